This is an optimization exercise on Yosys and OpenROAD, whose aim is small area, a short achievable clock period and few clock cycles per item, not a production implementation.
At most, simulation tests tie the RTL to the original design; equivalence was not proved.
The runs stand in the order in which they began. Some may have run side by side, so a run need not build on the results above it, and the first need not be the original design.
Some runs may be left out. An edit can pass the tests and still lose a function that they never use.
For runs 2, 3, 6 to 12 and 14, only the layout was checked, not whether the RTL still works.
Power and IR drop assume default switching activity.

**flow/design.v**
```verilog
`default_nettype none
package tvas_pkg;
  localparam int SAMPLE_W         = 16;
  localparam int DATA_W           = 20;
  localparam int TURN_W           = 16;
  localparam int CORDIC_STAGES    = 16;
  localparam int SECTOR_W         = 5;
  localparam int SECTOR_COUNT_DEF = 32;
  localparam int CORDIC_W         = 1 + 2*DATA_W + TURN_W;
  localparam logic [TURN_W-1:0] ZERO_TURN          = 16'h0000;
  localparam logic [TURN_W-1:0] QUARTER_TURN       = 16'h4000;
  localparam logic [TURN_W-1:0] HALF_TURN          = 16'h8000;
  localparam logic [TURN_W-1:0] THREE_QUARTER_TURN = 16'hC000;
  typedef struct packed {
    logic                     bypass;
    logic signed [DATA_W-1:0] x;
    logic signed [DATA_W-1:0] y;
    logic [TURN_W-1:0]        z;
  } cordic_t;
  function automatic logic [TURN_W-1:0] atan_turn(input int idx);
    case (idx)
      0:       atan_turn = 16'd8192;
      1:       atan_turn = 16'd4836;
      2:       atan_turn = 16'd2555;
      3:       atan_turn = 16'd1297;
      4:       atan_turn = 16'd651;
      5:       atan_turn = 16'd326;
      6:       atan_turn = 16'd163;
      7:       atan_turn = 16'd81;
      8:       atan_turn = 16'd41;
      9:       atan_turn = 16'd20;
      10:      atan_turn = 16'd10;
      11:      atan_turn = 16'd5;
      12:      atan_turn = 16'd3;
      13:      atan_turn = 16'd1;
      14:      atan_turn = 16'd1;
      default: atan_turn = 16'd0;
    endcase
  endfunction
endpackage
`default_nettype wire
`default_nettype none
import tvas_pkg::*;
module tvas_prep
(
  input  wire logic                       clk,
  input  wire logic                       rst,
  input  wire logic                       up_valid,
  output logic                            up_ready,
  input  wire logic signed [SAMPLE_W-1:0] accel_x,
  input  wire logic signed [SAMPLE_W-1:0] accel_y,
  output logic                            dn_valid,
  input  wire logic                       dn_ready,
  output tvas_pkg::cordic_t                         dn_data
);
  logic signed [DATA_W-1:0] x_scaled;
  logic signed [DATA_W-1:0] y_scaled;
  tvas_pkg::cordic_t                  data_next;
  assign up_ready = !dn_valid || dn_ready;
  always_comb begin
    x_scaled  = {{2{accel_x[SAMPLE_W-1]}}, accel_x, 2'b00};
    y_scaled  = -{{2{accel_y[SAMPLE_W-1]}}, accel_y, 2'b00};
    data_next = '0;
    if (accel_y == '0) begin
      data_next.bypass = 1'b1;
      data_next.z      = accel_x[SAMPLE_W-1] ? HALF_TURN : ZERO_TURN;
    end else if (accel_x == '0) begin
      data_next.bypass = 1'b1;
      data_next.z      = accel_y[SAMPLE_W-1] ? QUARTER_TURN : THREE_QUARTER_TURN;
    end else if (x_scaled[DATA_W-1]) begin
      data_next.x = -x_scaled;
      data_next.y = -y_scaled;
      data_next.z = HALF_TURN;
    end else begin
      data_next.x = x_scaled;
      data_next.y = y_scaled;
      data_next.z = ZERO_TURN;
    end
  end
  always_ff @(posedge clk) begin
    if (rst) begin
      dn_valid <= 1'b0;
    end else if (up_ready) begin
      dn_valid <= up_valid;
    end
  end
  always_ff @(posedge clk) begin
    if (up_ready && up_valid) begin
      dn_data <= data_next;
    end
  end
endmodule
`default_nettype wire
`default_nettype none
import tvas_pkg::*;
module tvas_cordic_stage
#(
  parameter int STAGE_IDX = 0
) (
  input  wire logic    clk,
  input  wire logic    rst,
  input  wire logic    up_valid,
  output logic         up_ready,
  input  wire tvas_pkg::cordic_t up_data,
  output logic         dn_valid,
  input  wire logic    dn_ready,
  output tvas_pkg::cordic_t      dn_data
);
  localparam logic [TURN_W-1:0] ATAN_STEP = tvas_pkg::atan_turn(STAGE_IDX);
  tvas_pkg::cordic_t                  data_next;
  logic signed [DATA_W-1:0] x_shift;
  logic signed [DATA_W-1:0] y_shift;
  assign up_ready = !dn_valid || dn_ready;
  always_comb begin
    x_shift   = up_data.x >>> STAGE_IDX;
    y_shift   = up_data.y >>> STAGE_IDX;
    data_next = up_data;
    if (!up_data.bypass) begin
      if (!up_data.y[DATA_W-1]) begin
        data_next.x = up_data.x + y_shift;
        data_next.y = up_data.y - x_shift;
        data_next.z = up_data.z + ATAN_STEP;
      end else begin
        data_next.x = up_data.x - y_shift;
        data_next.y = up_data.y + x_shift;
        data_next.z = up_data.z - ATAN_STEP;
      end
    end
  end
  always_ff @(posedge clk) begin
    if (rst) begin
      dn_valid <= 1'b0;
    end else if (up_ready) begin
      dn_valid <= up_valid;
    end
  end
  always_ff @(posedge clk) begin
    if (up_ready && up_valid) begin
      dn_data <= data_next;
    end
  end
endmodule
`default_nettype wire
`default_nettype none
import tvas_pkg::*;
module tvas_sector
#(
  parameter int SECTOR_COUNT = SECTOR_COUNT_DEF
) (
  input  wire logic               clk,
  input  wire logic               rst,
  input  wire logic               up_valid,
  output logic                    up_ready,
  input  wire tvas_pkg::cordic_t            up_data,
  output logic                    dn_valid,
  input  wire logic               dn_ready,
  output logic [SECTOR_W-1:0]     sector
);
  localparam int COUNT_W = $clog2(SECTOR_COUNT) + 1;
  localparam logic [COUNT_W-1:0] COUNT = COUNT_W'(SECTOR_COUNT);
  logic [TURN_W+COUNT_W-1:0]   product;
  logic [COUNT_W+SECTOR_W-1:0] index;
  assign up_ready = !dn_valid || dn_ready;
  always_comb begin
    product = {{COUNT_W{1'b0}}, up_data.z} * {{TURN_W{1'b0}}, COUNT};
    index   = {{SECTOR_W{1'b0}}, product[TURN_W+COUNT_W-1:TURN_W]};
  end
  always_ff @(posedge clk) begin
    if (rst) begin
      dn_valid <= 1'b0;
    end else if (up_ready) begin
      dn_valid <= up_valid;
    end
  end
  always_ff @(posedge clk) begin
    if (up_ready && up_valid) begin
      sector <= index[SECTOR_W-1:0];
    end
  end
endmodule
`default_nettype wire
`default_nettype none
import tvas_pkg::*;
module tilt_vector_to_angle_sector
#(
  parameter int SECTOR_COUNT = SECTOR_COUNT_DEF
) (
  input  wire logic                       clk,
  input  wire logic                       rst,
  input  wire logic                       accel_valid,
  output logic                            accel_stall,
  input  wire logic signed [SAMPLE_W-1:0] accel_x,
  input  wire logic signed [SAMPLE_W-1:0] accel_y,
  output logic                            sector_valid,
  input  wire logic                       sector_stall,
  output logic [SECTOR_W-1:0]             sector
);
  logic [(CORDIC_STAGES+1)*CORDIC_W-1:0] stg_data;
  logic              [CORDIC_STAGES:0]   stg_valid;
  logic              [CORDIC_STAGES+1:0] stg_ready;
  tvas_prep u_prep (
    .clk      (clk),
    .rst      (rst),
    .up_valid (accel_valid),
    .up_ready (stg_ready[0]),
    .accel_x  (accel_x),
    .accel_y  (accel_y),
    .dn_valid (stg_valid[0]),
    .dn_ready (stg_ready[1]),
    .dn_data  (stg_data[0 +: CORDIC_W])
  );
  assign accel_stall = !stg_ready[0];
  for (genvar k = 0; k < CORDIC_STAGES; k++) begin : g_stage
    tvas_cordic_stage #(
      .STAGE_IDX (k)
    ) u_stage (
      .clk      (clk),
      .rst      (rst),
      .up_valid (stg_valid[k]),
      .up_ready (stg_ready[k+1]),
      .up_data  (stg_data[k*CORDIC_W +: CORDIC_W]),
      .dn_valid (stg_valid[k+1]),
      .dn_ready (stg_ready[k+2]),
      .dn_data  (stg_data[(k+1)*CORDIC_W +: CORDIC_W])
    );
  end
  tvas_sector #(
    .SECTOR_COUNT (SECTOR_COUNT)
  ) u_sector (
    .clk      (clk),
    .rst      (rst),
    .up_valid (stg_valid[CORDIC_STAGES]),
    .up_ready (stg_ready[CORDIC_STAGES+1]),
    .up_data  (stg_data[CORDIC_STAGES*CORDIC_W +: CORDIC_W]),
    .dn_valid (sector_valid),
    .dn_ready (!sector_stall),
    .sector   (sector)
  );
endmodule
`default_nettype wire
```
**flow/run.sh**
```bash
#!/bin/bash
# synth_recipe.tcl (not shown) runs the flow's synth.tcl, then flattens the netlist and writes it again
# the make line also repeats each setting of config.mk as NAME=value (left out here)
make -C /OpenROAD-flow-scripts/flow DESIGN_CONFIG=/design/flow/config.mk WORK_HOME=/design/flow/orfs CLKGATE_MAP_FILE= SYNTH_SCRIPT=/design/flow/synth_recipe.tcl finish
```
**flow/config.mk**
```make
export PLATFORM = sky130hd
export DESIGN_NAME = tilt_vector_to_angle_sector
export DESIGN_NICKNAME = tilt_vector_to_angle_sector
export VERILOG_FILES = /design/flow/design.v
export SDC_FILE = /design/flow/constraint.sdc
export NUM_CORES = 4
export LEC_CHECK = 0
export CAP_MARGIN = 20
export CORE_MARGIN = 2
export CORE_UTILIZATION = 40
export SLEW_MARGIN = 20
```
**flow/constraint.sdc**
```tcl
create_clock -name core_clock -period 5.0 [get_ports {clk}]
set_input_delay 1.0000 -clock core_clock [delete_from_list [all_inputs] [get_ports {clk}]]
set_output_delay 1.0000 -clock core_clock [all_outputs]
set_load 0.01 [all_outputs]
```
==> results of run 1 <==
## synth_stat cells, types with 18 or more instances
library cell | instances | area (um^2)
inv_1 | 313 | 1170
clkbuf_1 | 193 | 724
buf_1 | 38 | 143
nand4_1 | 21 | 131
nor4_1 | 51 | 319
or4_1 | 27 | 203
mux2i_1 | 39 | 390
fa_1 | 39 | 781
ha_1 | 729 | 9120
o21ai_0 | 739 | 3700
a31oi_1 | 53 | 332
nand2_1 | 820 | 3080
nand2b_1 | 101 | 632
and2_1 | 32 | 200
and3_1 | 83 | 519
or2_2 | 26 | 163
o31ai_1 | 92 | 691
a21o_1 | 235 | 1760
xor2_1 | 382 | 3350
o21bai_1 | 66 | 495
mux2_2 | 96 | 1080
edfxtp_1 | 771 | 23200
o211ai_1 | 36 | 270
nor3_1 | 232 | 1160
a211oi_1 | 81 | 608
nand3b_1 | 19 | 143
nand3_1 | 97 | 485
o21ai_1 | 44 | 220
a21boi_0 | 29 | 218
nor2_1 | 672 | 2520
o41ai_1 | 41 | 359
or3_1 | 62 | 388
a21oi_1 | 573 | 2870
dfxtp_1 | 18 | 360
o21a_1 | 96 | 721
nor2b_1 | 89 | 557
xnor2_1 | 447 | 3920
nor3b_1 | 25 | 188
## registers in the layout, indices dropped and copies added, names as in the netlist
register / cells
u_sector.dn_valid: 1
u_prep.dn_valid: 1
u_sector.sector: 5
u_prep.dn_data: 39
g_stage.u_stage.dn_data: 727
g_stage.u_stage.dn_valid: 16
## layer usage
| layer | up-vias | part of all wire | global-route usage |
|---|---|---|---|
| met2 | 1005 | 0.47 | 0.323 |
| met4 | 0 | 0.025 | 0.0492 |
| met5 | - | 0 | 0 |
| met1 | 26515 | 0.47 | 0.262 |
| met3 | 239 | 0.036 | 0.0197 |
| li1 | 28416 | - | - |
## cells in the final DEF, fill, tap and decap left out, types with 235 or more instances in the layout
cell type	n
nand2_1	820
edfxtp_1	771
o21ai_0	739
ha_1	729
nor2_1	671
a21oi_1	572
xnor2_1	447
xor2_1	382
inv_1	313
a21o_1	235
## path summary, 6_finish.rpt
kind | to | slack [ns]
hold reg to reg | u_sector.sector[4] | 0.41
setup reg to reg | g_stage[4].u_stage.dn_data[55] | 0.56
hold / removal | u_sector.sector[4] | 0.41
setup / recovery | g_stage[4].u_stage.dn_data[55] | 0.56
## worst max-delay path, delay by kind of cell (launching register included)
kind                     cells  cell delay, ns
flip-flops                   1            0.48
adder cells (fa/ha/maj)      1            0.31
AO/OA/AOI/OAI                6            1.08
AND/OR/NAND/NOR              6            1.98
XOR/XNOR                     2            0.31
## report_power, final
| part | switching, mW | total [mW] | leakage, nW | internal, mW |
|---|---|---|---|---|
| clock | 2.90 | 7.26 | 1.57 | 4.36 |
| combinational | 1.12 | 1.94 | 21.5 | 0.826 |
| sequential | 0.126 | 7.46 | 7.11 | 7.33 |
| total | 4.14 | 16.7 | 30.2 | 12.5 |
## stage by stage
step | utilization | power [mW] | hold WS, ns
final | 0.442 | 16.7 | 0.414
after global routing | 0.442 | 17.3 | 0.426
after CTS | 0.442 | 16.9 | 0.422
after detailed placement | 0.423 | 9.52 | 0.405
after global placement | 0.423 | 9.49 | 0.401
after floorplan | - | 9.05 | 0.400
## cell type report
type                            instances  area share
Inverter                              322      0.0159
Antenna cell                            1   0.0000329
Multi-Input combinational cell       6421       0.579
Sequential cell                       789       0.309
Clock inverter                         65      0.0106
Timing Repair Buffer                  123      0.0148
Clock buffer                          111      0.0323
Tap cell                             2310      0.0380
## kinds of logic (layout without fill, tap and decap cells)
group                      count (synthesis)  after routing  share of synthesized area
DFF                                      789            789                      0.338
muxes                                    135            135                     0.0212
adders and majority gates                768            768                      0.142
buffers and inverters                    559            621                     0.0303
xor gates and xnor gates                 829            829                      0.104
other                                      0              1                          0
and+or+nand+nor                         2405           2405                      0.161
AOI/OAI and AO/OA                       2284           2284                      0.203
==> run notes, run 1 <==
CTS sink count=789; CP required=5.42 ns; CP startpoint=g_stage[3].u_stage.dn_data[24]; clock latency on the worst-skew pair=0.71 ns; # hold bufs at CTS=0; global-route wire length before repair=279000 um; Worst setup EP type=register; multi-input logic area=44000 um^2; Post-Syn Area=approximately 70000 um^2; CP arrival=4.86 ns; RSZ-0062 raised after global routing=false; Max Freq=0.225 GHz; Hold Path Class=reg2reg; port bufs=42; post-CTS setup buffer count=0; CP max FO=6; Mapped Avg Cell Area=8.95 um^2; crit-path cells=or4_1, or3_1, nor3_1, nand2b_1, o21ai_0, xor2_1, ha_1, a21o_1, a21o_1, a21o_1, or4b_1, nand2_1, o21ai_1, a21o_1, xor2_1; Final Slew Violations=0; Setup-failing EPs final=0; non-filler instance count after layout=10142; # IOs=43; CP most frequent cell=a21o_1; actual slew at the worst max-slew pin=~1.1 ns; Residual DRC=0; CTS max path bufs=3; Fin. Hold Viols=0; FF-to-FF Start=g_stage[3].u_stage.dn_data[24]; WHS Path Cells=0; CTS tree=built; vias in the first global route=52923; Detailed Routing Iterations Pass 1=5; initial DRC count=3873; power per cell area=219 nW/um^2; die extent in y=421 um; core area=roughly 170000 um^2; initial antenna violation count=4; HP Start=g_stage[15].u_stage.dn_data[15]; final net count=8555; DP Worst Slack=0.576 ns; crit-path max cell delay=0.59 ns; chip width=421 um; Area after DPL=72800 um^2; FF+latch area=23500 um^2; Post-Route WL=173000 um; clk root buf=clkbuf_16; htree depth=3; Max Cap Violations=0; count of flip-flops with a built-in enable after synthesis=771; register area share after synthesis=0.338; fin area=around 76000 um^2; DP Wirelength=between 100000 and 150000 um; Layout area overhead=9.40%; CTS clk-pin slew, worst paths=0.06 ns; Rel. slew slack=0.259; largest net degree at the start of global routing=112; Synth Warn #=18; setup_tns=0 ns; row cnt=between 150 and 200; Leak Pwr=about 30 nW; die area=between 150000 and 200000 um^2; clock skew=0.0338 ns; vias per cell=about 5.5; antenna viol nets, final=0; Initial Utilization=0.404; WL/cell=17.1 um; min Tclk post-route=4.44 ns; Crit Path Category=reg2reg; Top FF cell, synth=edfxtp_1; PostCTS Resize Cnt=0; status=finished clean; Synth Instances=7769; total track usage=0.192; gr ovfl total=0; IR drop worst, VDD=0.000246 V; syn nets=8573; share of cells above drive strength 1=0.0518; Fill cells=16465; synthesized flop and latch total=789; slowest cell on the critical path=or4_1; CP Launch Type=register; r2r worst-path depth=15; ys async rst share=0; CTS buffer count=94; Setup WS post-layout=between 0.5 and 0.6 ns; post-synth cell types=95; gpl congestion=just under 0.9; period utilisation layout=0.888; via count=56175; DP Cell Count=9965
Testbench counts, summed over its fixed seeds: cycles 16,144, items 16,000.
==> inputs of run 2 (changes only) <==
==> flow/design.v (replaced) <==
`default_nettype none
package tvas_pkg;
  localparam int SAMPLE_W = 16;
  localparam int SECTOR_W = 5;
endpackage
`default_nettype wire
`default_nettype none
module tilt_vector_to_angle_sector (
  input  wire         clk,
  input  wire         rst,
  input  wire         accel_valid,
  output wire         accel_stall,
  input  wire  [15:0] accel_x,
  input  wire  [15:0] accel_y,
  output wire         sector_valid,
  input  wire         sector_stall,
  output wire  [4:0]  sector
);
  localparam integer NIT = 14;           
  localparam integer XW  = 19;
  function automatic integer wy(input integer k);
    case (k)
      1: wy = 18; 2: wy = 18; 3: wy = 17; 4: wy = 16; 5: wy = 16;
      6: wy = 15; 7: wy = 14; 8: wy = 13; 9: wy = 12; 10: wy = 11;
      11: wy = 10; 12: wy = 9; 13: wy = 8; default: wy = 7;
    endcase
  endfunction
  function automatic [13:0] atan_step(input integer i);
    case (i)
      0: atan_step = 14'd8192; 1: atan_step = 14'd4836; 2: atan_step = 14'd2555;
      3: atan_step = 14'd1297; 4: atan_step = 14'd651;  5: atan_step = 14'd326;
      6: atan_step = 14'd163;  7: atan_step = 14'd81;   8: atan_step = 14'd41;
      9: atan_step = 14'd20;   10: atan_step = 14'd10;  11: atan_step = 14'd5;
      12: atan_step = 14'd3;   13: atan_step = 14'd1;   14: atan_step = 14'd1;
      default: atan_step = 14'd0;
    endcase
  endfunction
  localparam integer DEPTH = 15;         
  localparam integer CAP   = DEPTH + 2;  
  localparam integer FQ    = CAP - 1;    
  localparam integer CW    = 5;
  localparam integer PW    = 4;
  reg           stall_q;
  reg  [CW-1:0] cnt_q;
  reg           out_v;
  reg  [4:0]    out_d;
  wire accept = accel_valid & ~stall_q;
  wire take   = out_v & ~sector_stall;
  wire [CW-1:0] cnt_n = cnt_q + {{(CW-1){1'b0}}, accept} - {{(CW-1){1'b0}}, take};
  always @(posedge clk) begin
    if (rst) begin
      cnt_q   <= {CW{1'b0}};
      stall_q <= 1'b0;
    end else begin
      cnt_q   <= cnt_n;
      stall_q <= (cnt_n >= CAP[CW-1:0]);
    end
  end
  assign accel_stall  = stall_q;
  assign sector_valid = out_v;
  assign sector       = out_d;
  reg        v0;
  reg [15:0] x0, y0;
  always @(posedge clk) begin
    if (rst) v0 <= 1'b0;
    else     v0 <= accept;
    x0 <= accel_x;
    y0 <= accel_y;
  end
  wire sx = x0[15];
  wire sy = y0[15];
  wire [16:0] xe = {x0[15], x0};
  wire [16:0] ye = {y0[15], y0};
  wire [16:0] ax = sx ? -xe : xe;
  wire [16:0] ay = sy ? -ye : ye;
  wire [16:0] s1x = ax + ay;
  wire [15:0] s1y = (sy ? -x0 : x0) + (sx ? y0 : -y0);
  wire yz = (y0 == 16'd0);
  wire xz = (x0 == 16'd0);
  reg [16:0] n1x;
  reg [15:0] n1y;
  reg        n1d, n1b;
  always @* begin
    n1x = s1x; n1y = s1y; n1d = sx ^ sy; n1b = sx;
    if (yz) begin
      n1x = 17'd32768; n1y = 16'd0 - 16'd32766; n1d = 1'b1; n1b = sx;
    end else if (xz) begin
      n1x = 17'd22000; n1y = 16'd0 - 16'd18000; n1d = 1'b0; n1b = sy;
    end
  end
  reg        v1, d0_1, b1;
  reg [16:0] x1;
  reg [15:0] y1;
  always @(posedge clk) begin
    if (rst) v1 <= 1'b0;
    else     v1 <= v0;
    x1   <= n1x;
    y1   <= n1y;
    d0_1 <= n1d;
    b1   <= n1b;
  end
  wire [XW*(NIT+1)-1:0]  vx_bus;
  wire [18*(NIT+1)-1:0]  vy_bus;
  wire [15*(NIT+1)-1:0]  d_bus;
  wire [NIT:0]           b_bus;
  wire [NIT:0]           v_bus;
  assign vx_bus[XW*1 +: XW] = {x1, 2'b00};
  assign vy_bus[18*1 +: 18] = {y1, 2'b00};
  assign d_bus[15*1 +: 15]  = {14'd0, d0_1};
  assign b_bus[1]           = b1;
  assign v_bus[1]           = v1;
  genvar k;
  generate
    for (k = 1; k < NIT; k = k + 1) begin : g_rot
      localparam integer W  = wy(k);
      localparam integer WN = wy(k + 1);
      localparam integer MW = W - 1 - k;   
      wire [XW-1:0]       vx = vx_bus[XW*k +: XW];
      wire signed [W-1:0] vy = vy_bus[18*k +: W];
      wire                dk = ~vy[W-1];     
      wire signed [W-1:0] ysh = vy >>> k;
      wire [XW-1:0]       xsh = vx >> k;
      wire [XW-1:0] nx;
      if (MW > 0) begin : g_m
        wire [MW-1:0] m = ysh[MW-1:0] ^ {MW{~dk}};
        assign nx = vx + {{(XW-MW){1'b0}}, m} + {{(XW-1){1'b0}}, ~dk};
      end else begin : g_inc
        assign nx = vx + {{(XW-1){1'b0}}, ~dk};
      end
      wire [WN-1:0] xs = xsh[WN-1:0] ^ {WN{dk}};
      wire [WN-1:0] ny = vy[WN-1:0] + xs + {{(WN-1){1'b0}}, dk};
      reg [XW-1:0] xq;
      reg [WN-1:0] yq;
      reg          bq, vq;
      always @(posedge clk) begin
        if (rst) vq <= 1'b0;
        else     vq <= v_bus[k];
        xq <= nx;
        yq <= ny;
        bq <= b_bus[k];
      end
      assign vx_bus[XW*(k+1) +: XW] = xq;
      assign vy_bus[18*(k+1) +: 18] = {{(18-WN){yq[WN-1]}}, yq};
      if (k < NIT - 1) begin : g_d
        reg [k:0] dq;
        always @(posedge clk) dq <= {dk, d_bus[15*k +: k]};
        assign d_bus[15*(k+1) +: 15] = {{(14-k){1'b0}}, dq};
      end else begin : g_nod
        assign d_bus[15*(k+1) +: 15] = 15'd0;
      end
      assign b_bus[k+1]             = bq;
      assign v_bus[k+1]             = vq;
    end
  endgenerate
  wire [13:0] dsum = {~vy_bus[18*(NIT-1) + wy(NIT-1) - 1], d_bus[15*(NIT-1) +: 13]};
  reg  [14:0] ssum;
  integer i;
  always @* begin
    ssum = 15'd23677;                    
    for (i = 0; i < 14; i = i + 1)
      ssum = ssum + ({15{dsum[i]}} & {1'b0, atan_step(i)});
  end
  reg [14:0] s14;
  always @(posedge clk) s14 <= ssum;
  wire [6:0]  y14  = vy_bus[18*NIT +: 7];
  wire [14:0] ufin = s14 + {14'd0, ~y14[6]};
  wire [4:0]  pd   = ufin[14:10] ^ {b_bus[NIT], 4'b0000};
  wire        pv   = v_bus[NIT];
  reg  [4:0]    fq [0:FQ-1];
  reg  [PW-1:0] wp, rp;
  reg  [PW:0]   fn;                      
  wire          f_empty = (fn == 0);
  wire          out_free = ~out_v | take;
  wire          pop  = out_free & ~f_empty;
  wire          push = pv & ~(out_free & f_empty);
  always @(posedge clk) begin
    if (rst) begin
      out_v <= 1'b0;
      wp    <= {PW{1'b0}};
      rp    <= {PW{1'b0}};
      fn    <= {(PW+1){1'b0}};
    end else begin
      if (out_free) out_v <= pv | ~f_empty;
      if (push) wp <= (wp == FQ - 1) ? {PW{1'b0}} : wp + 1'b1;
      if (pop)  rp <= (rp == FQ - 1) ? {PW{1'b0}} : rp + 1'b1;
      fn <= fn + push - pop;
    end
  end
  always @(posedge clk) begin
    if (out_free) out_d <= f_empty ? pd : fq[rp];
    if (push) fq[wp] <= pd;
  end
endmodule
`default_nettype wire
==> run 2 against run 1 <==
Clock-buffer cell count is 9 lower. Non-clock buffer count down 63. Critical path depth decreased by 2. Worst setup slack gained 0.34 ns. Highest routed layer unchanged. Register-to-register slack improved by 0.34 ns.
==> run notes, run 2 <==
CTS clk-pin slew, worst paths=about 0.060 ns; antenna viol nets, final=0; CP arrival=4.69 ns; Largest regs=g_rot.xq: 214 flops, g_rot.yq: 159 flops, g_rot.g_d.dq: 90 flops; most frequent cell after synthesis=dfxtp_1; Top FF cell, synth=dfxtp_1; die extent in y=298 um; core area=85300 um^2; Residual DRC=0; Post-Route WL=67500 um; Synth top area share=0.346; Hold Path Class=reg2reg; met2 routed WL=31000 um; synth top area cells=dfxtp_1, ha_1, xnor2_1; row cnt=107; min Tclk post-route=4.10 ns; Fin. Hold Viols=0; Synth Warn #=1; CTS buffer count=just under 80; global-route wire length before repair=between 100000 and 150000 um; count of flip-flops with a built-in enable after synthesis=85; top sig layer=met4; Largest Register=g_rot.xq; share of cells above drive strength 1=0.0680; non-filler instance count after layout=4614; Initial Utilization=0.404; RSZ-0062 raised after global routing=false; CTS max path bufs=3; Synth Instances=approximately 3300; Max Cap Violations=0; largest net degree at the start of global routing=36; Post-Syn Area=34500 um^2; # IOs=43; initial antenna violation count=1; register area share after synthesis=0.420; CTS tree=built; die area=88500 um^2; Mapped Avg Cell Area=slightly above 10 um^2; CTS sink count=about 700; DP Cell Count=4471; Rel. slew slack=0.292; M1 wire length=between 30000 and 40000 um; setup_tns=0 ns; WL/cell=14.6 um; synth cell count leaders=dfxtp_1, xnor2_1, ha_1; CP max FO=8; post-CTS setup buffer count=0; via count=~23000; gpl congestion=0.831; Final Slew Violations=0; slowest cell on the critical path=dfxtp_1; vias per cell=~5; synthesized flop and latch total=just under 700; gr ovfl total=0; most frequent cells in the layout=dfxtp_1, xnor2_1, ha_1, xor2_1, a21oi_1; chip width=298 um; Synth area leader=dfxtp_1; clock skew=roughly 0.04 ns; post-synth cell types=89; ys async rst share=0; period utilisation layout=0.819; status=finished clean; actual slew at the worst max-slew pin=1.05 ns; crit-path cells=fa_1, fa_1, fa_1, inv_1, ha_1, fa_1, a21oi_1, o211a_1, nor2_1, a2111oi_0, o21ai_0, a21oi_1, xnor2_1; # hold bufs at CTS=0; CP Launch Type=register; CP most frequent cell=fa_1; PostCTS Resize Cnt=0; commonest non-fill, non-tap cell in the layout=dfxtp_1; max reg flops=214; WL met3=2380 um; Detailed Routing Iterations Pass 1=5; final net count=3796; Max Freq=0.244 GHz; Setup-failing EPs final=0; clk root buf=clkbuf_16; crit-path max cell delay=roughly 0.56 ns; Layout area overhead=13.1%; port bufs=42; number of diodes=0; syn nets=3721; total track usage=0.153; clock latency on the worst-skew pair=approximately 0.64 ns; vias in the first global route=~22000; htree depth=3; Worst setup EP type=register; CP required=5.59 ns; DP Wirelength=51900 um; Crit Path Category=reg2reg; initial DRC count=between 1000 and 1500
run 2: cell types whose count changed in the layout (fill, tap and decap cells not counted), moves of 155 or more:
cell	delta
nand2_1	-656
inv_1	-156
nor3_1	-182
o21ai_0	-635
dfxtp_1	+575
a21oi_1	-386
xor2_1	-155
edfxtp_1	-686
nor2_1	-496
a21o_1	-156
ha_1	-420
run 2: final timing paths:
check	from	end	slack, ns	cells after the start
setup / recovery	g_rot[12].yq[7]	s14[14]	0.90	13
hold / removal	g_rot[2].g_d.dq[2]	g_rot[3].g_d.dq[2]	0.30	0
hold reg to reg	g_rot[2].g_d.dq[2]	g_rot[3].g_d.dq[2]	0.30	0
setup reg to reg	g_rot[12].yq[7]	s14[14]	0.90	13
run 2: layout make-up:
cell class	count	area [um^2]
Clock buffer	102	2160
Clock inverter	41	621
Fill cell	8040	46300
Inverter	157	589
Multi-Input combinational cell	2429	19100
Sequential cell	681	14500
Tap cell	1144	1430
Timing Repair Buffer	60	556
run 2: layer usage:
layer	track usage	up-vias
met2	0.257	265
li1	-	11740
met5	0	-
met3	0.0213	86
met4	0.0452	0
met1	0.206	10503
run 2: through the flow:
stage / worst slack, ns / hold slack [ns] / area [um^2] / util
3_3_place_gp: 0.907 / 0.310 / 36200 / 0.424
3_5_place_dp: 0.880 / 0.312 / 36200 / 0.424
2_1_floorplan: 1.23 / 0.310 / 34500 / -
6_report: 0.903 / 0.301 / 39000 / 0.457
4_1_cts: 0.897 / 0.296 / 39000 / 0.457
5_1_grt: 0.471 / 0.306 / 39000 / 0.457
run 2: kinds of logic after synthesis:
family | Yosys count | synth area share
multiplexers | 44 | 0.0228
buffers and inverters | 221 | 0.0251
flip-flops | 681 | 0.420
AND/OR/NAND/NOR | 778 | 0.116
adder cells (fa/ha/maj) | 354 | 0.138
XOR/XNOR | 642 | 0.163
AO/OA/AOI/OAI | 611 | 0.114
run 2: critical path, delay by kind of cell, from the launching register on:
kind / cells / cell delay [ns]
adder cells (fa/ha/maj): 5 / 2.08
AO/OA/AOI/OAI: 5 / 1.17
flip-flops: 1 / 0.56
XOR/XNOR: 1 / 0.12
AND/OR/NAND/NOR: 1 / 0.08
buffers and inverters: 1 / 0.04
Power of run 2 is not shown: default switching activity piles up to over one toggle a cycle in this logic, so the estimate is an artifact.
==> inputs of run 3 (changes only) <==
--- a/flow/config.mk
+++ b/flow/config.mk
@@ -10,2 +10,3 @@
 export CORE_UTILIZATION = 40
+export SETUP_SLACK_MARGIN = 1.5
 export SLEW_MARGIN = 20
==> run 3 against run 2 <==
Area after synthesis did not move. Via count rose by 0.54%. Die area did not move. Worst setup slack improved by 0.38 ns. Clock-buffer cell count rose by 1. Cell area rose by 0.46%. Wire length rose by 0.57%. Hold slack improved by 0.0094 ns. Critical path type unchanged. Largest cell class unchanged.
==> run notes, run 3 <==
status=finished clean; RSZ-0062 raised after global routing=true; Max Freq=~0.27 GHz; Largest Register=g_rot.xq; most frequent cell after synthesis=dfxtp_1; vias per cell=4.91; actual slew at the worst max-slew pin=1.10 ns; gpl congestion=0.826; vias in the first global route=22637; gr ovfl total=0; crit-path max cell delay=0.55 ns; CTS sink count=681; die extent in y=298 um; Largest regs=g_rot.xq: 214 flops, g_rot.yq: 159 flops, g_rot.g_d.dq: 90 flops; period utilisation layout=0.744; antenna viol nets, final=0; row cnt=~110; Detailed Routing Iterations Pass 1=5; Mapped Avg Cell Area=10.3 um^2; commonest non-fill, non-tap cell in the layout=dfxtp_1; core area=85300 um^2; Fill cells=8000; CP most frequent cell=fa_1; min Tclk post-route=3.72 ns; Worst setup EP type=register; chip width=298 um; CTS buffer count=75; Post-Syn Area=34500 um^2; slowest cell on the critical path=fa_1; # IOs=43; htree depth=3; Initial Utilization=0.404; most frequent cells in the layout=dfxtp_1, xnor2_1, ha_1, xor2_1, a21oi_1; final core utilization=0.459; number of diodes=0; CP Launch Type=register; synth top area cells=dfxtp_1, ha_1, xnor2_1; Max Cap Violations=0; Crit Path Category=reg2reg; share of cells above drive strength 1=0.0781; Synth Instances=3331; die area=approximately 89000 um^2; CTS max path bufs=3; CP max FO=3; register area share after synthesis=0.420; Final Slew Violations=0; Setup-failing EPs final=0; ys async rst share=0; crit-path cells=inv_2, fa_1, fa_1, fa_1, inv_2, ha_4, fa_2, a21oi_2, o211a_1, nor2_4, a2111oi_4, o21ai_1, a21oi_1, xnor2_1; setup_tns=0 ns; syn nets=3721; via count=22716; CP arrival=4.30 ns; CP required=5.58 ns; count of flip-flops with a built-in enable after synthesis=85; CTS tree=built; port bufs=42; clk root buf=clkbuf_16; Residual DRC=0; max reg flops=214; Top FF cell, synth=dfxtp_1; clock latency on the worst-skew pair=0.64 ns; synthesized flop and latch total=~700; Synth Warn #=1; post-synth cell types=89; Layout area overhead=13.6%; largest net degree at the start of global routing=36; Fin. Hold Viols=0; Rel. slew slack=0.260; DP Wirelength=51700 um; WL/cell=14.7 um; CTS clk-pin slew, worst paths=0.07 ns; Synth top area share=0.346; final net count=3812; initial antenna violation count=0; Synth area leader=dfxtp_1; Hold Path Class=reg2reg; clock skew=0.0446 ns; global-route wire length before repair=114000 um; synth cell count leaders=dfxtp_1, xnor2_1, ha_1; total track usage=0.154; initial DRC count=1089; Post-Route WL=67900 um
[run 3: cell counts after synthesis]
No cell type changed its count.
[run 3: layout make-up]
class                      instances  area (um^2)  share of cell area
clock buffer                     103         2140              0.0546
clock inverter                    34          500              0.0128
inverter                         157          593              0.0151
multi-input combinational       2429        19300               0.492
sequential                       681        14500               0.370
tap                             1144         1430              0.0366
timing repair buffer              78          713              0.0182
[run 3: repair_timing]
action                                  4_1_cts  5_1_grt
pin swaps                                    12       21
resized for setup                            26       23
hold buffers                                  0        0
endpoints found under the setup margin       12       20
setup buffers                                11        6
[run 3: critical path, delay by kind of cell (launching register included)]
| kind | cells | cell delay [ns] |
|---|---|---|
| adders and majority gates | 5 | 2.07 |
| DFF | 1 | 0.33 |
| xor gates and xnor gates | 1 | 0.13 |
| AOI/OAI and AO/OA | 5 | 0.98 |
| buffers and inverters | 2 | 0.09 |
| and+or+nand+nor | 1 | 0.07 |
[run 3: cells by family after synthesis]
group                    share of synthesized area
XOR/XNOR                                     0.163
adder cells (fa/ha/maj)                      0.138
multiplexers                                0.0228
buffers and inverters                       0.0251
AND/OR/NAND/NOR                              0.116
AO/OA/AOI/OAI                                0.114
flip-flops                                   0.420
[run 3: layer usage]
layer	up-vias	wire length, um	GRT usage
li1	11761	-	-
met5	-	0	0
met1	10583	32600	0.207
met3	77	2360	0.0224
met4	0	1330	0.0445
met2	295	31600	0.258
[run 3: path summary, 6_finish.rpt]
kind                        from            endpoint  slack [ns]  depth (start not counted)
max          g_rot[12].g_d.dq[7]             s14[14]        1.28                         14
min reg2reg   g_rot[4].g_d.dq[1]  g_rot[5].g_d.dq[1]        0.31                          0
min           g_rot[4].g_d.dq[1]  g_rot[5].g_d.dq[1]        0.31                          0
max reg2reg  g_rot[12].g_d.dq[7]             s14[14]        1.28                         14
[run 3: metrics by stage]
step / cell area, um^2 / hold WS (ns) / cells / setup WS [ns]
6_report: 39200 / 0.310 / 4626 / 1.28
5_1_grt: 39200 / 0.323 / 4626 / 1.10
4_1_cts: 39000 / 0.319 / 4620 / 1.30
3_5_place_dp: 36200 / 0.312 / 4472 / 1.02
3_3_place_gp: 36200 / 0.310 / 4472 / 1.06
2_1_floorplan: 34500 / 0.310 / 3331 / 1.40
Power of run 3 is left out for the same reason.
==> inputs of run 4 (changes only) <==
--- a/flow/design.v
+++ b/flow/design.v
@@ -37,3 +37,3 @@
   endfunction
-  localparam integer DEPTH = 15;         
+  localparam integer DEPTH = 14;         
   localparam integer CAP   = DEPTH + 2;  
@@ -61,4 +61,4 @@
   assign sector       = out_d;
-  reg        v0;
-  reg [15:0] x0, y0;
+  reg        v0, sx, sy;
+  reg [15:0] ax, ay;
   always @(posedge clk) begin
@@ -66,15 +66,12 @@
     else     v0 <= accept;
-    x0 <= accel_x;
-    y0 <= accel_y;
-  end
-  wire sx = x0[15];
-  wire sy = y0[15];
-  wire [16:0] xe = {x0[15], x0};
-  wire [16:0] ye = {y0[15], y0};
-  wire [16:0] ax = sx ? -xe : xe;
-  wire [16:0] ay = sy ? -ye : ye;
-  wire [16:0] s1x = ax + ay;
-  wire [15:0] s1y = (sy ? -x0 : x0) + (sx ? y0 : -y0);
-  wire yz = (y0 == 16'd0);
-  wire xz = (x0 == 16'd0);
+    sx <= accel_x[15];
+    sy <= accel_y[15];
+    ax <= accel_x[15] ? 16'd0 - accel_x : accel_x;
+    ay <= accel_y[15] ? 16'd0 - accel_y : accel_y;
+  end
+  wire        d0  = sx ^ sy;
+  wire [16:0] s1x = {1'b0, ax} + {1'b0, ay};
+  wire [15:0] s1y = d0 ? ay - ax : ax - ay;
+  wire        yz  = (ay == 16'd0);
+  wire        xz  = (ax == 16'd0);
   reg [16:0] n1x;
@@ -83,3 +80,3 @@
   always @* begin
-    n1x = s1x; n1y = s1y; n1d = sx ^ sy; n1b = sx;
+    n1x = s1x; n1y = s1y; n1d = d0; n1b = sx;
     if (yz) begin
@@ -103,3 +100,3 @@
   wire [18*(NIT+1)-1:0]  vy_bus;
-  wire [15*(NIT+1)-1:0]  d_bus;
+  wire [16*(NIT+1)-1:0]  d_bus;
   wire [NIT:0]           b_bus;
@@ -108,3 +105,3 @@
   assign vy_bus[18*1 +: 18] = {y1, 2'b00};
-  assign d_bus[15*1 +: 15]  = {14'd0, d0_1};
+  assign d_bus[16*1 +: 16]  = {15'd0, d0_1};
   assign b_bus[1]           = b1;
@@ -113,3 +110,3 @@
   generate
-    for (k = 1; k < NIT; k = k + 1) begin : g_rot
+    for (k = 1; k < NIT - 1; k = k + 1) begin : g_rot
       localparam integer W  = wy(k);
@@ -143,8 +140,105 @@
       assign vy_bus[18*(k+1) +: 18] = {{(18-WN){yq[WN-1]}}, yq};
-      if (k < NIT - 1) begin : g_d
+      if (k < 10) begin : g_d
         reg [k:0] dq;
-        always @(posedge clk) dq <= {dk, d_bus[15*k +: k]};
-        assign d_bus[15*(k+1) +: 15] = {{(14-k){1'b0}}, dq};
-      end else begin : g_nod
-        assign d_bus[15*(k+1) +: 15] = 15'd0;
+        always @(posedge clk) dq <= {dk, d_bus[16*k +: k]};
+        assign d_bus[16*(k+1) +: 16] = {{(15-k){1'b0}}, dq};
+      end else begin : g_l
+        wire [5:0] dlo = d_bus[16*k +: 6];
+        wire [8:0] lin;
+        if (k == 10) begin : g_l0
+          wire [3:0] dm = d_bus[16*k + 6 +: 4];
+          assign lin = ({9{dm[0]}} & 9'd163) + ({9{dm[1]}} & 9'd81) +
+                       ({9{dm[2]}} & 9'd41)  + ({9{dm[3]}} & 9'd20);
+        end else begin : g_l1
+          assign lin = d_bus[16*k + 6 +: 9];
+        end
+        localparam [13:0] AK = atan_step(k);
+        wire [8:0] lnx = lin + ({9{dk}} & AK[8:0]);
+        if (k < NIT - 2) begin : g_lr
+          reg [8:0] lq;
+          reg [5:0] dq;
+          always @(posedge clk) begin
+            lq <= lnx;
+            dq <= dlo;
+          end
+          assign d_bus[16*(k+1) +: 16] = {1'b0, lq, dq};
+        end else begin : g_t
+          reg [14:0] tlo;
+          always @* begin
+            case (dlo)
+              6'd0: tlo = 15'd23677;
+              6'd1: tlo = 15'd31869;
+              6'd2: tlo = 15'd28513;
+              6'd3: tlo = 15'd3937;
+              6'd4: tlo = 15'd26232;
+              6'd5: tlo = 15'd1656;
+              6'd6: tlo = 15'd31068;
+              6'd7: tlo = 15'd6492;
+              6'd8: tlo = 15'd24974;
+              6'd9: tlo = 15'd398;
+              6'd10: tlo = 15'd29810;
+              6'd11: tlo = 15'd5234;
+              6'd12: tlo = 15'd27529;
+              6'd13: tlo = 15'd2953;
+              6'd14: tlo = 15'd32365;
+              6'd15: tlo = 15'd7789;
+              6'd16: tlo = 15'd24328;
+              6'd17: tlo = 15'd32520;
+              6'd18: tlo = 15'd29164;
+              6'd19: tlo = 15'd4588;
+              6'd20: tlo = 15'd26883;
+              6'd21: tlo = 15'd2307;
+              6'd22: tlo = 15'd31719;
+              6'd23: tlo = 15'd7143;
+              6'd24: tlo = 15'd25625;
+              6'd25: tlo = 15'd1049;
+              6'd26: tlo = 15'd30461;
+              6'd27: tlo = 15'd5885;
+              6'd28: tlo = 15'd28180;
+              6'd29: tlo = 15'd3604;
+              6'd30: tlo = 15'd248;
+              6'd31: tlo = 15'd8440;
+              6'd32: tlo = 15'd24003;
+              6'd33: tlo = 15'd32195;
+              6'd34: tlo = 15'd28839;
+              6'd35: tlo = 15'd4263;
+              6'd36: tlo = 15'd26558;
+              6'd37: tlo = 15'd1982;
+              6'd38: tlo = 15'd31394;
+              6'd39: tlo = 15'd6818;
+              6'd40: tlo = 15'd25300;
+              6'd41: tlo = 15'd724;
+              6'd42: tlo = 15'd30136;
+              6'd43: tlo = 15'd5560;
+              6'd44: tlo = 15'd27855;
+              6'd45: tlo = 15'd3279;
+              6'd46: tlo = 15'd32691;
+              6'd47: tlo = 15'd8115;
+              6'd48: tlo = 15'd24654;
+              6'd49: tlo = 15'd78;
+              6'd50: tlo = 15'd29490;
+              6'd51: tlo = 15'd4914;
+              6'd52: tlo = 15'd27209;
+              6'd53: tlo = 15'd2633;
+              6'd54: tlo = 15'd32045;
+              6'd55: tlo = 15'd7469;
+              6'd56: tlo = 15'd25951;
+              6'd57: tlo = 15'd1375;
+              6'd58: tlo = 15'd30787;
+              6'd59: tlo = 15'd6211;
+              6'd60: tlo = 15'd28506;
+              6'd61: tlo = 15'd3930;
+              6'd62: tlo = 15'd574;
+              6'd63: tlo = 15'd8766;
+              default: tlo = 15'd0;
+            endcase
+          end
+          reg [4:0]  hq;
+          reg [10:0] sq;
+          always @(posedge clk) begin
+            hq <= tlo[14:10];
+            sq <= {1'b0, tlo[9:0]} + {2'b00, lnx};
+          end
+          assign d_bus[16*(k+1) +: 16] = {hq, sq};
+        end
       end
@@ -154,16 +248,17 @@
   endgenerate
-  wire [13:0] dsum = {~vy_bus[18*(NIT-1) + wy(NIT-1) - 1], d_bus[15*(NIT-1) +: 13]};
-  reg  [14:0] ssum;
-  integer i;
-  always @* begin
-    ssum = 15'd23677;                    
-    for (i = 0; i < 14; i = i + 1)
-      ssum = ssum + ({15{dsum[i]}} & {1'b0, atan_step(i)});
-  end
-  reg [14:0] s14;
-  always @(posedge clk) s14 <= ssum;
-  wire [6:0]  y14  = vy_bus[18*NIT +: 7];
-  wire [14:0] ufin = s14 + {14'd0, ~y14[6]};
-  wire [4:0]  pd   = ufin[14:10] ^ {b_bus[NIT], 4'b0000};
-  wire        pv   = v_bus[NIT];
+  wire [XW-1:0] x13  = vx_bus[XW*(NIT-1) +: XW];
+  wire [7:0]    y13  = vy_bus[18*(NIT-1) +: 8];
+  wire [10:0]   s13  = d_bus[16*(NIT-1) +: 11];
+  wire [4:0]    h13  = d_bus[16*(NIT-1) + 11 +: 5];
+  wire          d13  = ~y13[7];
+  wire [6:0]    xs13 = {1'b0, x13[18:13]} ^ {7{d13}};
+  wire [6:0]    y14  = y13[6:0] + xs13 + {6'd0, d13};
+  wire          d14  = ~y14[6];
+  wire          all1 = &s13[9:1];
+  wire          cy   = s13[10] | (all1 & s13[0] & (d13 | d14)) |
+                       (all1 & ~s13[0] & d13 & d14);
+  wire [4:0]    hb   = h13 ^ {b_bus[NIT-1], 4'b0000};
+  wire [4:0]    hb1  = (h13 + 5'd1) ^ {b_bus[NIT-1], 4'b0000};
+  wire [4:0]    pd   = cy ? hb1 : hb;
+  wire          pv   = v_bus[NIT-1];
   reg  [4:0]    fq [0:FQ-1];
--- a/flow/config.mk
+++ b/flow/config.mk
@@ -10,3 +10,3 @@
 export CORE_UTILIZATION = 40
-export SETUP_SLACK_MARGIN = 1.5
+export SETUP_SLACK_MARGIN = 2.5
 export SLEW_MARGIN = 20
==> run 4 against run 3 <==
Still clean on timing, DRC and antenna. Worst setup slack gained 0.76 ns. Area after synthesis shrank 0.83%. Clock skew shrank 0.0055 ns. First-iteration DRC count grew 1.7%. Maximum frequency grew 26%. Register-to-register slack gained 0.76 ns. Global-route usage grew 0.73 points. Die area shrank 0.82%. Synthesized cell count grew 2.0%. Wire length grew 6.3%. Sequential cell count shrank 3. Largest cell class unchanged.
==> run notes, run 4 <==
RSZ-0062 raised after global routing=true; die extent in y=296 um; Residual DRC=0; DP Wirelength=about 51000 um; CTS buffer count=76; row cnt=~110; via count=23995; Final Slew Violations=0; Setup WS post-layout=2.04 ns; die area=87800 um^2; period utilisation layout=0.593; setup_tns=0 ns; crit-path max cell delay=0.39 ns; Layout area overhead=24.1%; largest net degree at the start of global routing=34; Max Cap Violations=0; Synth Instances=3399; Top FF cell, synth=dfxtp_1; gpl congestion=0.818; htree depth=3; FF-to-FF Start=g_rot[12].yq[7]; Area after DPL=36300 um^2; vias per cell=between 4 and 5; CTS clk-pin slew, worst paths=0.06 ns; crit-path cells=xnor2_2, ha_1, o21a_1, buf_6, o211ai_1, o31ai_2, o311a_1, or3_4, buf_12, xor2_4, mux2_4; antenna viol nets, final=0; chip width=296 um; Detailed Routing Iterations Pass 1=5; most frequent cells in the layout=dfxtp_1, xnor2_1, ha_1, nor2_1, xor2_1; Max Freq=0.337 GHz; ys async rst share=0; core area=about 85000 um^2; RR Endpoint=out_d[0]; count of flip-flops with a built-in enable after synthesis=80; total track usage=0.162; Fin. Hold Viols=0; post-synth cell types=73; R2R setup slack=2.04 ns; HP Start=g_rot[2].g_d.dq[2]; WL/cell=~15 um; CP arrival=3.36 ns; Largest Register=g_rot.xq; share of cells above drive strength 1=0.197; Post-Route WL=slightly above 70000 um; crit path buf inv count=2; WHS Path Cells=0; CP Launch Type=register; CP max FO=7; clock skew=0.0391 ns; Synth area leader=dfxtp_1; initial antenna violation count=0; synth cell count leaders=dfxtp_1, xnor2_1, ha_1; clock latency on the worst-skew pair=around 0.63 ns; commonest non-fill, non-tap cell in the layout=dfxtp_1; CTS sink count=roughly 680; vias in the first global route=23494; Fill cells=7695; status=finished clean; port bufs=42; crit-path leading delay family=compound AO/OA/AOI/OAI gates; r2r worst-path depth=11; register area share after synthesis=0.421; # IOs=between 40 and 50; Mapped Avg Cell Area=approximately 10 um^2; final net count=4039; Synth Warn #=1; actual slew at the worst max-slew pin=1.12 ns; syn nets=3780; Rel. slew slack=0.252; Hold Path End=g_rot[3].g_d.dq[2]; minimum hold slack=0.311 ns; Crit Path Category=reg2reg; CTS max path bufs=3; Post-Syn Area=roughly 34000 um^2; Hold Path Class=reg2reg; Synth top area share=0.350; max reg flops=214; # hold bufs at CTS=0; min Tclk post-route=roughly 3.0 ns; CP required=5.39 ns; Setup-failing EPs final=0; Largest regs=g_rot.xq: 214 flops, g_rot.yq: 158 flops, fq: 75 flops; synthesized flop and latch total=678; Worst setup EP type=register; DP Worst Slack=1.38 ns; slowest cell on the critical path=or3_4; global-route wire length before repair=~120000 um; most frequent cell after synthesis=dfxtp_1; fin area=around 42000 um^2; gr ovfl total=0; clk root buf=clkbuf_16; CTS tree=built; initial DRC count=approximately 1100; Initial Utilization=0.403; synth top area cells=dfxtp_1, ha_1, xnor2_1
[run 4: cell types whose count changed after synthesis, moves of 9 or more]
cell      previous run  this run
buf_2               19         5
nand3_1             82        92
nor2_1             175       222
a21oi_1            186       216
o21a_1              38        27
mux2i_1              3        15
nand2_1            164       175
xor2_1             227       217
nor3_1              50        59
and2_1              31        18
o21ai_0            104       125
fa_1                45        28
clkbuf_1            24        54
[run 4: cell type report]
| type | count | area [um^2] | area share |
|---|---|---|---|
| repair buffers | 251 | 2280 | 0.0538 |
| multi-input cells | 2499 | 21100 | 0.496 |
| clock inverters | 45 | 623 | 0.0147 |
| inverters | 152 | 576 | 0.0136 |
| diodes | 1 | 2.50 | 0.0000590 |
| clock buffers | 91 | 2000 | 0.0471 |
| well taps | 1144 | 1430 | 0.0337 |
| flip-flops and latches | 678 | 14500 | 0.341 |
[run 4: worst reg2reg max path, stage by stage, from the launching register on]
cell and delay [ns]:
dfxtp_4 0.38, xnor2_2 0.13, ha_1 0.26, o21a_1 0.19, buf_6 0.12, o211ai_1 0.19
o31ai_2 0.11, o311a_1 0.35, or3_4 0.39, buf_12 0.15, xor2_4 0.17, mux2_4 0.29
[run 4: per-layer routing]
layer,up-vias,share of wire,GRT usage
li1,12319,-,-
met1,11304,0.47,0.211
met2,289,0.48,0.277
met3,83,0.033,0.0253
met4,0,0.017,0.0418
met5,-,0,0
[run 4: what timing repair did]
item                                    CTS  global route
endpoints found under the setup margin  297           200
pin swaps                               133           198
resized for setup                       235           225
setup buffers                           116            72
gates cloned                              3             0
[run 4: how the worst max path moves through the flow]
stage | start | end | slack [ns] | cells after the start
final | g_rot[12].yq[7] | out_d[0] | 2.04 | 11
after CTS | g_rot[12].yq[7] | out_d[4] | 1.97 | 10
after detailed placement | sector_stall | fn[4] | 1.38 | 13
after floorplan | g_rot[12].yq[7] | out_d[1] | 1.93 | 11
after global placement | sector_stall | fn[4] | 1.38 | 13
after global routing | g_rot[12].yq[7] | out_d[4] | 1.90 | 11
[run 4: cell families after synthesis]
kind of cell,count (synthesis),share of synthesized area
simple gates,817,0.116
flops,678,0.421
compound gates,648,0.119
xor+xnor,639,0.164
fa+ha+maj,345,0.132
buf+inv,222,0.0248
mux,50,0.0227
[run 4: per-stage QoR]
stage	utilization	std cells
floorplan	-	3399
global placement	0.427	4533
detailed placement	0.427	4533
CTS	0.480	4788
global route	0.500	4860
finish	0.500	4861
Testbench counts for the RTL of run 4, summed over its fixed seeds: cycles 16,120, items 16,000.
Power of run 4 is left out for the same reason.
==> inputs of run 5 (changes only) <==
--- a/flow/config.mk
+++ b/flow/config.mk
@@ -10,3 +10,3 @@
 export CORE_UTILIZATION = 40
-export SETUP_SLACK_MARGIN = 2.5
+export SETUP_SLACK_MARGIN = 1.5
 export SLEW_MARGIN = 20
==> run 5 against run 4 <==
Global-route usage decreased by 0.67 points. Cell area decreased by 9.1%. Hold slack improved by 0.0036 ns.
==> run notes, run 5 <==
CTS sink count=between 600 and 700; port bufs=42; most frequent cells in the layout=dfxtp_1, xnor2_1, ha_1, nor2_1, a21oi_1; vias per cell=4.91; Initial Utilization=0.403; clock skew=about 0.034 ns; synth top area cells=dfxtp_1, ha_1, xnor2_1; Mapped Avg Cell Area=about 10 um^2; CP most frequent cell=mux2_4; status=finished clean; global-route wire length before repair=113000 um; ys async rst share=0; synth cell count leaders=dfxtp_1, xnor2_1, ha_1; Synth Instances=3399; row cnt=107; clk root buf=clkbuf_16; CTS tree=built; CP max FO=16; number of diodes=0; gr ovfl total=0; slowest cell on the critical path=or3_1; die extent in y=296 um; min Tclk post-route=between 3 and 4 ns; RSZ-0062 raised after global routing=true; Detailed Routing Iterations Pass 1=5; Layout area overhead=12.9%; crit-path leading delay family=multiplexers; largest net degree at the start of global routing=34; setup_tns=0 ns; vias in the first global route=22840; crit-path cells=xnor2_1, ha_1, o21a_1, o211a_1, mux2_4, o311a_1, or3_1, mux2_4, mux2_2; chip width=296 um; post-CTS setup buffer count=0; Post-Syn Area=34200 um^2; total track usage=0.155; DP Wirelength=approximately 50000 um; max reg flops=214; DP Cell Count=~4500; Largest regs=g_rot.xq: 214 flops, g_rot.yq: 158 flops, fq: 75 flops; actual slew at the worst max-slew pin=around 1.0 ns; CP required=approximately 5.4 ns; Top FF cell, synth=dfxtp_1; Fill cells=8061; Most Used Layer, Global Route=met2; met3 global-route usage=0.0215; antenna viol nets, final=0; period utilisation layout=0.656; CP arrival=3.67 ns; count of flip-flops with a built-in enable after synthesis=80; post-synth cell types=73; Final Slew Violations=0; gpl congestion=around 0.8; Crit Path Category=reg2reg; CTS max path bufs=3; Post-Route WL=66700 um; core area=84900 um^2; Largest Register=g_rot.xq; met1 Usage GRT=0.202; CTS buffer count=76; Hold Path Class=reg2reg; share of cells above drive strength 1=0.0599; crit path buf inv count=0; Residual DRC=0; via count=~23000; syn nets=about 3800; WL/cell=14.3 um; register area share after synthesis=0.421; final net count=3849; initial antenna violation count=1; Rel. slew slack=0.327; non-filler instance count after layout=4669; clock latency on the worst-skew pair=approximately 0.63 ns; Worst setup EP type=register; Synth Warn #=1; Max Freq=0.305 GHz; Synth top area share=0.350; crit-path max cell delay=roughly 0.48 ns; most frequent cell after synthesis=dfxtp_1; initial DRC count=1262; CP Launch Type=register; Setup-failing EPs final=0; # IOs=43; die area=between 80000 and 90000 um^2; htree depth=3; Max Cap Violations=0; CTS clk-pin slew, worst paths=~0.060 ns; commonest non-fill, non-tap cell in the layout=dfxtp_1; synthesized flop and latch total=678; grt met2 use=0.265; Fin. Hold Viols=0; Synth area leader=dfxtp_1
## run 5: area by class of cell
| cell class | instances | area (um^2) | share of cell area |
|---|---|---|---|
| clock buffers | 108 | 2200 | 0.0569 |
| clock inverters | 27 | 419 | 0.0109 |
| flip-flops and latches | 678 | 14400 | 0.373 |
| inverters | 152 | 571 | 0.0148 |
| well taps | 1144 | 1430 | 0.0371 |
| multi-input cells | 2499 | 19000 | 0.493 |
| repair buffers | 61 | 571 | 0.0148 |
## run 5: kinds of logic after synthesis
| logic type | synth area share |
|---|---|
| compound gates | 0.119 |
| xor+xnor | 0.164 |
| fa+ha+maj | 0.132 |
| buf+inv | 0.0248 |
| flops | 0.421 |
| mux | 0.0227 |
| simple gates | 0.116 |
## run 5: per-layer routing
| layer | routed length [um] | vias up | share of wire |
|---|---|---|---|
| met3 | 2020 | 95 | 0.030 |
| met1 | 32200 | 10632 | 0.48 |
| met5 | 0 | - | 0 |
| met2 | 31100 | 275 | 0.47 |
| li1 | - | 11938 | - |
| met4 | 1410 | 0 | 0.021 |
## run 5: worst paths after layout
check	from	to	slack (ns)	cells past startpoint
worst min register to register	g_rot[4].g_d.dq[4]	g_rot[5].g_d.dq[4]	0.31	0
worst max-delay path	g_rot[12].yq[7]	out_d[1]	1.72	9
worst max register to register	g_rot[12].yq[7]	out_d[1]	1.72	9
worst min-delay path	g_rot[4].g_d.dq[4]	g_rot[5].g_d.dq[4]	0.31	0
## run 5: through the flow
step	utilization	setup slack [ns]	instance area [um^2]	hold slack, ns
after detailed placement	0.423	1.03	35900	0.312
after global routing	0.455	1.50	38600	0.320
after CTS	0.454	1.57	38500	0.316
final	0.455	1.72	38600	0.315
after floorplan	-	1.61	34200	0.310
after global placement	0.423	1.03	35900	0.310
## run 5: timing repair
action,in CTS,in global routing
resized for setup,1,12
hold buffers,0,0
endpoints found under the hold margin,0,0
setup endpoints to repair,16,38
Power of run 5 is left out for the same reason.
==> inputs of run 6 (changes only) <==
--- a/flow/design.v
+++ b/flow/design.v
@@ -7,2 +7,35 @@
 `default_nettype none
+module tvas_ks_add #(
+  parameter integer W = 8
+) (
+  input  wire [W-1:0] a,
+  input  wire [W-1:0] b,
+  input  wire         ci,
+  output wire [W-1:0] s
+);
+  localparam integer L = (W <= 1) ? 1 : $clog2(W);
+  wire [W-1:0] p0 = a ^ b;
+  wire [W-1:0] g0 = a & b;
+  wire [W-1:0] g [0:L];
+  wire [W-1:0] p [0:L];
+  assign g[0] = {g0[W-1:1], g0[0] | (p0[0] & ci)};
+  assign p[0] = p0;
+  genvar l, i;
+  generate
+    for (l = 0; l < L; l = l + 1) begin : g_lvl
+      for (i = 0; i < W; i = i + 1) begin : g_bit
+        if (i >= (1 << l)) begin : g_op
+          assign g[l+1][i] = g[l][i] | (p[l][i] & g[l][i - (1 << l)]);
+          assign p[l+1][i] = p[l][i] & p[l][i - (1 << l)];
+        end else begin : g_pass
+          assign g[l+1][i] = g[l][i];
+          assign p[l+1][i] = p[l][i];
+        end
+      end
+    end
+  endgenerate
+  assign s = p0 ^ {g[L][W-2:0], ci};
+endmodule
+`default_nettype wire
+`default_nettype none
 module tilt_vector_to_angle_sector (
@@ -122,3 +155,3 @@
         wire [MW-1:0] m = ysh[MW-1:0] ^ {MW{~dk}};
-        assign nx = vx + {{(XW-MW){1'b0}}, m} + {{(XW-1){1'b0}}, ~dk};
+        tvas_ks_add #(.W(XW)) u_xa (.a(vx), .b({{(XW-MW){1'b0}}, m}), .ci(~dk), .s(nx));
       end else begin : g_inc
@@ -127,3 +160,4 @@
       wire [WN-1:0] xs = xsh[WN-1:0] ^ {WN{dk}};
-      wire [WN-1:0] ny = vy[WN-1:0] + xs + {{(WN-1){1'b0}}, dk};
+      wire [WN-1:0] ny;
+      tvas_ks_add #(.W(WN)) u_ya (.a(vy[WN-1:0]), .b(xs), .ci(dk), .s(ny));
       reg [XW-1:0] xq;
--- a/flow/config.mk
+++ b/flow/config.mk
@@ -10,3 +10,3 @@
 export CORE_UTILIZATION = 40
-export SETUP_SLACK_MARGIN = 1.5
+export SETUP_SLACK_MARGIN = 2.5
 export SLEW_MARGIN = 20
==> run 6 against run 5 <==
Maximum frequency is 21% higher. Clock skew decreased by 0.0087 ns. Worst setup slack improved by 0.56 ns. Global-route usage increased by 0.84 points. Core utilization up 4.3 points. Non-clock buffer count grew 193. Die area grew 3.4%. Critical endpoint is now out_d[2]. Largest cell class unchanged. Cell count increased by 8.8%.
==> run notes, run 6 <==
core area=88000 um^2; Final Slew Violations=0; CTS max path bufs=3; CP Launch Type=register; setup_tns=0 ns; CTS sink count=678; synth cell count leaders=dfxtp_1, xnor2_1, ha_1; vias in the first global route=24701; port bufs=42; Post-Route WL=77600 um; clock latency on the worst-skew pair=0.62 ns; Rel. slew slack=0.405; number of diodes=0; max reg flops=between 200 and 250; Max Cap Violations=0; gr ovfl total=0; most frequent cells in the layout=dfxtp_1, xnor2_1, ha_1, nor2_1, nand2_1; die extent in y=301 um; Initial Utilization=0.402; # IOs=43; status=finished clean; syn nets=3990; Setup-failing EPs final=0; Fill cells=7878; post-synth cell types=88; slowest cell on the critical path=dfxtp_4; Max Freq=0.368 GHz; die area=~91000 um^2; Crit Path Category=reg2reg; Layout area overhead=23.9%; Mapped Avg Cell Area=about 10 um^2; count of flip-flops with a built-in enable after synthesis=80; chip width=approximately 300 um; htree depth=3; most frequent cell after synthesis=dfxtp_1; total track usage=0.163; initial antenna violation count=1; register area share after synthesis=0.407; antenna viol nets, final=0; Largest regs=g_rot.xq: 214 flops, g_rot.yq: 158 flops, fq: 75 flops; ys async rst share=0; crit-path cells=xnor2_2, ha_1, and2_1, o211ai_1, nand4_1, a31o_4, a31oi_4, xor2_4, buf_12, mux2_4; initial DRC count=1463; CTS clk-pin slew, worst paths=around 0.06 ns; clk root buf=clkbuf_16; Synth top area share=0.339; actual slew at the worst max-slew pin=~0.89 ns; period utilisation layout=0.544; synth top area cells=dfxtp_1, ha_1, xnor2_1; CP required=between 5 and 6 ns; Top FF cell, synth=dfxtp_1; Post-Syn Area=between 30000 and 40000 um^2; WL/cell=15.3 um; DP Wirelength=54000 um; crit-path max cell delay=0.38 ns; Detailed Routing Iterations Pass 1=5; Synth Warn #=13; Residual DRC=0; Hold Path Class=reg2reg; final net count=4233; CTS tree=built; share of cells above drive strength 1=0.187; Fin. Hold Viols=0; Synth Instances=3612; largest net degree at the start of global routing=44; via count=25789; clock skew=0.0256 ns; row cnt=~110; global-route wire length before repair=around 120000 um; RSZ-0062 raised after global routing=true; synthesized flop and latch total=678; CP max FO=7; Synth area leader=dfxtp_1; Largest Register=g_rot.xq; Worst setup EP type=register; vias per cell=5.08; gpl congestion=0.832; min Tclk post-route=2.72 ns; CTS buffer count=76; CP arrival=3.11 ns; commonest non-fill, non-tap cell in the layout=dfxtp_1
==> run 6: cell types whose count changed after synthesis, moves of 12 or more <==
cell / previous run / this run
xnor2_1: 422 / 400
o211ai_1: 14 / 30
a21oi_1: 216 / 200
nand2_1: 175 / 213
inv_1: 151 / 189
or2_2: 17 / 5
buf_1: 10 / 25
nor3_1: 59 / 77
a21o_1: 81 / 61
nor2b_1: 53 / 66
nand3_1: 92 / 106
==> run 6: metrics by stage <==
stage                     hold WS [ns]  std cells  utilization  cell area, um^2  setup slack (ns)
after floorplan                  0.310       3612            -            35700              2.31
after global placement           0.310       4744        0.423            37300              1.56
after detailed placement         0.312       4744        0.423            37200              1.57
after CTS                        0.321       4975        0.471            41400              2.30
after global routing             0.329       5080        0.498            43800              2.17
final                            0.321       5080        0.498            43800              2.28
==> run 6: routing by layer <==
layer,global-route usage,wire length [um],up-vias
met1,0.212,35400,12203
met3,0.0237,2800,101
li1,-,-,13101
met5,0,14,-
met2,0.282,38000,382
met4,0.0461,1390,2
==> run 6: cell families (layout without fill, tap and decap cells) <==
family	Yosys count	count (layout)	share of synthesized area
XOR/XNOR	614	615	0.152
adder cells (fa/ha/maj)	342	342	0.127
multiplexers	50	50	0.0217
flip-flops	678	678	0.407
buffers and inverters	280	581	0.0302
AND/OR/NAND/NOR	950	950	0.134
AO/OA/AOI/OAI	698	699	0.128
==> run 6: path summary, 6_finish.rpt <==
kind | endpoint | cells after the start | slack (ns) | start
setup reg to reg | out_d[2] | 10 | 2.28 | g_rot[12].yq[7]
hold reg to reg | g_rot[10].g_l.g_lr.dq[0] | 0 | 0.32 | g_rot[9].g_d.dq[0]
setup / recovery | out_d[2] | 10 | 2.28 | g_rot[12].yq[7]
hold / removal | g_rot[10].g_l.g_lr.dq[0] | 0 | 0.32 | g_rot[9].g_d.dq[0]
==> run 6: worst max-delay path, delay by kind of cell (launching register included) <==
kind | cells | cell delay [ns]
flops | 1 | 0.38
simple gates | 2 | 0.37
mux | 1 | 0.26
compound gates | 3 | 0.80
xor+xnor | 2 | 0.25
fa+ha+maj | 1 | 0.28
buf+inv | 1 | 0.14
==> run 6: final cells by class <==
class                           count  area [um^2]  share of cell area
Multi-Input combinational cell   2656        22200               0.506
Sequential cell                   678        14500               0.330
Timing Repair Buffer              254         2450              0.0559
Clock buffer                       98         2090              0.0478
Tap cell                         1165         1460              0.0333
Inverter                          189          716              0.0163
Clock inverter                     40          458              0.0105
==> run 6: repair_timing <==
| action | in CTS | in global routing |
|---|---|---|
| resized for setup | 203 | 298 |
| pin swaps | 76 | 157 |
| setup buffers | 88 | 98 |
| gates cloned | 5 | 6 |
| endpoints found under the setup margin | 271 | 201 |
| hold buffers | 0 | 0 |
Power of run 6 is left out for the same reason.
==> inputs of run 7 (changes only) <==
--- a/flow/design.v
+++ b/flow/design.v
@@ -51,3 +51,2 @@
 );
-  localparam integer NIT = 14;           
   localparam integer XW  = 19;
@@ -70,26 +69,4 @@
   endfunction
-  localparam integer DEPTH = 14;         
-  localparam integer CAP   = DEPTH + 2;  
-  localparam integer FQ    = CAP - 1;    
-  localparam integer CW    = 5;
-  localparam integer PW    = 4;
-  reg           stall_q;
-  reg  [CW-1:0] cnt_q;
-  reg           out_v;
-  reg  [4:0]    out_d;
-  wire accept = accel_valid & ~stall_q;
-  wire take   = out_v & ~sector_stall;
-  wire [CW-1:0] cnt_n = cnt_q + {{(CW-1){1'b0}}, accept} - {{(CW-1){1'b0}}, take};
-  always @(posedge clk) begin
-    if (rst) begin
-      cnt_q   <= {CW{1'b0}};
-      stall_q <= 1'b0;
-    end else begin
-      cnt_q   <= cnt_n;
-      stall_q <= (cnt_n >= CAP[CW-1:0]);
-    end
-  end
-  assign accel_stall  = stall_q;
-  assign sector_valid = out_v;
-  assign sector       = out_d;
+  reg        stall_q;
+  wire       accept = accel_valid & ~stall_q;
   reg        v0, sx, sy;
@@ -131,7 +108,8 @@
   end
-  wire [XW*(NIT+1)-1:0]  vx_bus;
-  wire [18*(NIT+1)-1:0]  vy_bus;
-  wire [16*(NIT+1)-1:0]  d_bus;
-  wire [NIT:0]           b_bus;
-  wire [NIT:0]           v_bus;
+  wire [XW*13-1:0] vx_bus;
+  wire [18*13-1:0] vy_bus;
+  wire [16*14-1:0] d_bus;
+  wire [13:1]      b_bus;
+  wire [13:1]      v_bus;
+  wire [1:0]       d1314;             
   assign vx_bus[XW*1 +: XW] = {x1, 2'b00};
@@ -143,3 +121,3 @@
   generate
-    for (k = 1; k < NIT - 1; k = k + 1) begin : g_rot
+    for (k = 1; k <= 12; k = k + 1) begin : g_rot
       localparam integer W  = wy(k);
@@ -162,5 +140,3 @@
       tvas_ks_add #(.W(WN)) u_ya (.a(vy[WN-1:0]), .b(xs), .ci(dk), .s(ny));
-      reg [XW-1:0] xq;
-      reg [WN-1:0] yq;
-      reg          bq, vq;
+      reg bq, vq;
       always @(posedge clk) begin
@@ -168,8 +144,16 @@
         else     vq <= v_bus[k];
-        xq <= nx;
-        yq <= ny;
         bq <= b_bus[k];
       end
-      assign vx_bus[XW*(k+1) +: XW] = xq;
-      assign vy_bus[18*(k+1) +: 18] = {{(18-WN){yq[WN-1]}}, yq};
+      assign b_bus[k+1] = bq;
+      assign v_bus[k+1] = vq;
+      if (k < 12) begin : g_xy
+        reg [XW-1:0] xq;
+        reg [WN-1:0] yq;
+        always @(posedge clk) begin
+          xq <= nx;
+          yq <= ny;
+        end
+        assign vx_bus[XW*(k+1) +: XW] = xq;
+        assign vy_bus[18*(k+1) +: 18] = {{(18-WN){yq[WN-1]}}, yq};
+      end
       if (k < 10) begin : g_d
@@ -190,3 +174,3 @@
         wire [8:0] lnx = lin + ({9{dk}} & AK[8:0]);
-        if (k < NIT - 2) begin : g_lr
+        if (k < 12) begin : g_lr
           reg [8:0] lq;
@@ -276,23 +260,36 @@
           assign d_bus[16*(k+1) +: 16] = {hq, sq};
+          wire       d13 = ~ny[WN-1];
+          wire [5:0] x13s = vx[18:13] + {5'd0, ~dk & (&vx[12:0])};
+          wire [6:0] t12  = xs[6:0] + {6'd0, dk};
+          wire [6:0] y14a = vy[6:0] + t12 - {1'b0, x13s};
+          wire [6:0] y14b = vy[6:0] + t12 + {1'b0, x13s};
+          reg d13q, d14q;
+          always @(posedge clk) begin
+            d13q <= d13;
+            d14q <= d13 ? ~y14a[6] : ~y14b[6];
+          end
+          assign d1314 = {d14q, d13q};
         end
       end
-      assign b_bus[k+1]             = bq;
-      assign v_bus[k+1]             = vq;
     end
   endgenerate
-  wire [XW-1:0] x13  = vx_bus[XW*(NIT-1) +: XW];
-  wire [7:0]    y13  = vy_bus[18*(NIT-1) +: 8];
-  wire [10:0]   s13  = d_bus[16*(NIT-1) +: 11];
-  wire [4:0]    h13  = d_bus[16*(NIT-1) + 11 +: 5];
-  wire          d13  = ~y13[7];
-  wire [6:0]    xs13 = {1'b0, x13[18:13]} ^ {7{d13}};
-  wire [6:0]    y14  = y13[6:0] + xs13 + {6'd0, d13};
-  wire          d14  = ~y14[6];
-  wire          all1 = &s13[9:1];
-  wire          cy   = s13[10] | (all1 & s13[0] & (d13 | d14)) |
-                       (all1 & ~s13[0] & d13 & d14);
-  wire [4:0]    hb   = h13 ^ {b_bus[NIT-1], 4'b0000};
-  wire [4:0]    hb1  = (h13 + 5'd1) ^ {b_bus[NIT-1], 4'b0000};
-  wire [4:0]    pd   = cy ? hb1 : hb;
-  wire          pv   = v_bus[NIT-1];
+  wire [10:0] s13  = d_bus[16*13 +: 11];
+  wire [4:0]  h13  = d_bus[16*13 + 11 +: 5];
+  wire        d13f = d1314[0];
+  wire        d14f = d1314[1];
+  wire        all1 = &s13[9:1];
+  wire        cy   = s13[10] | (all1 & s13[0] & (d13f | d14f)) |
+                     (all1 & ~s13[0] & d13f & d14f);
+  wire [4:0]  hb   = h13 ^ {b_bus[13], 4'b0000};
+  wire [4:0]  hb1  = (h13 + 5'd1) ^ {b_bus[13], 4'b0000};
+  wire [4:0]  pd   = cy ? hb1 : hb;
+  wire        pv   = v_bus[13];
+  localparam integer DEPTH = 14;         
+  localparam integer CAP   = DEPTH + 2;  
+  localparam integer FQ    = CAP - 1;    
+  localparam integer CW    = 5;
+  localparam integer PW    = 4;
+  reg  [CW-1:0] cnt_q;
+  reg           out_v;
+  reg  [4:0]    out_d;
   reg  [4:0]    fq [0:FQ-1];
@@ -301,16 +298,39 @@
   wire          f_empty = (fn == 0);
-  wire          out_free = ~out_v | take;
-  wire          pop  = out_free & ~f_empty;
-  wire          push = pv & ~(out_free & f_empty);
+  wire [PW-1:0] wp_inc = (wp == FQ - 1) ? {PW{1'b0}} : wp + 1'b1;
+  wire [PW-1:0] rp_inc = (rp == FQ - 1) ? {PW{1'b0}} : rp + 1'b1;
+  wire [4:0]    fhead  = fq[rp];
+  wire          push_go = pv & ~f_empty;
+  wire          push_ho = pv & (out_v | ~f_empty);
+  wire          pop_go  = ~f_empty;
+  wire          pop_ho  = ~out_v & ~f_empty;
+  wire [PW:0]   fn_go   = fn - {{PW{1'b0}}, pop_go & ~push_go};
+  wire [PW:0]   fn_ho   = fn + {{PW{1'b0}}, push_ho & ~pop_ho} - {{PW{1'b0}}, pop_ho & ~push_ho};
+  wire          ov_go   = pv | ~f_empty;
+  wire          ov_ho   = out_v | pv | ~f_empty;
+  wire [4:0]    od_go   = f_empty ? pd : fhead;
+  wire [4:0]    od_ho   = out_v ? out_d : od_go;
+  wire          push = sector_stall ? push_ho : push_go;
+  wire          pop  = sector_stall ? pop_ho  : pop_go;
+  wire [CW-1:0] cnt_p   = cnt_q + 1'b1;
+  wire [CW-1:0] cnt_m   = cnt_q - 1'b1;
+  wire [CW-1:0] cnt_go  = ~out_v ? (accept ? cnt_p : cnt_q) : (accept ? cnt_q : cnt_m);
+  wire [CW-1:0] cnt_ho  = accept ? cnt_p : cnt_q;
+  wire          st_go   = ~out_v ? (accept ? (cnt_q >= CAP - 1) : (cnt_q >= CAP))
+                                 : (accept ? (cnt_q >= CAP)     : (cnt_q >= CAP + 1));
+  wire          st_ho   = accept ? (cnt_q >= CAP - 1) : (cnt_q >= CAP);
   always @(posedge clk) begin
     if (rst) begin
-      out_v <= 1'b0;
-      wp    <= {PW{1'b0}};
-      rp    <= {PW{1'b0}};
-      fn    <= {(PW+1){1'b0}};
+      cnt_q   <= {CW{1'b0}};
+      stall_q <= 1'b0;
+      out_v   <= 1'b0;
+      wp      <= {PW{1'b0}};
+      rp      <= {PW{1'b0}};
+      fn      <= {(PW+1){1'b0}};
     end else begin
-      if (out_free) out_v <= pv | ~f_empty;
-      if (push) wp <= (wp == FQ - 1) ? {PW{1'b0}} : wp + 1'b1;
-      if (pop)  rp <= (rp == FQ - 1) ? {PW{1'b0}} : rp + 1'b1;
-      fn <= fn + push - pop;
+      cnt_q   <= sector_stall ? cnt_ho : cnt_go;
+      stall_q <= sector_stall ? st_ho  : st_go;
+      out_v   <= sector_stall ? ov_ho  : ov_go;
+      fn      <= sector_stall ? fn_ho  : fn_go;
+      if (push) wp <= wp_inc;
+      if (pop)  rp <= rp_inc;
     end
@@ -318,5 +338,8 @@
   always @(posedge clk) begin
-    if (out_free) out_d <= f_empty ? pd : fq[rp];
+    out_d <= sector_stall ? od_ho : od_go;
     if (push) fq[wp] <= pd;
   end
+  assign accel_stall  = stall_q;
+  assign sector_valid = out_v;
+  assign sector       = out_d;
 endmodule
==> run 7 against run 6 <==
Cell area down 2.5%. Clock skew shrank 0.0081 ns. Register-to-register slack worse by 0.18 ns. First-iteration DRC count decreased by 5.1%. Non-clock buffer count down 37. Via count is 1.8% lower. Synthesized cell count is 1.6% lower. Highest routed layer is now met4. Still clean. Cell count shrank 1.9%. Sequential cell count shrank 11. Hold slack worse by 0.0095 ns.
==> run notes, run 7 <==
Synth Warn #=13; Worst setup EP type=register; DP Wirelength=~55000 um; antenna viol nets, final=0; chip width=about 300 um; total track usage=0.163; most frequent cell after synthesis=dfxtp_1; CTS sink count=667; Residual DRC=0; synthesized flop and latch total=between 600 and 700; Top FF cell, synth=dfxtp_1; Synth Instances=3554; Fin. Hold Viols=0; clock skew=0.0176 ns; row cnt=108; RR Endpoint=fn[4]; RSZ-0062 raised after global routing=true; crit-path max cell delay=~0.42 ns; count of flip-flops with a built-in enable after synthesis=80; max reg flops=roughly 210; non-filler instance count after layout=4982; synth top area cells=dfxtp_1, ha_1, xnor2_1; register area share after synthesis=0.403; actual slew at the worst max-slew pin=0.982 ns; FF-to-FF Start=fn[2]; gr ovfl total=0; CP arrival=3.41 ns; r2r worst-path depth=17; Largest regs=g_rot.g_xy.xq: 208 flops, g_rot.g_xy.yq: 150 flops, fq: 75 flops; Layout area overhead=21.6%; R2R setup slack=2.10 ns; number of diodes=0; Synth area leader=dfxtp_1; crit-path cells=inv_2, ha_4, inv_2, or4_4, o21ai_2, ha_1, inv_2, ha_4, inv_2, fa_2, nor2_2, nor2_1, o21bai_1, xnor2_1, a21oi_1, xor2_1, nor2_1; commonest non-fill, non-tap cell in the layout=dfxtp_1; CP most frequent cell=inv_2; htree depth=3; Max Cap Violations=0; synth cell count leaders=dfxtp_1, xnor2_1, ha_1; CTS tree=built; syn nets=3942; CP Launch Type=register; port bufs=between 40 and 50; Synth top area share=0.335; CTS buffer count=73; WL/cell=15.4 um; # IOs=43; largest net degree at the start of global routing=31; Setup-failing EPs final=0; vias in the first global route=24308; final net count=4156; CP max FO=2; Hold Path Class=reg2reg; clk root buf=clkbuf_16; Max Freq=between 0.3 and 0.4 GHz; post-synth cell types=92; most frequent cells in the layout=dfxtp_1, xnor2_1, ha_1, nor2_1, nand2_1; Initial Utilization=0.404; CTS max path bufs=3; Rel. slew slack=0.344; via count=25316; initial DRC count=1389; share of cells above drive strength 1=0.180; CP required=5.51 ns; Hold Path End=g_rot[7].g_d.dq[2]; Mapped Avg Cell Area=between 9 and 10 um^2; setup_tns=0 ns; Post-Route WL=between 70000 and 80000 um; HP Start=g_rot[6].g_d.dq[2]; status=finished clean; global-route wire length before repair=121000 um; gpl congestion=between 0.8 and 0.9; clock latency on the worst-skew pair=slightly above 0.6 ns; WHS Path Cells=0; DP Cell Count=4685; CTS clk-pin slew, worst paths=~0.060 ns; Final Slew Violations=0; Post-Syn Area=35100 um^2; vias per cell=5.08; Crit Path Category=reg2reg; Largest Register=g_rot.g_xy.xq; slowest cell on the critical path=or4_4; die area=90200 um^2; period utilisation layout=0.579; die extent in y=around 300 um; min Tclk post-route=2.90 ns; ys async rst share=0; Detailed Routing Iterations Pass 1=5; core area=86900 um^2; initial antenna violation count=0
run 7: stage by stage:
step	util	cell area (um^2)	setup slack, ns	hold WS [ns]
after global placement	0.425	36900	1.34	0.310
after detailed placement	0.425	36900	1.23	0.312
after CTS	0.466	40500	2.11	0.310
after global routing	0.491	42700	1.87	0.310
after floorplan	-	35400	2.12	0.310
final	0.491	42700	2.10	0.311
run 7: worst max path at each step:
stage | startpoint | to | slack [ns] | cells after the start
2_1_floorplan | fn[3] | fn[4] | 2.12 | 18
3_3_place_gp | sector_stall | fq[1][0] | 1.34 | 7
3_5_place_dp | sector_stall | fq[6][0] | 1.23 | 6
4_1_cts | fn[3] | fn[4] | 2.11 | 17
5_1_grt | fn[2] | fn[4] | 1.87 | 17
6_report | fn[2] | fn[4] | 2.10 | 17
run 7: what timing repair did:
| action | in CTS | in global routing |
|---|---|---|
| setup endpoints to repair | 316 | 168 |
| hold buffers | 0 | 0 |
| gates resized for setup | 137 | 287 |
| pin swaps | 63 | 188 |
| endpoints found under the hold margin | 0 | 0 |
| setup buffers | 64 | 99 |
run 7: cells by family after synthesis:
kind of cell / synth area share
AOI/OAI and AO/OA: 0.138
xor gates and xnor gates: 0.155
adders and majority gates: 0.131
buffers and inverters: 0.0302
DFF: 0.403
muxes: 0.0235
and+or+nand+nor: 0.119
run 7: area by class of cell:
class / instances / area, um^2
fillers: 7830 / 44200
multi-input cells: 2612 / 21800
flip-flops and latches: 667 / 14200
clock buffers: 95 / 2050
repair buffers: 217 / 1940
well taps: 1155 / 1450
inverters: 197 / 742
clock inverters: 39 / 497
run 7: worst max-delay path: cells and delay by family, from the launching register on:
kind,cells,cell delay (ns)
adder cells (fa/ha/maj),4,0.87
flip-flops,1,0.32
buffers and inverters,4,0.21
XOR/XNOR,2,0.24
AO/OA/AOI/OAI,3,0.50
AND/OR/NAND/NOR,4,0.64
run 7: layer usage:
metal,track usage,part of all wire,vias to the layer above
met1,0.209,0.46,11995
met2,0.282,0.49,357
met4,0.0437,0.020,0
met3,0.0267,0.038,112
li1,-,-,12852
met5,0,0,-
Power of run 7 is left out for the same reason.
==> inputs of run 8 (changes only) <==
--- a/flow/config.mk
+++ b/flow/config.mk
@@ -9,4 +9,4 @@
 export CORE_MARGIN = 2
-export CORE_UTILIZATION = 40
-export SETUP_SLACK_MARGIN = 2.5
+export CORE_UTILIZATION = 60
+export SETUP_SLACK_MARGIN = 3.0
 export SLEW_MARGIN = 20
==> run 8 against run 7 <==
Die area decreased by 33%. Clock skew increased by 0.014 ns. Still clean. Global-route usage increased by 12 points. Largest cell class unchanged. Sequential share of layout area decreased by 3.9 points. Hold slack improved by 0.0090 ns. First-iteration DRC count increased by 62%. Via count increased by 17%. Synthesized cell count unchanged. Highest routed layer unchanged. Sequential cell count unchanged.
==> run notes, run 8 <==
most frequent cell after synthesis=dfxtp_1; synthesized flop and latch total=between 600 and 700; vias per cell=6.02; Max Freq=0.339 GHz; Setup-failing EPs final=0; Mapped Avg Cell Area=9.88 um^2; total track usage=0.285; Residual DRC=0; commonest non-fill, non-tap cell in the layout=dfxtp_1; CTS clk-pin slew, worst paths=about 0.06 ns; period utilisation layout=0.590; Detailed Routing Iterations Pass 1=6; Initial Utilization=0.607; Post-Route WL=107000 um; count of flip-flops with a built-in enable after synthesis=80; # IOs=43; setup_tns=0 ns; CTS buffer count=72; Top FF cell, synth=dfxtp_1; final net count=~4500; gr ovfl total=0; Synth top area share=0.335; htree depth=3; clock skew=0.0320 ns; clock latency on the worst-skew pair=0.64 ns; minimum hold slack=0.320 ns; non-filler instance count after layout=4910; status=finished clean; FF-to-FF Start=g_rot[11].g_xy.yq[8]; DP Cell Count=4289; initial antenna violation count=0; CP required=5.50 ns; CTS max path bufs=3; CTS tree=built; Layout area overhead=38.9%; DP Wirelength=around 57000 um; global-route wire length before repair=140000 um; Largest regs=g_rot.g_xy.xq: 208 flops, g_rot.g_xy.yq: 150 flops, fq: 75 flops; Max Cap Violations=0; final core utilization=0.843; Rel. slew slack=0.423; WL/cell=21.7 um; CP max FO=6; Synth Instances=around 3600; clk root buf=clkbuf_16; RSZ-0062 raised after global routing=true; CP arrival=around 3.5 ns; syn nets=3942; post-synth cell types=92; die extent in y=between 200 and 250 um; gpl congestion=0.897; largest net degree at the start of global routing=35; Synth Warn #=13; synth top area cells=dfxtp_1, ha_1, xnor2_1; # hold bufs at CTS=0; share of cells above drive strength 1=0.361; row cnt=88; Largest Register=g_rot.g_xy.xq; Fill cells=2813; Fin. Hold Viols=0; synth cell count leaders=dfxtp_1, xnor2_1, ha_1; Hold Path Class=reg2reg; most frequent cells in the layout=dfxtp_1, xnor2_1, buf_4, ha_1, nor2_1; antenna viol nets, final=0; Worst setup EP type=register; Crit Path Category=reg2reg; die area=60500 um^2; CP startpoint=g_rot[11].g_xy.yq[8]; Synth area leader=dfxtp_1; core area=57800 um^2; CP Launch Type=register; actual slew at the worst max-slew pin=0.863 ns; max reg flops=208; port bufs=42; number of diodes=0; register area share after synthesis=0.403; CTS sink count=between 600 and 700; ys async rst share=0; chip width=246 um; via count=29560; HP Start=g_rot[4].g_d.dq[2]; Final Slew Violations=0; initial DRC count=approximately 2300; Post-Syn Area=35100 um^2; vias in the first global route=27782; min Tclk post-route=2.95 ns
==> run 8: cell types whose count changed in the layout (fill, tap and decap cells not counted), sizes merged <==
cell,change
clkinvlp,+7
clkbuf,-4
clkdlybuf4s50,-13
buf,+330
bufinv,+3
dlymetal6s2s,+3
clkdlybuf4s15,-1
clkinv,-6
dlygate4sd2,-1
==> run 8: cell families (layout without fill, tap and decap cells) <==
kind of cell,count (synthesis),in the layout,share of synthesized area
muxes,53,53,0.0235
buffers and inverters,275,866,0.0302
AOI/OAI and AO/OA,740,740,0.138
xor gates and xnor gates,621,621,0.155
adders and majority gates,352,352,0.131
and+or+nand+nor,846,846,0.119
DFF,667,667,0.403
==> run 8: final cells by class <==
class | count | area [um^2] | area share
clock buffers | 91 | 2000 | 0.0409
clock inverters | 43 | 549 | 0.0113
inverters | 197 | 779 | 0.0160
multi-input cells | 2612 | 25200 | 0.516
flip-flops and latches | 667 | 14300 | 0.294
well taps | 765 | 957 | 0.0196
repair buffers | 535 | 4970 | 0.102
==> run 8: timing repair <==
action                                  4_1_cts  5_1_grt
setup buffers                               313      171
endpoints found under the setup margin      478      386
gates resized for setup                     564      507
pin swaps                                   353      400
cloned                                        3        0
endpoints found under the hold margin         0        0
==> run 8: through the flow <==
step	cell area, um^2	worst slack (ns)
after floorplan	36600	2.14
after global placement	37400	1.56
after detailed placement	37400	1.48
after CTS	44700	2.11
after global routing	48700	1.90
final	48700	2.05
==> run 8: path summary, 6_finish.rpt <==
check                            to  slack (ns)  cells past startpoint
max          g_rot[12].g_l.g_t.d14q        2.05                     12
min              g_rot[5].g_d.dq[2]        0.32                      0
max reg2reg  g_rot[12].g_l.g_t.d14q        2.05                     12
min reg2reg      g_rot[5].g_d.dq[2]        0.32                      0
==> run 8: worst max-delay path, cell delays in order (launching register included) <==
cell	delay, ns
dfxtp_4	0.41
nand4_1	0.17
nor4_4	0.41
ha_2	0.30
ha_4	0.16
nand3_2	0.09
xnor2_2	0.17
ha_1	0.30
and3b_1	0.18
a211o_1	0.22
a31oi_1	0.15
mux2i_1	0.12
xnor2_1	0.14
==> run 8: layer usage <==
metal  part of all wire  routed length [um]  up-vias  global-route usage
li1                   -                   -    13496                   -
met1               0.40               42400    14443               0.367
met2               0.50               53300     1269               0.501
met3              0.064                6780      352              0.0361
met4              0.039                4210        0              0.0786
met5                  0                   0        -                   0
Power of run 8 is left out for the same reason.
==> inputs of run 9 (changes only) <==
--- a/flow/design.v
+++ b/flow/design.v
@@ -129,3 +129,3 @@
       wire signed [W-1:0] ysh = vy >>> k;
-      wire [XW-1:0]       xsh = vx >> k;
+      wire [XW-1:0]       xsh = (k < 10) ? (vx >> k) : (vx >> (k - 8));
       wire [XW-1:0] nx;
@@ -134,4 +134,12 @@
         tvas_ks_add #(.W(XW)) u_xa (.a(vx), .b({{(XW-MW){1'b0}}, m}), .ci(~dk), .s(nx));
-      end else begin : g_inc
+      end else if (k < 10) begin : g_inc
         assign nx = vx + {{(XW-1){1'b0}}, ~dk};
+      end else begin : g_inc_s
+        assign nx = {8'd0, vx[10:0] + {10'd0, ~dk}};
+      end
+      wire [XW-1:0] nxr;                   
+      if (k == 9) begin : g_sat
+        assign nxr = {8'd0, nx[18:10], (&nx[9:2]) ? nx[1:0] : 2'b00};
+      end else begin : g_nosat
+        assign nxr = nx;
       end
@@ -149,9 +157,9 @@
       if (k < 12) begin : g_xy
-        reg [XW-1:0] xq;
+        reg [((k < 9) ? XW : 11)-1:0] xq;
         reg [WN-1:0] yq;
         always @(posedge clk) begin
-          xq <= nx;
+          xq <= nxr;
           yq <= ny;
         end
-        assign vx_bus[XW*(k+1) +: XW] = xq;
+        assign vx_bus[XW*(k+1) +: XW] = {{(XW - $bits(xq)){1'b0}}, xq};
         assign vy_bus[18*(k+1) +: 18] = {{(18-WN){yq[WN-1]}}, yq};
@@ -261,6 +269,12 @@
           wire       d13 = ~ny[WN-1];
-          wire [5:0] x13s = vx[18:13] + {5'd0, ~dk & (&vx[12:0])};
-          wire [6:0] t12  = xs[6:0] + {6'd0, dk};
-          wire [6:0] y14a = vy[6:0] + t12 - {1'b0, x13s};
-          wire [6:0] y14b = vy[6:0] + t12 + {1'b0, x13s};
+          wire [5:0] x13s = nx[10:5];
+          wire [6:0] ua = {1'b1, ~x13s};       
+          wire [6:0] ub = {1'b0, x13s};
+          wire [6:0] sa = vy[6:0] ^ xs[6:0] ^ ua;
+          wire [6:0] sb = vy[6:0] ^ xs[6:0] ^ ub;
+          wire [6:0] ca = {(vy[5:0] & xs[5:0]) | (vy[5:0] & ua[5:0]) | (xs[5:0] & ua[5:0]), dk};
+          wire [6:0] cb = {(vy[5:0] & xs[5:0]) | (vy[5:0] & ub[5:0]) | (xs[5:0] & ub[5:0]), dk};
+          wire [6:0] y14a, y14b;
+          tvas_ks_add #(.W(7)) u_y14a (.a(sa), .b(ca), .ci(1'b1), .s(y14a));
+          tvas_ks_add #(.W(7)) u_y14b (.a(sb), .b(cb), .ci(1'b0), .s(y14b));
           reg d13q, d14q;
@@ -288,5 +302,4 @@
   localparam integer CAP   = DEPTH + 2;  
-  localparam integer FQ    = CAP - 1;    
   localparam integer CW    = 5;
-  localparam integer PW    = 4;
+  localparam integer PW    = 4;          
   reg  [CW-1:0] cnt_q;
@@ -294,9 +307,6 @@
   reg  [4:0]    out_d;
-  reg  [4:0]    fq [0:FQ-1];
+  reg  [4:0]    fq [0:(1 << PW) - 1];
   reg  [PW-1:0] wp, rp;
-  reg  [PW:0]   fn;                      
-  wire          f_empty = (fn == 0);
-  wire [PW-1:0] wp_inc = (wp == FQ - 1) ? {PW{1'b0}} : wp + 1'b1;
-  wire [PW-1:0] rp_inc = (rp == FQ - 1) ? {PW{1'b0}} : rp + 1'b1;
-  wire [4:0]    fhead  = fq[rp];
+  wire          f_empty = (wp == rp);
+  wire [4:0]    fhead   = fq[rp];
   wire          push_go = pv & ~f_empty;
@@ -305,4 +315,2 @@
   wire          pop_ho  = ~out_v & ~f_empty;
-  wire [PW:0]   fn_go   = fn - {{PW{1'b0}}, pop_go & ~push_go};
-  wire [PW:0]   fn_ho   = fn + {{PW{1'b0}}, push_ho & ~pop_ho} - {{PW{1'b0}}, pop_ho & ~push_ho};
   wire          ov_go   = pv | ~f_empty;
@@ -327,3 +335,2 @@
       rp      <= {PW{1'b0}};
-      fn      <= {(PW+1){1'b0}};
     end else begin
@@ -332,5 +339,4 @@
       out_v   <= sector_stall ? ov_ho  : ov_go;
-      fn      <= sector_stall ? fn_ho  : fn_go;
-      if (push) wp <= wp_inc;
-      if (pop)  rp <= rp_inc;
+      if (push) wp <= wp + 1'b1;
+      if (pop)  rp <= rp + 1'b1;
     end
--- a/flow/config.mk
+++ b/flow/config.mk
@@ -9,4 +9,4 @@
 export CORE_MARGIN = 2
-export CORE_UTILIZATION = 60
-export SETUP_SLACK_MARGIN = 3.0
+export CORE_UTILIZATION = 40
+export SETUP_SLACK_MARGIN = 2.5
 export SLEW_MARGIN = 20
==> run 9 against run 8 <==
Register-to-register slack improved by 0.03 ns. Area after synthesis is 2.2% lower. Critical path type unchanged. Cell area is 14% lower. Via count shrank 15%. Global-route usage decreased by 12 points. Wire length fell by 28%. First-iteration DRC count shrank 40%. Critical path depth grew 3. Clock skew increased by 0.015 ns.
==> run notes, run 9 <==
status=finished clean; setup_tns=0 ns; min Tclk post-route=just under 3 ns; crit-path cells=nand4_1, nor2_2, and2_4, and3_4, nand3_4, xor2_2, fa_2, inv_2, ha_4, nor3_2, a31oi_1, a21boi_2, o311ai_1, mux2i_1, xnor2_1; CP startpoint=g_rot[11].g_xy.xq[3]; chip width=approximately 300 um; share of cells above drive strength 1=0.185; Largest regs=g_rot.g_xy.xq: 184 flops, g_rot.g_xy.yq: 150 flops, fq: 80 flops; total track usage=0.165; Max Freq=0.343 GHz; Largest Register=g_rot.g_xy.xq; crit-path leading delay family=adder cells; Max Cap Violations=0; slowest cell on the critical path=fa_2; vias per cell=5.07; FF-to-FF Start=g_rot[11].g_xy.xq[3]; crit-path max cell delay=0.58 ns; gpl congestion=0.845; CTS buffer count=72; Worst setup EP type=register; Synth Warn #=14; max reg flops=184; DP Wirelength=around 54000 um; non-filler instance count after layout=just under 5000; clock skew=~0.047 ns; CTS sink count=643; Final Slew Violations=0; actual slew at the worst max-slew pin=0.898 ns; FF+latch area=13800 um^2; r2r worst-path depth=15; vias in the first global route=about 24000; Fin. Hold Viols=0; synthesized flop and latch total=around 640; fin area=42200 um^2; crit path to=g_rot[12].g_l.g_t.d14q; post-synth cell types=76; Rel. slew slack=0.400; commonest non-fill, non-tap cell in the layout=dfxtp_1; Detailed Routing Iterations Pass 1=6; CTS tree=built; clk root buf=clkbuf_16; most frequent cell after synthesis=dfxtp_1; CTS max path bufs=3; most frequent cells in the layout=dfxtp_1, xnor2_1, ha_1, nor2_1, xor2_1; CTS clk-pin slew, worst paths=0.06 ns; synth top area cells=dfxtp_1, ha_1, xnor2_1; CP required=5.51 ns; Mapped Avg Cell Area=9.81 um^2; die extent in y=297 um; via count=24986; CP Launch Type=register; # hold bufs at CTS=0; DP Cell Count=roughly 4600; multi-input logic area=21500 um^2; final net count=4112; CP max FO=3; row cnt=about 110; R2R setup slack=roughly 2.1 ns; Synth area leader=dfxtp_1; largest net degree at the start of global routing=43; Post-Syn Area=34400 um^2; Fill cells=7777; number of diodes=0; Post-Route WL=76400 um; Synth Instances=3502; Hold Path Class=reg2reg; period utilisation layout=0.584; Synth top area share=0.325; initial antenna violation count=0; antenna viol nets, final=0; global-route wire length before repair=between 100000 and 150000 um; die area=88200 um^2; WL/cell=15.5 um; Layout area overhead=22.7%; # IOs=43; count of flip-flops with a built-in enable after synthesis=85; clock latency on the worst-skew pair=~0.64 ns; core area=85100 um^2; register area share after synthesis=0.400; Initial Utilization=0.403; syn nets=between 3000 and 4000; gr ovfl total=0; port bufs=42; Setup-failing EPs final=0; RR Endpoint=g_rot[12].g_l.g_t.d14q; Residual DRC=0; Crit path depth=15; crit path buf inv count=1; ys async rst share=0; initial DRC count=between 1000 and 1500; synth cell count leaders=dfxtp_1, xnor2_1, ha_1; Area after DPL=roughly 36000 um^2; Top FF cell, synth=dfxtp_1; htree depth=3; Crit Path Category=reg2reg; CP arrival=3.43 ns; RSZ-0062 raised after global routing=true
-- run 9: cell count changes after synthesis, moves of 10 or more --
cell      delta
dfxtp_1     -29
mux2i_1     -10
o21ai_1     -48
nand3_1     -10
or3_1       +15
nor2_1      +14
o21bai_1    -14
o21ai_0     +61
clkbuf_1    +16
xnor2_1     -40
nor3_1      +15
nand2b_1    +18
-- run 9: area by class of cell --
type	instances	area share
clock buffers	99	0.0474
clock inverters	34	0.0137
multi-input cells	2580	0.510
flip-flops and latches	643	0.327
repair buffers	230	0.0508
well taps	1144	0.0340
inverters	194	0.0175
-- run 9: repair_timing --
item | 4_1_cts | 5_1_grt
setup endpoints to repair | 191 | 226
gates resized for setup | 204 | 282
pin swaps | 109 | 165
cloned | 3 | 0
setup buffers | 90 | 74
-- run 9: worst min-delay path by stage --
stage	startpoint	end	cells past startpoint
4_1_cts	g_rot[7].g_d.dq[7]	g_rot[8].g_d.dq[7]	0
5_1_grt	g_rot[7].g_d.dq[3]	g_rot[8].g_d.dq[3]	0
2_1_floorplan	g_rot[9].bq	g_rot[10].bq	0
3_3_place_gp	b1	g_rot[1].bq	0
3_5_place_dp	g_rot[12].g_l.g_t.tlo[10]	g_rot[12].g_l.g_t.hq[0]	0
6_report	g_rot[7].g_d.dq[3]	g_rot[8].g_d.dq[3]	0
-- run 9: kinds of logic (layout without fill, tap and decap cells) --
kind of cell               count (synthesis)  count (layout)  synth area share
and+or+nand+nor                          879             879             0.126
adders and majority gates                355             355             0.137
muxes                                     53              53            0.0256
xor gates and xnor gates                 587             587             0.150
DFF                                      643             643             0.400
AOI/OAI and AO/OA                        706             706             0.131
buffers and inverters                    279             557            0.0309
-- run 9: metal layers --
metal / vias to the layer above / track usage / wire length (um)
met5: - / 0 / 0
met4: 0 / 0.0409 / 1310
met3: 106 / 0.0251 / 2810
met2: 394 / 0.278 / 36100
met1: 11855 / 0.222 / 36100
li1: 12631 / - / -
-- run 9: worst register-to-register path, cell delays in order, from the launching register on --
cell	delay, ns
dfxtp_1	0.31
nand4_1	0.13
nor2_2	0.16
and2_4	0.17
and3_4	0.22
nand3_4	0.08
xor2_2	0.17
fa_2	0.58
inv_2	0.05
ha_4	0.27
nor3_2	0.04
a31oi_1	0.12
a21boi_2	0.16
o311ai_1	0.09
mux2i_1	0.16
xnor2_1	0.09
-- run 9: metrics by stage --
stage | worst slack [ns] | utilization | hold WS [ns]
finish | 2.08 | 0.495 | 0.324
global route | 1.90 | 0.495 | 0.325
CTS | 2.09 | 0.474 | 0.325
detailed placement | 1.72 | 0.425 | 0.312
global placement | 1.78 | 0.425 | 0.310
floorplan | 2.28 | - | 0.310
Power of run 9 is left out for the same reason.
==> inputs of run 10 (changes only) <==
--- a/flow/config.mk
+++ b/flow/config.mk
@@ -7,2 +7,3 @@
 export LEC_CHECK = 0
+export ABC_AREA = 1
 export CAP_MARGIN = 20
==> run 10 against run 9 <==
Synthesized cell count increased by 27%. Cell area decreased by 2.9%. Clock skew decreased by 0.0095 ns. Wire length increased by 8.2%. Critical path depth increased by 4. Area after synthesis increased by 5.3%. First-iteration DRC count increased by 20%. Still clean. Clock-buffer cell count decreased by 2. Global-route usage increased by 1.2 points.
==> run notes, run 10 <==
status=finished clean; Max Freq=0.348 GHz; largest net degree at the start of global routing=42; R2R setup slack=about 2.1 ns; crit path buf inv count=3; Post-Syn Area=36200 um^2; Synth Warn #=14; Initial Utilization=0.403; clock latency on the worst-skew pair=between 0.6 and 0.7 ns; period utilisation layout=0.574; RSZ-0062 raised after global routing=true; CTS sink count=643; clk root buf=clkbuf_16; commonest non-fill, non-tap cell in the layout=nand2_1; synthesized flop and latch total=643; die extent in y=between 300 and 400 um; vias in the first global route=27414; r2r worst-path depth=19; Crit path depth=19; slowest cell on the critical path=fa_2; post-synth cell types=60; Worst setup EP type=register; Hold Path Class=reg2reg; min Tclk post-route=roughly 2.9 ns; vias per cell=roughly 4.9; Largest regs=g_rot.g_xy.xq: 184 flops, g_rot.g_xy.yq: 150 flops, fq: 80 flops; port bufs=42; CP required=5.50 ns; WL/cell=14.3 um; clock skew=approximately 0.037 ns; syn nets=4828; Largest Register=g_rot.g_xy.xq; CP Launch Type=register; actual slew at the worst max-slew pin=0.967 ns; Synth Instances=4437; Setup-failing EPs final=0; die area=92900 um^2; antenna viol nets, final=0; CTS clk-pin slew, worst paths=0.06 ns; most frequent cells in the layout=nand2_1, dfxtp_1, inv_1, nor2_1, xor2_1; chip width=305 um; crit-path cells=nand4_1, nor2_2, nand2_2, nor2_2, nand2_1, nor2_2, nand2_2, xor2_2, fa_2, inv_1, ha_4, nand2_1, buf_4, inv_1, nand4_1, nand3_1, nand2_1, nand3_1, nand2_1; row cnt=110; CTS max path bufs=3; global-route wire length before repair=137000 um; CTS tree=built; Fin. Hold Viols=0; Rel. slew slack=0.355; CP most frequent cell=nand2_1; via count=28226; Crit Path Category=reg2reg; register area share after synthesis=0.379; initial DRC count=1633; Detailed Routing Iterations Pass 1=7; htree depth=3; FF-to-FF Start=g_rot[11].g_xy.xq[3]; Mapped Avg Cell Area=8.15 um^2; Layout area overhead=13.2%; share of cells above drive strength 1=0.0593; number of diodes=0; synth cell count leaders=nand2_1, dfxtp_1, inv_1; setup_tns=0 ns; count of flip-flops with a built-in enable after synthesis=85; CP startpoint=g_rot[11].g_xy.xq[3]; synth top area cells=dfxtp_1, ha_1, nand2_1; Residual DRC=0; max reg flops=184; DP Wirelength=64300 um; most frequent cell after synthesis=nand2_1; Synth area leader=dfxtp_1; CTS buffer count=72; final net count=4916; crit-path leading delay family=simple AND/OR/NAND/NOR gates; Top FF cell, synth=dfxtp_1; ys async rst share=0; Synth top area share=0.309; Max Cap Violations=0; RR Endpoint=g_rot[12].g_l.g_t.d14q; gr ovfl total=0; Post-Route WL=82600 um; initial antenna violation count=0; crit-path max cell delay=~0.57 ns; crit path to=g_rot[12].g_l.g_t.d14q; CP arrival=3.37 ns; CP max FO=2; gpl congestion=0.896; # IOs=43; total track usage=0.177; Final Slew Violations=0; core area=89900 um^2
run 10: logic make-up (layout without fill, tap and decap cells):
kind of cell / Yosys count / count (layout) / share of synthesized area
and+or+nand+nor: 1646 / 1646 / 0.189
AOI/OAI and AO/OA: 651 / 651 / 0.104
DFF: 643 / 643 / 0.379
buffers and inverters: 590 / 736 / 0.0635
xor gates and xnor gates: 551 / 551 / 0.133
adders and majority gates: 355 / 355 / 0.130
muxes: 1 / 1 / 0.000277
run 10: per-layer routing:
metal / share of wire / track usage
met3: 0.047 / 0.0242
met1: 0.47 / 0.234
met4: 0.019 / 0.0472
met2: 0.47 / 0.302
met5: 0 / 0
run 10: how the worst min path moves through the flow:
stage                       startpoint                 end  slack [ns]  cells past startpoint
global route        g_rot[1].g_d.dq[0]  g_rot[2].g_d.dq[0]        0.30                      0
finish              g_rot[1].g_d.dq[0]  g_rot[2].g_d.dq[0]        0.30                      0
CTS                 g_rot[1].g_d.dq[0]  g_rot[2].g_d.dq[0]        0.30                      0
detailed placement  g_rot[2].g_d.dq[2]  g_rot[3].g_d.dq[2]        0.31                      0
floorplan                  g_rot[9].bq        g_rot[10].bq        0.31                      0
global placement    g_rot[5].g_d.dq[1]  g_rot[6].g_d.dq[1]        0.31                      0
run 10: area by class of cell:
type | count | area [um^2]
clock buffers | 97 | 2060
clock inverters | 35 | 435
fillers | 8710 | 48900
inverters | 511 | 1930
multi-input cells | 3204 | 20500
flip-flops and latches | 643 | 13800
well taps | 1176 | 1470
repair buffers | 92 | 832
repair inverters | 1 | 7.51
run 10: timing repair:
action	4_1_cts	5_1_grt
setup buffers	14	26
pin swaps	13	17
resized for setup	39	55
hold buffers	0	0
endpoints found under the hold margin	0	0
endpoints found under the setup margin	104	66
cloned	0	1
run 10: per-stage QoR:
stage,area (um^2),setup slack [ns],utilization,hold slack (ns),std cells
finish,40900,2.13,0.456,0.299,5759
global placement,37800,1.71,0.421,0.310,5586
CTS,40500,2.13,0.451,0.297,5732
global route,40900,1.94,0.456,0.297,5759
detailed placement,37800,1.73,0.421,0.312,5586
floorplan,36200,2.29,-,0.310,4437
Power of run 10 is left out for the same reason.
==> inputs of run 11 (changes only) <==
--- a/flow/design.v
+++ b/flow/design.v
@@ -269,3 +269,4 @@
           wire       d13 = ~ny[WN-1];
-          wire [5:0] x13s = nx[10:5];
+          wire       e    = ~dk & (&vx[4:0]);
+          wire [5:0] x13s = vx[10:5];
           wire [6:0] ua = {1'b1, ~x13s};       
@@ -277,4 +278,4 @@
           wire [6:0] y14a, y14b;
-          tvas_ks_add #(.W(7)) u_y14a (.a(sa), .b(ca), .ci(1'b1), .s(y14a));
-          tvas_ks_add #(.W(7)) u_y14b (.a(sb), .b(cb), .ci(1'b0), .s(y14b));
+          tvas_ks_add #(.W(7)) u_y14a (.a(sa), .b(ca), .ci(~e), .s(y14a));
+          tvas_ks_add #(.W(7)) u_y14b (.a(sb), .b(cb), .ci(e), .s(y14b));
           reg d13q, d14q;
--- a/flow/config.mk
+++ b/flow/config.mk
@@ -7,3 +7,2 @@
 export LEC_CHECK = 0
-export ABC_AREA = 1
 export CAP_MARGIN = 20
==> run 11 against run 10 <==
First-iteration DRC count decreased by 23%. Hold slack improved by 0.0048 ns. Sequential share of layout area increased by 0.28 points. Still clean. Die area decreased by 7.4%. Sequential cell count unchanged.
==> run notes, run 11 <==
global-route wire length before repair=118000 um; CTS clk-pin slew, worst paths=0.06 ns; row cnt=approximately 110; CTS max path bufs=3; total track usage=0.168; syn nets=roughly 3700; Synth Warn #=14; Synth Instances=3346; R2R setup slack=2.31 ns; RR Endpoint=g_rot[3].g_xy.xq[16]; CTS tree=built; number of diodes=0; vias in the first global route=22683; die area=around 86000 um^2; # IOs=43; share of cells above drive strength 1=0.182; Max Freq=0.372 GHz; CTS buffer count=71; clock latency on the worst-skew pair=0.62 ns; setup_tns=0 ns; post-synth cell types=80; Synth top area share=0.334; Fill cells=around 7600; clock skew=0.0276 ns; initial DRC count=between 1000 and 1500; CP required=5.49 ns; Initial Utilization=0.402; Hold Path Class=reg2reg; Compound-Gate Fraction of Synth Area=0.123; Rel. slew slack=0.367; CP startpoint=g_rot[2].g_xy.yq[16]; clk root buf=clkbuf_16; Largest regs=g_rot.g_xy.xq: 184 flops, g_rot.g_xy.yq: 150 flops, fq: 80 flops; Detailed Routing Iterations Pass 1=5; core area=approximately 83000 um^2; chip width=293 um; vias per cell=4.96; initial antenna violation count=1; FF-to-FF Start=g_rot[2].g_xy.yq[16]; Residual DRC=0; antenna viol nets, final=0; via count=between 20000 and 25000; Post-Syn Area=between 30000 and 40000 um^2; Mapped Avg Cell Area=10.0 um^2; FF+latch area=13800 um^2; status=finished clean; CP max FO=6; crit-path max cell delay=about 0.43 ns; DP Wirelength=53300 um; Final Slew Violations=0; Synth area leader=dfxtp_1; largest family of logic cells by synthesized area=XOR/XNOR gates; synth cell count leaders=dfxtp_1, xnor2_1, ha_1; CTS sink count=643; synthesized flop and latch total=643; most frequent cells in the layout=dfxtp_1, xnor2_1, ha_1, inv_1, xor2_1; crit path to=g_rot[3].g_xy.xq[16]; simple-gate share of the synthesized area=0.107; xor/xnor share of the synthesized area=0.157; actual slew at the worst max-slew pin=0.948 ns; synth top area cells=dfxtp_1, ha_1, xnor2_1; CP most frequent cell=buf_6; Layout area overhead=21.7%; CP arrival=3.18 ns; WL/cell=15.6 um; Largest Register=g_rot.g_xy.xq; slowest cell on the critical path=o41a_1; period utilisation layout=0.538; crit-path cells=buf_6, buf_6, mux2i_4, fa_2, nor2b_2, o21ai_2, a21boi_2, o41a_1, a311o_1, a21oi_2, nor2b_1, xor2_1; port bufs=42; count of flip-flops with a built-in enable after synthesis=between 80 and 90; commonest non-fill, non-tap cell in the layout=dfxtp_1; gpl congestion=about 0.86; Crit Path Category=reg2reg; # hold bufs at CTS=0; Max Cap Violations=0; Top FF cell, synth=dfxtp_1; gr ovfl total=0; mux cell area share after synthesis=0.0263; most frequent cell after synthesis=dfxtp_1; final net count=3967; ys async rst share=0; Post-Route WL=73300 um; Fin. Hold Viols=0; minimum hold slack=0.304 ns; Setup-failing EPs final=0; r2r worst-path depth=12; RSZ-0062 raised after global routing=true; max reg flops=184; register area share after synthesis=0.410; htree depth=3; min Tclk post-route=approximately 2.7 ns; multi-input logic area=20300 um^2; die extent in y=roughly 300 um; largest net degree at the start of global routing=43; Adder-Cell Fraction of Synth Area=0.143; CP Launch Type=register; Worst setup EP type=register
## run 11: worst min path at each step
stage          slack (ns)                  to               start  cells past startpoint
5_1_grt              0.31         g_rot[3].bq         g_rot[2].bq                      0
4_1_cts              0.30         g_rot[3].bq         g_rot[2].bq                      0
6_report             0.30         g_rot[3].bq         g_rot[2].bq                      0
2_1_floorplan        0.31        g_rot[10].bq         g_rot[9].bq                      0
3_3_place_gp         0.31         g_rot[1].bq                  b1                      0
3_5_place_dp         0.31  g_rot[5].g_d.dq[3]  g_rot[4].g_d.dq[3]                      0
## run 11: timing repair
item                       4_1_cts  5_1_grt
pin swaps                       65      176
resized for setup              150      244
hold endpoints to repair         0        0
setup endpoints to repair      262      203
setup buffers                   79       88
## run 11: kinds of logic after synthesis
logic type,after synthesis
xor+xnor,601
mux,53
compound gates,647
simple gates,750
fa+ha+maj,359
buf+inv,293
flops,643
## run 11: cell type report
cell class | instances | share of cell area
clock buffer | 99 | 0.0502
clock inverter | 29 | 0.0106
inverter | 220 | 0.0204
multi-input combinational | 2410 | 0.499
sequential | 643 | 0.339
tap | 1080 | 0.0332
timing repair buffer | 226 | 0.0480
## run 11: per-stage QoR
step	cells	instance area (um^2)	utilization	setup slack (ns)
5_1_grt	4707	40700	0.489	2.19
3_3_place_gp	4412	35200	0.423	1.68
3_5_place_dp	4412	35200	0.423	1.58
4_1_cts	4619	38900	0.467	2.35
2_1_floorplan	3346	33700	-	2.38
6_report	4707	40700	0.489	2.31
## run 11: per-layer routing
metal	track usage	share of wire	vias up
met5	0	0	-
met4	0.0438	0.022	0
met3	0.0251	0.036	111
met2	0.277	0.46	348
met1	0.230	0.48	10936
li1	-	-	11962
## run 11: worst max-delay path, delay by kind of cell (launching register included)
kind	cells	cell delay (ns)
fa+ha+maj	1	0.25
buf+inv	2	0.27
compound gates	5	1.24
flops	1	0.39
mux	1	0.15
xor+xnor	1	0.14
simple gates	2	0.12
Power of run 11 is left out for the same reason.
==> inputs of run 12 (changes only) <==
--- a/flow/design.v
+++ b/flow/design.v
@@ -261,2 +261,9 @@
           end
+          wire [10:0] o1 = {1'b0, tlo[9:0]};
+          wire [10:0] o2 = {2'b00, lin};
+          wire [10:0] o3 = {9'd0, dk, dk};
+          wire [10:0] cs = o1 ^ o2 ^ o3;
+          wire [10:0] cc = {(o1[9:0] & o2[9:0]) | (o1[9:0] & o3[9:0]) | (o2[9:0] & o3[9:0]), 1'b0};
+          wire [10:0] sq_n;
+          tvas_ks_add #(.W(11)) u_sq (.a(cs), .b(cc), .ci(1'b0), .s(sq_n));
           reg [4:0]  hq;
@@ -265,3 +272,3 @@
             hq <= tlo[14:10];
-            sq <= {1'b0, tlo[9:0]} + {2'b00, lnx};
+            sq <= sq_n;
           end
--- a/flow/config.mk
+++ b/flow/config.mk
@@ -7,2 +7,3 @@
 export LEC_CHECK = 0
+export ABC_AREA = 1
 export CAP_MARGIN = 20
==> run 12 against run 11 <==
Still clean on timing, DRC and antenna. Clock-buffer cell count shrank 13. Wire length grew 12%. Register-to-register slack gained 0.32 ns. Hold slack gained 0.014 ns. Via count grew 20%. Area after synthesis grew 8.4%. Critical path type unchanged. Critical endpoint is now g_rot[3].g_xy.xq[13]. Largest cell class unchanged.
==> run notes, run 12 <==
most frequent cells in the layout=nand2_1, dfxtp_1, inv_1, nor2_1, xor2_1; CP Launch Type=register; CP arrival=2.85 ns; Rel. slew slack=0.337; Hold Path Class=reg2reg; die extent in y=305 um; Fin. Hold Viols=0; period utilisation layout=0.473; Fill cells=8740; Hold Path End=g_rot[12].g_l.g_t.hq[3]; final net count=slightly below 5000; via count=about 28000; Largest Register=g_rot.g_xy.xq; actual slew at the worst max-slew pin=0.994 ns; post-synth cell types=64; antenna viol nets, final=0; CTS max path bufs=3; Worst setup EP type=register; CTS sink count=643; CTS tree=built; r2r worst-path depth=8; RR Endpoint=g_rot[3].g_xy.xq[13]; largest net degree at the start of global routing=42; chip width=305 um; R2R setup slack=2.63 ns; synth cell count leaders=nand2_1, dfxtp_1, inv_1; syn nets=about 4800; initial DRC count=1878; most frequent cell after synthesis=nand2_1; total track usage=0.175; gr ovfl total=0; clk root buf=clkbuf_16; Max Cap Violations=0; setup_tns=0 ns; port bufs=42; Mapped Avg Cell Area=8.24 um^2; Synth area leader=dfxtp_1; Detailed Routing Iterations Pass 1=6; synth top area cells=dfxtp_1, ha_1, nand2_1; status=finished clean; number of diodes=0; Max Freq=0.423 GHz; register area share after synthesis=0.378; global-route wire length before repair=roughly 130000 um; clock latency on the worst-skew pair=0.62 ns; vias per cell=4.91; CTS buffer count=71; gpl congestion=0.883; Synth top area share=0.308; Post-Syn Area=36300 um^2; commonest non-fill, non-tap cell in the layout=nand2_1; count of flip-flops with a built-in enable after synthesis=85; # IOs=43; WHS Path Cells=0; die area=93100 um^2; Layout area overhead=11.9%; HP Start=g_rot[12].g_l.g_t.tlo[13]; core area=around 90000 um^2; DP Wirelength=64500 um; ys async rst share=0; initial antenna violation count=0; Crit Path Category=reg2reg; CTS clk-pin slew, worst paths=0.06 ns; Largest regs=g_rot.g_xy.xq: 184 flops, g_rot.g_xy.yq: 150 flops, fq: 80 flops; htree depth=3; Final Slew Violations=0; FF-to-FF Start=g_rot[2].g_xy.yq[16]; CP required=5.48 ns; synthesized flop and latch total=approximately 640; max reg flops=184; Setup-failing EPs final=0; Initial Utilization=0.404; RSZ-0062 raised after global routing=false; Crit path depth=8; crit path buf inv count=1; row cnt=110; crit-path leading delay family=compound AO/OA/AOI/OAI gates; clock skew=roughly 0.023 ns; share of cells above drive strength 1=0.0513; CP max FO=29; slowest cell on the critical path=a21oi_1; vias in the first global route=approximately 27000; Post-Route WL=82300 um; WL/cell=~14 um; min Tclk post-route=2.37 ns; crit-path max cell delay=0.49 ns; Synth Instances=4402; Synth Warn #=14; Residual DRC=0; # hold bufs at CTS=0; Top FF cell, synth=dfxtp_1; crit-path cells=buf_6, xor2_1, ha_1, a21oi_1, o21ai_1, a21oi_1, o21ai_2, xor2_1
[run 12: per-layer routing]
metal	vias up	track usage	wire, um
met5	-	0	0
met4	0	0.0484	1450
met3	108	0.0216	3740
met2	574	0.283	36800
met1	12750	0.246	40400
li1	14539	-	-
[run 12: logic make-up (layout without fill, tap and decap cells)]
family,after synthesis,count (layout),synth area share
adder cells (fa/ha/maj),363,363,0.133
multiplexers,2,2,0.000552
AO/OA/AOI/OAI,661,661,0.105
AND/OR/NAND/NOR,1620,1620,0.189
flip-flops,643,643,0.378
buffers and inverters,568,690,0.0623
XOR/XNOR,545,545,0.132
[run 12: layout make-up]
class,count,area [um^2],area share
multi-input combinational,3191,20400,0.502
sequential,643,13800,0.339
clock buffer,86,1890,0.0467
inverter,496,1870,0.0460
tap,1176,1470,0.0363
timing repair buffer,69,694,0.0171
clock inverter,39,529,0.0130
[run 12: worst max-delay path by stage]
stage / to / slack, ns / from
2_1_floorplan: g_rot[2].g_xy.yq[12] / 2.69 / g_rot[1].g_xy.yq[17]
3_3_place_gp: g_rot[5].g_xy.yq[10] / 2.03 / g_rot[4].g_xy.yq[15]
3_5_place_dp: fq[8][0] / 2.02 / sector_stall
4_1_cts: g_rot[5].g_xy.yq[10] / 2.50 / g_rot[4].g_xy.yq[15]
5_1_grt: g_rot[2].g_xy.yq[12] / 2.51 / g_rot[1].g_xy.yq[17]
6_report: g_rot[3].g_xy.xq[13] / 2.63 / g_rot[2].g_xy.yq[16]
[run 12: through the flow]
stage | instances | hold slack [ns] | instance area, um^2 | worst slack (ns) | util
6_report | 5700 | 0.318 | 40600 | 2.63 | 0.451
2_1_floorplan | 4402 | 0.310 | 36300 | 2.69 | -
4_1_cts | 5682 | 0.317 | 40300 | 2.50 | 0.448
3_5_place_dp | 5556 | 0.312 | 37800 | 2.02 | 0.421
5_1_grt | 5700 | 0.324 | 40600 | 2.51 | 0.451
3_3_place_gp | 5556 | 0.310 | 37800 | 2.03 | 0.421
[run 12: what timing repair did]
item | 4_1_cts | 5_1_grt
setup endpoints to repair | 104 | 63
gates resized for setup | 19 | 26
hold endpoints to repair | 0 | 0
setup buffers | 1 | 17
Power of run 12 is left out for the same reason.
==> inputs of run 13 (changes only) <==
--- a/flow/design.v
+++ b/flow/design.v
@@ -163,3 +163,3 @@
         end
-        assign vx_bus[XW*(k+1) +: XW] = {{(XW - $bits(xq)){1'b0}}, xq};
+        assign vx_bus[XW*(k+1) +: XW] = {{(XW - ((k < 9) ? XW : 11)){1'b0}}, xq};
         assign vy_bus[18*(k+1) +: 18] = {{(18-WN){yq[WN-1]}}, yq};
==> run 13 against run 12 <==
Clock-buffer cell count stayed put. Area after synthesis stayed put. Sequential share of layout area stayed put. Cell count stayed put. Worst setup slack stayed put. Maximum frequency stayed put. Via count stayed put. Global-route usage stayed put. Synthesized cell count stayed put. Critical path type unchanged. Largest cell class unchanged. Highest routed layer unchanged.
==> run notes, run 13 <==
gr ovfl total=0; synth cell count leaders=nand2_1, dfxtp_1, inv_1; most frequent cell after synthesis=nand2_1; actual slew at the worst max-slew pin=0.994 ns; largest net degree at the start of global routing=42; Fin. Hold Viols=0; setup_tns=0 ns; CTS clk-pin slew, worst paths=0.06 ns; Rel. slew slack=0.337; Synth Warn #=14; register area share after synthesis=0.378; count of flip-flops with a built-in enable after synthesis=85; Layout area overhead=11.9%; WL/cell=between 10 and 15 um; Largest regs=g_rot.g_xy.xq: 184 flops, g_rot.g_xy.yq: 150 flops, fq: 80 flops; Worst setup EP type=register; CP arrival=approximately 2.9 ns; # IOs=43; min Tclk post-route=roughly 2.4 ns; row cnt=110; RSZ-0062 raised after global routing=false; max reg flops=about 180; via count=27971; share of cells above drive strength 1=0.0513; Mapped Avg Cell Area=8.24 um^2; CP max FO=29; FF-to-FF Start=g_rot[2].g_xy.yq[16]; initial antenna violation count=0; CTS sink count=roughly 640; Largest Register=g_rot.g_xy.xq; Synth area leader=dfxtp_1; Post-Route WL=a little over 80000 um; clock skew=0.0231 ns; Setup WS post-layout=~2.6 ns; Setup-failing EPs final=0; multi-input logic area=20400 um^2; # hold bufs at CTS=0; number of diodes=0; syn nets=4801; r2r worst-path depth=8; CP Launch Type=register; Synth top area share=0.308; vias in the first global route=between 20000 and 30000; status=finished clean; Initial Utilization=0.404; Detailed Routing Iterations Pass 1=6; ys async rst share=0; Synth Instances=4402; gpl congestion=0.883; clk root buf=clkbuf_16; Hold Path Class=reg2reg; die area=93100 um^2; R2R setup slack=2.63 ns; Top FF cell, synth=dfxtp_1; core area=~90000 um^2; chip width=305 um; Crit Path Category=reg2reg; Fill cells=8740; Post-Syn Area=36300 um^2; CTS buffer count=71; synthesized flop and latch total=643; crit path to=g_rot[3].g_xy.xq[13]; final net count=4871; antenna viol nets, final=0; Max Freq=0.423 GHz; Max Cap Violations=0; Residual DRC=0; synth top area cells=dfxtp_1, ha_1, nand2_1; CTS tree=built; DP Wirelength=between 60000 and 70000 um; CP startpoint=g_rot[2].g_xy.yq[16]; RR Endpoint=g_rot[3].g_xy.xq[13]; DP Worst Slack=around 2.0 ns; minimum hold slack=0.318 ns; vias per cell=4.91; clock latency on the worst-skew pair=about 0.62 ns; total track usage=0.175; post-synth cell types=64; die extent in y=305 um; global-route wire length before repair=135000 um; htree depth=3; port bufs=42; most frequent cells in the layout=nand2_1, dfxtp_1, inv_1, nor2_1, xor2_1; CP required=5.48 ns; Final Slew Violations=0; commonest non-fill, non-tap cell in the layout=nand2_1; initial DRC count=1878; period utilisation layout=0.473; FF+latch area=about 14000 um^2; CTS max path bufs=3
## run 13: cell counts in the layout (fill, tap and decap cells not counted)
No cell type changed its count.
## run 13: how the worst min path moves through the flow
stage | startpoint | depth (start not counted) | slack [ns] | endpoint
floorplan | g_rot[9].bq | 0 | 0.31 | g_rot[10].bq
finish | g_rot[12].g_l.g_t.tlo[13] | 0 | 0.32 | g_rot[12].g_l.g_t.hq[3]
global placement | g_rot[9].g_d.dq[0] | 0 | 0.31 | g_rot[10].g_l.g_lr.dq[0]
CTS | g_rot[6].g_d.dq[1] | 0 | 0.32 | g_rot[7].g_d.dq[1]
global route | g_rot[4].g_d.dq[4] | 0 | 0.32 | g_rot[5].g_d.dq[4]
detailed placement | g_rot[8].g_d.dq[5] | 0 | 0.31 | g_rot[9].g_d.dq[5]
## run 13: critical path, cell delays in order, from the launching register on
cell     delay, ns
dfxtp_1       0.32
buf_6         0.30
xor2_1        0.18
ha_1          0.29
a21oi_1       0.15
o21ai_1       0.14
a21oi_1       0.49
o21ai_2       0.18
xor2_1        0.18
## run 13: cells by family (layout without fill, tap and decap cells)
| logic type | after synthesis | count (layout) | synth area share |
|---|---|---|---|
| DFF | 643 | 643 | 0.378 |
| AOI/OAI and AO/OA | 661 | 661 | 0.105 |
| and+or+nand+nor | 1620 | 1620 | 0.189 |
| xor gates and xnor gates | 545 | 545 | 0.132 |
| buffers and inverters | 568 | 690 | 0.0623 |
| adders and majority gates | 363 | 363 | 0.133 |
| muxes | 2 | 2 | 0.000552 |
## run 13: final cells by class
| cell class | instances | area share |
|---|---|---|
| inverters | 496 | 0.0460 |
| flip-flops and latches | 643 | 0.339 |
| repair buffers | 69 | 0.0171 |
| multi-input cells | 3191 | 0.502 |
| well taps | 1176 | 0.0363 |
| clock buffers | 86 | 0.0467 |
| clock inverters | 39 | 0.0130 |
## run 13: timing repair
item                                    in CTS  in global routing
endpoints found under the setup margin     104                 63
gates resized for setup                     19                 26
setup buffers                                1                 17
pin swaps                                    0                  0
## run 13: per-layer routing
layer	track usage	wire length, um
met3	0.0216	3740
met5	0	0
met4	0.0484	1450
met1	0.246	40400
met2	0.283	36800
## run 13: per-stage QoR
step,std cells,area (um^2),utilization
CTS,5682,40300,0.448
detailed placement,5556,37800,0.421
global placement,5556,37800,0.421
finish,5700,40600,0.451
floorplan,4402,36300,-
global route,5700,40600,0.451
Testbench counts for the RTL of run 13, summed over its fixed seeds: cycles 16,120, items 16,000.
Power of run 13 is left out for the same reason.
==> inputs of run 14 (changes only) <==
--- a/flow/design.v
+++ b/flow/design.v
@@ -69,2 +69,13 @@
   endfunction
+  function automatic [15:0] abs16(input [15:0] v);
+    integer j;
+    reg     any;
+    begin
+      any = 1'b0;
+      for (j = 0; j < 16; j = j + 1) begin
+        abs16[j] = v[j] ^ (v[15] & any);
+        any = any | v[j];
+      end
+    end
+  endfunction
   reg        stall_q;
@@ -78,4 +89,4 @@
     sy <= accel_y[15];
-    ax <= accel_x[15] ? 16'd0 - accel_x : accel_x;
-    ay <= accel_y[15] ? 16'd0 - accel_y : accel_y;
+    ax <= abs16(accel_x);
+    ay <= abs16(accel_y);
   end
@@ -353,3 +364,3 @@
     out_d <= sector_stall ? od_ho : od_go;
-    if (push) fq[wp] <= pd;
+    if (pv) fq[wp] <= pd;
   end
==> run 14 against run 13 <==
Still clean. Sequential cell count unchanged. Critical path depth grew 5. Worst setup slack got worse by 0.18 ns. Area after synthesis decreased by 2.8%. Critical path type unchanged.
==> run notes, run 14 <==
Max Cap Violations=0; global-route wire length before repair=128000 um; Initial Utilization=0.405; Synth area leader=dfxtp_1; clock skew=0.0335 ns; number of diodes=0; Setup-failing EPs final=0; setup_tns=0 ns; Crit Path Category=reg2reg; vias per cell=4.88; Detailed Routing Iterations Pass 1=7; CTS sink count=643; CP required=5.51 ns; Post-Syn Area=35300 um^2; Synth Warn #=14; gr ovfl total=0; synthesized flop and latch total=about 640; count of flip-flops with a built-in enable after synthesis=85; CP most frequent cell=nand2_1; initial DRC count=about 1800; most frequent cell after synthesis=nand2_1; DP Wirelength=between 50000 and 60000 um; final net count=4584; gpl congestion=0.888; Top FF cell, synth=dfxtp_1; R2R setup slack=2.45 ns; clk root buf=clkbuf_16; Fin. Hold Viols=0; Mapped Avg Cell Area=8.59 um^2; largest net degree at the start of global routing=42; crit-path max cell delay=0.51 ns; commonest non-fill, non-tap cell in the layout=nand2_1; post-synth cell types=65; CTS tree=built; CTS max path bufs=3; chip width=301 um; Max Freq=just under 0.4 GHz; slowest cell on the critical path=fa_1; initial antenna violation count=1; status=finished clean; total track usage=0.171; Largest regs=g_rot.g_xy.xq: 184 flops, g_rot.g_xy.yq: 150 flops, fq: 80 flops; die extent in y=301 um; crit-path leading delay family=adder cells; via count=26354; Largest Register=g_rot.g_xy.xq; Synth Instances=4103; share of cells above drive strength 1=0.0694; Worst setup EP type=register; Rel. slew slack=0.393; CP max FO=10; core area=87000 um^2; Synth top area share=0.317; Post-Route WL=77900 um; DP Cell Count=5232; actual slew at the worst max-slew pin=0.906 ns; Residual DRC=0; final core utilization=0.458; htree depth=3; row cnt=~110; CP arrival=3.06 ns; non-filler instance count after layout=around 5400; Layout area overhead=13.1%; # IOs=43; # hold bufs at CTS=0; CP Launch Type=register; min Tclk post-route=2.55 ns; crit-path cells=fa_1, inv_1, ha_1, fa_2, nand3_1, nand3_1, nand2_1, nand2_1, a21oi_2, o21ai_0, nand2_1, nand2_1, xor2_1; synth top area cells=dfxtp_1, ha_1, xor2_1; register area share after synthesis=0.389; antenna viol nets, final=0; die area=90500 um^2; Final Slew Violations=0; crit path buf inv count=1; Hold Path Class=reg2reg; port bufs=between 40 and 50; max reg flops=184; WL/cell=14.4 um; RSZ-0062 raised after global routing=true; syn nets=4500; CTS buffer count=74; clock latency on the worst-skew pair=0.61 ns; CTS clk-pin slew, worst paths=0.06 ns; ys async rst share=0; most frequent cells in the layout=nand2_1, dfxtp_1, inv_1, xor2_1, ha_1; period utilisation layout=0.509; vias in the first global route=25417; synth cell count leaders=nand2_1, dfxtp_1, inv_1
==> run 14: repair_timing <==
| item | CTS | global route |
|---|---|---|
| gates cloned | 0 | 1 |
| setup endpoints to repair | 119 | 77 |
| setup buffers | 0 | 33 |
| gates resized for setup | 26 | 26 |
| endpoints found under the hold margin | 0 | 0 |
==> run 14: cell type report <==
class / count / area (um^2)
clock buffer: 108 / 2180
clock inverter: 29 / 422
tap: 1155 / 1450
timing repair buffer: 85 / 820
fill: 8489 / 47200
multi-input combinational: 2912 / 19500
inverter: 471 / 1770
sequential: 643 / 13800
==> run 14: cells by family after synthesis <==
family	count (synthesis)	share of synthesized area
compound gates	686	0.112
simple gates	1299	0.160
mux	1	0.000284
xor+xnor	565	0.141
flops	643	0.389
fa+ha+maj	361	0.136
buf+inv	548	0.0613
==> run 14: worst register-to-register path, stage by stage, from the launching register on <==
cell	delay [ns]
dfxtp_4	0.40
fa_1	0.52
inv_1	0.04
ha_1	0.24
fa_2	0.37
nand3_1	0.08
nand3_1	0.10
nand2_1	0.08
nand2_1	0.06
a21oi_2	0.18
o21ai_0	0.11
nand2_1	0.07
nand2_1	0.06
xor2_1	0.13
==> run 14: worst paths after layout <==
check	endpoint	cells past startpoint	startpoint
setup / recovery	g_rot[12].g_l.g_t.sq[9]	13	g_rot[11].g_xy.yq[8]
hold / removal	g_rot[9].g_d.dq[8]	0	g_rot[8].g_d.dq[8]
setup reg to reg	g_rot[12].g_l.g_t.sq[9]	13	g_rot[11].g_xy.yq[8]
hold reg to reg	g_rot[9].g_d.dq[8]	0	g_rot[8].g_d.dq[8]
==> run 14: per-stage QoR <==
| step | hold slack [ns] | setup WS (ns) | area (um^2) |
|---|---|---|---|
| 3_3_place_gp | 0.310 | 2.13 | 36800 |
| 5_1_grt | 0.325 | 2.28 | 39900 |
| 6_report | 0.320 | 2.45 | 39900 |
| 3_5_place_dp | 0.312 | 2.04 | 36800 |
| 4_1_cts | 0.314 | 2.33 | 39500 |
| 2_1_floorplan | 0.310 | 2.53 | 35300 |
==> run 14: metal layers <==
| layer | track usage | wire (um) |
|---|---|---|
| met4 | 0.0495 | 1600 |
| met2 | 0.278 | 34900 |
| met3 | 0.0255 | 3360 |
| met5 | 0 | 13 |
| met1 | 0.236 | 38000 |
Power of run 14 is left out for the same reason.
==> inputs of run 15 (changes only) <==
--- a/flow/design.v
+++ b/flow/design.v
@@ -93,4 +93,8 @@
   wire        d0  = sx ^ sy;
-  wire [16:0] s1x = {1'b0, ax} + {1'b0, ay};
-  wire [15:0] s1y = d0 ? ay - ax : ax - ay;
+  wire [16:0] s1x;
+  wire [15:0] dyx, dxy;
+  tvas_ks_add #(.W(17)) u_s1x (.a({1'b0, ax}), .b({1'b0, ay}), .ci(1'b0), .s(s1x));
+  tvas_ks_add #(.W(16)) u_dyx (.a(ay), .b(~ax), .ci(1'b1), .s(dyx));
+  tvas_ks_add #(.W(16)) u_dxy (.a(ax), .b(~ay), .ci(1'b1), .s(dxy));
+  wire [15:0] s1y = d0 ? dyx : dxy;
   wire        yz  = (ay == 16'd0);
@@ -124,3 +128,3 @@
   wire [13:1]      v_bus;
-  wire [1:0]       d1314;             
+  wire [2:0]       d1214;             
   assign vx_bus[XW*1 +: XW] = {x1, 2'b00};
@@ -272,9 +276,4 @@
           end
-          wire [10:0] o1 = {1'b0, tlo[9:0]};
-          wire [10:0] o2 = {2'b00, lin};
-          wire [10:0] o3 = {9'd0, dk, dk};
-          wire [10:0] cs = o1 ^ o2 ^ o3;
-          wire [10:0] cc = {(o1[9:0] & o2[9:0]) | (o1[9:0] & o3[9:0]) | (o2[9:0] & o3[9:0]), 1'b0};
           wire [10:0] sq_n;
-          tvas_ks_add #(.W(11)) u_sq (.a(cs), .b(cc), .ci(1'b0), .s(sq_n));
+          tvas_ks_add #(.W(11)) u_sq (.a({1'b0, tlo[9:0]}), .b({2'b00, lin}), .ci(1'b0), .s(sq_n));
           reg [4:0]  hq;
@@ -298,4 +297,5 @@
           tvas_ks_add #(.W(7)) u_y14b (.a(sb), .b(cb), .ci(e), .s(y14b));
-          reg d13q, d14q;
+          reg d12q, d13q, d14q;
           always @(posedge clk) begin
+            d12q <= dk;
             d13q <= d13;
@@ -303,3 +303,3 @@
           end
-          assign d1314 = {d14q, d13q};
+          assign d1214 = {d14q, d13q, d12q};
         end
@@ -310,7 +310,5 @@
   wire [4:0]  h13  = d_bus[16*13 + 11 +: 5];
-  wire        d13f = d1314[0];
-  wire        d14f = d1314[1];
-  wire        all1 = &s13[9:1];
-  wire        cy   = s13[10] | (all1 & s13[0] & (d13f | d14f)) |
-                     (all1 & ~s13[0] & d13f & d14f);
+  wire [2:0]  sml  = {1'b0, d1214[0], d1214[0]} + {2'b00, d1214[1]} + {2'b00, d1214[2]};
+  wire [3:0]  lo3  = {1'b0, s13[2:0]} + {1'b0, sml};
+  wire        cy   = s13[10] | ((&s13[9:3]) & lo3[3]);
   wire [4:0]  hb   = h13 ^ {b_bus[13], 4'b0000};
--- a/flow/config.mk
+++ b/flow/config.mk
@@ -10,3 +10,3 @@
 export CORE_MARGIN = 2
-export CORE_UTILIZATION = 40
+export CORE_UTILIZATION = 55
 export SETUP_SLACK_MARGIN = 2.5
==> run 15 against run 14 <==
Still clean. Cell count down 5.9%. Via count down 1.3%. Clock skew down 0.018 ns. Largest cell class unchanged.
==> run notes, run 15 <==
xor/xnor share of the synthesized area=0.140; count of flip-flops with a built-in enable after synthesis=85; vias per cell=5.12; vias in the first global route=about 25000; crit-path leading delay family=buffers and inverters; Post-Route WL=75300 um; crit path buf inv count=1; Rel. slew slack=0.511; Max Cap Violations=0; # IOs=43; Fin. Hold Viols=0; clock latency on the worst-skew pair=~0.6 ns; Post-Syn Area=35300 um^2; crit-path cells=clkdlybuf4s50_1; Mapped Avg Cell Area=8.60 um^2; Top FF cell, synth=dfxtp_1; final net count=~4600; simple-gate share of the synthesized area=0.162; Adder-Cell Fraction of Synth Area=0.134; largest family of logic cells by synthesized area=simple AND/OR/NAND/NOR gates; antenna viol nets, final=0; total track usage=0.227; Residual DRC=0; setup_tns=0 ns; synth cell count leaders=nand2_1, dfxtp_1, inv_1; share of cells above drive strength 1=0.0637; Crit Path Category=reg2out; post-synth cell types=69; most frequent cells in the layout=nand2_1, dfxtp_1, inv_1, xor2_1, ha_1; Hold Path Class=reg2reg; CP max FO=1; syn nets=4495; WL/cell=14.8 um; number of diodes=0; DP Wirelength=around 58000 um; RSZ-0062 raised after global routing=true; CTS max path bufs=3; global-route wire length before repair=~120000 um; chip width=257 um; Largest regs=g_rot.g_xy.xq: 184 flops, g_rot.g_xy.yq: 150 flops, fq: 80 flops; Worst setup EP type=output pin; clock skew=0.0160 ns; clk root buf=clkbuf_16; status=finished clean; port bufs=42; ys async rst share=0; mux cell area share after synthesis=0.00397; initial DRC count=1478; Synth top area share=0.317; Max Freq=0.410 GHz; core area=about 63000 um^2; via count=roughly 26000; row cnt=92; largest net degree at the start of global routing=41; CP Launch Type=register; # hold bufs at CTS=0; Compound-Gate Fraction of Synth Area=0.108; die extent in y=257 um; CTS tree=built; Initial Utilization=0.558; min Tclk post-route=around 2.4 ns; Synth area leader=dfxtp_1; CP arrival=between 1 and 1.5 ns; register area share after synthesis=0.389; synthesized flop and latch total=644; initial antenna violation count=0; Detailed Routing Iterations Pass 1=6; Synth Instances=4103; htree depth=3; die area=66200 um^2; gr ovfl total=0; crit-path max cell delay=0.53 ns; most frequent cell after synthesis=nand2_1; CTS clk-pin slew, worst paths=0.06 ns; commonest non-fill, non-tap cell in the layout=nand2_1; synth top area cells=dfxtp_1, ha_1, xor2_1; Largest Register=g_rot.g_xy.xq; slowest cell on the critical path=clkdlybuf4s50_1; actual slew at the worst max-slew pin=between 0.7 and 0.8 ns; Layout area overhead=11.7%; Final Slew Violations=0; CTS buffer count=between 70 and 80; Setup-failing EPs final=0; CP required=4.00 ns; Synth Warn #=14; gpl congestion=0.880; period utilisation layout=0.488; max reg flops=184; CTS sink count=644
run 15: cell count changes in the layout (fill, tap and decap cells not counted), sizes merged, moves of 6 or more:
cell | previous run | this run
a21oi | 289 | 280
clkinv | 15 | 7
mux2i | 1 | 14
nand2 | 683 | 694
nand3b | 15 | 9
nor2 | 294 | 301
o21ai | 243 | 219
o21bai | 18 | 11
run 15: final timing paths:
| kind | from | to | slack [ns] | cells past startpoint |
|---|---|---|---|---|
| worst max register to register | ax[8] | y1[3] | 2.61 | 8 |
| worst min register to register | g_rot[9].g_d.dq[2] | g_rot[10].g_l.g_lr.dq[2] | 0.32 | 0 |
| worst min-delay path | g_rot[9].g_d.dq[2] | g_rot[10].g_l.g_lr.dq[2] | 0.32 | 0 |
| worst max-delay path | out_d[4] | sector[4] | 2.56 | 1 |
run 15: final cells by class:
class                   instances  area, um^2
clock buffers                 104        2050
multi-input cells            2908       19500
repair buffers                 84         865
well taps                     846        1060
inverters                     476        1790
fillers                      5712       23900
clock inverters                23         409
flip-flops and latches        644       13800
run 15: stage by stage:
step	setup WS, ns	hold WS, ns	instances	utilization	instance area [um^2]
final	2.56	0.320	5085	0.623	39400
after global routing	2.48	0.322	5085	0.623	39400
after CTS	2.50	0.318	5056	0.616	39000
after detailed placement	2.03	0.312	4928	0.576	36500
after global placement	2.07	0.310	4928	0.576	36500
after floorplan	2.62	0.310	4103	-	35300
run 15: logic make-up (layout without fill, tap and decap cells):
kind of cell    after synthesis  count (layout)
compound gates              655             655
xor+xnor                    564             564
fa+ha+maj                   356             356
buf+inv                     551             687
flops                       644             644
mux                          14              14
simple gates               1319            1319
run 15: per-layer routing:
metal	routed length, um	up-vias	global-route usage	part of all wire
met3	2890	126	0.0330	0.038
met4	1910	0	0.0634	0.025
li1	-	13631	-	-
met1	35900	11801	0.305	0.48
met5	0	-	0	0
met2	34600	463	0.382	0.46
run 15: what timing repair did:
| item | CTS | global route |
|---|---|---|
| gates resized for setup | 22 | 36 |
| setup buffers | 1 | 28 |
| endpoints found under the setup margin | 164 | 124 |
| gates cloned | 0 | 1 |
| pin swaps | 0 | 2 |
Testbench counts for the RTL of run 15, summed over its fixed seeds: cycles 16,120, items 16,000.
Power of run 15 is left out for the same reason.
==> inputs of run 16 (changes only) <==
--- a/flow/config.mk
+++ b/flow/config.mk
@@ -10,4 +10,4 @@
 export CORE_MARGIN = 2
-export CORE_UTILIZATION = 55
-export SETUP_SLACK_MARGIN = 2.5
+export CORE_UTILIZATION = 40
+export SETUP_SLACK_MARGIN = 2.2
 export SLEW_MARGIN = 20
==> run 16 against run 15 <==
Clock skew increased by 0.028 ns. Area after synthesis did not move. Critical path depth rose by 9. Wire length decreased by 0.96%. Die area grew 37%. Maximum frequency shrank 5.8%. Clock-buffer cell count shrank 9. Cell area rose by 0.21%. Cell count grew 5.5%. Core utilization shrank 17 points. Via count is 0.36% lower. Global-route usage fell by 6.2 points. Largest cell class unchanged.
==> run notes, run 16 <==
Post-Syn Area=approximately 35000 um^2; commonest non-fill, non-tap cell in the layout=nand2_1; mux cell area share after synthesis=0.00397; met1 Usage GRT=0.224; vias per cell=4.83; Compound-Gate Fraction of Synth Area=0.108; CTS tree=built; gpl congestion=0.883; initial antenna violation count=0; initial DRC count=roughly 1300; Initial Utilization=0.405; Synth area leader=dfxtp_1; simple-gate share of the synthesized area=0.162; Rel. slew slack=0.542; Post-Route WL=around 75000 um; register area share after synthesis=0.389; CP Launch Type=register; min Tclk post-route=2.59 ns; Top FF cell, synth=dfxtp_1; CP required=5.48 ns; met3 global-route usage=0.0206; Final Slew Violations=0; xor/xnor share of the synthesized area=0.140; die extent in y=301 um; Layout area overhead=11.9%; Max Freq=0.386 GHz; Synth top area share=0.317; clock latency on the worst-skew pair=0.63 ns; ys async rst share=0; Residual DRC=0; most frequent cell after synthesis=nand2_1; CTS buffer count=71; Synth Warn #=14; grt met2 use=0.275; CP max FO=17; largest net degree at the start of global routing=41; Crit Path Category=reg2reg; chip width=between 300 and 400 um; synth top area cells=dfxtp_1, ha_1, xor2_1; gr ovfl total=0; Setup-failing EPs final=0; Worst setup EP type=register; synth cell count leaders=nand2_1, dfxtp_1, inv_1; vias in the first global route=25203; clk root buf=clkbuf_16; Mapped Avg Cell Area=8.60 um^2; core area=87200 um^2; actual slew at the worst max-slew pin=~0.68 ns; row cnt=108; DP Wirelength=58800 um; WL/cell=13.9 um; period utilisation layout=0.518; Fin. Hold Viols=0; largest family of logic cells by synthesized area=simple AND/OR/NAND/NOR gates; Largest Register=g_rot.g_xy.xq; syn nets=4495; CP arrival=3.07 ns; Most Used Layer, Global Route=met2; max reg flops=184; CTS clk-pin slew, worst paths=0.06 ns; count of flip-flops with a built-in enable after synthesis=85; CTS max path bufs=3; number of diodes=0; post-synth cell types=around 70; Detailed Routing Iterations Pass 1=5; Largest regs=g_rot.g_xy.xq: 184 flops, g_rot.g_xy.yq: 150 flops, fq: 80 flops; Synth Instances=~4100; final net count=4547; status=finished clean; antenna viol nets, final=0; # IOs=43; global-route wire length before repair=around 120000 um; port bufs=42; via count=25928; htree depth=3; die area=90600 um^2; clock skew=0.0440 ns; Max Cap Violations=0; synthesized flop and latch total=644; CTS sink count=644; post-CTS setup buffer count=0; share of cells above drive strength 1=0.0548; Hold Path Class=reg2reg; Adder-Cell Fraction of Synth Area=0.134; RSZ-0062 raised after global routing=false; setup_tns=0 ns; most frequent cells in the layout=nand2_1, dfxtp_1, inv_1, xor2_1, ha_1; total track usage=0.165
## run 16: cell counts after synthesis
Identical to the previous run, type by type.
## run 16: what timing repair did
action	in CTS	in global routing
setup endpoints to repair	9	28
gates resized for setup	5	10
hold buffers	0	0
## run 16: layer usage
metal	wire length, um	part of all wire
met5	0	0
met4	1690	0.023
met3	2720	0.037
met2	34100	0.46
met1	36100	0.48
## run 16: cell type report
class	count	area [um^2]
clock buffer	95	1990
clock inverter	35	644
fill	8479	47600
inverter	476	1790
multi-input combinational	2908	19400
sequential	644	13800
tap	1155	1450
timing repair buffer	54	514
## run 16: logic make-up (layout without fill, tap and decap cells)
group                      after synthesis  count (layout)
AOI/OAI and AO/OA                      655             655
xor gates and xnor gates               564             564
adders and majority gates              356             356
buffers and inverters                  551             660
DFF                                    644             644
muxes                                   14              14
and+or+nand+nor                       1319            1319
## run 16: through the flow
stage / hold slack [ns] / area, um^2 / std cells / setup slack [ns] / utilization
after floorplan: 0.310 / 35300 / 4103 / 2.62 / -
after global placement: 0.310 / 36800 / 5237 / 2.02 / 0.423
after detailed placement: 0.312 / 36800 / 5237 / 1.94 / 0.423
after CTS: 0.288 / 39500 / 5367 / 2.22 / 0.453
after global routing: 0.306 / 39500 / 5367 / 2.21 / 0.453
final: 0.293 / 39500 / 5367 / 2.41 / 0.453
## run 16: worst paths after layout
check,from,end,slack [ns],cells after the start
min reg2reg,g_rot[12].g_l.g_t.tlo[10],g_rot[12].g_l.g_t.hq[0],0.29,0
max,g_rot[3].g_xy.yq[15],g_rot[4].g_xy.yq[12],2.41,10
min,g_rot[12].g_l.g_t.tlo[10],g_rot[12].g_l.g_t.hq[0],0.29,0
max reg2reg,g_rot[3].g_xy.yq[15],g_rot[4].g_xy.yq[12],2.41,10
## run 16: worst max-delay path, cell delays in order (launching register included)
cell and delay, ns:
dfxtp_2 0.52, buf_4 0.34, xnor2_1 0.12, ha_1 0.37
a21oi_1 0.16, a21boi_1 0.38, inv_1 0.11, a21o_1 0.19
nand3_1 0.06, nand2_1 0.06, xor2_1 0.14
Power of run 16 is left out for the same reason.
==> inputs of run 17 (changes only) <==
--- a/flow/config.mk
+++ b/flow/config.mk
@@ -11,3 +11,3 @@
 export CORE_UTILIZATION = 40
-export SETUP_SLACK_MARGIN = 2.2
+export SETUP_SLACK_MARGIN = 2.8
 export SLEW_MARGIN = 20
==> run 17 against run 16 <==
Highest routed layer unchanged. Still clean on timing, DRC and antenna. Synthesized cell count stayed put. Sequential share of layout area shrank 2.8 points. Cell area rose by 9.1%. Clock skew fell by 0.019 ns. Wire length rose by 9.0%. Non-clock buffer count is 190 higher. Register-to-register slack better by 0.32 ns. Critical path depth stayed put. Via count rose by 4.3%. Sequential cell count stayed put. Area after synthesis unchanged.
==> run notes, run 17 <==
status=finished clean; Adder-Cell Fraction of Synth Area=0.134; CTS sink count=644; Largest regs=g_rot.g_xy.xq: 184 flops, g_rot.g_xy.yq: 150 flops, fq: 80 flops; gr ovfl total=0; htree depth=3; CP max FO=6; xor/xnor share of the synthesized area=0.140; clock latency on the worst-skew pair=0.63 ns; Compound-Gate Fraction of Synth Area=0.108; CP arrival=2.80 ns; Post-Route WL=81200 um; min Tclk post-route=2.28 ns; CTS clk-pin slew, worst paths=0.06 ns; most frequent cells in the layout=nand2_1, dfxtp_1, inv_1, xor2_1; actual slew at the worst max-slew pin=0.767 ns; largest net degree at the start of global routing=42; met1 Usage GRT=0.230; period utilisation layout=0.455; Setup-failing EPs final=0; clk root buf=clkbuf_16; Residual DRC=0; antenna viol nets, final=0; Largest Register=g_rot.g_xy.xq; FF+latch area=approximately 14000 um^2; CTS buffer count=71; Most Used Layer, Global Route=met2; clock skew=~0.025 ns; Detailed Routing Iterations Pass 1=7; row cnt=108; non-filler instance count after layout=5556; HP Start=g_rot[8].g_d.dq[1]; final net count=4739; Final Slew Violations=0; gpl congestion=about 0.87; Top FF cell, synth=dfxtp_1; Synth Instances=4103; Rel. slew slack=0.487; multi-input logic area=~21000 um^2; largest family of logic cells by synthesized area=simple AND/OR/NAND/NOR gates; Max Cap Violations=0; CP startpoint=g_rot[1].g_xy.yq[17]; number of diodes=0; Mapped Avg Cell Area=~8.6 um^2; count of flip-flops with a built-in enable after synthesis=85; mux cell area share after synthesis=0.00397; synth cell count leaders=nand2_1, dfxtp_1, inv_1; global-route wire length before repair=~130000 um; Synth top area share=0.317; share of cells above drive strength 1=0.182; Synth Warn #=14; FF-to-FF Start=g_rot[1].g_xy.yq[17]; Worst setup EP type=register; synthesized flop and latch total=about 640; initial antenna violation count=0; die area=90600 um^2; CTS max path bufs=3; Hold Path Class=reg2reg; DP Wirelength=58500 um; # IOs=43; simple-gate share of the synthesized area=0.162; Synth area leader=dfxtp_1; Post-Syn Area=between 30000 and 40000 um^2; ys async rst share=0; max reg flops=184; commonest non-fill, non-tap cell in the layout=nand2_1; syn nets=4495; Max Freq=about 0.44 GHz; grt met2 use=0.285; chip width=301 um; Fill cells=8074; die extent in y=between 300 and 400 um; synth top area cells=dfxtp_1, ha_1, xor2_1; Crit Path Category=reg2reg; Fin. Hold Viols=0; CP required=5.52 ns; vias in the first global route=about 26000; met3 global-route usage=0.0202; minimum hold slack=between 0.3 and 0.4 ns; DP Cell Count=5233; CP Launch Type=register; Initial Utilization=0.405; initial DRC count=about 1700; post-synth cell types=69; most frequent cell after synthesis=nand2_1; via count=27038; port bufs=42; vias per cell=4.87; Layout area overhead=22.1%; RSZ-0062 raised after global routing=true; total track usage=0.170; setup_tns=0 ns; WL/cell=roughly 15 um; register area share after synthesis=0.389; CTS tree=built; core area=87200 um^2
[run 17: cell counts after synthesis]
Identical to the previous run, type by type.
[run 17: timing repair]
action / 4_1_cts / 5_1_grt
hold buffers: 0 / 0
pin swaps: 31 / 205
setup endpoints to repair: 314 / 227
gates cloned: 3 / 3
setup buffers: 55 / 135
gates resized for setup: 162 / 413
[run 17: logic make-up after synthesis]
family,Yosys count
AO/OA/AOI/OAI,655
XOR/XNOR,564
adder cells (fa/ha/maj),356
buffers and inverters,551
flip-flops,644
multiplexers,14
AND/OR/NAND/NOR,1319
[run 17: worst max-delay path, stage by stage (launching register included)]
cell and delay, ns:
dfxtp_4 0.38, buf_8 0.15, buf_6 0.12, xnor2_2 0.12
ha_1 0.35, a21oi_2 0.15, nand2_2 0.11, nand3_2 0.10
nand4_1 0.22, a31oi_1 0.25, xor2_1 0.23
[run 17: final cells by class]
class | count | share of cell area
Sequential cell | 644 | 0.320
Multi-Input combinational cell | 2910 | 0.498
Inverter | 476 | 0.0417
Clock buffer | 100 | 0.0464
Clock inverter | 27 | 0.00880
Timing Repair Buffer | 244 | 0.0508
Tap cell | 1155 | 0.0335
[run 17: path summary, 6_finish.rpt]
path / cells after the start / endpoint / slack (ns)
hold / removal: 0 / g_rot[9].g_d.dq[1] / 0.31
hold reg to reg: 0 / g_rot[9].g_d.dq[1] / 0.31
setup / recovery: 10 / g_rot[2].g_xy.yq[13] / 2.72
setup reg to reg: 10 / g_rot[2].g_xy.yq[13] / 2.72
[run 17: through the flow]
step	cell area [um^2]	setup slack (ns)	util
2_1_floorplan	35400	2.71	-
3_3_place_gp	36900	2.04	0.423
3_5_place_dp	36900	2.06	0.423
4_1_cts	40200	2.73	0.461
5_1_grt	43100	2.62	0.495
6_report	43100	2.72	0.495
[run 17: routing by layer]
metal,share of wire,wire (um)
met3,0.036,2910
met2,0.47,38400
met1,0.47,38400
met4,0.019,1560
met5,0,0
Power of run 17 is left out for the same reason.
==> inputs of run 18 (changes only) <==
--- a/flow/config.mk
+++ b/flow/config.mk
@@ -11,3 +11,3 @@
 export CORE_UTILIZATION = 40
-export SETUP_SLACK_MARGIN = 2.8
+export SETUP_SLACK_MARGIN = 2.5
 export SLEW_MARGIN = 20
==> run 18 against run 17 <==
Still clean on timing, DRC and antenna. Global-route usage down 0.50 points. Synthesized cell count unchanged. Sequential cell count unchanged. Sequential share of layout area up 2.4 points. Largest cell class unchanged. Highest routed layer unchanged.
==> run notes, run 18 <==
Post-Syn Area=35300 um^2; syn nets=4495; Top FF cell, synth=dfxtp_1; CP max FO=13; number of diodes=0; CTS sink count=644; commonest non-fill, non-tap cell in the layout=nand2_1; Fin. Hold Viols=0; Worst setup EP type=register; largest net degree at the start of global routing=approximately 40; period utilisation layout=0.476; min Tclk post-route=2.38 ns; Synth area leader=dfxtp_1; Final Slew Violations=0; core area=87200 um^2; Largest Register=g_rot.g_xy.xq; ys async rst share=0; final core utilization=0.459; most frequent cell after synthesis=nand2_1; synth top area cells=dfxtp_1, ha_1, xor2_1; CP Launch Type=register; clock skew=0.0448 ns; Setup WS post-layout=2.62 ns; clk root buf=clkbuf_16; vias in the first global route=around 25000; via count=roughly 26000; global-route wire length before repair=125000 um; Max Freq=0.420 GHz; DP Wirelength=58800 um; clock latency on the worst-skew pair=0.64 ns; chip width=301 um; Detailed Routing Iterations Pass 1=5; die extent in y=301 um; Synth Instances=4103; final net count=4580; port bufs=42; CTS max path bufs=3; max reg flops=184; fin area=~40000 um^2; synthesized flop and latch total=644; CTS tree=built; RSZ-0062 raised after global routing=true; count of flip-flops with a built-in enable after synthesis=85; gr ovfl total=0; CP required=5.47 ns; status=finished clean; Residual DRC=0; initial antenna violation count=0; CP arrival=2.85 ns; Hold Path Class=reg2reg; htree depth=3; gpl congestion=about 0.88; # hold bufs at CTS=0; share of cells above drive strength 1=0.0695; most frequent cells in the layout=nand2_1, dfxtp_1, inv_1, xor2_1, ha_1; Synth top area share=0.317; WL/cell=14.0 um; Largest regs=g_rot.g_xy.xq: 184 flops, g_rot.g_xy.yq: 150 flops, fq: 80 flops; Mapped Avg Cell Area=8.60 um^2; Synth Warn #=14; Post-Route WL=around 76000 um; Max Cap Violations=0; DP Worst Slack=1.94 ns; Area after DPL=36800 um^2; register area share after synthesis=0.389; total track usage=0.165; synth cell count leaders=nand2_1, dfxtp_1, inv_1; initial DRC count=1371; Setup-failing EPs final=0; row cnt=108; die area=90600 um^2; antenna viol nets, final=0; vias per cell=4.83; post-synth cell types=69; Crit Path Category=reg2reg; CTS clk-pin slew, worst paths=0.06 ns; actual slew at the worst max-slew pin=0.706 ns; Initial Utilization=0.405; # IOs=43; CTS buffer count=71; setup_tns=0 ns; Rel. slew slack=0.525; Layout area overhead=13.4%
-- run 18: stage by stage --
| stage | std cells | hold slack [ns] |
|---|---|---|
| final | 5400 | 0.292 |
| after global routing | 5400 | 0.306 |
| after CTS | 5367 | 0.288 |
| after detailed placement | 5237 | 0.312 |
| after global placement | 5237 | 0.310 |
| after floorplan | 4103 | 0.310 |
-- run 18: worst max-delay path, stage by stage (launching register included) --
cell and delay [ns]:
dfxtp_2 0.40, buf_12 0.17, xnor2_1 0.12, fa_1 0.44, inv_1 0.07, nand3_1 0.06, nand2_1 0.12, a21oi_2 0.10
o21ai_2 0.20, nand3_2 0.14, nor2_4 0.16, nand2_1 0.10, xor2_2 0.17
-- run 18: final cells by class --
class                      count  area [um^2]
tap                         1155         1450
inverter                     476         1790
sequential                   644        13800
clock inverter                35          644
multi-input combinational   2908        19500
clock buffer                  95         1990
timing repair buffer          87          862
fill                        8439        47100
-- run 18: layer usage --
metal / track usage / wire (um)
met4: 0.0508 / 1750
met1: 0.224 / 36500
met5: 0 / 0
met3: 0.0209 / 2740
met2: 0.275 / 34700
-- run 18: kinds of logic (layout without fill, tap and decap cells) --
family                   count (synthesis)  count (layout)  share of synthesized area
flip-flops                             644             644                      0.389
AND/OR/NAND/NOR                       1319            1319                      0.162
buffers and inverters                  551             693                     0.0622
AO/OA/AOI/OAI                          655             655                      0.108
multiplexers                            14              14                    0.00397
XOR/XNOR                               564             564                      0.140
adder cells (fa/ha/maj)                356             356                      0.134
-- run 18: repair_timing --
item | CTS | global route
cloned | 0 | 1
endpoints found under the setup margin | 143 | 114
setup buffers | 0 | 32
resized for setup | 28 | 44
pin swaps | 0 | 4
-- run 18: path summary, 6_finish.rpt --
check / from / endpoint / slack [ns] / cells past startpoint
max reg2reg: g_rot[4].g_xy.yq[15] / g_rot[5].g_xy.xq[16] / 2.62 / 12
min reg2reg: g_rot[12].g_l.g_t.tlo[10] / g_rot[12].g_l.g_t.hq[0] / 0.29 / 0
min: g_rot[12].g_l.g_t.tlo[10] / g_rot[12].g_l.g_t.hq[0] / 0.29 / 0
max: g_rot[4].g_xy.yq[15] / g_rot[5].g_xy.xq[16] / 2.62 / 12
Power of run 18 is left out for the same reason.
==> inputs of run 19 (changes only) <==
--- a/flow/config.mk
+++ b/flow/config.mk
@@ -11,3 +11,3 @@
 export CORE_UTILIZATION = 40
-export SETUP_SLACK_MARGIN = 2.5
+export SETUP_SLACK_MARGIN = 2.6
 export SLEW_MARGIN = 20
==> run 19 against run 18 <==
Still clean on timing, DRC and antenna. Clock skew about the same. Cell area increased by 1.3%. Hold slack about the same. First-iteration DRC count decreased by 0.58%. Maximum frequency increased by 1.9%. Synthesized cell count unchanged. Register-to-register slack improved by 0.04 ns. Area after synthesis unchanged. Core utilization increased by 0.61 points. Via count increased by 0.83%.
==> run notes, run 19 <==
status=finished clean; commonest non-fill, non-tap cell in the layout=nand2_1; most frequent cells in the layout=nand2_1, dfxtp_1, inv_1, xor2_1, ha_1; DP Cell Count=5237; Max Freq=0.428 GHz; Detailed Routing Iterations Pass 1=5; ys async rst share=0; Synth area leader=dfxtp_1; die extent in y=301 um; Top FF cell, synth=dfxtp_1; global-route wire length before repair=125000 um; CTS max path bufs=3; Crit Path Category=reg2reg; clk root buf=clkbuf_16; Layout area overhead=14.9%; synth top area cells=dfxtp_1, ha_1, xor2_1; clock skew=0.0445 ns; Rel. slew slack=0.536; Synth Warn #=14; setup_tns=0 ns; Mapped Avg Cell Area=8.60 um^2; number of diodes=0; initial DRC count=1363; CP required=5.49 ns; die area=90600 um^2; Setup-failing EPs final=0; min Tclk post-route=2.34 ns; antenna viol nets, final=0; Fin. Hold Viols=0; RSZ-0062 raised after global routing=true; CTS tree=built; gr ovfl total=0; gpl congestion=0.883; via count=26293; most frequent cell after synthesis=nand2_1; crit-path max cell delay=0.43 ns; total track usage=0.166; register area share after synthesis=0.389; Hold Path Class=reg2reg; chip width=301 um; syn nets=4495; crit-path cells=buf_12, xnor2_2, fa_1, nand3b_1, nand2_1, a21boi_2, inv_1, nand2_2, nor3_4, nand3_1, xnor2_1; Final Slew Violations=0; Initial Utilization=0.405; max reg flops=184; final net count=4619; synthesized flop and latch total=around 640; clock latency on the worst-skew pair=0.63 ns; actual slew at the worst max-slew pin=0.690 ns; core area=87200 um^2; CTS clk-pin slew, worst paths=0.06 ns; CTS buffer count=71; largest net degree at the start of global routing=41; DP Wirelength=58800 um; CP arrival=2.83 ns; slowest cell on the critical path=fa_1; vias in the first global route=between 20000 and 30000; initial antenna violation count=0; count of flip-flops with a built-in enable after synthesis=85; Residual DRC=0; non-filler instance count after layout=between 5000 and 6000; period utilisation layout=0.467; Worst setup EP type=register; htree depth=3; vias per cell=4.83; Synth Instances=roughly 4100; port bufs=42; CP Launch Type=register; share of cells above drive strength 1=0.0861; post-synth cell types=69; Post-Route WL=76200 um; CTS sink count=644; CP max FO=12; Max Cap Violations=0; WL/cell=between 10 and 15 um; row cnt=108; Largest Register=g_rot.g_xy.xq; # hold bufs at CTS=0; Synth top area share=0.317; synth cell count leaders=nand2_1, dfxtp_1, inv_1; # IOs=43; Post-Syn Area=35300 um^2; Largest regs=g_rot.g_xy.xq: 184 flops, g_rot.g_xy.yq: 150 flops, fq: 80 flops
## run 19: cell count changes in the layout (fill, tap and decap cells not counted), sizes merged
cell and change:
bufbuf +1, buf +39, clkbuf -1
## run 19: final cells by class
| class | instances | area (um^2) |
|---|---|---|
| fillers | 8384 | 46600 |
| multi-input cells | 2908 | 19700 |
| flip-flops and latches | 644 | 13800 |
| clock buffers | 95 | 1990 |
| inverters | 476 | 1790 |
| well taps | 1155 | 1450 |
| repair buffers | 126 | 1190 |
| clock inverters | 35 | 644 |
## run 19: kinds of logic (layout without fill, tap and decap cells)
family	after synthesis	count (layout)	share of synthesized area
buf+inv	551	732	0.0622
flops	644	644	0.389
mux	14	14	0.00397
simple gates	1319	1319	0.162
xor+xnor	564	564	0.140
fa+ha+maj	356	356	0.134
compound gates	655	655	0.108
## run 19: worst paths after layout
kind	start	end	slack, ns	cells past startpoint
worst min-delay path	g_rot[12].g_l.g_t.tlo[10]	g_rot[12].g_l.g_t.hq[0]	0.29	0
worst min register to register	g_rot[12].g_l.g_t.tlo[10]	g_rot[12].g_l.g_t.hq[0]	0.29	0
worst max register to register	g_rot[6].g_xy.yq[13]	g_rot[7].g_xy.xq[18]	2.66	11
worst max-delay path	g_rot[6].g_xy.yq[13]	g_rot[7].g_xy.xq[18]	2.66	11
## run 19: metal layers
layer,share of wire,up-vias,global-route usage
met5,0,-,0
met4,0.021,0,0.0501
met3,0.037,114,0.0207
met2,0.46,432,0.277
met1,0.48,12002,0.225
li1,-,13745,-
## run 19: per-stage QoR
step / util / cell area (um^2) / hold WS [ns] / setup slack, ns
finish: 0.465 / 40500 / 0.292 / 2.66
global route: 0.465 / 40500 / 0.306 / 2.53
CTS: 0.455 / 39700 / 0.288 / 2.50
detailed placement: 0.423 / 36800 / 0.312 / 1.94
global placement: 0.423 / 36800 / 0.310 / 2.02
floorplan: - / 35300 / 0.310 / 2.62
## run 19: what timing repair did
item                                    in CTS  in global routing
endpoints found under the setup margin     187                137
gates cloned                                 1                  0
pin swaps                                    1                 22
setup buffers                                4                 67
gates resized for setup                     44                 93
## run 19: critical path, delay by kind of cell (launching register included)
family / cells / cell delay, ns
adder cells (fa/ha/maj): 1 / 0.43
AO/OA/AOI/OAI: 1 / 0.09
XOR/XNOR: 2 / 0.32
AND/OR/NAND/NOR: 5 / 0.73
flip-flops: 1 / 0.37
buffers and inverters: 2 / 0.25
Power of run 19 is left out for the same reason.
==> inputs of run 20 (changes only) <==
--- a/flow/design.v
+++ b/flow/design.v
@@ -59,2 +59,8 @@
   endfunction
+  function automatic integer xwid(input integer k);
+    xwid = (k <= 7) ? 19 : (k == 8) ? 16 : (k == 9) ? 13 : 11;
+  endfunction
+  function automatic integer xoff(input integer k);
+    xoff = (k <= 7) ? 0 : (k == 8) ? 3 : (k == 9) ? 6 : 8;
+  endfunction
   function automatic [13:0] atan_step(input integer i);
@@ -140,2 +146,3 @@
       localparam integer MW = W - 1 - k;   
+      localparam integer XO = xoff(k);
       wire [XW-1:0]       vx = vx_bus[XW*k +: XW];
@@ -144,3 +151,3 @@
       wire signed [W-1:0] ysh = vy >>> k;
-      wire [XW-1:0]       xsh = (k < 10) ? (vx >> k) : (vx >> (k - 8));
+      wire [XW-1:0]       xsh = vx >> (k - XO);
       wire [XW-1:0] nx;
@@ -155,4 +162,8 @@
       wire [XW-1:0] nxr;                   
-      if (k == 9) begin : g_sat
-        assign nxr = {8'd0, nx[18:10], (&nx[9:2]) ? nx[1:0] : 2'b00};
+      if (k == 7) begin : g_sat8
+        assign nxr = {3'd0, nx[18:8], (&nx[7:5]) ? nx[4:0] : 5'd0};
+      end else if (k == 8) begin : g_sat9
+        assign nxr = {6'd0, nx[15:6], (nx[5] & nx[4] & nx[3]) ? nx[2:0] : 3'd0};
+      end else if (k == 9) begin : g_sat10
+        assign nxr = {8'd0, nx[12:4], (nx[3] & nx[2]) ? nx[1:0] : 2'd0};
       end else begin : g_nosat
@@ -172,3 +183,3 @@
       if (k < 12) begin : g_xy
-        reg [((k < 9) ? XW : 11)-1:0] xq;
+        reg [xwid(k+1)-1:0] xq;
         reg [WN-1:0] yq;
@@ -178,3 +189,3 @@
         end
-        assign vx_bus[XW*(k+1) +: XW] = {{(XW - ((k < 9) ? XW : 11)){1'b0}}, xq};
+        assign vx_bus[XW*(k+1) +: XW] = {{(XW - xwid(k+1)){1'b0}}, xq};
         assign vy_bus[18*(k+1) +: 18] = {{(18-WN){yq[WN-1]}}, yq};
--- a/flow/config.mk
+++ b/flow/config.mk
@@ -11,3 +11,3 @@
 export CORE_UTILIZATION = 40
-export SETUP_SLACK_MARGIN = 2.6
+export SETUP_SLACK_MARGIN = 2.5
 export SLEW_MARGIN = 20
==> run 20 against run 19 <==
Worst setup slack got worse by 0.13 ns. Area after synthesis fell by 1.1%. Core utilization fell by 0.87 points. Via count fell by 1.2%. Non-clock buffer count fell by 40. Critical endpoint is now g_rot[2].g_xy.yq[9]. Largest cell class unchanged.
==> run notes, run 20 <==
Final Slew Violations=0; antenna viol nets, final=0; initial antenna violation count=0; FF+latch area=around 14000 um^2; CP required=5.49 ns; crit-path cells=buf_4, buf_4, xnor2_1, ha_1, a21oi_1, nand2_1, a21boi_0, o21ai_0, a31oi_1, xor2_1; period utilisation layout=0.494; count of flip-flops with a built-in enable after synthesis=85; Detailed Routing Iterations Pass 1=5; # hold bufs at CTS=0; DP Wirelength=around 57000 um; Crit Path Category=reg2reg; most frequent cells in the layout=nand2_1, dfxtp_1, inv_1, xor2_1, ha_1; actual slew at the worst max-slew pin=0.780 ns; final net count=4543; CP most frequent cell=buf_4; CP arrival=2.97 ns; synth cell count leaders=nand2_1, dfxtp_1, inv_1; port bufs=42; Mapped Avg Cell Area=8.57 um^2; status=finished clean; Top FF cell, synth=dfxtp_1; # IOs=43; register area share after synthesis=0.389; htree depth=3; clk root buf=clkbuf_16; CTS max path bufs=3; post-synth cell types=64; initial DRC count=1535; via count=25970; Synth top area share=0.315; Setup-failing EPs final=0; clock skew=0.0443 ns; CP Launch Type=register; Max Freq=0.405 GHz; most frequent cell after synthesis=nand2_1; CTS buffer count=70; CTS sink count=approximately 640; Fin. Hold Viols=0; Post-Route WL=74400 um; RSZ-0062 raised after global routing=true; vias per cell=4.84; row cnt=108; Rel. slew slack=0.477; crit-path max cell delay=0.41 ns; clock latency on the worst-skew pair=between 0.6 and 0.7 ns; slowest cell on the critical path=dfxtp_4; chip width=299 um; min Tclk post-route=2.47 ns; die extent in y=299 um; DP Worst Slack=1.95 ns; setup_tns=0 ns; R2R setup slack=2.53 ns; final core utilization=0.456; share of cells above drive strength 1=0.0713; number of diodes=0; core area=just under 90000 um^2; Layout area overhead=13.3%; Synth Warn #=14; gpl congestion=0.859; gr ovfl total=0; Synth Instances=between 4000 and 5000; global-route wire length before repair=124000 um; non-filler instance count after layout=5361; DP Cell Count=5200; CTS tree=built; commonest non-fill, non-tap cell in the layout=nand2_1; CTS clk-pin slew, worst paths=0.06 ns; WL/cell=~14 um; synthesized flop and latch total=635; syn nets=4463; max reg flops=between 150 and 200; Largest regs=g_rot.g_xy.xq: 175 flops, g_rot.g_xy.yq: 150 flops, fq: 80 flops; Residual DRC=0; Max Cap Violations=0; Post-Syn Area=34900 um^2; Fill cells=8324; vias in the first global route=25080; Setup WS post-layout=roughly 2.5 ns; Synth area leader=dfxtp_1; Worst setup EP type=register; Largest Register=g_rot.g_xy.xq; multi-input logic area=19400 um^2; synth top area cells=dfxtp_1, ha_1, xor2_1; Initial Utilization=0.403; die area=89600 um^2; largest net degree at the start of global routing=roughly 40; CP max FO=14; Hold Path Class=reg2reg; ys async rst share=0; total track usage=0.166
-- run 20: changes by cell type in the layout (fill, tap and decap cells not counted), sizes merged, moves of 4 or more --
cell / change
nand4: +9
xnor2: +5
o21ai: -7
dfxtp: -9
nor3: -12
or2: +4
buf: -39
xor2: -16
nor2: +10
inv: -16
-- run 20: critical path, delay by kind of cell (launching register included) --
family / cells / cell delay [ns]
buf+inv: 2 / 0.28
xor+xnor: 2 / 0.32
fa+ha+maj: 1 / 0.34
simple gates: 1 / 0.12
flops: 1 / 0.41
compound gates: 4 / 0.87
-- run 20: layer usage --
| layer | share of wire | global-route usage | vias to the layer above | wire length (um) |
|---|---|---|---|---|
| li1 | - | - | 13521 | - |
| met3 | 0.044 | 0.0227 | 111 | 3280 |
| met5 | 0 | 0 | - | 0 |
| met2 | 0.46 | 0.276 | 454 | 34100 |
| met1 | 0.48 | 0.224 | 11884 | 35500 |
| met4 | 0.020 | 0.0470 | 0 | 1500 |
-- run 20: through the flow --
step                      area [um^2]  hold slack [ns]
final                           39500            0.299
after detailed placement        36400            0.312
after global placement          36400            0.310
after global routing            39500            0.320
after floorplan                 34900            0.310
after CTS                       39100            0.299
-- run 20: final timing paths --
path                             start                   to  cells past startpoint
hold / removal      g_rot[6].g_d.dq[5]   g_rot[7].g_d.dq[5]                      0
setup / recovery  g_rot[1].g_xy.yq[17]  g_rot[2].g_xy.yq[9]                     10
setup reg to reg  g_rot[1].g_xy.yq[17]  g_rot[2].g_xy.yq[9]                     10
hold reg to reg     g_rot[6].g_d.dq[5]   g_rot[7].g_d.dq[5]                      0
-- run 20: logic make-up after synthesis --
| kind of cell | share of synthesized area |
|---|---|
| xor+xnor | 0.139 |
| buf+inv | 0.0612 |
| compound gates | 0.108 |
| mux | 0.00402 |
| flops | 0.389 |
| fa+ha+maj | 0.136 |
| simple gates | 0.163 |
-- run 20: layout make-up --
| class | instances | area share |
|---|---|---|
| multi-input cells | 2898 | 0.490 |
| well taps | 1155 | 0.0365 |
| clock inverters | 34 | 0.0146 |
| clock buffers | 93 | 0.0498 |
| flip-flops and latches | 635 | 0.344 |
| inverters | 460 | 0.0439 |
| repair buffers | 86 | 0.0208 |
-- run 20: timing repair --
item	in CTS	in global routing
pin swaps	0	4
setup buffers	1	33
endpoints found under the hold margin	0	0
endpoints found under the setup margin	181	109
gates resized for setup	29	54
Testbench counts for the RTL of run 20, summed over its fixed seeds: cycles 16,120, items 16,000.
Power of run 20 is left out for the same reason.
==> inputs of run 21 (changes only) <==
--- a/flow/config.mk
+++ b/flow/config.mk
@@ -11,3 +11,3 @@
 export CORE_UTILIZATION = 40
-export SETUP_SLACK_MARGIN = 2.5
+export SETUP_SLACK_MARGIN = 2.6
 export SLEW_MARGIN = 20
==> run 21 against run 20 <==
Via count increased by 0.68%. First-iteration DRC count is 8.9% higher. Cell count increased by 0.48%. Critical path type unchanged. Global-route usage hardly changed. Maximum frequency up 4.6%. Sequential cell count did not move.
==> run notes, run 21 <==
CTS clk-pin slew, worst paths=0.06 ns; port bufs=42; status=finished clean; clock latency on the worst-skew pair=0.62 ns; share of cells above drive strength 1=0.0851; synth cell count leaders=nand2_1, dfxtp_1, inv_1; Setup-failing EPs final=0; synthesized flop and latch total=between 600 and 700; Max Cap Violations=0; vias per cell=4.85; gpl congestion=~0.86; initial DRC count=about 1700; die extent in y=299 um; final net count=about 4600; Top FF cell, synth=dfxtp_1; CTS max path bufs=3; crit path to=g_rot[2].g_xy.yq[9]; Crit Path Category=reg2reg; CP max FO=14; Rel. slew slack=0.509; synth top area cells=dfxtp_1, ha_1, xor2_1; clock skew=roughly 0.043 ns; Synth Instances=4071; CTS buffer count=70; Largest regs=g_rot.g_xy.xq: 175 flops, g_rot.g_xy.yq: 150 flops, fq: 80 flops; number of diodes=0; Final Slew Violations=0; most frequent cells in the layout=nand2_1, dfxtp_1, inv_1, xor2_1, ha_1; R2R setup slack=2.64 ns; initial antenna violation count=0; register area share after synthesis=0.389; WL/cell=roughly 14 um; gr ovfl total=0; Initial Utilization=0.403; setup_tns=0 ns; count of flip-flops with a built-in enable after synthesis=85; r2r worst-path depth=9; CP arrival=2.86 ns; RR Endpoint=g_rot[2].g_xy.yq[9]; Layout area overhead=14.7%; actual slew at the worst max-slew pin=between 0.7 and 0.8 ns; Post-Syn Area=34900 um^2; antenna viol nets, final=0; post-synth cell types=64; core area=86600 um^2; period utilisation layout=0.473; row cnt=108; DP Wirelength=57300 um; vias in the first global route=25131; largest net degree at the start of global routing=41; Max Freq=0.423 GHz; Mapped Avg Cell Area=8.57 um^2; global-route wire length before repair=~120000 um; max reg flops=175; WHS Path Cells=0; RSZ-0062 raised after global routing=true; clk root buf=clkbuf_16; CTS tree=built; CTS sink count=635; CP Launch Type=register; Synth Warn #=14; ys async rst share=0; syn nets=4463; Hold Path Class=reg2reg; Residual DRC=0; htree depth=3; Synth top area share=0.315; Synth area leader=dfxtp_1; most frequent cell after synthesis=nand2_1; Worst setup EP type=register; total track usage=0.166; min Tclk post-route=2.36 ns; die area=89600 um^2; Largest Register=g_rot.g_xy.xq; via count=26147; Detailed Routing Iterations Pass 1=5; Post-Route WL=around 76000 um; commonest non-fill, non-tap cell in the layout=nand2_1; final core utilization=0.462; # IOs=43; chip width=299 um; FF-to-FF Start=g_rot[1].g_xy.yq[17]; CP required=5.50 ns; CP startpoint=g_rot[1].g_xy.yq[17]; # hold bufs at CTS=0; Fin. Hold Viols=0
## run 21: cell counts after synthesis
No cell type changed its count.
## run 21: area by class of cell
| type | instances | area, um^2 |
|---|---|---|
| clock buffer | 93 | 1970 |
| sequential | 635 | 13600 |
| fill | 8281 | 46600 |
| tap | 1155 | 1450 |
| clock inverter | 34 | 576 |
| timing repair buffer | 112 | 1040 |
| multi-input combinational | 2898 | 19600 |
| inverter | 460 | 1740 |
## run 21: critical path, stage by stage (launching register included)
cell and delay (ns):
dfxtp_4 0.41, buf_4 0.16, xnor2_1 0.25, ha_1 0.28
nand3_1 0.08, nand2_1 0.12, a21boi_0 0.30, o21ai_0 0.21
a31oi_1 0.21, xor2_1 0.21
## run 21: logic make-up after synthesis
kind of cell	after synthesis	synth area share
DFF	635	0.389
and+or+nand+nor	1327	0.163
buffers and inverters	538	0.0612
AOI/OAI and AO/OA	648	0.108
muxes	14	0.00402
xor gates and xnor gates	553	0.139
adders and majority gates	356	0.136
## run 21: metal layers
metal  wire (um)  GRT usage  vias to the layer above
met5           0          0                        -
li1            -          -                    13580
met3        3160     0.0228                      104
met1       36000      0.224                    12033
met2       35100      0.277                      430
met4        1400     0.0467                        0
## run 21: metrics by stage
step           setup WS (ns)  cells  hold slack, ns  cell area (um^2)
2_1_floorplan           2.61   4071           0.310             34900
4_1_cts                 2.54   5333           0.299             39100
5_1_grt                 2.49   5387           0.320             40000
3_5_place_dp            1.95   5200           0.312             36400
6_report                2.64   5387           0.298             40000
3_3_place_gp            2.04   5200           0.310             36400
## run 21: how the worst min path moves through the flow
stage | start | to | slack (ns)
after floorplan | g_rot[9].bq | g_rot[10].bq | 0.31
after global placement | g_rot[5].bq | g_rot[6].bq | 0.31
after detailed placement | g_rot[3].bq | g_rot[4].bq | 0.31
after CTS | g_rot[6].g_d.dq[5] | g_rot[7].g_d.dq[5] | 0.30
after global routing | g_rot[6].g_d.dq[5] | g_rot[7].g_d.dq[5] | 0.32
final | g_rot[6].g_d.dq[5] | g_rot[7].g_d.dq[5] | 0.30
## run 21: timing repair
item | in CTS | in global routing
gates cloned | 0 | 0
setup buffers | 6 | 54
endpoints found under the setup margin | 233 | 156
pin swaps | 0 | 33
resized for setup | 37 | 104
Power of run 21 is left out for the same reason.
==> inputs of run 22 (changes only) <==
--- a/flow/config.mk
+++ b/flow/config.mk
@@ -11,3 +11,4 @@
 export CORE_UTILIZATION = 40
-export SETUP_SLACK_MARGIN = 2.6
+export PLACE_DENSITY = 0.75
+export SETUP_SLACK_MARGIN = 2.5
 export SLEW_MARGIN = 20
==> run 22 against run 21 <==
Highest routed layer unchanged. Clock-buffer cell count is 6 lower. Still clean on timing, DRC and antenna. Critical path type unchanged. Global-route usage hardly changed. Cell count is 0.50% lower.
==> run notes, run 22 <==
register area share after synthesis=0.389; CP required=~5.5 ns; die extent in y=approximately 300 um; Top FF cell, synth=dfxtp_1; die area=89600 um^2; setup_tns=0 ns; CP Launch Type=register; Residual DRC=0; via count=approximately 26000; synth top area cells=dfxtp_1, ha_1, xor2_1; post-synth cell types=64; CTS buffer count=69; syn nets=4463; # IOs=43; gpl congestion=0.918; CTS max path bufs=3; Post-Syn Area=around 35000 um^2; WL/cell=14.0 um; total track usage=0.165; CTS tree=built; Max Freq=0.417 GHz; most frequent cell after synthesis=nand2_1; Final Slew Violations=0; core area=86600 um^2; CP max FO=17; Synth Warn #=14; antenna viol nets, final=0; most frequent cells in the layout=nand2_1, dfxtp_1, inv_1, xor2_1, ha_1; Fin. Hold Viols=0; DP Wirelength=57300 um; period utilisation layout=0.480; CTS clk-pin slew, worst paths=0.06 ns; Setup-failing EPs final=0; Mapped Avg Cell Area=8.57 um^2; commonest non-fill, non-tap cell in the layout=nand2_1; RSZ-0062 raised after global routing=true; gr ovfl total=0; vias per cell=between 4 and 5; Synth Instances=approximately 4000; Detailed Routing Iterations Pass 1=5; ys async rst share=0; final net count=4549; share of cells above drive strength 1=0.0668; initial antenna violation count=1; non-filler instance count after layout=~5400; initial DRC count=1581; clock skew=about 0.023 ns; Largest regs=g_rot.g_xy.xq: 175 flops, g_rot.g_xy.yq: 150 flops, fq: 80 flops; row cnt=108; final core utilization=0.453; Synth top area share=0.315; clk root buf=clkbuf_16; Synth area leader=dfxtp_1; multi-input logic area=slightly below 20000 um^2; Largest Register=g_rot.g_xy.xq; htree depth=3; Fill cells=8104; Layout area overhead=12.5%; vias in the first global route=25938; min Tclk post-route=~2.4 ns; synthesized flop and latch total=635; Post-Route WL=75200 um; DP Worst Slack=1.99 ns; Rel. slew slack=0.547; Initial Utilization=0.403; Worst setup EP type=register; FF+latch area=13600 um^2; Setup WS post-layout=2.60 ns; max reg flops=175; port bufs=42; chip width=approximately 300 um; synth cell count leaders=nand2_1, dfxtp_1, inv_1; CP arrival=2.89 ns; global-route wire length before repair=124000 um; actual slew at the worst max-slew pin=0.678 ns; count of flip-flops with a built-in enable after synthesis=85; DP Cell Count=5199; largest net degree at the start of global routing=42; Hold Path Class=reg2reg; # hold bufs at CTS=0; clock latency on the worst-skew pair=slightly above 0.6 ns; Max Cap Violations=0; number of diodes=0; status=finished clean; Crit Path Category=reg2reg; CTS sink count=between 600 and 700
-- run 22: changes by cell type in the layout (fill, tap and decap cells not counted), sizes merged --
cell | before | now
clkinvlp | 6 | 3
clkinv | 17 | 21
inv | 461 | 462
clkbuf | 95 | 88
bufinv | 10 | 6
buf | 68 | 50
-- run 22: per-stage QoR --
step                area [um^2]  hold WS, ns
floorplan                 34900        0.310
global placement          36400        0.310
detailed placement        36400        0.312
CTS                       38800        0.311
global route              39300        0.326
finish                    39300        0.313
-- run 22: cells by family after synthesis --
kind of cell | count (synthesis) | share of synthesized area
buf+inv | 538 | 0.0612
fa+ha+maj | 356 | 0.136
mux | 14 | 0.00402
compound gates | 648 | 0.108
simple gates | 1327 | 0.163
xor+xnor | 553 | 0.139
flops | 635 | 0.389
-- run 22: area by class of cell --
cell class | count | share of cell area
Multi-Input combinational cell | 2898 | 0.491
Clock buffer | 87 | 0.0491
Inverter | 460 | 0.0441
Clock inverter | 32 | 0.0110
Tap cell | 1155 | 0.0368
Timing Repair Buffer | 93 | 0.0213
Sequential cell | 635 | 0.346
-- run 22: worst paths after layout --
kind / slack, ns / cells past startpoint / start / end
min reg2reg: 0.31 / 0 / g_rot[3].g_d.dq[0] / g_rot[4].g_d.dq[0]
min: 0.31 / 0 / g_rot[3].g_d.dq[0] / g_rot[4].g_d.dq[0]
max: 2.60 / 8 / g_rot[1].g_xy.yq[17] / g_rot[2].g_xy.xq[13]
max reg2reg: 2.60 / 8 / g_rot[1].g_xy.yq[17] / g_rot[2].g_xy.xq[13]
-- run 22: metal layers --
| layer | wire (um) | track usage | vias up |
|---|---|---|---|
| li1 | - | - | 13525 |
| met1 | 33200 | 0.203 | 12225 |
| met2 | 36700 | 0.294 | 572 |
| met3 | 2950 | 0.0215 | 151 |
| met4 | 2310 | 0.0621 | 0 |
| met5 | 0 | 0 | - |
-- run 22: worst max-delay path, cell delays in order (launching register included) --
cell and delay [ns]:
dfxtp_4 0.50, buf_4 0.18, xor2_1 0.17, ha_1 0.31, a21oi_1 0.21, o21ai_0 0.11
a211oi_1 0.44, o21ai_0 0.19, xor2_1 0.16
-- run 22: timing repair --
action / 4_1_cts / 5_1_grt
pin swaps: 0 / 2
setup endpoints to repair: 181 / 96
gates resized for setup: 24 / 23
setup buffers: 1 / 41
Power of run 22 is left out for the same reason.
==> inputs of run 23 (changes only) <==
--- a/flow/config.mk
+++ b/flow/config.mk
@@ -11,4 +11,5 @@
 export CORE_UTILIZATION = 40
-export PLACE_DENSITY = 0.75
-export SETUP_SLACK_MARGIN = 2.5
+export CTS_BUF_LIST = sky130_fd_sc_hd__clkbuf_4 sky130_fd_sc_hd__clkbuf_8
+export CTS_CLUSTER_SIZE = 30
+export SETUP_SLACK_MARGIN = 2.6
 export SLEW_MARGIN = 20
==> run 23 against run 22 <==
Non-clock buffer count grew 26. Maximum frequency grew 2.3%. Cell area grew 1.8%. Core utilization grew 0.83 points. Register-to-register slack gained 0.05 ns. Global-route usage is essentially flat. Sequential cell count is the same. Critical path depth grew 6.
==> run notes, run 23 <==
status=finished clean; Hold Path End=g_rot[5].g_d.dq[4]; gr ovfl total=0; Setup-failing EPs final=0; R2R setup slack=2.65 ns; actual slew at the worst max-slew pin=~0.76 ns; via count=26299; most frequent cell after synthesis=nand2_1; Final Slew Violations=0; DP Worst Slack=slightly below 2 ns; WHS Path Cells=0; chip width=299 um; share of cells above drive strength 1=0.105; total track usage=0.166; synth top area cells=dfxtp_1, ha_1, xor2_1; Fill cells=8297; # IOs=43; CTS tree=built; vias in the first global route=25418; FF-to-FF Start=g_rot[11].g_xy.yq[8]; ys async rst share=0; htree depth=3; Synth area leader=dfxtp_1; Max Cap Violations=0; most frequent cells in the layout=nand2_1, dfxtp_1, inv_1, xor2_1, ha_1; WL/cell=about 14 um; syn nets=4463; DP Cell Count=5200; Synth top area share=0.315; Post-Syn Area=34900 um^2; Max Freq=approximately 0.43 GHz; initial DRC count=1599; CP required=about 5.7 ns; Worst setup EP type=register; RSZ-0062 raised after global routing=true; die area=about 90000 um^2; max reg flops=approximately 180; vias per cell=4.81; Detailed Routing Iterations Pass 1=6; die extent in y=about 300 um; non-filler instance count after layout=5465; CTS clk-pin slew, worst paths=0.06 ns; Synth Warn #=14; Residual DRC=0; synth cell count leaders=nand2_1, dfxtp_1, inv_1; Rel. slew slack=0.494; HP Start=g_rot[4].g_d.dq[4]; largest net degree at the start of global routing=41; initial antenna violation count=1; min Tclk post-route=2.35 ns; CTS sink count=635; Post-Route WL=75800 um; RR Endpoint=g_rot[12].g_l.g_t.d14q; final net count=4614; count of flip-flops with a built-in enable after synthesis=between 80 and 90; Setup WS post-layout=~2.7 ns; antenna viol nets, final=0; port bufs=42; setup_tns=0 ns; synthesized flop and latch total=635; Initial Utilization=0.403; Synth Instances=4071; CP max FO=6; Hold Path Class=reg2reg; core area=between 80000 and 90000 um^2; row cnt=108; Top FF cell, synth=dfxtp_1; period utilisation layout=0.469; Mapped Avg Cell Area=8.57 um^2; Crit Path Category=reg2reg; DP Wirelength=57300 um; CP arrival=between 3 and 4 ns; r2r worst-path depth=14; post-synth cell types=64; Largest Register=g_rot.g_xy.xq; commonest non-fill, non-tap cell in the layout=nand2_1; register area share after synthesis=0.389; CP startpoint=g_rot[11].g_xy.yq[8]; CTS buffer count=between 100 and 150; CP Launch Type=register; global-route wire length before repair=around 120000 um; CTS max path bufs=3; Layout area overhead=14.5%; clock latency on the worst-skew pair=0.75 ns; clock skew=0.0736 ns; gpl congestion=0.859; fin area=about 40000 um^2; Fin. Hold Viols=0; Area after DPL=around 36000 um^2; clk root buf=clkbuf_8; Largest regs=g_rot.g_xy.xq: 175 flops, g_rot.g_xy.yq: 150 flops, fq: 80 flops
-- run 23: per-layer routing --
metal	global-route usage	wire length, um
met1	0.223	36200
met2	0.274	35100
met3	0.0244	3150
met4	0.0521	1400
met5	0	0
-- run 23: kinds of logic after synthesis --
family / Yosys count / synth area share
AOI/OAI and AO/OA: 648 / 0.108
muxes: 14 / 0.00402
xor gates and xnor gates: 553 / 0.139
buffers and inverters: 538 / 0.0612
adders and majority gates: 356 / 0.136
and+or+nand+nor: 1327 / 0.163
DFF: 635 / 0.389
-- run 23: area by class of cell --
type / instances / area (um^2) / area share
clock inverters: 29 / 325 / 0.00814
multi-input cells: 2898 / 19600 / 0.491
flip-flops and latches: 635 / 13600 / 0.341
well taps: 1155 / 1450 / 0.0362
inverters: 460 / 1740 / 0.0436
repair buffers: 119 / 1100 / 0.0274
clock buffers: 168 / 2130 / 0.0533
diodes: 1 / 2.50 / 0.0000626
-- run 23: per-stage QoR --
stage / hold slack [ns] / util
6_report: 0.288 / 0.461
5_1_grt: 0.273 / 0.461
4_1_cts: 0.275 / 0.450
3_5_place_dp: 0.312 / 0.421
3_3_place_gp: 0.310 / 0.421
2_1_floorplan: 0.310 / -
-- run 23: repair_timing --
item,4_1_cts,5_1_grt
gates resized for setup,56,105
hold buffers,0,0
setup buffers,3,64
pin swaps,0,21
setup endpoints to repair,231,144
-- run 23: critical path, stage by stage, from the launching register on --
cell     delay, ns
dfxtp_4       0.40
inv_4         0.08
or2_2         0.12
nand2_2       0.07
fa_1          0.57
inv_1         0.05
ha_1          0.26
inv_1         0.03
nor3_1        0.16
o21ai_0       0.11
nand2_1       0.08
nand2_1       0.06
a21o_1        0.15
nand3_1       0.06
nand2_1       0.06
-- run 23: worst max-delay path by stage --
| stage | end | cells after the start |
|---|---|---|
| floorplan | g_rot[6].g_xy.yq[10] | 10 |
| CTS | g_rot[12].g_l.g_t.d14q | 12 |
| global route | g_rot[12].g_l.g_t.d14q | 14 |
| finish | g_rot[12].g_l.g_t.d14q | 14 |
| global placement | g_rot[4].g_xy.xq[14] | 10 |
| detailed placement | g_rot[4].g_xy.xq[14] | 10 |
Power of run 23 is left out for the same reason.
==> inputs of run 24 (changes only) <==
--- a/flow/config.mk
+++ b/flow/config.mk
@@ -11,4 +11,5 @@
 export CORE_UTILIZATION = 40
-export CTS_BUF_LIST = sky130_fd_sc_hd__clkbuf_4 sky130_fd_sc_hd__clkbuf_8
-export CTS_CLUSTER_SIZE = 30
+export CTS_BUF_LIST = sky130_fd_sc_hd__clkbuf_2 sky130_fd_sc_hd__clkbuf_4 sky130_fd_sc_hd__clkbuf_8
+export CTS_CLUSTER_SIZE = 40
+export PLACE_DENSITY = 0.75
 export SETUP_SLACK_MARGIN = 2.6
==> run 24 against run 23 <==
Still clean on timing, DRC and antenna. Register-to-register slack barely moved. Wire length up 0.38%. Maximum frequency is 0.17% higher. Clock-buffer cell count shrank 20. Area after synthesis unchanged. Sequential cell count stayed put. Die area did not move. Hold slack better by 0.027 ns. Synthesized cell count unchanged. Critical path type unchanged. Highest routed layer unchanged.
==> run notes, run 24 <==
crit-path cells=buf_12, buf_4, xor2_1, ha_1, a21o_1, a21oi_1, o21ai_1, nand3_1, nand2_1, xor2_1; synth cell count leaders=nand2_1, dfxtp_1, inv_1; setup_tns=0 ns; Mapped Avg Cell Area=8.57 um^2; slowest cell on the critical path=ha_1; post-synth cell types=64; Top FF cell, synth=dfxtp_1; clk root buf=clkbuf_8; r2r worst-path depth=10; Largest Register=g_rot.g_xy.xq; Initial Utilization=0.403; most frequent cell after synthesis=nand2_1; crit path buf inv count=2; # IOs=43; die area=89600 um^2; CP Launch Type=register; CP required=approximately 5.6 ns; Crit path depth=10; Detailed Routing Iterations Pass 1=6; period utilisation layout=0.468; global-route wire length before repair=124000 um; Hold Path Class=reg2reg; ys async rst share=0; Crit Path Category=reg2reg; share of cells above drive strength 1=0.0964; antenna viol nets, final=0; commonest non-fill, non-tap cell in the layout=nand2_1; Synth top area share=0.315; port bufs=42; synth top area cells=dfxtp_1, ha_1, xor2_1; crit-path max cell delay=around 0.37 ns; Synth area leader=dfxtp_1; syn nets=about 4500; Largest regs=g_rot.g_xy.xq: 175 flops, g_rot.g_xy.yq: 150 flops, fq: 80 flops; final net count=4593; htree depth=3; die extent in y=299 um; actual slew at the worst max-slew pin=0.708 ns; initial antenna violation count=2; Max Freq=0.427 GHz; crit-path leading delay family=compound AO/OA/AOI/OAI gates; via count=between 20000 and 30000; Most Used Layer, Global Route=met2; status=finished clean; max reg flops=175; CTS buffer count=98; gr ovfl total=0; vias per cell=4.95; met3 global-route usage=0.0241; min Tclk post-route=2.34 ns; CP max FO=12; Layout area overhead=13.1%; synthesized flop and latch total=635; clock skew=0.0481 ns; Max Cap Violations=0; Final Slew Violations=0; Fin. Hold Viols=0; Synth Instances=4071; Post-Route WL=76100 um; RSZ-0062 raised after global routing=true; core area=about 87000 um^2; Post-Syn Area=34900 um^2; DP Wirelength=57300 um; CTS max path bufs=3; vias in the first global route=between 20000 and 30000; Setup-failing EPs final=0; row cnt=approximately 110; register area share after synthesis=0.389; Residual DRC=0; largest net degree at the start of global routing=between 40 and 50; Synth Warn #=14; CP arrival=2.92 ns; CTS sink count=approximately 640; most frequent cells in the layout=nand2_1, dfxtp_1, inv_1, xor2_1, ha_1; chip width=~300 um; clock latency on the worst-skew pair=0.71 ns; Worst setup EP type=register; count of flip-flops with a built-in enable after synthesis=85; grt met2 use=0.294; gpl congestion=0.918; WHS Path Cells=0; CTS clk-pin slew, worst paths=0.06 ns; Rel. slew slack=0.527; met1 Usage GRT=0.203; CTS tree=built; total track usage=0.166; CP most frequent cell=xor2_1; WL/cell=14.0 um; initial DRC count=1517
[run 24: cell counts after synthesis]
Identical to the previous run, type by type.
[run 24: per-stage QoR]
step	util	cells	cell area [um^2]	setup slack (ns)	hold slack, ns
2_1_floorplan	-	4071	34900	2.61	0.310
3_3_place_gp	0.421	5199	36400	2.05	0.310
3_5_place_dp	0.421	5199	36400	1.99	0.312
4_1_cts	0.448	5381	38800	2.40	0.318
5_1_grt	0.456	5432	39500	2.56	0.322
6_report	0.456	5432	39500	2.66	0.315
[run 24: logic make-up (layout without fill, tap and decap cells)]
family                   after synthesis  after routing  synth area share
AND/OR/NAND/NOR                     1327           1328             0.163
AO/OA/AOI/OAI                        648            648             0.108
flip-flops                           635            635             0.389
XOR/XNOR                             553            553             0.139
buffers and inverters                538            740            0.0612
adder cells (fa/ha/maj)              356            356             0.136
multiplexers                          14             14           0.00402
other                                  0              3                 0
[run 24: final cells by class]
cell class	count	area (um^2)
Fill cell	8080	47100
Multi-Input combinational cell	2899	19500
Sequential cell	635	13600
Clock buffer	148	1870
Inverter	460	1740
Tap cell	1155	1450
Timing Repair Buffer	107	966
Clock inverter	25	329
Antenna cell	3	7.51
[run 24: layer usage]
metal,wire [um],share of wire,vias up
met4,2310,0.030,0
met3,3020,0.040,177
li1,-,-,13643
met5,0,0,-
met2,37300,0.49,579
met1,33500,0.44,12468
[run 24: path summary, 6_finish.rpt]
path | to | slack, ns | from
worst max-delay path | g_rot[3].g_xy.xq[12] | 2.66 | g_rot[2].g_xy.yq[16]
worst min-delay path | g_rot[1].bq | 0.31 | b1
worst max register to register | g_rot[3].g_xy.xq[12] | 2.66 | g_rot[2].g_xy.yq[16]
worst min register to register | g_rot[1].bq | 0.31 | b1
[run 24: repair_timing]
item,in CTS,in global routing
cloned,0,1
setup buffers,9,47
endpoints found under the setup margin,226,120
hold buffers,0,0
pin swaps,0,34
resized for setup,43,94
Power of run 24 is left out for the same reason.
==> inputs of run 25 (changes only) <==
--- a/flow/config.mk
+++ b/flow/config.mk
@@ -11,4 +11,4 @@
 export CORE_UTILIZATION = 40
-export CTS_BUF_LIST = sky130_fd_sc_hd__clkbuf_2 sky130_fd_sc_hd__clkbuf_4 sky130_fd_sc_hd__clkbuf_8
-export CTS_CLUSTER_SIZE = 40
+export CTS_BUF_LIST = sky130_fd_sc_hd__clkbuf_4 sky130_fd_sc_hd__clkbuf_8
+export CTS_CLUSTER_SIZE = 30
 export PLACE_DENSITY = 0.75
==> run 25 against run 24 <==
Sequential cell count unchanged. Maximum frequency increased by 0.31%. Register-to-register slack is essentially flat. Non-clock buffer count did not move. Largest cell class unchanged.
==> run notes, run 25 <==
r2r worst-path depth=10; die extent in y=approximately 300 um; die area=approximately 90000 um^2; gpl congestion=0.918; largest net degree at the start of global routing=42; Hold Path Class=reg2reg; WHS Path Cells=0; via count=26878; # hold bufs at CTS=0; crit path buf inv count=2; chip width=around 300 um; Post-Route WL=76500 um; Synth Warn #=14; row cnt=108; CP Launch Type=register; Hold Path End=g_rot[8].bq; R2R setup slack=about 2.7 ns; status=finished clean; core area=86600 um^2; CTS buffer count=99; FF-to-FF Start=g_rot[2].g_xy.yq[16]; CP arrival=2.91 ns; M1 wire length=~33000 um; Synth top area share=0.315; crit-path cells=buf_12, buf_4, xor2_1, ha_1, a21o_1, a21oi_1, o21ai_1, nand3_1, nand2_1, xor2_1; CP required=5.58 ns; Max Cap Violations=0; slowest cell on the critical path=a21oi_1; total track usage=0.166; commonest non-fill, non-tap cell in the layout=nand2_1; Synth Instances=4071; Initial Utilization=0.403; htree depth=3; vias per cell=4.94; most frequent cells in the layout=nand2_1, dfxtp_1, inv_1, xor2_1, ha_1; Layout area overhead=13.4%; Crit Path Category=reg2reg; setup_tns=0 ns; synth cell count leaders=nand2_1, dfxtp_1, inv_1; initial antenna violation count=2; CTS sink count=approximately 640; Residual DRC=0; RSZ-0062 raised after global routing=true; Max Freq=about 0.43 GHz; CTS tree=built; Largest Register=g_rot.g_xy.xq; ys async rst share=0; most frequent cell after synthesis=nand2_1; Top FF cell, synth=dfxtp_1; Post-Syn Area=~35000 um^2; period utilisation layout=0.467; Worst setup EP type=register; synthesized flop and latch total=635; Detailed Routing Iterations Pass 1=7; RR Endpoint=g_rot[3].g_xy.xq[12]; CP max FO=12; DP Wirelength=57300 um; CP most frequent cell=xor2_1; port bufs=42; crit-path max cell delay=0.37 ns; register area share after synthesis=0.389; crit-path leading delay family=compound AO/OA/AOI/OAI gates; DP Worst Slack=1.99 ns; actual slew at the worst max-slew pin=approximately 0.7 ns; min Tclk post-route=between 2 and 2.5 ns; max reg flops=between 150 and 200; WL/cell=14.1 um; share of cells above drive strength 1=0.0977; post-synth cell types=64; clock latency on the worst-skew pair=between 0.7 and 0.8 ns; CTS clk-pin slew, worst paths=0.06 ns; WL met3=3120 um; vias in the first global route=26185; CTS max path bufs=3; top sig layer=met4; clk root buf=clkbuf_8; syn nets=4463; met2 routed WL=37500 um; count of flip-flops with a built-in enable after synthesis=85; minimum hold slack=0.316 ns; antenna viol nets, final=0; Synth area leader=dfxtp_1; # IOs=43; gr ovfl total=0; Largest regs=g_rot.g_xy.xq: 175 flops, g_rot.g_xy.yq: 150 flops, fq: 80 flops; clock skew=0.0493 ns; final net count=4595; Final Slew Violations=0; HP Start=g_rot[7].bq; Setup-failing EPs final=0; global-route wire length before repair=124000 um; Setup WS post-layout=2.67 ns; Fin. Hold Viols=0; initial DRC count=around 1700; Mapped Avg Cell Area=8.57 um^2; synth top area cells=dfxtp_1, ha_1, xor2_1; Rel. slew slack=0.523
[run 25: layout make-up]
type / instances / area [um^2]
diodes: 3 / 7.51
clock buffers: 156 / 1970
clock inverters: 20 / 278
fillers: 8072 / 47000
inverters: 460 / 1740
multi-input cells: 2900 / 19600
flip-flops and latches: 635 / 13600
well taps: 1155 / 1450
repair buffers: 107 / 980
[run 25: timing repair]
| item | in CTS | in global routing |
|---|---|---|
| gates resized for setup | 41 | 99 |
| pin swaps | 0 | 34 |
| endpoints found under the setup margin | 226 | 116 |
| setup buffers | 10 | 46 |
| cloned | 0 | 2 |
[run 25: how the worst max path moves through the flow]
stage	from	end	depth (start not counted)
after floorplan	g_rot[5].g_xy.yq[14]	g_rot[6].g_xy.yq[10]	10
final	g_rot[2].g_xy.yq[16]	g_rot[3].g_xy.xq[12]	10
after detailed placement	g_rot[4].g_xy.yq[15]	g_rot[5].g_xy.xq[14]	12
after global routing	g_rot[6].g_xy.yq[13]	g_rot[7].g_xy.xq[13]	13
after global placement	g_rot[4].g_xy.yq[15]	g_rot[5].g_xy.xq[14]	12
after CTS	g_rot[12].g_l.g_t.d12q	fq[6][2]	9
[run 25: worst reg2reg max path, delay by kind of cell, from the launching register on]
kind | cells | cell delay, ns
AND/OR/NAND/NOR | 2 | 0.15
buffers and inverters | 2 | 0.29
XOR/XNOR | 2 | 0.31
AO/OA/AOI/OAI | 3 | 0.75
flip-flops | 1 | 0.36
adder cells (fa/ha/maj) | 1 | 0.36
[run 25: metrics by stage]
step | std cells | util | instance area [um^2]
floorplan | 4071 | - | 34900
global placement | 5199 | 0.421 | 36400
detailed placement | 5199 | 0.421 | 36400
CTS | 5385 | 0.448 | 38800
global route | 5436 | 0.457 | 39600
finish | 5436 | 0.457 | 39600
[run 25: metal layers]
metal  track usage  up-vias
met3        0.0245      183
met1         0.203    12453
met4        0.0619        0
li1              -    13650
met2         0.293      592
met5             0        -
[run 25: kinds of logic (layout without fill, tap and decap cells)]
logic type | Yosys count | in the layout | synth area share
buffers and inverters | 538 | 743 | 0.0612
DFF | 635 | 635 | 0.389
and+or+nand+nor | 1327 | 1329 | 0.163
xor gates and xnor gates | 553 | 553 | 0.139
AOI/OAI and AO/OA | 648 | 648 | 0.108
adders and majority gates | 356 | 356 | 0.136
other | 0 | 3 | 0
muxes | 14 | 14 | 0.00402
Power of run 25 is left out for the same reason.
==> inputs of run 26 (changes only) <==
--- a/flow/config.mk
+++ b/flow/config.mk
@@ -13,3 +13,3 @@
 export CTS_CLUSTER_SIZE = 30
-export PLACE_DENSITY = 0.75
+export PLACE_DENSITY = 0.85
 export SETUP_SLACK_MARGIN = 2.6
==> run 26 against run 25 <==
Global-route usage is 0.33 points higher. Highest routed layer unchanged. Maximum frequency decreased by 3.1%. Critical path type unchanged. Area after synthesis stayed put. Core utilization shrank 0.30 points. Still clean on timing, DRC and antenna.
==> run notes, run 26 <==
CTS max path bufs=3; Top FF cell, synth=dfxtp_1; CTS tree=built; count of flip-flops with a built-in enable after synthesis=85; chip width=299 um; Post-Syn Area=about 35000 um^2; # IOs=43; synthesized flop and latch total=635; Residual DRC=0; via count=26947; initial antenna violation count=0; final core utilization=0.454; status=finished clean; crit-path max cell delay=0.43 ns; gpl congestion=0.920; share of cells above drive strength 1=0.0886; Initial Utilization=0.403; CP Launch Type=register; antenna viol nets, final=0; vias in the first global route=26588; CTS sink count=635; Worst setup EP type=register; Max Freq=a little over 0.4 GHz; synth cell count leaders=nand2_1, dfxtp_1, inv_1; CP max FO=6; commonest non-fill, non-tap cell in the layout=nand2_1; global-route wire length before repair=126000 um; Largest regs=g_rot.g_xy.xq: 175 flops, g_rot.g_xy.yq: 150 flops, fq: 80 flops; Crit Path Category=reg2reg; clock latency on the worst-skew pair=just over 0.7 ns; port bufs=42; post-synth cell types=64; WL/cell=between 10 and 15 um; CP arrival=2.99 ns; die area=89600 um^2; clk root buf=clkbuf_8; clock skew=0.0314 ns; CTS clk-pin slew, worst paths=roughly 0.070 ns; vias per cell=4.98; FF+latch area=13600 um^2; minimum hold slack=0.311 ns; Mapped Avg Cell Area=~8.6 um^2; synth top area cells=dfxtp_1, ha_1, xor2_1; Detailed Routing Iterations Pass 1=5; # hold bufs at CTS=0; slowest cell on the critical path=fa_1; Hold Path Class=reg2reg; die extent in y=between 200 and 300 um; Synth Warn #=14; DP Wirelength=58300 um; gr ovfl total=0; Synth top area share=0.315; crit-path cells=nor2_1, a21oi_2, inv_1, fa_1, o21ai_2, a21oi_2, nor2_2, nand3_2, nor2_4, nand2_2, o21ai_2, nand2_1; Rel. slew slack=0.492; total track usage=0.169; RSZ-0062 raised after global routing=true; htree depth=3; max reg flops=175; Fin. Hold Viols=0; CTS buffer count=94; Layout area overhead=12.7%; Post-Route WL=78300 um; Synth area leader=dfxtp_1; ys async rst share=0; Setup-failing EPs final=0; period utilisation layout=0.482; CP required=5.58 ns; number of diodes=0; Fill cells=7859; crit path buf inv count=1; multi-input logic area=just under 20000 um^2; Synth Instances=4071; min Tclk post-route=about 2.4 ns; register area share after synthesis=0.389; most frequent cells in the layout=nand2_1, dfxtp_1, inv_1, xor2_1, ha_1; most frequent cell after synthesis=nand2_1; actual slew at the worst max-slew pin=0.760 ns; Largest Register=g_rot.g_xy.xq; final net count=4569; Final Slew Violations=0; Max Cap Violations=0; syn nets=4463; setup_tns=0 ns; row cnt=108; core area=about 87000 um^2; crit-path leading delay family=simple AND/OR/NAND/NOR gates; initial DRC count=1657; largest net degree at the start of global routing=42
-- run 26: cell counts after synthesis --
Identical to the previous run, type by type.
-- run 26: kinds of logic (layout without fill, tap and decap cells) --
family,after synthesis,after routing,share of synthesized area
compound gates,648,648,0.108
xor+xnor,553,553,0.139
fa+ha+maj,356,356,0.136
buf+inv,538,720,0.0612
flops,635,635,0.389
mux,14,14,0.00402
simple gates,1327,1327,0.163
-- run 26: layer usage --
metal	wire, um	GRT usage	vias to the layer above	part of all wire
met5	0	0	-	0
met2	38400	0.303	728	0.49
li1	-	-	13599	-
met1	33400	0.202	12419	0.43
met4	2600	0.0625	0	0.033
met3	3950	0.0281	201	0.050
-- run 26: worst paths after layout --
path / startpoint / slack, ns / cells after the start / to
setup reg to reg: g_rot[6].g_xy.yq[13] / 2.59 / 12 / g_rot[7].g_xy.xq[13]
setup / recovery: g_rot[6].g_xy.yq[13] / 2.59 / 12 / g_rot[7].g_xy.xq[13]
hold / removal: g_rot[4].g_d.dq[1] / 0.31 / 0 / g_rot[5].g_d.dq[1]
hold reg to reg: g_rot[4].g_d.dq[1] / 0.31 / 0 / g_rot[5].g_d.dq[1]
-- run 26: metrics by stage --
step | worst slack (ns) | std cells | instance area [um^2]
detailed placement | 2.09 | 5197 | 36400
global route | 2.51 | 5408 | 39300
finish | 2.59 | 5408 | 39300
CTS | 2.44 | 5375 | 38700
floorplan | 2.61 | 4071 | 34900
global placement | 2.21 | 5197 | 36400
-- run 26: what timing repair did --
item                                    4_1_cts  5_1_grt
pin swaps                                     0       20
resized for setup                            42       83
setup buffers                                 6       32
cloned                                        0        1
endpoints found under the setup margin      221      159
-- run 26: layout make-up --
| cell class | instances | share of cell area |
|---|---|---|
| clock inverter | 36 | 0.0115 |
| inverter | 460 | 0.0442 |
| timing repair buffer | 88 | 0.0228 |
| clock buffer | 136 | 0.0435 |
| tap | 1155 | 0.0367 |
| sequential | 635 | 0.346 |
| multi-input combinational | 2898 | 0.495 |
-- run 26: worst reg2reg max path: stages, from the launching register on --
cell,delay [ns]
dfxtp_4,0.42
nor2_1,0.09
a21oi_2,0.15
inv_1,0.10
fa_1,0.43
o21ai_2,0.20
a21oi_2,0.10
nor2_2,0.18
nand3_2,0.13
nor2_4,0.18
nand2_2,0.10
o21ai_2,0.15
nand2_1,0.06
Power of run 26 is left out for the same reason.
==> inputs of run 27 (changes only) <==
--- a/flow/config.mk
+++ b/flow/config.mk
@@ -13,4 +13,4 @@
 export CTS_CLUSTER_SIZE = 30
-export PLACE_DENSITY = 0.85
-export SETUP_SLACK_MARGIN = 2.6
+export PLACE_DENSITY = 0.75
+export SETUP_SLACK_MARGIN = 2.5
 export SLEW_MARGIN = 20
==> run 27 against run 26 <==
Wire length decreased by 4.2%. Worst setup slack gained 0.029 ns. Maximum frequency rose by 1.2%. Clock-buffer cell count is 20 higher. Cell area shrank 0.64%.
==> run notes, run 27 <==
status=finished clean; crit-path leading delay family=flip-flops; post-synth cell types=64; synthesized flop and latch total=635; syn nets=between 4000 and 5000; setup_tns=0 ns; CTS max path bufs=3; Synth top area share=0.315; Hold Path Class=reg2reg; DP Wirelength=approximately 57000 um; Final Slew Violations=0; initial DRC count=1543; Top FF cell, synth=dfxtp_1; total track usage=0.165; slowest cell on the critical path=edfxtp_1; count of flip-flops with a built-in enable after synthesis=85; gpl congestion=0.918; Mapped Avg Cell Area=8.57 um^2; Largest regs=g_rot.g_xy.xq: 175 flops, g_rot.g_xy.yq: 150 flops, fq: 80 flops; crit path buf inv count=1; die area=89600 um^2; vias in the first global route=26115; Synth Instances=4071; Fin. Hold Viols=0; CTS sink count=635; minimum hold slack=0.315 ns; period utilisation layout=0.476; # IOs=43; Largest Register=g_rot.g_xy.xq; CTS tree=built; gr ovfl total=0; CP Launch Type=register; most frequent cells in the layout=nand2_1, dfxtp_1, inv_1, xor2_1, ha_1; Synth Warn #=14; die extent in y=299 um; Post-Route WL=around 75000 um; CP required=4.00 ns; ys async rst share=0; initial antenna violation count=2; CP max FO=1; RSZ-0062 raised after global routing=true; CTS clk-pin slew, worst paths=roughly 0.060 ns; most frequent cell after synthesis=nand2_1; port bufs=42; WL/cell=13.9 um; commonest non-fill, non-tap cell in the layout=nand2_1; CP arrival=about 1.4 ns; antenna viol nets, final=0; Crit Path Category=reg2out; # hold bufs at CTS=0; actual slew at the worst max-slew pin=between 0.6 and 0.7 ns; vias per cell=roughly 4.9; final net count=around 4600; row cnt=108; core area=roughly 87000 um^2; Max Freq=0.420 GHz; Max Cap Violations=0; largest net degree at the start of global routing=42; register area share after synthesis=0.389; Detailed Routing Iterations Pass 1=6; Rel. slew slack=0.559; Post-Syn Area=approximately 35000 um^2; clock skew=around 0.044 ns; synth cell count leaders=nand2_1, dfxtp_1, inv_1; share of cells above drive strength 1=0.0786; Synth area leader=dfxtp_1; clk root buf=clkbuf_8; via count=26718; synth top area cells=dfxtp_1, ha_1, xor2_1; crit-path max cell delay=0.42 ns; Layout area overhead=12.0%; crit-path cells=clkdlybuf4s15_2; Setup-failing EPs final=0; clock latency on the worst-skew pair=0.71 ns; global-route wire length before repair=124000 um; CTS buffer count=99; min Tclk post-route=2.38 ns; max reg flops=175; Residual DRC=0; Worst setup EP type=output pin; chip width=~300 um; htree depth=3; Initial Utilization=0.403
## run 27: path summary, 6_finish.rpt
path	startpoint	to	slack [ns]	cells past startpoint
setup / recovery	out_d[2]	sector[2]	2.62	1
hold / removal	g_rot[7].bq	g_rot[8].bq	0.32	0
setup reg to reg	g_rot[11].g_xy.yq[8]	g_rot[12].g_l.g_t.d14q	2.63	11
hold reg to reg	g_rot[7].bq	g_rot[8].bq	0.32	0
## run 27: timing repair
item                       4_1_cts  5_1_grt
gates resized for setup         26       25
setup buffers                    1       31
setup endpoints to repair      183      103
## run 27: stage by stage
step            util  cells  setup WS [ns]  cell area [um^2]
2_1_floorplan      -   4071           2.61             34900
3_3_place_gp   0.421   5199           2.05             36400
3_5_place_dp   0.421   5199           1.99             36400
4_1_cts        0.447   5376           2.44             38700
5_1_grt        0.451   5410           2.45             39100
6_report       0.451   5410           2.62             39100
## run 27: routing by layer
layer | vias up | track usage | share of wire
li1 | 13594 | - | -
met5 | - | 0 | 0
met2 | 588 | 0.293 | 0.49
met1 | 12360 | 0.203 | 0.44
met3 | 176 | 0.0240 | 0.042
met4 | 0 | 0.0614 | 0.030
## run 27: final cells by class
type,count,area (um^2)
multi-input combinational,2898,19300
clock inverter,20,278
tap,1155,1450
clock buffer,156,1970
inverter,460,1730
fill,8141,47500
timing repair buffer,83,763
antenna,3,7.51
sequential,635,13600
## run 27: logic make-up after synthesis
family | after synthesis | share of synthesized area
simple gates | 1327 | 0.163
compound gates | 648 | 0.108
flops | 635 | 0.389
xor+xnor | 553 | 0.139
buf+inv | 538 | 0.0612
fa+ha+maj | 356 | 0.136
mux | 14 | 0.00402
Power of run 27 is left out for the same reason.
==> inputs of run 28 (changes only) <==
--- a/flow/config.mk
+++ b/flow/config.mk
@@ -14,3 +14,3 @@
 export PLACE_DENSITY = 0.75
-export SETUP_SLACK_MARGIN = 2.5
+export SETUP_SLACK_MARGIN = 2.7
 export SLEW_MARGIN = 20
==> run 28 against run 27 <==
Non-clock buffer count increased by 48. Clock-buffer cell count shrank 6. Sequential cell count stayed put. First-iteration DRC count decreased by 7.9%. Sequential share of layout area fell by 0.91 points. Register-to-register slack improved by 0.07 ns. Critical path depth unchanged. Critical path type unchanged.
==> run notes, run 28 <==
met3 global-route usage=0.0287; final core utilization=0.464; synth cell count leaders=nand2_1, dfxtp_1, inv_1; Largest Register=g_rot.g_xy.xq; vias in the first global route=~26000; Largest regs=g_rot.g_xy.xq: 175 flops, g_rot.g_xy.yq: 150 flops, fq: 80 flops; core area=86600 um^2; crit-path leading delay family=flip-flops; period utilisation layout=0.461; crit-path cells=buf_2; gr ovfl total=0; clock latency on the worst-skew pair=approximately 0.73 ns; Detailed Routing Iterations Pass 1=8; DP Worst Slack=2.09 ns; CP Launch Type=register; crit path buf inv count=1; gpl congestion=0.911; CP max FO=1; Post-Route WL=78200 um; most frequent cells in the layout=nand2_1, dfxtp_1, inv_1, xor2_1, ha_1; die area=89600 um^2; DP Wirelength=58000 um; Synth Instances=4071; Synth Warn #=14; grt met2 use=0.299; Initial Utilization=0.403; global-route wire length before repair=125000 um; clk root buf=clkbuf_8; initial DRC count=approximately 1400; max reg flops=175; Crit Path Category=reg2out; actual slew at the worst max-slew pin=0.650 ns; Rel. slew slack=0.566; Layout area overhead=15.2%; syn nets=4463; port bufs=42; post-synth cell types=64; met1 Usage GRT=0.204; slowest cell on the critical path=edfxtp_1; largest net degree at the start of global routing=42; Mapped Avg Cell Area=8.57 um^2; die extent in y=299 um; ys async rst share=0; CP required=4.00 ns; share of cells above drive strength 1=0.121; Synth top area share=0.315; Worst setup EP type=output pin; clock skew=0.0635 ns; Synth area leader=dfxtp_1; non-filler instance count after layout=roughly 5500; Fin. Hold Viols=0; HP Start=g_rot[12].g_l.g_t.tlo[10]; status=finished clean; min Tclk post-route=2.31 ns; CTS max path bufs=3; count of flip-flops with a built-in enable after synthesis=85; Max Freq=0.434 GHz; CTS buffer count=100; initial antenna violation count=2; # IOs=43; DP Cell Count=5199; htree depth=3; Max Cap Violations=0; chip width=~300 um; most frequent cell after synthesis=nand2_1; Residual DRC=0; Hold Path Class=reg2reg; CTS clk-pin slew, worst paths=0.07 ns; Setup WS post-layout=between 2 and 3 ns; Final Slew Violations=0; CTS tree=built; synth top area cells=dfxtp_1, ha_1, xor2_1; Post-Syn Area=around 35000 um^2; vias per cell=4.92; antenna viol nets, final=0; commonest non-fill, non-tap cell in the layout=nand2_1; # hold bufs at CTS=0; final net count=4620; Setup-failing EPs final=0; total track usage=0.167; RSZ-0062 raised after global routing=true; Most Used Layer, Global Route=met2; FF-to-FF Start=g_rot[2].g_xy.yq[16]; CTS sink count=approximately 640; Top FF cell, synth=dfxtp_1; row cnt=108; via count=roughly 27000; setup_tns=0 ns; WL/cell=14.3 um; synthesized flop and latch total=635; crit-path max cell delay=0.42 ns; CP startpoint=out_d[2]; CP arrival=approximately 1.3 ns; register area share after synthesis=0.389
[run 28: per-layer routing]
layer  vias up  share of wire
met2       567           0.49
met3       140          0.043
li1      13720              -
met4         0          0.024
met1     12473           0.44
met5         -              0
[run 28: cells by family after synthesis]
logic type	count (synthesis)	share of synthesized area
xor gates and xnor gates	553	0.139
and+or+nand+nor	1327	0.163
AOI/OAI and AO/OA	648	0.108
adders and majority gates	356	0.136
buffers and inverters	538	0.0612
DFF	635	0.389
muxes	14	0.00402
[run 28: layout make-up]
type	count	area, um^2
well taps	1155	1450
fillers	8039	46400
diodes	1	2.50
flip-flops and latches	635	13600
clock buffers	150	1910
multi-input cells	2900	20000
clock inverters	31	293
inverters	460	1740
repair buffers	131	1220
[run 28: worst paths after layout]
kind                                   to  slack (ns)  depth (start not counted)
setup reg to reg     g_rot[3].g_xy.xq[16]        2.70                          9
hold / removal    g_rot[12].g_l.g_t.hq[0]        0.30                          0
hold reg to reg   g_rot[12].g_l.g_t.hq[0]        0.30                          0
setup / recovery                sector[2]        2.69                          1
[run 28: metrics by stage]
step	area, um^2	hold WS (ns)
after floorplan	34900	0.310
after global placement	36400	0.310
after detailed placement	36400	0.312
after CTS	39100	0.288
after global routing	40200	0.312
final	40200	0.296
[run 28: repair_timing]
action,4_1_cts,5_1_grt
gates resized for setup,99,163
cloned,2,2
setup buffers,25,53
pin swaps,18,72
setup endpoints to repair,240,154
Power of run 28 is left out for the same reason.

static timing again, ports no longer ideal:
Ports are ideal in the flow. The routed layouts listed here were re-timed in OpenROAD.
Step 1 sets driving cells, clkbuf_16 on the clock port and buf_2 on the other inputs (assumed; they add their load-dependent delay and slew).
Step 2 moves the port delays by t, midway between the first and last clock arrival at a register: inputs arrive t later, outputs are due t later. That takes back most of the time a late clock gives input paths.
a / b / c = ideal ports / drivers / drivers and shift; a / b = the first two.
run	t, ns	setup WS [ns]	worst setup path at the end	slew at the worst register clock pin (ns)
run 1	0.787	0.560 / 0.560 / 0.560	register to register	0.07 / 0.07
run 2	0.686	0.903 / 0.903 / 0.903	register to register	0.06 / 0.06
run 3	0.684	1.280 / 1.280 / 1.280	register to register	0.07 / 0.07
run 4	0.680	2.036 / 2.036 / 1.901	input to register	0.06 / 0.06
run 5	0.672	1.719 / 1.719 / 1.172	input to register	0.06 / 0.06
run 6	0.683	2.281 / 2.281 / 1.898	input to register	0.06 / 0.06
run 7	0.671	2.104 / 2.104 / 1.965	input to register	0.06 / 0.06
run 8	0.692	2.050 / 2.050 / 2.050	register to register	0.07 / 0.07
run 9	0.682	2.080 / 2.080 / 1.926	input to register	0.06 / 0.06
run 10	0.684	2.128 / 2.128 / 1.974	input to register	0.07 / 0.07
run 11	0.673	2.310 / 2.310 / 2.002	input to register	0.06 / 0.06
run 12	0.679	2.634 / 2.634 / 2.048	input to register	0.06 / 0.06
run 13	0.679	2.634 / 2.634 / 2.048	input to register	0.06 / 0.06
run 14	0.665	2.453 / 2.453 / 2.238	input to register	0.07 / 0.07
run 15	0.663	2.559 / 2.493 / 2.272	input to register	0.06 / 0.06
run 16	0.675	2.408 / 2.399 / 2.253	input to register	0.06 / 0.06
run 17	0.682	2.723 / 2.723 / 2.307	input to register	0.06 / 0.06
run 18	0.676	2.620 / 2.619 / 2.256	input to register	0.06 / 0.06
run 19	0.676	2.663 / 2.619 / 2.249	input to register	0.06 / 0.06
run 20	0.672	2.529 / 2.529 / 2.200	input to register	0.06 / 0.06
run 21	0.671	2.637 / 2.623 / 2.199	input to register	0.06 / 0.06
run 22	0.667	2.600 / 2.590 / 2.126	input to register	0.06 / 0.06
run 23	0.786	2.655 / 2.610 / 2.177	input to register	0.07 / 0.07
run 24	0.756	2.659 / 2.613 / 2.127	input to register	0.07 / 0.07
run 25	0.754	2.666 / 2.610 / 2.098	input to register	0.07 / 0.07
run 26	0.748	2.590 / 2.590 / 2.117	input to register	0.08 / 0.08
run 27	0.754	2.620 / 2.552 / 2.101	input to register	0.07 / 0.07
run 28	0.777	2.694 / 2.627 / 2.153	input to register	0.07 / 0.07
After both steps setup and hold are still met in every run listed.
